Context: an optimization exercise on an open-source flow, tuned for small area, a short achievable clock period and few clock cycles. The choices shown serve that exercise and are no tape-out recipe.
Where RTL was checked, it was by simulation tests only, not by an equivalence proof against the original.
The runs stand in the order in which they began. Some may have run side by side, so a run need not build on the results above it, and the first need not be the original design.
Some runs may be left out. An edit can pass the tests and still lose a function that they never use.
No functional check of the RTL was part of runs 3 to 6, 12, 15 and 16.

==> design/flow/design.v <==
package ll_pkg;
    localparam int DEF_DATA_DEPTH = 16;
    localparam int DEF_DATA_WD    = 32;
    localparam int DEF_NUM_LISTS  = 4;
    typedef enum logic [2:0] {
        OP_PUSH_TAIL = 3'd0,
        OP_INSERT_AT = 3'd1,
        OP_DELETE_AT = 3'd2,
        OP_READ_AT   = 3'd3,
        OP_CLEAR     = 3'd4
    } ll_op_e;
    typedef enum logic [1:0] {
        ST_OK    = 2'd0,
        ST_FULL  = 2'd1,
        ST_EMPTY = 2'd2,
        ST_BAD   = 2'd3
    } ll_status_e;
    typedef enum logic [1:0] {
        S_IDLE = 2'd0,
        S_WALK = 2'd1,
        S_EXEC = 2'd2,
        S_RESP = 2'd3
    } ll_state_e;
endpackage
module ll_free_list #(
    parameter int DATA_DEPTH = 16,
    parameter int PTR_WD     = $clog2(DATA_DEPTH),
    parameter int CNT_WD     = PTR_WD + 1
) (
    input  logic              clk,
    input  logic              reset_n,
    input  logic              pop,
    input  logic [PTR_WD-1:0] head_nxt,
    input  logic              push,
    input  logic [PTR_WD-1:0] push_node,
    input  logic              splice,
    input  logic [PTR_WD-1:0] splice_head,
    input  logic [PTR_WD-1:0] splice_tail,
    input  logic [CNT_WD-1:0] splice_cnt,
    output logic [PTR_WD-1:0] free_head,
    output logic [PTR_WD-1:0] free_tail,
    output logic [CNT_WD-1:0] free_cnt
);
    always_ff @(posedge clk or posedge reset_n) begin
        if (reset_n) begin
            free_head <= '0;
            free_tail <= PTR_WD'(DATA_DEPTH - 1);
            free_cnt  <= CNT_WD'(DATA_DEPTH);
        end else if (pop) begin
            free_head <= head_nxt;
            free_cnt  <= free_cnt - CNT_WD'(1);
        end else if (push) begin
            if (free_cnt == '0) free_head <= push_node;
            free_tail <= push_node;
            free_cnt  <= free_cnt + CNT_WD'(1);
        end else if (splice) begin
            if (free_cnt == '0) free_head <= splice_head;
            free_tail <= splice_tail;
            free_cnt  <= free_cnt + splice_cnt;
        end
    end
endmodule
import ll_pkg::*;
module ll_ptr_mgr #(
    parameter int DATA_DEPTH = ll_pkg::DEF_DATA_DEPTH,
    parameter int DATA_WD    = ll_pkg::DEF_DATA_WD,
    parameter int NUM_LISTS  = ll_pkg::DEF_NUM_LISTS,
    localparam int PTR_WD    = $clog2(DATA_DEPTH),
    localparam int CNT_WD    = PTR_WD + 1,
    localparam int LID_WD    = (NUM_LISTS > 1) ? $clog2(NUM_LISTS) : 1
) (
    input  logic                        clk,
    input  logic                        reset_n,
    input  logic                        req_vld,
    output logic                        req_rdy,
    input  logic [2:0]                  req_op,
    input  logic [LID_WD-1:0]           req_list,
    input  logic [CNT_WD-1:0]           req_pos,
    input  logic [DATA_WD-1:0]          req_data,
    output logic                        resp_vld,
    input  logic                        resp_rdy,
    output logic [DATA_WD-1:0]          resp_data,
    output logic [1:0]                  resp_status,
    output logic [NUM_LISTS-1:0]        ll_empty,
    output logic [NUM_LISTS*CNT_WD-1:0] ll_size,
    output logic [CNT_WD-1:0]           free_cnt
);
    logic [1:0]         state_q, state_d;
    logic [1:0]         stat_q, chk_stat;
    logic [2:0]         op_q;
    logic [LID_WD-1:0]  list_q;
    logic [CNT_WD-1:0]  pos_q, walk_q, chk_walk, in_size;
    logic [DATA_WD-1:0] data_q;
    logic [PTR_WD-1:0]  cur_q, del_node, fl_head, fl_tail;
    logic [DATA_WD-1:0] data_mem [DATA_DEPTH];
    logic [PTR_WD-1:0]  nxt_mem  [DATA_DEPTH];
    logic [PTR_WD-1:0]  head_q   [NUM_LISTS];
    logic [PTR_WD-1:0]  tail_q   [NUM_LISTS];
    logic [CNT_WD-1:0]  size_q   [NUM_LISTS];
    logic exec_ok, fl_pop, fl_push, fl_splice;
    assign req_rdy  = (state_q == S_IDLE);
    assign in_size  = size_q[req_list];
    assign exec_ok  = (state_q == S_EXEC) && (stat_q == ST_OK);
    assign del_node = (pos_q == '0) ? head_q[list_q] : nxt_mem[cur_q];
    assign fl_pop    = exec_ok && (op_q == OP_PUSH_TAIL || op_q == OP_INSERT_AT);
    assign fl_push   = exec_ok && (op_q == OP_DELETE_AT);
    assign fl_splice = exec_ok && (op_q == OP_CLEAR) && (size_q[list_q] != '0);
    always_comb begin
        chk_stat = ST_OK;
        chk_walk = '0;
        case (req_op)
            OP_PUSH_TAIL: if (free_cnt == '0) chk_stat = ST_FULL;
            OP_INSERT_AT: begin
                if (free_cnt == '0)        chk_stat = ST_FULL;
                else if (req_pos > in_size) chk_stat = ST_BAD;
                else if (req_pos != '0)     chk_walk = req_pos - CNT_WD'(1);
            end
            OP_DELETE_AT: begin
                if (in_size == '0)           chk_stat = ST_EMPTY;
                else if (req_pos >= in_size) chk_stat = ST_BAD;
                else if (req_pos != '0)      chk_walk = req_pos - CNT_WD'(1);
            end
            OP_READ_AT: begin
                if (in_size == '0)           chk_stat = ST_EMPTY;
                else if (req_pos >= in_size) chk_stat = ST_BAD;
                else                         chk_walk = req_pos;
            end
            OP_CLEAR: ;
            default: chk_stat = ST_BAD;
        endcase
    end
    always_comb begin
        ll_size  = '0;
        ll_empty = '0;
        for (int l = 0; l < NUM_LISTS; l++) begin
            ll_size[l*CNT_WD +: CNT_WD] = size_q[l];
            ll_empty[l]                 = (size_q[l] == '0);
        end
    end
    always_ff @(posedge clk or posedge reset_n) begin
        if (reset_n) state_q <= S_IDLE;
        else         state_q <= state_d;
    end
    always_comb begin
        state_d = state_q;
        case (state_q)
            S_IDLE: if (req_vld) state_d = (chk_walk == '0) ? S_EXEC : S_WALK;
            S_WALK: if (walk_q == CNT_WD'(1)) state_d = S_EXEC;
            S_EXEC: state_d = S_RESP;
            S_RESP: if (resp_rdy) state_d = S_IDLE;
            default: state_d = S_IDLE;
        endcase
    end
    always_ff @(posedge clk) begin
        if (fl_pop) data_mem[fl_head] <= data_q;
    end
    always_ff @(posedge clk or posedge reset_n) begin
        if (reset_n) begin
            op_q        <= '0;
            list_q      <= '0;
            pos_q       <= '0;
            data_q      <= '0;
            stat_q      <= ST_OK;
            walk_q      <= '0;
            cur_q       <= '0;
            resp_vld    <= 1'b0;
            resp_data   <= '0;
            resp_status <= '0;
            for (int i = 0; i < DATA_DEPTH; i++) nxt_mem[i] <= PTR_WD'(i + 1);
            for (int l = 0; l < NUM_LISTS; l++) begin
                head_q[l] <= '0;
                tail_q[l] <= '0;
                size_q[l] <= '0;
            end
        end else begin
            case (state_q)
                S_IDLE: if (req_vld) begin
                    op_q   <= req_op;
                    list_q <= req_list;
                    pos_q  <= req_pos;
                    data_q <= req_data;
                    stat_q <= chk_stat;
                    walk_q <= chk_walk;
                    cur_q  <= head_q[req_list];
                end
                S_WALK: begin
                    cur_q  <= nxt_mem[cur_q];
                    walk_q <= walk_q - CNT_WD'(1);
                end
                S_EXEC: begin
                    resp_vld    <= 1'b1;
                    resp_status <= stat_q;
                    resp_data   <= '0;
                    if (stat_q == ST_OK) begin
                        case (op_q)
                            OP_PUSH_TAIL: begin
                                if (size_q[list_q] != '0) nxt_mem[tail_q[list_q]] <= fl_head;
                                else                      head_q[list_q] <= fl_head;
                                tail_q[list_q] <= fl_head;
                                size_q[list_q] <= size_q[list_q] + CNT_WD'(1);
                            end
                            OP_INSERT_AT: begin
                                if (pos_q == '0) begin
                                    nxt_mem[fl_head] <= head_q[list_q];
                                    head_q[list_q]   <= fl_head;
                                    if (size_q[list_q] == '0) tail_q[list_q] <= fl_head;
                                end else begin
                                    nxt_mem[fl_head] <= nxt_mem[cur_q];
                                    nxt_mem[cur_q]   <= fl_head;
                                    if (cur_q == tail_q[list_q]) tail_q[list_q] <= fl_head;
                                end
                                size_q[list_q] <= size_q[list_q] + CNT_WD'(1);
                            end
                            OP_DELETE_AT: begin
                                resp_data <= data_mem[del_node];
                                if (pos_q == '0) begin
                                    head_q[list_q] <= nxt_mem[del_node];
                                end else begin
                                    nxt_mem[cur_q] <= nxt_mem[del_node];
                                    if (del_node == tail_q[list_q]) tail_q[list_q] <= cur_q;
                                end
                                if (free_cnt != '0) nxt_mem[fl_tail] <= del_node;
                                size_q[list_q] <= size_q[list_q] - CNT_WD'(1);
                            end
                            OP_READ_AT: resp_data <= data_mem[cur_q];
                            OP_CLEAR: begin
                                if (size_q[list_q] != '0 && free_cnt != '0)
                                    nxt_mem[fl_tail] <= head_q[list_q];
                                head_q[list_q] <= '0;
                                tail_q[list_q] <= '0;
                                size_q[list_q] <= '0;
                            end
                            default: ;
                        endcase
                    end
                end
                S_RESP: if (resp_rdy) begin
                    resp_vld    <= 1'b0;
                    resp_data   <= '0;
                    resp_status <= '0;
                end
                default: ;
            endcase
        end
    end
    ll_free_list #(
        .DATA_DEPTH (DATA_DEPTH),
        .PTR_WD     (PTR_WD),
        .CNT_WD     (CNT_WD)
    ) u_free_list (
        .clk         (clk),
        .reset_n     (reset_n),
        .pop         (fl_pop),
        .head_nxt    (nxt_mem[fl_head]),
        .push        (fl_push),
        .push_node   (del_node),
        .splice      (fl_splice),
        .splice_head (head_q[list_q]),
        .splice_tail (tail_q[list_q]),
        .splice_cnt  (size_q[list_q]),
        .free_head   (fl_head),
        .free_tail   (fl_tail),
        .free_cnt    (free_cnt)
    );
endmodule
==> design/flow/run.sh <==
#!/bin/bash
# synth_recipe.tcl (not shown) runs the flow's synth.tcl, then flattens the netlist and writes it again
# the make line also repeats each setting of config.mk as NAME=value (left out here)
make -C /OpenROAD-flow-scripts/flow DESIGN_CONFIG=/design/flow/config.mk WORK_HOME=/design/flow/orfs CLKGATE_MAP_FILE= SYNTH_SCRIPT=/design/flow/synth_recipe.tcl finish
==> design/flow/config.mk <==
export PLATFORM = sky130hd
export DESIGN_NAME = ll_ptr_mgr
export DESIGN_NICKNAME = ll_ptr_mgr
export VERILOG_FILES = /design/flow/design.v
export SDC_FILE = /design/flow/constraint.sdc
export NUM_CORES = 4
export LEC_CHECK = 0
export CAP_MARGIN = 20
export CORE_MARGIN = 2
export CORE_UTILIZATION = 40
export SLEW_MARGIN = 20
==> design/flow/constraint.sdc <==
create_clock -name core_clock -period 6.0 [get_ports {clk}]
set_input_delay 1.2000 -clock core_clock [delete_from_list [all_inputs] [get_ports {clk}]]
set_output_delay 1.2000 -clock core_clock [all_outputs]
set_load 0.01 [all_outputs]
==> results of run 1 <==
sequential cells by signal, indices dropped and copies added (netlist names):
name / count
list_q: 2
data_mem: 512
resp_vld: 1
op_q: 3
state_q: 2
u_free_list.free_head: 4
walk_q: 5
resp_status: 2
u_free_list.free_tail: 4
resp_data: 32
size_q: 20
nxt_mem: 64
u_free_list.free_cnt: 5
pos_q: 5
data_q: 32
stat_q: 2
head_q: 16
cur_q: 4
tail_q: 16
layer usage:
| layer | track usage, % | routed length, µm | vias up |
|---|---|---|---|
| met5 | 0 | 16 | - |
| met4 | 15.61 | 9327 | 2 |
| met3 | 7.552 | 19050 | 592 |
| met2 | 46.01 | 68070 | 2484 |
| met1 | 40.58 | 57430 | 16220 |
| li1 | - | - | 13400 |
worst max-delay path: cells and delay by family (launching register included):
kind	cells	cell delay, ns
AO/OA/AOI/OAI	4	1.26
buffers and inverters	2	0.72
flip-flops	1	0.84
multiplexers	1	0.24
AND/OR/NAND/NOR	5	2.08
path summary, 6_finish.rpt:
kind	start	endpoint	slack, ns
min	resp_status[0]	resp_status[0]	0.46
max	cur_q[3]	nxt_mem[11][1]	0.74
min in group asynchronous	reset_n	nxt_mem[2][2]	1.05
max reg2reg	cur_q[3]	nxt_mem[11][1]	0.74
max in group asynchronous	reset_n	data_q[24]	3.77
min reg2reg	resp_status[0]	resp_status[0]	0.46
through the flow:
step / instances / instance area [µm²]
5_1_grt: 4819 / 44690
3_5_place_dp: 4670 / 42110
2_1_floorplan: 3382 / 39170
6_report: 4819 / 44690
4_1_cts: 4819 / 44660
3_3_place_gp: 4670 / 42100
kinds of logic after synthesis:
logic type | Yosys count | synth area share [%]
and+or+nand+nor | 1105 | 12.82
AOI/OAI and AO/OA | 914 | 15.29
muxes | 312 | 14.10
xor gates and xnor gates | 17 | 0.3802
buffers and inverters | 281 | 3.288
adders and majority gates | 22 | 0.7412
DFF | 731 | 53.37
layout by cell type (no fill, tap or decap), types with 48 or more instances in the layout:
master	count
mux2_2	98
a31oi_1	58
clkdlybuf4s50_1	110
mux4_2	182
nor3_1	65
a21oi_1	170
nor2_1	252
dfrtp_1	179
nand2_1	459
o211ai_1	48
clkbuf_16	82
buf_4	140
o22ai_1	96
o21ai_0	206
edfxtp_1	512
nand3_1	120
final cells by class:
type	instances	area (µm²)
clock buffers	117	2263
clock inverters	32	291.5
fillers	8686	52160
inverters	35	136.4
multi-input cells	2370	17170
flip-flops and latches	731	20910
well taps	1276	1597
repair buffers	258	2312
==> impl_metrics.tcl, run 1 <==
set metrics [dict create \
    status "complete, no violations" \
    hp-class "reg -> reg" \
    die-height_um 316.9 \
    critical_path.max_stage_delay_ns 0.84 \
    cts_num_sinks 731 \
    fin_util_pct 46.14 \
    clkLatencyLatePin_ns 0.70 \
    hold_ws_ns 0.4624 \
    grt_pass1_wl_um 221900 \
    detail-route-antenna-nets 0 \
    clockRootBuffer "clkbuf_16" \
    synth_commonest_cells "512 x edfxtp_1, 463 x nand2_1, 256 x nor2_1, 206 x o21ai_0" \
    htreeDepth 3 \
    start_kind "register" \
    antenna_found_initial 1 \
    grt_pass1_vias 31120 \
    setup_tns_ns 0 \
    synth.top_cell.area_share_pct 39.26 \
    min_path_cells 2 \
    async_flop_share_pct 29.96 \
    synth_area_leaders "edfxtp_1 39%, dfrtp_1 12%, mux4_2 10%" \
    avgSynthCellArea_um2 11.58 \
    n_antenna_cell 0 \
    maxCapViolations 0 \
    ys_seq_area_share_pct 53.37 \
    syn-instance-count 3382 \
    start_util_pct 40.43 \
    period_minus_slack_ns 5.255 \
    ys_seq_elements 731 \
    core_um2 96850 \
    cts_setup_buffers 0 \
    drive_above_1_share_pct 18.49 \
    maxSlewViolCount 0 \
    hpwlAfterDp_um 95660 \
    fin_crit_sh_pct 87.59 \
    worst_slack_ns 0.7447 \
    synth_top_area_cell "edfxtp_1" \
    wl_um 153900 \
    fin_skew_ns 0.05129 \
    setup_viol 0 \
    area_growth_pct 14.11 \
    drt_first_pass_iters 6 \
    synth_edf_count 512 \
    die_w_um 316.9 \
    syn_nets 3450 \
    wire_per_inst_um 31.93 \
    ys.flop_type "edfxtp_1" \
    rsz0062_at_grt "no" \
    grt.total_usage_pct 30.38 \
    crit_path_top_delay_cell "dfrtp_1" \
    critical_path.cell_chain "buf_4 -> mux2i_1 -> o2bb2ai_1 -> nor4_4 -> a31o_4 -> nor2_1 -> a222oi_1 -> o22ai_1 -> nor4b_4 -> buf_4 -> nor4_1 -> or3_1" \
    hold_violations 0 \
    drt_iter0_drc 4743 \
    cts_tree "done" \
    crit_type "reg -> reg" \
    postCtsHoldBufs 0 \
    cts_resized 0 \
    clock.fmax_mhz 190.3 \
    nets 3545 \
    synth_cell_types 96 \
    num_vias 32700 \
    arrival_ns 5.84 \
    std_cell_rows 114 \
    synthesis.area_um2 39160 \
    die_area_um2 100400 \
    cts.path.max_buffers 3 \
    rr_worst_depth 12 \
    dp_slack_ns 0.9884 \
    critPathRequiredTime_ns 6.59 \
    io_pins 111 \
    clk_pin_slew_ns 0.08 \
    worstPathMaxFanout 23 \
    grt.overflow.total 0 \
    max-slew-margin-rel_pct 18.16 \
    drc 0 \
    vias_per_cell 6.785 \
    grt_max_degree 98 \
    gp_congestion 1.083 \
    crit_path_frequent_cell "buf_4" \
    tightest_slew_ns 1.228 \
    ys_warn_count 10 \
    numCtsBuffers 81 \
    numPortBuffers 110 \
    critPathCaptureType "register" \
    synth_most_common_cell "edfxtp_1" \
]
Testbench counts, summed over its fixed seeds: cycles 17,929.
Power of run 1 is not shown: the default activity estimate is doubtful for this run.
==> run 2: changes to the inputs <==
==> design/flow/design.v (replaced) <==
package ll_pkg;
    localparam int DEF_DATA_DEPTH = 16;
    localparam int DEF_DATA_WD    = 32;
    localparam int DEF_NUM_LISTS  = 4;
    typedef enum logic [2:0] {
        OP_PUSH_TAIL = 3'd0,
        OP_INSERT_AT = 3'd1,
        OP_DELETE_AT = 3'd2,
        OP_READ_AT   = 3'd3,
        OP_CLEAR     = 3'd4
    } ll_op_e;
    typedef enum logic [1:0] {
        ST_OK    = 2'd0,
        ST_FULL  = 2'd1,
        ST_EMPTY = 2'd2,
        ST_BAD   = 2'd3
    } ll_status_e;
    typedef enum logic [1:0] {
        S_IDLE = 2'd0,
        S_WALK = 2'd1,
        S_EXEC = 2'd2,
        S_RESP = 2'd3
    } ll_state_e;
endpackage
import ll_pkg::*;
module ll_ptr_mgr #(
    parameter int DATA_DEPTH = ll_pkg::DEF_DATA_DEPTH,
    parameter int DATA_WD    = ll_pkg::DEF_DATA_WD,
    parameter int NUM_LISTS  = ll_pkg::DEF_NUM_LISTS,
    localparam int PTR_WD    = $clog2(DATA_DEPTH),
    localparam int CNT_WD    = PTR_WD + 1,
    localparam int LID_WD    = (NUM_LISTS > 1) ? $clog2(NUM_LISTS) : 1
) (
    input  logic                        clk,
    input  logic                        reset_n,
    input  logic                        req_vld,
    output logic                        req_rdy,
    input  logic [2:0]                  req_op,
    input  logic [LID_WD-1:0]           req_list,
    input  logic [CNT_WD-1:0]           req_pos,
    input  logic [DATA_WD-1:0]          req_data,
    output logic                        resp_vld,
    input  logic                        resp_rdy,
    output logic [DATA_WD-1:0]          resp_data,
    output logic [1:0]                  resp_status,
    output logic [NUM_LISTS-1:0]        ll_empty,
    output logic [NUM_LISTS*CNT_WD-1:0] ll_size,
    output logic [CNT_WD-1:0]           free_cnt
);
    logic [DATA_DEPTH-1:0] vld_q;
    logic [LID_WD-1:0]     lid_q   [DATA_DEPTH];
    logic [PTR_WD-1:0]     rank_q  [DATA_DEPTH];
    logic [DATA_WD-1:0]    data_mem[DATA_DEPTH];
    logic [CNT_WD-1:0]     size_q  [NUM_LISTS];
    logic [DATA_DEPTH-1:0] sel_q;
    logic                  acc, free_zero, is_push, is_ins, is_del, is_rd, is_clr;
    logic                  alloc_ok, del_ok;
    logic [1:0]            chk_stat;
    logic [CNT_WD-1:0]     in_size;
    logic [PTR_WD-1:0]     new_rank;
    logic [DATA_DEPTH-1:0] lm, eq, gt, ge, ff;
    assign req_rdy   = !resp_vld || resp_rdy;
    assign acc       = req_vld && req_rdy;
    assign in_size   = size_q[req_list];
    assign free_zero = (free_cnt == '0);
    assign is_push   = (req_op == OP_PUSH_TAIL);
    assign is_ins    = (req_op == OP_INSERT_AT);
    assign is_del    = (req_op == OP_DELETE_AT);
    assign is_rd     = (req_op == OP_READ_AT);
    assign is_clr    = (req_op == OP_CLEAR);
    assign new_rank  = is_push ? in_size[PTR_WD-1:0] : req_pos[PTR_WD-1:0];
    always_comb begin
        chk_stat = ST_OK;
        case (req_op)
            OP_PUSH_TAIL: if (free_zero) chk_stat = ST_FULL;
            OP_INSERT_AT: begin
                if (free_zero)              chk_stat = ST_FULL;
                else if (req_pos > in_size) chk_stat = ST_BAD;
            end
            OP_DELETE_AT, OP_READ_AT: begin
                if (in_size == '0)           chk_stat = ST_EMPTY;
                else if (req_pos >= in_size) chk_stat = ST_BAD;
            end
            OP_CLEAR: ;
            default: chk_stat = ST_BAD;
        endcase
    end
    assign alloc_ok = (is_push || is_ins) && (chk_stat == ST_OK);
    assign del_ok   = is_del && (chk_stat == ST_OK);
    always_comb begin
        logic all_used;
        all_used = 1'b1;
        for (int i = 0; i < DATA_DEPTH; i++) begin
            lm[i] = vld_q[i] && (lid_q[i] == req_list);
            eq[i] = lm[i] && ({1'b0, rank_q[i]} == req_pos);
            gt[i] = lm[i] && ({1'b0, rank_q[i]} >  req_pos);
            ge[i] = lm[i] && ({1'b0, rank_q[i]} >= req_pos);
            ff[i] = !vld_q[i] && all_used;
            all_used = all_used && vld_q[i];
        end
    end
    always_comb begin
        resp_data = '0;
        for (int i = 0; i < DATA_DEPTH; i++)
            resp_data = resp_data | (data_mem[i] & {DATA_WD{sel_q[i]}});
    end
    always_comb begin
        ll_size  = '0;
        ll_empty = '0;
        for (int l = 0; l < NUM_LISTS; l++) begin
            ll_size[l*CNT_WD +: CNT_WD] = size_q[l];
            ll_empty[l]                 = (size_q[l] == '0);
        end
    end
    always_ff @(posedge clk) begin
        for (int i = 0; i < DATA_DEPTH; i++) begin
            if (acc && ff[i]) begin
                data_mem[i] <= req_data;
                lid_q[i]    <= req_list;
                rank_q[i]   <= new_rank;
            end else if (acc && is_ins && !free_zero && ge[i]) begin
                rank_q[i]   <= rank_q[i] + PTR_WD'(1);
            end else if (acc && is_del && gt[i]) begin
                rank_q[i]   <= rank_q[i] - PTR_WD'(1);
            end
        end
    end
    always_ff @(posedge clk or posedge reset_n) begin
        if (reset_n) begin
            vld_q       <= '0;
            sel_q       <= '0;
            resp_vld    <= 1'b0;
            resp_status <= '0;
            free_cnt    <= CNT_WD'(DATA_DEPTH);
            for (int l = 0; l < NUM_LISTS; l++) size_q[l] <= '0;
        end else begin
            if (acc) begin
                resp_vld    <= 1'b1;
                resp_status <= chk_stat;
                sel_q       <= (is_del || is_rd) ? eq : '0;
                for (int i = 0; i < DATA_DEPTH; i++) begin
                    if (alloc_ok && ff[i])            vld_q[i] <= 1'b1;
                    else if (is_del && eq[i])         vld_q[i] <= 1'b0;
                    else if (is_clr && lm[i])         vld_q[i] <= 1'b0;
                end
                if (alloc_ok) begin
                    size_q[req_list] <= in_size + CNT_WD'(1);
                    free_cnt         <= free_cnt - CNT_WD'(1);
                end else if (del_ok) begin
                    size_q[req_list] <= in_size - CNT_WD'(1);
                    free_cnt         <= free_cnt + CNT_WD'(1);
                end else if (is_clr) begin
                    size_q[req_list] <= '0;
                    free_cnt         <= free_cnt + in_size;
                end
            end else if (resp_rdy) begin
                resp_vld    <= 1'b0;
            end
        end
    end
endmodule
==> impl_metrics.tcl, run 2 <==
set metrics [dict create \
    status "complete, no violations" \
    die-height_um 273.4 \
    nets 2233 \
    rr_worst_depth 17 \
    synth_most_common_cell "edfxtp_1" \
    min_path_cells 2 \
    synth.top_cell.area_share_pct 62.90 \
    arrival_ns 5.61 \
    start_kind "input port" \
    clk_pin_slew_ns 0.06 \
    num_vias 17990 \
    cts_setup_buffers 0 \
    fin_crit_sh_pct 84.50 \
    clockRootBuffer "clkbuf_16" \
    ys_warn_count 5 \
    synth_commonest_cells "608 x edfxtp_1, 129 x a221oi_1, 128 x a22o_1, 106 x ha_1, 104 x nand2_1" \
    maxSlewViolCount 0 \
    rsz0062_at_grt "no" \
    syn_nets 2096 \
    largest_register_ffs 512 \
    crit_path_top_delay_cell "a221o_1" \
    vias_per_cell 5.857 \
    wl_um 79690 \
    start_util_pct 40.54 \
    path_buf_inv 3 \
    worstPathMaxFanout 22 \
    crit_family "compound AO/OA/AOI/OAI gates" \
    core_um2 71610 \
    clkLatencyLatePin_ns 0.62 \
    grt_max_degree 61 \
    critical_path.cell_chain "buf_2 -> mux2i_1 -> mux2i_1 -> inv_1 -> ha_1 -> nor3b_1 -> mux2i_1 -> a221o_1 -> a311oi_2 -> or4_1 -> buf_4 -> o21ai_0 -> ha_1 -> a21o_1 -> a21oi_1 -> or3_1 -> a21oi_1 -> xor2_1" \
    numPortBuffers 110 \
    drive_above_1_share_pct 10.04 \
    ys_seq_area_share_pct 68.08 \
    antenna_found_initial 3 \
    dp_slack_ns 0.4049 \
    synth_cell_types 71 \
    crit_type "in -> reg" \
    fin_skew_ns 0.02709 \
    grt.total_usage_pct 21.36 \
    setup_tns_ns 0 \
    cts_tree "done" \
    area_growth_pct 16.20 \
    ys_seq_elements 668 \
    ys.flop_type "edfxtp_1" \
    hold_violations 0 \
    max-slew-margin-rel_pct 21.22 \
    cts_num_sinks 668 \
    largest_registers "data_mem (512), rank_q (64), lid_q (32)" \
    hpwlAfterDp_um 46130 \
    critical_path.max_stage_delay_ns 0.39 \
    io_pins 111 \
    drt_first_pass_iters 5 \
    period_minus_slack_ns 5.070 \
    setup_viol 0 \
    drc 0 \
    hp-class "reg -> reg" \
    die_w_um 273.4 \
    synth_top_area_cell "edfxtp_1" \
    drt_iter0_drc 1652 \
    postCtsHoldBufs 0 \
    critPathRequiredTime_ns 6.54 \
    grt_pass1_vias 18160 \
    cts.path.max_buffers 3 \
    async_flop_share_pct 8.982 \
    final_cell_mix "608 x edfxtp_1, 129 x a221oi_1, 128 x a22o_1, 108 x clkdlybuf4s50_1, 106 x ha_1" \
    std_cell_rows 98 \
    avgSynthCellArea_um2 15.06 \
    grt_pass1_wl_um 118000 \
    clock.fmax_mhz 197.2 \
    synth_edf_count 608 \
    maxCapViolations 0 \
    worst_slack_ns 0.9302 \
    crit_path_frequent_cell "mux2i_1" \
    critPathCaptureType "register" \
    tightest_slew_ns 1.182 \
    gp_congestion 0.8001 \
    path_depth 18 \
    synth_area_leaders "edfxtp_1 63%, dfrtp_1 5.1%, ha_1 4.6%" \
    grt.overflow.total 0 \
    top_register "data_mem" \
    synthesis.area_um2 29030 \
    final_common_cell "edfxtp_1" \
    detail-route-antenna-nets 0 \
    numCtsBuffers 72 \
    cts_resized 0 \
    wire_per_inst_um 25.94 \
    htreeDepth 3 \
    syn-instance-count 1927 \
    die_area_um2 74740 \
]
## run 2: cell count changes after synthesis, sizes merged, moves of 103 or more
cell,change
a22o,+111
a221oi,+119
dfrtp,-123
a21oi,-103
buf,-113
o21ai,-151
nor2,-209
mux4,-178
nand2,-361
## run 2: cell type report
| type | instances | area, µm² |
|---|---|---|
| Multi-Input combinational cell | 1103 | 8761 |
| Sequential cell | 668 | 19770 |
| Antenna cell | 1 | 2.502 |
| Fill cell | 6198 | 37880 |
| Tap cell | 950 | 1189 |
| Inverter | 52 | 195.2 |
| Timing Repair Buffer | 167 | 1569 |
| Clock buffer | 95 | 1919 |
| Clock inverter | 36 | 320.3 |
## run 2: final timing paths
check | start | end | slack [ns]
min in group asynchronous | reset_n | size_q[3][0] | 1.18
worst max-delay path | req_list[0] | free_cnt[4] | 0.93
worst min-delay path | resp_status[0] | resp_status[0] | 0.49
worst max register to register | size_q[3][4] | free_cnt[4] | 1.38
max in group asynchronous | reset_n | sel_q[1] | 4.19
worst min register to register | resp_status[0] | resp_status[0] | 0.49
## run 2: layer usage
metal,GRT usage [%],share of wire (%)
met1,29.23,43
met2,34.98,48
met3,3.842,6.7
met4,5.968,2.5
met5,0,0.014
## run 2: kinds of logic after synthesis
family | count (synthesis) | share of synthesized area, %
AOI/OAI and AO/OA | 492 | 12.69
muxes | 74 | 2.918
xor gates and xnor gates | 87 | 2.625
and+or+nand+nor | 327 | 5.858
DFF | 668 | 68.08
buffers and inverters | 156 | 2.095
adders and majority gates | 123 | 5.742
## run 2: tightest hold or removal path: stages (launching register included)
cell and delay (ns):
dfrtp_1 0.35, nand2_1 0.05, o21ai_0 0.06
## run 2: metrics by stage
step                cell area, µm²  hold WS (ns)  utilization, %  std cells
global route                 33730        0.5322           47.10       3072
floorplan                    29030        0.4663               -       1927
detailed placement           31490        0.4856           43.97       2940
CTS                          33730        0.4984           47.10       3071
finish                       33730        0.4940           47.10       3072
global placement             31490        0.4709           43.97       2940
Testbench counts for the RTL of run 2, summed over its fixed seeds: cycles 4,808.
Power of run 2 is not shown: the default activity estimate is doubtful for this run.
==> run 3: changes to the inputs <==
--- a/design/flow/design.v
+++ b/design/flow/design.v
@@ -70,4 +70,15 @@
     assign is_clr    = (req_op == OP_CLEAR);
     assign new_rank  = is_push ? in_size[PTR_WD-1:0] : req_pos[PTR_WD-1:0];
+    logic [NUM_LISTS-1:0] pos_gt, pos_ge;
+    logic                 ins_bad, at_bad, in_empty;
+    always_comb begin
+        for (int l = 0; l < NUM_LISTS; l++) begin
+            pos_gt[l] = (req_pos >  size_q[l]);
+            pos_ge[l] = (req_pos >= size_q[l]);
+        end
+    end
+    assign ins_bad  = pos_gt[req_list];
+    assign at_bad   = pos_ge[req_list];
+    assign in_empty = ll_empty[req_list];
     always_comb begin
         chk_stat = ST_OK;
@@ -75,10 +86,10 @@
             OP_PUSH_TAIL: if (free_zero) chk_stat = ST_FULL;
             OP_INSERT_AT: begin
-                if (free_zero)              chk_stat = ST_FULL;
-                else if (req_pos > in_size) chk_stat = ST_BAD;
+                if (free_zero)    chk_stat = ST_FULL;
+                else if (ins_bad) chk_stat = ST_BAD;
             end
             OP_DELETE_AT, OP_READ_AT: begin
-                if (in_size == '0)           chk_stat = ST_EMPTY;
-                else if (req_pos >= in_size) chk_stat = ST_BAD;
+                if (in_empty)    chk_stat = ST_EMPTY;
+                else if (at_bad) chk_stat = ST_BAD;
             end
             OP_CLEAR: ;
@@ -86,6 +97,19 @@
         endcase
     end
-    assign alloc_ok = (is_push || is_ins) && (chk_stat == ST_OK);
-    assign del_ok   = is_del && (chk_stat == ST_OK);
+    assign alloc_ok = !free_zero && (is_push || (is_ins && !ins_bad));
+    assign del_ok   = is_del && !at_bad;
+    logic [CNT_WD-1:0] free_inc, free_dec;
+    logic [CNT_WD-1:0] free_clr [NUM_LISTS];
+    logic [CNT_WD-1:0] size_inc [NUM_LISTS];
+    logic [CNT_WD-1:0] size_dec [NUM_LISTS];
+    assign free_inc = free_cnt + CNT_WD'(1);
+    assign free_dec = free_cnt - CNT_WD'(1);
+    always_comb begin
+        for (int l = 0; l < NUM_LISTS; l++) begin
+            free_clr[l] = free_cnt + size_q[l];
+            size_inc[l] = size_q[l] + CNT_WD'(1);
+            size_dec[l] = size_q[l] - CNT_WD'(1);
+        end
+    end
     always_comb begin
         logic all_used;
@@ -144,14 +168,14 @@
                     else if (is_clr && lm[i])         vld_q[i] <= 1'b0;
                 end
-                if (alloc_ok) begin
-                    size_q[req_list] <= in_size + CNT_WD'(1);
-                    free_cnt         <= free_cnt - CNT_WD'(1);
-                end else if (del_ok) begin
-                    size_q[req_list] <= in_size - CNT_WD'(1);
-                    free_cnt         <= free_cnt + CNT_WD'(1);
-                end else if (is_clr) begin
-                    size_q[req_list] <= '0;
-                    free_cnt         <= free_cnt + in_size;
+                for (int l = 0; l < NUM_LISTS; l++) begin
+                    if (req_list == LID_WD'(l)) begin
+                        if (alloc_ok)    size_q[l] <= size_inc[l];
+                        else if (del_ok) size_q[l] <= size_dec[l];
+                        else if (is_clr) size_q[l] <= '0;
+                    end
                 end
+                if (alloc_ok)    free_cnt <= free_dec;
+                else if (del_ok) free_cnt <= free_inc;
+                else if (is_clr) free_cnt <= free_clr[req_list];
             end else if (resp_rdy) begin
                 resp_vld    <= 1'b0;
==> impl_metrics.tcl, run 3 <==
set metrics [dict create \
    syn_nets 2230 \
    die-height_um 276.7 \
    io_pins 111 \
    wire_per_inst_um 26.40 \
    cts_tree "done" \
    critical_path.max_stage_delay_ns 0.72 \
    wl_um 83840 \
    area_growth_pct 15.47 \
    num_vias 19180 \
    nets 2347 \
    fin_crit_sh_pct 81.41 \
    start_util_pct 40.17 \
    ys_seq_elements 668 \
    clock.fmax_mhz 204.7 \
    hold_violations 0 \
    numCtsBuffers 72 \
    arrival_ns 5.42 \
    critPathCaptureType "register" \
    core_um2 74070 \
    avgSynthCellArea_um2 14.60 \
    synth_commonest_cells "608 x edfxtp_1, 129 x a22o_1, 129 x ha_1, 128 x a221oi_1, 107 x a21oi_1" \
    detail-route-antenna-nets 0 \
    start_kind "input port" \
    largest_registers "data_mem (512), rank_q (64), lid_q (32)" \
    grt.overflow.total 0 \
    critical_path.cell_chain "clkdlybuf4s50_1 -> ha_1 -> a21oi_1 -> o21ai_0 -> o32ai_1 -> nor2_1 -> nor3_2 -> buf_4 -> or3_1 -> ha_1 -> inv_1 -> fa_1 -> a21o_1 -> a21o_1 -> and4_1 -> o21ai_1 -> xnor2_1" \
    top_register "data_mem" \
    final_cell_mix "608 x edfxtp_1, 129 x a22o_1, 129 x ha_1, 128 x a221oi_1, 108 x clkdlybuf4s50_1" \
    critPathRequiredTime_ns 6.53 \
    drive_above_1_share_pct 9.470 \
    numPortBuffers 110 \
    grt_max_degree 49 \
    syn-instance-count 2038 \
    grt_pass1_wl_um 123900 \
    status "complete, no violations" \
    drc 0 \
    antenna_found_initial 1 \
    synthesis.area_um2 29750 \
    fin_util_pct 46.38 \
    clkLatencyLatePin_ns 0.61 \
    setup_tns_ns 0 \
    synth_area_leaders "edfxtp_1 61%, ha_1 5.4%, dfrtp_1 5.0%" \
    maxCapViolations 0 \
    cts_resized 0 \
    synth_most_common_cell "edfxtp_1" \
    hpwlAfterDp_um 47440 \
    rsz0062_at_grt "no" \
    hp-class "reg -> reg" \
    gp_congestion 0.8384 \
    synth_edf_count 608 \
    vias_per_cell 6.039 \
    synth.top_cell.area_share_pct 61.37 \
    largest_register_ffs 512 \
    htreeDepth 3 \
    die_w_um 276.7 \
    setup_viol 0 \
    cts.path.max_buffers 3 \
    async_flop_share_pct 8.982 \
    n_antenna_cell 0 \
    grt.total_usage_pct 21.64 \
    ys_warn_count 8 \
    die_area_um2 76570 \
    clockRootBuffer "clkbuf_16" \
    clk_pin_slew_ns 0.06 \
    final_common_cell "edfxtp_1" \
    grt_pass1_vias 19190 \
    crit_path_top_delay_cell "clkdlybuf4s50_1" \
    synth_cell_types 73 \
    cts_setup_buffers 0 \
    max-slew-margin-rel_pct 20.34 \
    worstPathMaxFanout 22 \
    period_minus_slack_ns 4.885 \
    std_cell_rows 100 \
    drt_iter0_drc 2038 \
    synth_top_area_cell "edfxtp_1" \
    ys.flop_type "edfxtp_1" \
    maxSlewViolCount 0 \
    crit_type "in -> reg" \
    fin_skew_ns 0.02271 \
    drt_first_pass_iters 6 \
    tightest_slew_ns 1.195 \
    postCtsHoldBufs 0 \
    ys_seq_area_share_pct 66.42 \
    cts_num_sinks 668 \
]
==> run 3: changes by cell type after synthesis, sizes merged, moves of 9 or more <==
cell	delta
a21oi	+39
ha	+23
mux2	-21
a31oi	+17
mux2i	-17
a21o	+16
o31ai	+15
nand2	-14
inv	+13
and4b	+10
nor2	+10
a211oi	-9
==> run 3: final timing paths <==
kind / start / cells after the start / slack [ns] / to
min in group asynchronous: reset_n / 2 / 1.06 / resp_vld
max in group asynchronous: reset_n / 3 / 3.88 / sel_q[6]
hold / removal: sel_q[1] / 2 / 0.48 / sel_q[1]
setup reg to reg: size_q[3][2] / 17 / 1.81 / free_cnt[4]
setup / recovery: req_pos[2] / 17 / 1.12 / free_cnt[4]
hold reg to reg: sel_q[1] / 2 / 0.48 / sel_q[1]
==> run 3: cell families (layout without fill, tap and decap cells) <==
logic type                 count (synthesis)  in the layout  synth area share [%]
and+or+nand+nor                          326            326                 5.774
buffers and inverters                    177            346                 2.342
AOI/OAI and AO/OA                        599            599                 14.88
muxes                                     38             38                 1.543
xor gates and xnor gates                  84             84                 2.473
adders and majority gates                146            146                 6.569
DFF                                      668            668                 66.42
==> run 3: critical path, delay by kind of cell <==
kind                     cells  cell delay (ns)
AO/OA/AOI/OAI                6             1.31
XOR/XNOR                     1             0.14
adder cells (fa/ha/maj)      3             0.90
buffers and inverters        3             1.09
AND/OR/NAND/NOR              4             0.75
==> run 3: metrics by stage <==
stage               hold slack (ns)  instances  cell area (µm²)  setup WS (ns)
finish                       0.4825       3176            34350          1.115
global route                 0.5022       3176            34350         0.9934
CTS                          0.4833       3176            34350          1.243
detailed placement           0.4704       3050            32080         0.6114
global placement             0.4644       3050            32080         0.7227
floorplan                    0.4935       2038            29750        0.01964
==> run 3: per-layer routing <==
metal	vias to the layer above	track usage [%]	wire, µm
li1	8396	-	-
met1	9915	29.02	35500
met2	727	36.79	41300
met3	141	3.037	4919
met4	2	6.145	2113
met5	-	0	9
==> run 3: cell type report <==
cell class / instances / area (µm²)
clock buffer: 95 / 1939
sequential: 668 / 19770
fill: 6451 / 39720
inverter: 66 / 247.7
clock inverter: 31 / 330.3
timing repair buffer: 154 / 1434
multi-input combinational: 1193 / 9415
tap: 969 / 1212
Power of run 3 is not shown: the default activity estimate is doubtful for this run.
==> run 4: changes to the inputs <==
--- a/design/flow/config.mk
+++ b/design/flow/config.mk
@@ -9,3 +9,4 @@
 export CORE_MARGIN = 2
 export CORE_UTILIZATION = 40
+export SETUP_SLACK_MARGIN = 3
 export SLEW_MARGIN = 20
==> impl_metrics.tcl, run 4 <==
set metrics [dict create \
    status "complete, no violations" \
    ys.flop_type "edfxtp_1" \
    ys_seq_area_share_pct 66.42 \
    critPathRequiredTime_ns 4.80 \
    worst_slack_ns 2.302 \
    drive_above_1_share_pct 32.42 \
    vias_per_cell 6.045 \
    die_w_um 276.7 \
    arrival_ns 2.50 \
    drc 0 \
    clockRootBuffer "clkbuf_16" \
    grt.total_usage_pct 24.30 \
    design_area_um2 39360 \
    top_register "data_mem" \
    num_vias 20690 \
    synth_commonest_cells "608 x edfxtp_1, 129 x a22o_1, 129 x ha_1, 128 x a221oi_1, 107 x a21oi_1" \
    synthesis.area_um2 29750 \
    hpwlAfterDp_um 49450 \
    rr_startpoint "size_q[3][2]" \
    largest_registers "data_mem (512), rank_q (64), lid_q (32)" \
    fin_crit_sh_pct 61.63 \
    critical_path.cell_chain "buf_12 -> buf_4 -> buf_12 -> a22o_1 -> a221oi_2 -> nand4_1 -> buf_2" \
    wire_per_inst_um 27.98 \
    synth_cell_types 73 \
    critical_path.max_stage_delay_ns 0.57 \
    setup_tns_ns 0 \
    cts_tree "done" \
    crit_path_top_delay_cell "dfrtp_4" \
    synth_most_common_cell "edfxtp_1" \
    start_kind "register" \
    tightest_slew_ns 1.158 \
    hp-class "reg -> reg" \
    synth_area_leaders "edfxtp_1 61%, ha_1 5.4%, dfrtp_1 5.0%" \
    drt_iter0_drc 2164 \
    detail-route-antenna-nets 0 \
    synth_top_area_cell "edfxtp_1" \
    grt_pass1_wl_um 137100 \
    syn_nets 2230 \
    r2r_slack_ns 2.52 \
    numPortBuffers 110 \
    rr_worst_depth 16 \
    crit_end "resp_data[21]" \
    synth.top_cell.area_share_pct 61.37 \
    setup_viol 0 \
    ys_seq_elements 668 \
    synth_edf_count 608 \
    syn-instance-count 2038 \
    path_buf_inv 4 \
    grt_pass1_vias 20580 \
    clock.fmax_mhz 270.4 \
    cp-startpoint "sel_q[2]" \
    postCtsHoldBufs 0 \
    final_common_cell "edfxtp_1" \
    io_pins 111 \
    numCtsBuffers 72 \
    fillers 5914 \
    start_util_pct 40.17 \
    grt.overflow.total 0 \
    maxCapViolations 0 \
    cts_num_sinks 668 \
    fin_skew_ns 0.03263 \
    die-height_um 276.7 \
    place_area_um2 33020 \
    path_depth 7 \
    die_area_um2 76570 \
    r2r-end "free_cnt[4]" \
    cts.path.max_buffers 3 \
    antenna_found_initial 3 \
    nets 2587 \
    area_growth_pct 32.30 \
    largest_register_ffs 512 \
    max-slew-margin-rel_pct 22.71 \
    ys_warn_count 8 \
    std_cell_rows 100 \
    period_minus_slack_ns 3.698 \
    hold_violations 0 \
    crit_type "reg -> out" \
    final_cell_mix "608 x edfxtp_1, 150 x buf_4, 129 x a22o_1, 80 x nand2_1, 74 x buf_6" \
    htreeDepth 3 \
    crit_family "buffers and inverters" \
    grt_max_degree 53 \
    crit_path_frequent_cell "buf_12" \
    gp_congestion 0.8490 \
    async_flop_share_pct 8.982 \
    core_um2 74070 \
    rsz0062_at_grt "yes" \
    avgSynthCellArea_um2 14.60 \
    fin_util_pct 53.14 \
    maxSlewViolCount 0 \
    clk_pin_slew_ns 0.06 \
    dp_slack_ns 0.6229 \
    drt_first_pass_iters 6 \
    critPathCaptureType "output pin" \
    wl_um 95780 \
    worstPathMaxFanout 6 \
    clkLatencyLatePin_ns 0.63 \
]
run 4: cell counts after synthesis:
No cell type changed its count.
run 4: area by class of cell:
| cell class | count | area [µm²] | share of cell area (%) |
|---|---|---|---|
| clock buffer | 86 | 1864 | 4.736 |
| timing repair buffer | 392 | 4100 | 10.42 |
| antenna | 2 | 5.005 | 0.01271 |
| timing repair inverter | 1 | 7.507 | 0.01907 |
| clock inverter | 45 | 560.5 | 1.424 |
| sequential | 668 | 19820 | 50.34 |
| tap | 969 | 1212 | 3.080 |
| multi-input combinational | 1194 | 11490 | 29.20 |
| inverter | 66 | 301.5 | 0.7661 |
run 4: logic make-up (layout without fill, tap and decap cells):
logic type	after synthesis	after routing	synth area share [%]
AOI/OAI and AO/OA	599	599	14.88
xor gates and xnor gates	84	84	2.473
adders and majority gates	146	146	6.569
buffers and inverters	177	590	2.342
DFF	668	668	66.42
muxes	38	38	1.543
other	0	2	0
and+or+nand+nor	326	327	5.774
run 4: worst min-delay path by stage:
stage              startpoint              to  slack [ns]  depth (start not counted)
3_3_place_gp         sel_q[6]        sel_q[6]        0.47                          2
2_1_floorplan       vld_q[15]       vld_q[15]        0.49                          2
5_1_grt           free_cnt[4]     free_cnt[4]        0.52                          1
4_1_cts           free_cnt[4]     free_cnt[4]        0.51                          1
6_report          free_cnt[4]     free_cnt[4]        0.51                          1
3_5_place_dp   resp_status[1]  resp_status[1]        0.50                          2
run 4: repair_timing:
action	4_1_cts	5_1_grt
setup endpoints to repair	643	344
pin swaps	161	99
setup buffers	168	54
gates cloned	9	1
hold endpoints to repair	0	0
resized for setup	470	116
run 4: metrics by stage:
stage	cells	hold WS [ns]
3_3_place_gp	3058	0.4739
5_1_grt	3421	0.5245
6_report	3423	0.5084
4_1_cts	3366	0.5135
2_1_floorplan	2038	0.4935
3_5_place_dp	3058	0.5012
run 4: metal layers:
metal / share of wire (%) / vias to the layer above / global-route usage, %
li1: - / 8922 / -
met1: 41 / 10620 / 32.07
met2: 48 / 963 / 40.38
met3: 7.9 / 185 / 4.387
met4: 3.4 / 2 / 8.626
met5: 0.014 / - / 0
Power of run 4 is not shown: the default activity estimate is doubtful for this run.
==> run 5: changes to the inputs <==
--- a/design/flow/design.v
+++ b/design/flow/design.v
@@ -53,14 +53,14 @@
     logic [DATA_WD-1:0]    data_mem[DATA_DEPTH];
     logic [CNT_WD-1:0]     size_q  [NUM_LISTS];
-    logic [DATA_DEPTH-1:0] sel_q;
     logic                  acc, free_zero, is_push, is_ins, is_del, is_rd, is_clr;
-    logic                  alloc_ok, del_ok;
+    logic                  alloc_ok, del_ok, clr_ok, keep;
     logic [1:0]            chk_stat;
+    logic [NUM_LISTS-1:0]  lsel;
     logic [CNT_WD-1:0]     in_size;
     logic [PTR_WD-1:0]     new_rank;
+    logic [DATA_WD-1:0]    rd_data;
     logic [DATA_DEPTH-1:0] lm, eq, gt, ge, ff;
     assign req_rdy   = !resp_vld || resp_rdy;
     assign acc       = req_vld && req_rdy;
-    assign in_size   = size_q[req_list];
     assign free_zero = (free_cnt == '0);
     assign is_push   = (req_op == OP_PUSH_TAIL);
@@ -69,5 +69,12 @@
     assign is_rd     = (req_op == OP_READ_AT);
     assign is_clr    = (req_op == OP_CLEAR);
-    assign new_rank  = is_push ? in_size[PTR_WD-1:0] : req_pos[PTR_WD-1:0];
+    always_comb begin
+        in_size = '0;
+        for (int l = 0; l < NUM_LISTS; l++) begin
+            lsel[l] = (req_list == LID_WD'(l));
+            in_size = in_size | (size_q[l] & {CNT_WD{lsel[l]}});
+        end
+    end
+    assign new_rank = is_push ? in_size[PTR_WD-1:0] : req_pos[PTR_WD-1:0];
     logic [NUM_LISTS-1:0] pos_gt, pos_ge;
     logic                 ins_bad, at_bad, in_empty;
@@ -78,7 +85,7 @@
         end
     end
-    assign ins_bad  = pos_gt[req_list];
-    assign at_bad   = pos_ge[req_list];
-    assign in_empty = ll_empty[req_list];
+    assign ins_bad  = |(pos_gt & lsel);
+    assign at_bad   = |(pos_ge & lsel);
+    assign in_empty = |(ll_empty & lsel);
     always_comb begin
         chk_stat = ST_OK;
@@ -97,8 +104,9 @@
         endcase
     end
-    assign alloc_ok = !free_zero && (is_push || (is_ins && !ins_bad));
-    assign del_ok   = is_del && !at_bad;
-    logic [CNT_WD-1:0] free_inc, free_dec;
-    logic [CNT_WD-1:0] free_clr [NUM_LISTS];
+    assign alloc_ok = acc && !free_zero && (is_push || (is_ins && !ins_bad));
+    assign del_ok   = acc && is_del && !at_bad;
+    assign clr_ok   = acc && is_clr;
+    assign keep     = !(alloc_ok || del_ok || clr_ok);
+    logic [CNT_WD-1:0] free_inc, free_dec, free_clr;
     logic [CNT_WD-1:0] size_inc [NUM_LISTS];
     logic [CNT_WD-1:0] size_dec [NUM_LISTS];
@@ -106,6 +114,7 @@
     assign free_dec = free_cnt - CNT_WD'(1);
     always_comb begin
+        free_clr = '0;
         for (int l = 0; l < NUM_LISTS; l++) begin
-            free_clr[l] = free_cnt + size_q[l];
+            free_clr    = free_clr | ((free_cnt + size_q[l]) & {CNT_WD{lsel[l]}});
             size_inc[l] = size_q[l] + CNT_WD'(1);
             size_dec[l] = size_q[l] - CNT_WD'(1);
@@ -125,7 +134,7 @@
     end
     always_comb begin
-        resp_data = '0;
+        rd_data = '0;
         for (int i = 0; i < DATA_DEPTH; i++)
-            resp_data = resp_data | (data_mem[i] & {DATA_WD{sel_q[i]}});
+            rd_data = rd_data | (data_mem[i] & {DATA_WD{eq[i]}});
     end
     always_comb begin
@@ -138,6 +147,7 @@
     end
     always_ff @(posedge clk) begin
+        if (req_rdy) resp_data <= (is_del || is_rd) ? rd_data : '0;
         for (int i = 0; i < DATA_DEPTH; i++) begin
-            if (acc && ff[i]) begin
+            if (ff[i]) begin
                 data_mem[i] <= req_data;
                 lid_q[i]    <= req_list;
@@ -153,5 +163,4 @@
         if (reset_n) begin
             vld_q       <= '0;
-            sel_q       <= '0;
             resp_vld    <= 1'b0;
             resp_status <= '0;
@@ -162,23 +171,20 @@
                 resp_vld    <= 1'b1;
                 resp_status <= chk_stat;
-                sel_q       <= (is_del || is_rd) ? eq : '0;
-                for (int i = 0; i < DATA_DEPTH; i++) begin
-                    if (alloc_ok && ff[i])            vld_q[i] <= 1'b1;
-                    else if (is_del && eq[i])         vld_q[i] <= 1'b0;
-                    else if (is_clr && lm[i])         vld_q[i] <= 1'b0;
-                end
-                for (int l = 0; l < NUM_LISTS; l++) begin
-                    if (req_list == LID_WD'(l)) begin
-                        if (alloc_ok)    size_q[l] <= size_inc[l];
-                        else if (del_ok) size_q[l] <= size_dec[l];
-                        else if (is_clr) size_q[l] <= '0;
-                    end
-                end
-                if (alloc_ok)    free_cnt <= free_dec;
-                else if (del_ok) free_cnt <= free_inc;
-                else if (is_clr) free_cnt <= free_clr[req_list];
             end else if (resp_rdy) begin
                 resp_vld    <= 1'b0;
             end
+            for (int i = 0; i < DATA_DEPTH; i++) begin
+                if (alloc_ok && ff[i])         vld_q[i] <= 1'b1;
+                else if (del_ok && eq[i])      vld_q[i] <= 1'b0;
+                else if (clr_ok && lm[i])      vld_q[i] <= 1'b0;
+            end
+            for (int l = 0; l < NUM_LISTS; l++)
+                size_q[l] <= ({CNT_WD{alloc_ok && lsel[l]}} & size_inc[l])
+                           | ({CNT_WD{del_ok   && lsel[l]}} & size_dec[l])
+                           | ({CNT_WD{keep || !lsel[l]}}    & size_q[l]);
+            free_cnt <= ({CNT_WD{alloc_ok}} & free_dec)
+                      | ({CNT_WD{del_ok}}   & free_inc)
+                      | ({CNT_WD{clr_ok}}   & free_clr)
+                      | ({CNT_WD{keep}}     & free_cnt);
         end
     end
--- a/design/flow/config.mk
+++ b/design/flow/config.mk
@@ -9,4 +9,4 @@
 export CORE_MARGIN = 2
 export CORE_UTILIZATION = 40
-export SETUP_SLACK_MARGIN = 3
+export SETUP_SLACK_MARGIN = 3.0
 export SLEW_MARGIN = 20
==> impl_metrics.tcl, run 5 <==
set metrics [dict create \
    path_buf_inv 4 \
    critPathRequiredTime_ns 6.32 \
    synth_most_common_cell "edfxtp_1" \
    setup_viol 0 \
    synth_cell_types 69 \
    max-slew-margin-rel_pct 26.34 \
    worst_slack_ns 2.525 \
    async_flop_share_pct 6.433 \
    clk_pin_slew_ns 0.06 \
    tightest_slew_ns 1.104 \
    drt_iter0_drc 2698 \
    clkLatencyLatePin_ns 0.63 \
    syn-instance-count 2132 \
    ys_seq_elements 684 \
    numPortBuffers 110 \
    fin_skew_ns 0.04723 \
    drc 0 \
    rsz0062_at_grt "yes" \
    hp-class "reg -> reg" \
    wire_per_inst_um 28.84 \
    critical_path.max_stage_delay_ns 0.34 \
    clock.fmax_mhz 287.7 \
    die-height_um 281.9 \
    cts_num_sinks 684 \
    largest_register_ffs 512 \
    die_area_um2 79460 \
    grt.overflow.total 0 \
    critPathCaptureType "register" \
    rr_worst_depth 15 \
    postCtsHoldBufs 0 \
    final_cell_mix "640 x edfxtp_1, 174 x buf_4, 110 x a22oi_1, 92 x clkdlybuf4s50_1, 86 x ha_1" \
    crit_path_top_delay_cell "a311oi_2" \
    synth_top_area_cell "edfxtp_1" \
    gp_congestion 0.8847 \
    avgSynthCellArea_um2 14.49 \
    setup_tns_ns 0 \
    start_kind "input port" \
    status "complete, no violations" \
    min_path_cells 3 \
    r2r_slack_ns 2.65 \
    hold_end "size_q[3][0]" \
    drt_first_pass_iters 5 \
    io_pins 111 \
    dp_slack_ns 0.8308 \
    maxSlewViolCount 0 \
    grt_pass1_wl_um 143300 \
    wl_um 104900 \
    crit_type "in -> reg" \
    largest_registers "data_mem (512), rank_q (64)" \
    detail-route-antenna-nets 0 \
    ys_warn_count 7 \
    synth.top_cell.area_share_pct 62.22 \
    hold_ws_ns 0.5961 \
    grt_pass1_vias 21210 \
    drive_above_1_share_pct 31.39 \
    antenna_found_initial 5 \
    syn_nets 2340 \
    arrival_ns 3.79 \
    synth_commonest_cells "640 x edfxtp_1, 142 x ha_1, 118 x a22oi_1, 99 x nand2_1, 82 x xnor2_1" \
    final_common_cell "edfxtp_1" \
    min_from "size_q[3][0]" \
    crit_family "compound AO/OA/AOI/OAI gates" \
    r2r-end "rank_q[4][3]" \
    cts.path.max_buffers 3 \
    multi_input_area_um2 12000 \
    die_w_um 281.9 \
    synthesis.area_um2 30890 \
    numCtsBuffers 71 \
    htreeDepth 3 \
    maxCapViolations 0 \
    top_register "data_mem" \
    worstPathMaxFanout 7 \
    hpwlAfterDp_um 52140 \
    cts_tree "done" \
    fillers 5991 \
    hold_violations 0 \
    area_growth_pct 33.67 \
    grt_max_degree 45 \
    clockRootBuffer "clkbuf_16" \
    nets 2756 \
    critical_path.cell_chain "buf_12 -> clkinvlp_4 -> clkbuf_16 -> buf_12 -> ha_4 -> nor2b_4 -> o21a_1 -> o21ai_2 -> a311oi_2 -> nand2_2 -> ha_1 -> a21o_1 -> a21oi_2 -> xnor2_1 -> xnor2_1 -> mux2i_1" \
    period_minus_slack_ns 3.475 \
    grt.total_usage_pct 24.83 \
    ys.flop_type "edfxtp_1" \
    seqCellArea_um2 20350 \
    start_util_pct 40.54 \
    synth_area_leaders "edfxtp_1 62%, ha_1 5.8%, dfrtp_1 3.5%" \
    num_vias 22070 \
    rr_startpoint "free_cnt[1]" \
    std_cell_rows 101 \
    ys_seq_area_share_pct 65.78 \
    vias_per_cell 6.068 \
    synth_edf_count 640 \
    core_um2 76200 \
    fin_crit_sh_pct 57.92 \
]
## run 5: cell types whose count changed after synthesis, sizes merged, moves of 19 or more
cell	delta
o31ai	-19
a22o	-56
clkbuf	-59
edfxtp	+32
and3	+20
a221oi	-56
xnor2	+20
a21oi	-39
o21a	+26
buf	+50
a22oi	+113
nor2	+20
## run 5: kinds of logic after synthesis
logic type	synth area share, %
compound gates	13.85
xor+xnor	2.807
fa+ha+maj	7.048
buf+inv	2.621
flops	65.78
mux	1.742
simple gates	6.145
## run 5: final cells by class
cell class,instances,area share [%]
clock inverters,35,0.5969
clock buffers,96,4.736
inverters,80,0.8697
repair buffers,442,12.33
multi-input cells,1269,29.06
flip-flops and latches,684,49.28
diodes,1,0.006060
well taps,1030,3.121
## run 5: worst max path at each step
stage,from,endpoint,slack [ns],cells after the start
global placement,req_pos[1],rank_q[13][3],0.96,14
global route,req_pos[1],rank_q[4][3],2.41,16
CTS,req_pos[1],rank_q[12][3],2.62,15
finish,req_pos[1],rank_q[9][3],2.52,16
floorplan,req_pos[1],rank_q[4][3],2.21,13
detailed placement,req_pos[2],rank_q[2][3],0.83,14
## run 5: tightest hold or removal path: stages, from the launching register on
cell     delay, ns
dfrtp_2       0.39
inv_4         0.05
nand2_1       0.05
o22ai_1       0.07
## run 5: timing repair
action | CTS | global route
resized for setup | 250 | 350
setup buffers | 151 | 83
gates cloned | 13 | 11
setup endpoints to repair | 474 | 288
pin swaps | 109 | 229
## run 5: routing by layer
layer,vias to the layer above,global-route usage (%),part of all wire (%)
met4,8,7.297,3.3
met5,-,0,0.044
met1,11320,34.30,40
met2,1177,40.51,47
met3,219,3.911,9.7
li1,9346,-,-
## run 5: through the flow
stage          cells  cell area [µm²]  util [%]
6_report        3637            41290     54.19
5_1_grt         3636            41290     54.18
4_1_cts         3541            38690     50.77
3_5_place_dp    3246            33910     44.50
3_3_place_gp    3246            33910     44.50
2_1_floorplan   2132            31270         -
Power of run 5 is not shown: the default activity estimate is doubtful for this run.
==> run 6: changes to the inputs <==
--- a/design/flow/config.mk
+++ b/design/flow/config.mk
@@ -9,4 +9,4 @@
 export CORE_MARGIN = 2
 export CORE_UTILIZATION = 40
-export SETUP_SLACK_MARGIN = 3.0
+export SETUP_SLACK_MARGIN = 3.3
 export SLEW_MARGIN = 20
==> impl_metrics.tcl, run 6 <==
set metrics [dict create \
    fillers 5676 \
    critical_path.max_stage_delay_ns 0.26 \
    drc 0 \
    min_path_cells 2 \
    r2r-end "rank_q[9][3]" \
    hp-class "reg -> reg" \
    die_w_um 281.9 \
    numPortBuffers 110 \
    synth_most_common_cell "edfxtp_1" \
    start_util_pct 40.54 \
    drt_iter0_drc 2207 \
    period_minus_slack_ns 3.508 \
    ys_seq_area_share_pct 65.78 \
    r2r_slack_ns 2.74 \
    clkLatencyLatePin_ns 0.63 \
    arrival_ns 3.86 \
    crit_path_top_delay_cell "ha_4" \
    wire_per_inst_um 27.90 \
    drt_first_pass_iters 5 \
    avgSynthCellArea_um2 14.49 \
    die-height_um 281.9 \
    final_cell_mix "640 x edfxtp_1, 227 x buf_4, 148 x buf_6, 101 x a22oi_1" \
    seqCellArea_um2 20360 \
    ys_warn_count 7 \
    rr_startpoint "free_cnt[1]" \
    grt.total_usage_pct 25.88 \
    clock.fmax_mhz 285.1 \
    num_vias 22730 \
    worstPathMaxFanout 5 \
    tightest_slew_ns 0.9164 \
    critPathRequiredTime_ns 6.35 \
    maxCapViolations 0 \
    status "complete, no violations" \
    clockRootBuffer "clkbuf_16" \
    area_growth_pct 42.09 \
    cts_tree "done" \
    multi_input_area_um2 12690 \
    largest_registers "data_mem (512), rank_q (64)" \
    setup_tns_ns 0 \
    htreeDepth 3 \
    async_flop_share_pct 6.433 \
    grt_pass1_wl_um 150200 \
    vias_per_cell 5.988 \
    nets 2910 \
    grt.overflow.total 0 \
    numCtsBuffers 74 \
    syn-instance-count 2132 \
    critPathCaptureType "register" \
    syn_nets 2340 \
    antenna_found_initial 4 \
    hpwlAfterDp_um 54220 \
    maxSlewViolCount 0 \
    rr_worst_depth 14 \
    crit_type "in -> reg" \
    finalNonFillerCells 3796 \
    clk_pin_slew_ns 0.06 \
    start_kind "input port" \
    detail-route-antenna-nets 0 \
    gp_congestion 0.8900 \
    max-slew-margin-rel_pct 38.91 \
    rsz0062_at_grt "yes" \
    postCtsHoldBufs 0 \
    synth_top_area_cell "edfxtp_1" \
    synthesis.area_um2 30890 \
    synth_area_leaders "edfxtp_1 62%, ha_1 5.8%, dfrtp_1 3.5%" \
    hold_violations 0 \
    drive_above_1_share_pct 39.69 \
    top_register "data_mem" \
    fin_crit_sh_pct 58.46 \
    dpl.cell_count 3251 \
    grt_max_degree 45 \
    synth.top_cell.area_share_pct 62.22 \
    min_from "resp_status[0]" \
    synth_cell_types 69 \
    critical_path.cell_chain "buf_8 -> clkinvlp_4 -> buf_6 -> buf_12 -> buf_4 -> ha_4 -> nor2b_4 -> o21a_1 -> o21ai_2 -> a311oi_2 -> buf_4 -> nand2_4 -> ha_4 -> a21o_1 -> a21oi_2 -> xnor2_1 -> xnor2_1 -> mux2i_1" \
    hold_end "resp_status[0]" \
    synth_commonest_cells "640 x edfxtp_1, 142 x ha_1, 118 x a22oi_1, 99 x nand2_1, 82 x xnor2_1" \
    wl_um 105900 \
    core_um2 76200 \
    die_area_um2 79460 \
    std_cell_rows 101 \
    setup_viol 0 \
    ys.flop_type "edfxtp_1" \
    final_common_cell "edfxtp_1" \
    cts_num_sinks 684 \
    ys_seq_elements 684 \
    grt_pass1_vias 22740 \
    synth_edf_count 640 \
    fin_skew_ns 0.02088 \
    io_pins 111 \
    cts.path.max_buffers 3 \
    largest_register_ffs 512 \
]
## run 6: cell counts after synthesis
Identical to the previous run, type by type.
## run 6: area by class of cell
class	count	area share, %
multi-input combinational	1270	28.92
sequential	684	46.39
timing repair buffer	592	15.12
inverter	80	0.8210
tap	1030	2.936
antenna	2	0.01140
clock inverter	50	1.311
clock buffer	88	4.481
## run 6: worst max path at each step
stage	start	end	slack (ns)
floorplan	req_pos[1]	rank_q[5][3]	2.21
global placement	req_pos[2]	rank_q[13][3]	0.92
detailed placement	req_pos[2]	rank_q[7][3]	0.86
CTS	req_pos[1]	rank_q[0][3]	2.64
global route	req_pos[1]	rank_q[1][3]	2.41
finish	req_pos[1]	rank_q[2][3]	2.49
## run 6: cells by family after synthesis
| logic type | count (synthesis) | synth area share [%] |
|---|---|---|
| simple gates | 377 | 6.145 |
| fa+ha+maj | 162 | 7.048 |
| xor+xnor | 99 | 2.807 |
| compound gates | 583 | 13.85 |
| flops | 684 | 65.78 |
| buf+inv | 182 | 2.621 |
| mux | 45 | 1.742 |
## run 6: worst max-delay path: cells and delay by family
family | cells | cell delay, ns
AOI/OAI and AO/OA | 5 | 0.76
xor gates and xnor gates | 2 | 0.33
adders and majority gates | 2 | 0.47
buffers and inverters | 6 | 0.78
muxes | 1 | 0.10
and+or+nand+nor | 2 | 0.18
## run 6: through the flow
stage	hold slack (ns)	instance area [µm²]	worst slack, ns	util, %
global route	0.5882	43890	2.409	57.59
global placement	0.5607	34070	0.9219	44.71
CTS	0.5584	42030	2.644	55.15
floorplan	0.5176	31520	2.213	-
detailed placement	0.5610	34070	0.8615	44.71
finish	0.5671	43890	2.492	57.60
## run 6: routing by layer
| metal | GRT usage [%] | vias to the layer above | routed length, µm |
|---|---|---|---|
| li1 | - | 9649 | - |
| met1 | 34.29 | 11750 | 42150 |
| met2 | 42.80 | 1073 | 51130 |
| met3 | 4.276 | 255 | 8548 |
| met4 | 9.711 | 6 | 4041 |
| met5 | 0 | - | 35 |
## run 6: timing repair
action,CTS,global route
resized for setup,675,225
cloned,16,3
hold endpoints to repair,0,0
pin swaps,228,202
endpoints found under the setup margin,528,324
setup buffers,299,87
Power of run 6 is not shown: the default activity estimate is doubtful for this run.
==> run 7: changes to the inputs <==
--- a/design/flow/design.v
+++ b/design/flow/design.v
@@ -48,4 +48,22 @@
     output logic [CNT_WD-1:0]           free_cnt
 );
+    function automatic logic ge4(input logic [3:0] a, input logic [3:0] b);
+        logic [3:0] g, e;
+        g = a & ~b;
+        e = ~(a ^ b);
+        ge4 = g[3] | (e[3] & g[2]) | (e[3] & e[2] & g[1]) | (e[3] & e[2] & e[1] & (a[0] | ~b[0]));
+    endfunction
+    function automatic logic gt4(input logic [3:0] a, input logic [3:0] b);
+        logic [3:0] g, e;
+        g = a & ~b;
+        e = ~(a ^ b);
+        gt4 = g[3] | (e[3] & g[2]) | (e[3] & e[2] & g[1]) | (e[3] & e[2] & e[1] & g[0]);
+    endfunction
+    function automatic logic [3:0] inc4(input logic [3:0] a);
+        inc4 = {a[3] ^ (a[2] & a[1] & a[0]), a[2] ^ (a[1] & a[0]), a[1] ^ a[0], ~a[0]};
+    endfunction
+    function automatic logic [3:0] dec4(input logic [3:0] a);
+        dec4 = {a[3] ^ ~(a[2] | a[1] | a[0]), a[2] ^ ~(a[1] | a[0]), a[1] ^ ~a[0], ~a[0]};
+    endfunction
     logic [DATA_DEPTH-1:0] vld_q;
     logic [LID_WD-1:0]     lid_q   [DATA_DEPTH];
@@ -81,6 +99,8 @@
     always_comb begin
         for (int l = 0; l < NUM_LISTS; l++) begin
-            pos_gt[l] = (req_pos >  size_q[l]);
-            pos_ge[l] = (req_pos >= size_q[l]);
+            pos_gt[l] = size_q[l][4] ? (req_pos[4] && |req_pos[3:0])
+                                     : (req_pos[4] || gt4(req_pos[3:0], size_q[l][3:0]));
+            pos_ge[l] = size_q[l][4] ? req_pos[4]
+                                     : (req_pos[4] || ge4(req_pos[3:0], size_q[l][3:0]));
         end
     end
@@ -126,7 +146,7 @@
         for (int i = 0; i < DATA_DEPTH; i++) begin
             lm[i] = vld_q[i] && (lid_q[i] == req_list);
-            eq[i] = lm[i] && ({1'b0, rank_q[i]} == req_pos);
-            gt[i] = lm[i] && ({1'b0, rank_q[i]} >  req_pos);
-            ge[i] = lm[i] && ({1'b0, rank_q[i]} >= req_pos);
+            eq[i] = lm[i] && !req_pos[4] && (rank_q[i] == req_pos[3:0]);
+            gt[i] = lm[i] && !req_pos[4] && gt4(rank_q[i], req_pos[3:0]);
+            ge[i] = lm[i] && !req_pos[4] && ge4(rank_q[i], req_pos[3:0]);
             ff[i] = !vld_q[i] && all_used;
             all_used = all_used && vld_q[i];
@@ -154,7 +174,7 @@
                 rank_q[i]   <= new_rank;
             end else if (acc && is_ins && !free_zero && ge[i]) begin
-                rank_q[i]   <= rank_q[i] + PTR_WD'(1);
+                rank_q[i]   <= inc4(rank_q[i]);
             end else if (acc && is_del && gt[i]) begin
-                rank_q[i]   <= rank_q[i] - PTR_WD'(1);
+                rank_q[i]   <= dec4(rank_q[i]);
             end
         end
--- a/design/flow/config.mk
+++ b/design/flow/config.mk
@@ -9,4 +9,4 @@
 export CORE_MARGIN = 2
 export CORE_UTILIZATION = 40
-export SETUP_SLACK_MARGIN = 3.3
+export SETUP_SLACK_MARGIN = 2.5
 export SLEW_MARGIN = 20
==> impl_metrics.tcl, run 7 <==
set metrics [dict create \
    htreeDepth 3 \
    final_common_cell "edfxtp_1" \
    clockRootBuffer "clkbuf_16" \
    synth.top_cell.area_share_pct 62.35 \
    antenna_found_initial 3 \
    synth_most_common_cell "edfxtp_1" \
    synth_cell_types 75 \
    syn-instance-count 2162 \
    core_um2 76080 \
    clk_pin_slew_ns 0.06 \
    ys_warn_count 7 \
    drt_iter0_drc 2447 \
    hp-class "reg -> reg" \
    start_kind "input port" \
    arrival_ns 4.07 \
    fin_crit_sh_pct 59.73 \
    ys_seq_area_share_pct 65.93 \
    vias_per_cell 6.136 \
    cts_tree "done" \
    wire_per_inst_um 27.39 \
    ys.flop_type "edfxtp_1" \
    async_flop_share_pct 6.433 \
    cts_num_sinks 684 \
    top_register "data_mem" \
    drive_above_1_share_pct 13.37 \
    max-slew-margin-rel_pct 40.42 \
    cts.path.max_buffers 3 \
    maxCapViolations 0 \
    syn_nets 2330 \
    drc 0 \
    grt_max_degree 38 \
    num_vias 21010 \
    start_util_pct 40.52 \
    period_minus_slack_ns 3.584 \
    hpwlAfterDp_um 52850 \
    wl_um 93780 \
    clkLatencyLatePin_ns 0.62 \
    grt_pass1_wl_um 136500 \
    tightest_slew_ns 0.8937 \
    dp_slack_ns 1.151 \
    fillers 6624 \
    fin_skew_ns 0.02779 \
    die_w_um 281.6 \
    postCtsHoldBufs 0 \
    die-height_um 281.6 \
    worst_slack_ns 2.416 \
    io_pins 111 \
    grt.overflow.total 0 \
    clock.fmax_mhz 279.0 \
    detail-route-antenna-nets 0 \
    largest_register_ffs 512 \
    gp_congestion 0.8913 \
    hold_violations 0 \
    status "complete, no violations" \
    crit_type "in -> reg" \
    synthesis.area_um2 30820 \
    critPathCaptureType "register" \
    maxSlewViolCount 0 \
    die_area_um2 79290 \
    final_cell_mix "640 x edfxtp_1, 178 x a22oi_1, 117 x ha_1, 98 x xnor2_1, 98 x clkdlybuf4s50_1" \
    grt_pass1_vias 20490 \
    numCtsBuffers 71 \
    largest_registers "data_mem (512), rank_q (64)" \
    avgSynthCellArea_um2 14.26 \
    drt_first_pass_iters 6 \
    numPortBuffers 110 \
    critPathRequiredTime_ns 6.49 \
    rsz0062_at_grt "yes" \
    place_area_um2 33510 \
    synth_top_area_cell "edfxtp_1" \
    grt.total_usage_pct 23.33 \
    setup_tns_ns 0 \
    design_area_um2 36440 \
    synth_commonest_cells "640 x edfxtp_1, 178 x a22oi_1, 118 x ha_1, 98 x xnor2_1, 83 x clkbuf_1" \
    area_growth_pct 18.24 \
    std_cell_rows 101 \
    worstPathMaxFanout 21 \
    nets 2504 \
    ys_seq_elements 684 \
    setup_viol 0 \
    synth_edf_count 640 \
    synth_area_leaders "edfxtp_1 62%, ha_1 4.8%, a22oi_1 4.3%" \
]
[run 7: cell count changes after synthesis, sizes merged, moves of 20 or more]
| cell | delta |
|---|---|
| or3 | +20 |
| nand3 | +30 |
| nor3 | +20 |
| a211oi | +27 |
| buf | -39 |
| clkbuf | +48 |
| a221oi | -37 |
| a22oi | +58 |
| a22o | -63 |
| o21a | -33 |
| ha | -24 |
| a21oi | -24 |
| o21ai | -21 |
| a222oi | +32 |
[run 7: worst max-delay path: stages]
cell,delay (ns)
clkdlybuf4s50_1,0.45
nand2b_4,0.23
nand2_1,0.22
or3_1,0.35
buf_4,0.25
o31ai_4,0.42
a211oi_2,0.10
buf_4,0.25
a2111oi_1,0.43
o22ai_1,0.14
[run 7: area by class of cell]
cell class / count / area [µm²] / share of cell area [%]
diodes: 1 / 2.502 / 0.006867
clock buffers: 84 / 1878 / 5.153
clock inverters: 46 / 478.0 / 1.312
inverters: 80 / 314.1 / 0.8618
multi-input cells: 1289 / 10090 / 27.68
flip-flops and latches: 684 / 20330 / 55.79
well taps: 1030 / 1289 / 3.536
repair buffers: 210 / 2061 / 5.655
[run 7: path summary, 6_finish.rpt]
path                           startpoint                to  slack (ns)  cells after the start
max                              resp_rdy      size_q[1][2]        2.42                     10
min                        resp_status[0]    resp_status[0]        0.52                      1
max reg2reg                      vld_q[0]  data_mem[11][26]        2.66                      7
min reg2reg                resp_status[0]    resp_status[0]        0.52                      1
min in group asynchronous         reset_n       free_cnt[0]        0.99                      2
max in group asynchronous         reset_n      size_q[0][1]        4.43                      3
[run 7: cell families after synthesis]
group                      after synthesis  synth area share, %
and+or+nand+nor                        454                7.855
AOI/OAI and AO/OA                      540                13.22
adders and majority gates              122                5.050
buffers and inverters                  191                2.537
xor gates and xnor gates               117                3.325
DFF                                    684                65.93
muxes                                   54                2.082
[run 7: what timing repair did]
action,4_1_cts,5_1_grt
endpoints found under the setup margin,311,123
setup buffers,27,8
resized for setup,56,40
gates cloned,1,1
pin swaps,8,7
[run 7: layer usage]
metal,global-route usage (%),vias to the layer above,routed length (µm)
li1,-,9064,-
met1,32.72,10760,39150
met4,6.751,2,2368
met5,0,-,13
met2,37.34,1018,43820
met3,4.002,168,8431
[run 7: stage by stage]
stage	instances	hold WS [ns]	utilization [%]
2_1_floorplan	2162	0.5106	-
3_3_place_gp	3254	0.4847	43.97
3_5_place_dp	3256	0.5017	44.04
4_1_cts	3414	0.5160	47.64
5_1_grt	3423	0.5423	47.90
6_report	3424	0.5165	47.90
Testbench counts for the RTL of run 7, summed over its fixed seeds: cycles 4,808.
Power of run 7 is not shown: the default activity estimate is doubtful for this run.
==> run 8: changes to the inputs <==
--- a/design/flow/config.mk
+++ b/design/flow/config.mk
@@ -9,4 +9,4 @@
 export CORE_MARGIN = 2
 export CORE_UTILIZATION = 40
-export SETUP_SLACK_MARGIN = 2.5
+export SETUP_SLACK_MARGIN = 3.0
 export SLEW_MARGIN = 20
==> impl_metrics.tcl, run 8 <==
set metrics [dict create \
    period_minus_slack_ns 3.124 \
    synth_fa_ha_area_share_pct 5.050 \
    critical_path.cell_chain "buf_6 -> buf_6 -> clkinvlp_4 -> buf_12 -> buf_12 -> ha_4 -> and3_4 -> buf_12 -> a221o_1 -> buf_4 -> a311oi_2 -> a21oi_2 -> xnor2_1 -> nand2_1 -> o21ai_1" \
    crit_family "buffers and inverters" \
    setup_viol 0 \
    arrival_ns 3.48 \
    start_util_pct 40.52 \
    wl_um 110800 \
    synth_commonest_cells "640 x edfxtp_1, 178 x a22oi_1, 118 x ha_1, 98 x xnor2_1, 83 x clkbuf_1" \
    hp-class "reg -> reg" \
    cts_tree "done" \
    vias_per_cell 6.249 \
    htreeDepth 3 \
    synth_edf_count 640 \
    grt.overflow.total 0 \
    drc 0 \
    tightest_slew_ns 0.9696 \
    final_cell_mix "640 x edfxtp_1, 169 x buf_4, 138 x a22oi_1, 97 x xnor2_1, 87 x clkdlybuf4s50_1" \
    hpwlAfterDp_um 55010 \
    max-slew-margin-rel_pct 35.22 \
    synthesis.area_um2 30820 \
    fin_skew_ns 0.03703 \
    clockRootBuffer "clkbuf_16" \
    synth_most_common_cell "edfxtp_1" \
    grt_pass1_vias 21720 \
    rsz0062_at_grt "yes" \
    grt_pass1_wl_um 154400 \
    largest_registers "data_mem (512), rank_q (64)" \
    yosys.area_share.simple_pct 7.855 \
    synth_comb_area_leader "compound AO/OA/AOI/OAI gates" \
    numPortBuffers 110 \
    nets 2707 \
    synth_xor_area_share_pct 3.325 \
    syn_nets 2330 \
    core_um2 76080 \
    grt.total_usage_pct 27.08 \
    hold_violations 0 \
    setup_tns_ns 0 \
    critPathRequiredTime_ns 6.36 \
    die_w_um 281.6 \
    critPathCaptureType "register" \
    path_buf_inv 7 \
    drt_iter0_drc 3235 \
    cts_num_sinks 684 \
    maxCapViolations 0 \
    die-height_um 281.6 \
    synth_top_area_cell "edfxtp_1" \
    critical_path.max_stage_delay_ns 0.43 \
    area_growth_pct 33.21 \
    std_cell_rows 101 \
    synth-compound-area-share_pct 13.22 \
    num_vias 22670 \
    antenna_found_initial 7 \
    fillers 6089 \
    clk_pin_slew_ns 0.06 \
    ys_seq_area_share_pct 65.93 \
    avgSynthCellArea_um2 14.26 \
    hold_ws_ns 0.5185 \
    die_area_um2 79290 \
    synth.top_cell.area_share_pct 62.35 \
    maxSlewViolCount 0 \
    async_flop_share_pct 6.433 \
    seqCellArea_um2 20350 \
    clock.fmax_mhz 320.1 \
    synth_cell_types 75 \
    syn-instance-count 2162 \
    numCtsBuffers 74 \
    clkLatencyLatePin_ns 0.64 \
    drive_above_1_share_pct 30.79 \
    start_kind "input port" \
    crit_type "in -> reg" \
    wire_per_inst_um 30.54 \
    worstPathMaxFanout 6 \
    largest_register_ffs 512 \
    synthMuxAreaShare_pct 2.082 \
    synth_area_leaders "edfxtp_1 62%, ha_1 4.8%, a22oi_1 4.3%" \
    grt_max_degree 45 \
    top_register "data_mem" \
    final_common_cell "edfxtp_1" \
    ys.flop_type "edfxtp_1" \
    io_pins 111 \
    crit_path_frequent_cell "buf_12" \
    multi_input_area_um2 12110 \
    drt_first_pass_iters 6 \
    gp_congestion 0.8545 \
    ys_warn_count 7 \
    fin_crit_sh_pct 52.06 \
    detail-route-antenna-nets 0 \
    status "complete, no violations" \
    cts.path.max_buffers 3 \
    ys_seq_elements 684 \
    crit_path_top_delay_cell "a221o_1" \
]
-- run 8: cell counts after synthesis --
Identical to the previous run, type by type.
-- run 8: layout make-up --
cell class | count | share of cell area (%)
clock inverter | 45 | 1.271
tap | 1030 | 3.139
antenna | 2 | 0.01219
multi-input combinational | 1300 | 29.50
clock buffer | 87 | 4.681
timing repair buffer | 397 | 10.92
inverter | 80 | 0.8776
sequential | 684 | 49.56
timing repair inverter | 2 | 0.03352
-- run 8: final timing paths --
path | startpoint | endpoint | slack [ns] | cells past startpoint
worst min register to register | resp_status[1] | resp_status[1] | 0.52 | 2
worst max register to register | size_q[1][2] | free_cnt[2] | 3.00 | 11
worst min-delay path | resp_status[1] | resp_status[1] | 0.52 | 2
min in group asynchronous | reset_n | resp_status[0] | 1.08 | 3
max in group asynchronous | reset_n | vld_q[0] | 4.35 | 3
worst max-delay path | req_pos[3] | rank_q[15][2] | 2.88 | 15
-- run 8: logic make-up after synthesis --
logic type                 Yosys count
and+or+nand+nor                    454
xor gates and xnor gates           117
adders and majority gates          122
AOI/OAI and AO/OA                  540
muxes                               54
DFF                                684
buffers and inverters              191
-- run 8: routing by layer --
metal	GRT usage (%)	vias to the layer above	wire [µm]
met3	5.262	261	12170
met2	42.27	1355	50890
li1	-	9487	-
met4	10.46	6	4356
met1	37.47	11560	43280
met5	0	-	76
-- run 8: through the flow --
step	utilization [%]	cells	instance area, µm²	setup slack, ns
2_1_floorplan	-	2162	31600	2.549
3_3_place_gp	44.95	3271	34190	1.269
3_5_place_dp	44.95	3271	34190	1.305
4_1_cts	51.76	3551	39380	2.919
5_1_grt	53.97	3626	41060	2.811
6_report	53.97	3627	41060	2.876
-- run 8: tightest hold or removal path, cell delays in order (launching register included) --
cell     delay [ns]
dfrtp_1        0.36
nand2_1        0.05
o21ai_0        0.07
-- run 8: timing repair --
| action | in CTS | in global routing |
|---|---|---|
| cloned | 26 | 8 |
| setup buffers | 122 | 66 |
| endpoints found under the setup margin | 394 | 261 |
| gates resized for setup | 307 | 200 |
| hold buffers | 0 | 0 |
| pin swaps | 88 | 164 |
Power of run 8 is not shown: the default activity estimate is doubtful for this run.
==> run 9: changes to the inputs <==
--- a/design/flow/config.mk
+++ b/design/flow/config.mk
@@ -8,5 +8,7 @@
 export CAP_MARGIN = 20
 export CORE_MARGIN = 2
-export CORE_UTILIZATION = 40
+export CORE_UTILIZATION = 60
+export CTS_BUF_LIST = sky130_fd_sc_hd__clkbuf_8
+export CTS_CLUSTER_SIZE = 30
 export SETUP_SLACK_MARGIN = 3.0
 export SLEW_MARGIN = 20
==> impl_metrics.tcl, run 9 <==
set metrics [dict create \
    synth_commonest_cells "640 x edfxtp_1, 178 x a22oi_1, 118 x ha_1, 98 x xnor2_1, 83 x clkbuf_1" \
    min_path_cells 2 \
    largest_register_ffs 512 \
    dpl.cell_count 2923 \
    core_um2 51090 \
    wl_um 103400 \
    setup_tns_ns 0 \
    maxCapViolations 0 \
    syn_nets 2330 \
    syn-instance-count 2162 \
    ys.flop_type "edfxtp_1" \
    fin_crit_sh_pct 52.06 \
    ys_warn_count 7 \
    synth_most_common_cell "edfxtp_1" \
    clockRootBuffer "clkbuf_8" \
    fillers 2943 \
    antenna_found_initial 2 \
    worstPathMaxFanout 6 \
    drt_first_pass_iters 5 \
    drt_iter0_drc 2845 \
    avgSynthCellArea_um2 14.26 \
    critPathCaptureType "register" \
    final_common_cell "edfxtp_1" \
    top_register "data_mem" \
    clkLatencyLatePin_ns 0.74 \
    synth.top_cell.area_share_pct 62.35 \
    num_vias 23250 \
    wire_per_inst_um 30.55 \
    tightest_slew_ns 0.9973 \
    numPortBuffers 110 \
    final_cell_mix "640 x edfxtp_1, 220 x buf_4, 147 x a22oi_1, 114 x clkbuf_8, 98 x xnor2_1" \
    arrival_ns 3.77 \
    detail-route-antenna-nets 0 \
    fin_skew_ns 0.05854 \
    clock.fmax_mhz 320.2 \
    max-slew-margin-rel_pct 32.09 \
    start_util_pct 60.32 \
    gp_congestion 0.9064 \
    cts.path.max_buffers 3 \
    grt_pass1_wl_um 147700 \
    grt.overflow.total 0 \
    maxSlewViolCount 0 \
    critPathRequiredTime_ns 6.64 \
    status "complete, no violations" \
    grt.total_usage_pct 38.42 \
    setup_viol 0 \
    ys_seq_elements 684 \
    crit_type "in -> reg" \
    hold_violations 0 \
    cts_tree "done" \
    die_area_um2 53200 \
    synth_top_area_cell "edfxtp_1" \
    drive_above_1_share_pct 30.79 \
    die-height_um 230.7 \
    period_minus_slack_ns 3.123 \
    finalNonFillerCells 3385 \
    grt_max_degree 45 \
    hpwlAfterDp_um 50980 \
    synth_edf_count 640 \
    rsz0062_at_grt "yes" \
    synth_area_leaders "edfxtp_1 62%, ha_1 4.8%, a22oi_1 4.3%" \
    clk_pin_slew_ns 0.08 \
    synthesis.area_um2 30820 \
    numCtsBuffers 106 \
    std_cell_rows 83 \
    io_pins 111 \
    vias_per_cell 6.869 \
    die_w_um 230.7 \
    largest_registers "data_mem (512), rank_q (64)" \
    area_growth_pct 30.44 \
    grt_pass1_vias 22310 \
    synth_cell_types 75 \
    start_kind "input port" \
    hp-class "reg -> reg" \
    nets 2780 \
    cts_num_sinks 684 \
    rr_worst_depth 7 \
    drc 0 \
    ys_seq_area_share_pct 65.93 \
    htreeDepth 3 \
    async_flop_share_pct 6.433 \
]
-- run 9: layout make-up --
cell class / count / area [µm²] / area share [%]
Antenna cell: 3 / 7.507 / 0.01867
Clock inverter: 84 / 447.9 / 1.114
Multi-Input combinational cell: 1299 / 11840 / 29.45
Clock buffer: 114 / 1569 / 3.903
Timing Repair Buffer: 441 / 4782 / 11.89
Tap cell: 680 / 850.8 / 2.116
Inverter: 80 / 352.8 / 0.8776
Sequential cell: 684 / 20350 / 50.63
-- run 9: kinds of logic after synthesis --
group	synth area share (%)
mux	2.082
simple gates	7.855
compound gates	13.22
buf+inv	2.537
fa+ha+maj	5.050
flops	65.93
xor+xnor	3.325
-- run 9: metal layers --
metal	track usage, %	wire, µm
met5	0	0
met4	18.08	5484
met3	7.843	12120
met2	59.71	47560
met1	52.52	38270
-- run 9: per-stage QoR --
| step | area (µm²) | util (%) | setup WS, ns | hold WS [ns] |
|---|---|---|---|---|
| 6_report | 40200 | 78.69 | 2.877 | 0.5000 |
| 5_1_grt | 40200 | 78.68 | 2.904 | 0.5259 |
| 4_1_cts | 38930 | 76.19 | 2.968 | 0.5060 |
| 3_5_place_dp | 33760 | 66.07 | 1.124 | 0.4924 |
| 3_3_place_gp | 33740 | 66.03 | 1.191 | 0.4830 |
| 2_1_floorplan | 31600 | - | 2.549 | 0.5104 |
-- run 9: critical path, stage by stage --
cell and delay, ns:
buf_6 0.09, buf_6 0.12, buf_12 0.13, buf_6 0.12, ha_4 0.27, and3_4 0.20, nand3_2 0.07, a221o_1 0.34
and4_4 0.25, buf_4 0.17, a2111oi_1 0.49, o21ai_0 0.17, o211ai_1 0.14
-- run 9: path summary, 6_finish.rpt --
check	from	endpoint	slack, ns
max	req_pos[3]	size_q[2][1]	2.88
min	resp_status[1]	resp_status[1]	0.50
max reg2reg	vld_q[1]	data_mem[15][30]	3.04
min reg2reg	resp_status[1]	resp_status[1]	0.50
max in group asynchronous	reset_n	size_q[3][3]	4.45
min in group asynchronous	reset_n	size_q[2][3]	0.99
-- run 9: timing repair --
item | 4_1_cts | 5_1_grt
gates cloned | 24 | 4
setup endpoints to repair | 467 | 169
setup buffers | 170 | 63
pin swaps | 96 | 140
hold buffers | 0 | 0
gates resized for setup | 315 | 128
Power of run 9 is not shown: the default activity estimate is doubtful for this run.
==> run 10: changes to the inputs <==
--- a/design/flow/design.v
+++ b/design/flow/design.v
@@ -153,8 +153,20 @@
         end
     end
+    logic                  rd_op;
+    logic [DATA_DEPTH-1:0] rsel;
+    assign rd_op = is_del || is_rd;
+    assign rsel  = eq & {DATA_DEPTH{rd_op}};
     always_comb begin
         rd_data = '0;
         for (int i = 0; i < DATA_DEPTH; i++)
-            rd_data = rd_data | (data_mem[i] & {DATA_WD{eq[i]}});
+            rd_data = rd_data | (data_mem[i] & {DATA_WD{rsel[i]}});
+    end
+    logic [DATA_DEPTH-1:0] rank_en;
+    logic [PTR_WD-1:0]     rank_d [DATA_DEPTH];
+    always_comb begin
+        for (int i = 0; i < DATA_DEPTH; i++) begin
+            rank_en[i] = ff[i] || (acc && is_ins && !free_zero && ge[i]) || (acc && is_del && gt[i]);
+            rank_d[i]  = ff[i] ? new_rank : (is_ins ? inc4(rank_q[i]) : dec4(rank_q[i]));
+        end
     end
     always_comb begin
@@ -167,15 +179,11 @@
     end
     always_ff @(posedge clk) begin
-        if (req_rdy) resp_data <= (is_del || is_rd) ? rd_data : '0;
+        if (req_rdy) resp_data <= rd_data;
         for (int i = 0; i < DATA_DEPTH; i++) begin
             if (ff[i]) begin
                 data_mem[i] <= req_data;
                 lid_q[i]    <= req_list;
-                rank_q[i]   <= new_rank;
-            end else if (acc && is_ins && !free_zero && ge[i]) begin
-                rank_q[i]   <= inc4(rank_q[i]);
-            end else if (acc && is_del && gt[i]) begin
-                rank_q[i]   <= dec4(rank_q[i]);
-            end
+            end
+            if (rank_en[i]) rank_q[i] <= rank_d[i];
         end
     end
@@ -200,11 +208,8 @@
             end
             for (int l = 0; l < NUM_LISTS; l++)
-                size_q[l] <= ({CNT_WD{alloc_ok && lsel[l]}} & size_inc[l])
-                           | ({CNT_WD{del_ok   && lsel[l]}} & size_dec[l])
-                           | ({CNT_WD{keep || !lsel[l]}}    & size_q[l]);
-            free_cnt <= ({CNT_WD{alloc_ok}} & free_dec)
-                      | ({CNT_WD{del_ok}}   & free_inc)
-                      | ({CNT_WD{clr_ok}}   & free_clr)
-                      | ({CNT_WD{keep}}     & free_cnt);
+                if (lsel[l] && !keep)
+                    size_q[l] <= is_clr ? '0 : (is_del ? size_dec[l] : size_inc[l]);
+            if (!keep)
+                free_cnt <= is_clr ? free_clr : (is_del ? free_inc : free_dec);
         end
     end
--- a/design/flow/config.mk
+++ b/design/flow/config.mk
@@ -8,7 +8,5 @@
 export CAP_MARGIN = 20
 export CORE_MARGIN = 2
-export CORE_UTILIZATION = 60
-export CTS_BUF_LIST = sky130_fd_sc_hd__clkbuf_8
-export CTS_CLUSTER_SIZE = 30
-export SETUP_SLACK_MARGIN = 3.0
+export CORE_UTILIZATION = 40
+export SETUP_SLACK_MARGIN = 2.5
 export SLEW_MARGIN = 20
==> impl_metrics.tcl, run 10 <==
set metrics [dict create \
    rr_startpoint "vld_q[0]" \
    crit_type "in -> out" \
    top_register "data_mem" \
    ys_seq_elements 684 \
    synth_commonest_cells "640 x edfxtp_1, 130 x a221oi_1, 129 x a22o_1, 123 x ha_1, 91 x a21oi_1" \
    antenna_found_initial 4 \
    tightest_slew_ns 1.078 \
    synth_cell_types 76 \
    async_flop_share_pct 6.433 \
    critPathCaptureType "output pin" \
    cp-startpoint "resp_rdy" \
    num_vias 19900 \
    area_growth_pct 17.52 \
    postCtsHoldBufs 0 \
    worstPathMaxFanout 5 \
    setup_viol 0 \
    clockRootBuffer "clkbuf_16" \
    syn-instance-count 2067 \
    clk_pin_slew_ns 0.06 \
    avgSynthCellArea_um2 14.88 \
    hp-class "reg -> reg" \
    clkLatencyLatePin_ns 0.63 \
    largest_registers "data_mem (512), rank_q (64)" \
    rsz0062_at_grt "no" \
    fin_crit_sh_pct 57.49 \
    seqCellArea_um2 20340 \
    r2r_slack_ns 2.75 \
    cts_tree "done" \
    synth_area_leaders "edfxtp_1 63%, ha_1 5.0%, a221oi_1 3.7%" \
    wire_per_inst_um 26.80 \
    grt_pass1_vias 20220 \
    std_cell_rows 101 \
    grt_pass1_wl_um 130600 \
    nets 2422 \
    start_kind "input port" \
    numCtsBuffers 71 \
    cts.path.max_buffers 3 \
    period_minus_slack_ns 3.449 \
    synth_top_area_cell "edfxtp_1" \
    synth.top_cell.area_share_pct 62.50 \
    setup_tns_ns 0 \
    drt_iter0_drc 1978 \
    dpl.cell_count 3160 \
    r2r-end "data_mem[10][4]" \
    vias_per_cell 5.981 \
    synth_edf_count 640 \
    fin_skew_ns 0.04725 \
    die-height_um 281.3 \
    syn_nets 2245 \
    ys_seq_area_share_pct 66.09 \
    grt.total_usage_pct 22.46 \
    clock.fmax_mhz 289.9 \
    min_path_cells 2 \
    grt.overflow.total 0 \
    final_common_cell "edfxtp_1" \
    maxCapViolations 0 \
    ys.flop_type "edfxtp_1" \
    grt_max_degree 51 \
    ys_warn_count 8 \
    crit_path_top_delay_cell "clkdlybuf4s50_1" \
    crit_end "req_rdy" \
    final_cell_mix "640 x edfxtp_1, 129 x a22o_1, 128 x a221oi_1, 123 x ha_1, 97 x clkdlybuf4s50_1" \
    synth_most_common_cell "edfxtp_1" \
    drive_above_1_share_pct 13.94 \
    critical_path.cell_chain "clkdlybuf4s50_1 -> nand2b_4 -> dlygate4sd2_1" \
    critPathRequiredTime_ns 4.80 \
    synthesis.area_um2 30750 \
    die_area_um2 79100 \
    drt_first_pass_iters 5 \
    detail-route-antenna-nets 0 \
    numPortBuffers 110 \
    status "complete, no violations" \
    wl_um 89160 \
    hpwlAfterDp_um 48590 \
    htreeDepth 3 \
    max-slew-margin-rel_pct 28.07 \
    io_pins 111 \
    arrival_ns 2.25 \
    finalNonFillerCells 3327 \
    maxSlewViolCount 0 \
    start_util_pct 40.42 \
    gp_congestion 0.8276 \
    critical_path.max_stage_delay_ns 0.45 \
    core_um2 76080 \
    rr_worst_depth 6 \
    hold_violations 0 \
    die_w_um 281.3 \
    largest_register_ffs 512 \
    multi_input_area_um2 9859 \
    cts_num_sinks 684 \
    fillers 6607 \
    drc 0 \
]
## run 10: cell types whose count changed in the layout (fill, tap and decap cells not counted), moves of 64 or more
cell       change
a22oi_1      -146
buf_4        -141
clkbuf_16     +69
a22o_1       +119
a221oi_1     +112
clkbuf_8     -111
xor2_1        +64
## run 10: layout make-up
class | count | area share, %
Sequential cell | 684 | 56.28
Multi-Input combinational cell | 1216 | 27.28
Timing Repair Buffer | 211 | 5.758
Clock buffer | 89 | 5.305
Tap cell | 1030 | 3.566
Clock inverter | 36 | 1.101
Inverter | 60 | 0.7029
Antenna cell | 1 | 0.006925
## run 10: worst min path at each step
stage	slack, ns	startpoint	end
after floorplan	0.49	vld_q[7]	vld_q[7]
after global placement	0.53	resp_status[1]	resp_status[1]
after detailed placement	0.54	data_mem[8][10]	resp_data[10]
after CTS	0.55	data_mem[8][10]	resp_data[10]
after global routing	0.57	data_mem[5][23]	resp_data[23]
final	0.55	resp_status[0]	resp_status[0]
## run 10: metrics by stage
step                      hold slack (ns)  util, %  setup slack [ns]  instance area (µm²)
after floorplan                    0.4919        -             2.485                30760
after global placement             0.5329    43.68             1.172                33230
after detailed placement           0.5374    43.68             1.049                33230
after CTS                          0.5535    47.18             2.276                35890
after global routing               0.5660    47.50             2.502                36130
final                              0.5477    47.50             2.551                36140
## run 10: per-layer routing
metal | vias to the layer above | global-route usage (%) | part of all wire, %
met4 | 8 | 7.706 | 2.7
met2 | 871 | 36.92 | 48
met5 | - | 0 | 0.059
li1 | 8679 | - | -
met3 | 179 | 3.874 | 7.7
met1 | 10160 | 30.13 | 41
## run 10: cell families after synthesis
logic type / after synthesis / synth area share, %
adder cells (fa/ha/maj): 132 / 5.591
multiplexers: 35 / 1.445
buffers and inverters: 169 / 2.682
AND/OR/NAND/NOR: 352 / 6.539
AO/OA/AOI/OAI: 568 / 14.04
XOR/XNOR: 127 / 3.618
flip-flops: 684 / 66.09
## run 10: worst max-delay path: cells and delay by family
kind                   cells  cell delay, ns
buffers and inverters      2            0.80
and+or+nand+nor            1            0.23
## run 10: timing repair
item / CTS / global route
pin swaps: 6 / 7
cloned: 1 / 1
gates resized for setup: 46 / 25
endpoints found under the setup margin: 296 / 160
setup buffers: 22 / 17
Testbench counts for the RTL of run 10, summed over its fixed seeds: cycles 4,808.
Power of run 10 is not shown: the default activity estimate is doubtful for this run.
==> run 11: changes to the inputs <==
--- a/design/flow/config.mk
+++ b/design/flow/config.mk
@@ -9,4 +9,4 @@
 export CORE_MARGIN = 2
 export CORE_UTILIZATION = 40
-export SETUP_SLACK_MARGIN = 2.5
+export SETUP_SLACK_MARGIN = 3.0
 export SLEW_MARGIN = 20
==> impl_metrics.tcl, run 11 <==
set metrics [dict create \
    fin_skew_ns 0.03233 \
    grt.total_usage_pct 24.18 \
    vias_per_cell 6.055 \
    synth_top_area_cell "edfxtp_1" \
    maxSlewViolCount 0 \
    gp_congestion 0.8037 \
    fillers 6424 \
    clk_pin_slew_ns 0.06 \
    setup_tns_ns 0 \
    clkLatencyLatePin_ns 0.63 \
    design_area_um2 37870 \
    maxCapViolations 0 \
    multi_input_area_um2 10500 \
    htreeDepth 3 \
    setup_viol 0 \
    async_flop_share_pct 6.433 \
    seqCellArea_um2 20350 \
    area_growth_pct 23.15 \
    drt_iter0_drc 2281 \
    avgSynthCellArea_um2 14.88 \
    largest_registers "data_mem (512), rank_q (64)" \
    crit_type "reg -> out" \
    start_util_pct 40.42 \
    drive_above_1_share_pct 20.91 \
    arrival_ns 1.83 \
    r2r_slack_ns 3.12 \
    hp-class "reg -> reg" \
    critPathRequiredTime_ns 4.80 \
    min_path_cells 2 \
    tightest_slew_ns 1.207 \
    grt_pass1_wl_um 137800 \
    numCtsBuffers 71 \
    ys_seq_area_share_pct 66.09 \
    hold_end "resp_status[1]" \
    synthesis.area_um2 30750 \
    ys_seq_elements 684 \
    cts_tree "done" \
    synth_commonest_cells "640 x edfxtp_1, 130 x a221oi_1, 129 x a22o_1, 123 x ha_1, 91 x a21oi_1" \
    final_common_cell "edfxtp_1" \
    place_area_um2 33600 \
    rr_startpoint "vld_q[0]" \
    critPathCaptureType "output pin" \
    cts_num_sinks 684 \
    wire_per_inst_um 28.47 \
    largest_register_ffs 512 \
    synth_area_leaders "edfxtp_1 63%, ha_1 5.0%, a221oi_1 3.7%" \
    grt_max_degree 45 \
    start_kind "register" \
    worstPathMaxFanout 2 \
    critical_path.max_stage_delay_ns 0.56 \
    synth_edf_count 640 \
    clock.fmax_mhz 330.5 \
    std_cell_rows 101 \
    syn_nets 2245 \
    drt_first_pass_iters 6 \
    grt_pass1_vias 20410 \
    final_cell_mix "640 x edfxtp_1, 129 x a22o_1, 110 x ha_1, 98 x buf_4, 94 x clkdlybuf4s50_1" \
    die_w_um 281.3 \
    antenna_found_initial 2 \
    synth.top_cell.area_share_pct 62.50 \
    clockRootBuffer "clkbuf_16" \
    hold_violations 0 \
    min_from "resp_status[1]" \
    finalNonFillerCells 3390 \
    r2r-end "resp_data[5]" \
    synth_most_common_cell "edfxtp_1" \
    rr_worst_depth 9 \
    fin_crit_sh_pct 50.42 \
    status "complete, no violations" \
    num_vias 20530 \
    rsz0062_at_grt "yes" \
    drc 0 \
    ys_warn_count 8 \
    die-height_um 281.3 \
    top_register "data_mem" \
    wl_um 96500 \
    cts.path.max_buffers 3 \
    io_pins 111 \
    numPortBuffers 110 \
    synth_cell_types 76 \
    ys.flop_type "edfxtp_1" \
    critical_path.cell_chain "or4_4 -> nor2_4 -> buf_6" \
    core_um2 76080 \
    nets 2481 \
    dpl.cell_count 3159 \
    die_area_um2 79100 \
    max-slew-margin-rel_pct 19.45 \
    detail-route-antenna-nets 0 \
    period_minus_slack_ns 3.025 \
    syn-instance-count 2067 \
    crit_path_top_delay_cell "or4_4" \
    hpwlAfterDp_um 48260 \
    grt.overflow.total 0 \
]
==> run 11: cell counts after synthesis <==
Identical to the previous run, type by type.
==> run 11: cells by family (layout without fill, tap and decap cells) <==
group	Yosys count	in the layout	share of synthesized area, %
XOR/XNOR	127	127	3.618
flip-flops	684	684	66.09
adder cells (fa/ha/maj)	132	132	5.591
other	0	2	0
AND/OR/NAND/NOR	352	354	6.539
multiplexers	35	35	1.445
buffers and inverters	169	458	2.682
AO/OA/AOI/OAI	568	568	14.04
==> run 11: worst max-delay path by stage <==
stage | from | endpoint
6_report | size_q[1][0] | ll_empty[1]
4_1_cts | req_pos[2] | resp_data[22]
5_1_grt | size_q[1][0] | ll_empty[1]
2_1_floorplan | req_op[2] | free_cnt[4]
3_5_place_dp | req_pos[1] | resp_data[24]
3_3_place_gp | req_pos[1] | resp_data[24]
==> run 11: cell type report <==
class / instances / area share (%)
well taps: 1030 / 3.404
flip-flops and latches: 684 / 53.75
repair inverters: 1 / 0.01983
repair buffers: 269 / 8.281
multi-input cells: 1216 / 27.72
diodes: 2 / 0.01322
clock buffers: 86 / 4.924
clock inverters: 42 / 1.170
inverters: 60 / 0.7170
==> run 11: routing by layer <==
metal | share of wire [%] | vias up | global-route usage, %
li1 | - | 8827 | -
met1 | 41 | 10550 | 31.96
met2 | 48 | 955 | 39.28
met3 | 8.3 | 189 | 4.647
met4 | 3.3 | 2 | 9.724
met5 | 0.0073 | - | 0
==> run 11: timing repair <==
action,CTS,global route
cloned,14,2
setup endpoints to repair,441,218
pin swaps,22,26
resized for setup,170,70
hold buffers,0,0
setup buffers,62,23
==> run 11: worst max-delay path, delay by kind of cell (launching register included) <==
kind	cells	cell delay, ns
simple gates	2	0.68
flops	1	0.43
buf+inv	1	0.11
==> run 11: metrics by stage <==
stage	hold WS, ns	utilization, %	setup WS (ns)
floorplan	0.5100	-	2.835
global placement	0.5336	44.17	1.225
detailed placement	0.5342	44.17	1.151
CTS	0.5511	48.97	2.953
global route	0.5754	49.77	2.940
finish	0.5494	49.77	2.975
Power of run 11 is not shown: the default activity estimate is doubtful for this run.
==> run 12: changes to the inputs <==
--- a/design/flow/design.v
+++ b/design/flow/design.v
@@ -60,9 +60,8 @@
         gt4 = g[3] | (e[3] & g[2]) | (e[3] & e[2] & g[1]) | (e[3] & e[2] & e[1] & g[0]);
     endfunction
-    function automatic logic [3:0] inc4(input logic [3:0] a);
-        inc4 = {a[3] ^ (a[2] & a[1] & a[0]), a[2] ^ (a[1] & a[0]), a[1] ^ a[0], ~a[0]};
-    endfunction
-    function automatic logic [3:0] dec4(input logic [3:0] a);
-        dec4 = {a[3] ^ ~(a[2] | a[1] | a[0]), a[2] ^ ~(a[1] | a[0]), a[1] ^ ~a[0], ~a[0]};
+    function automatic logic [3:0] pm4(input logic [3:0] a, input logic d);
+        logic [2:0] e;
+        e = a[2:0] ^ {3{d}};
+        pm4 = {a[3] ^ (e[2] & e[1] & e[0]), a[2] ^ (e[1] & e[0]), a[1] ^ e[0], ~a[0]};
     endfunction
     logic [DATA_DEPTH-1:0] vld_q;
@@ -167,5 +166,5 @@
         for (int i = 0; i < DATA_DEPTH; i++) begin
             rank_en[i] = ff[i] || (acc && is_ins && !free_zero && ge[i]) || (acc && is_del && gt[i]);
-            rank_d[i]  = ff[i] ? new_rank : (is_ins ? inc4(rank_q[i]) : dec4(rank_q[i]));
+            rank_d[i]  = ff[i] ? new_rank : pm4(rank_q[i], !is_ins);
         end
     end
==> impl_metrics.tcl, run 12 <==
set metrics [dict create \
    worstPathMaxFanout 2 \
    clockRootBuffer "clkbuf_16" \
    async_flop_share_pct 6.433 \
    fin_crit_sh_pct 51.20 \
    ys_seq_area_share_pct 66.23 \
    rr_worst_depth 13 \
    synth_cell_types 71 \
    clkLatencyLatePin_ns 0.64 \
    crit_path_top_delay_cell "or4_4" \
    max-slew-margin-rel_pct 39.71 \
    clock.fmax_mhz 325.5 \
    syn-instance-count 2069 \
    drt_iter0_drc 2104 \
    synth_area_leaders "edfxtp_1 63%, ha_1 5.0%, a221oi_1 3.9%" \
    grt.overflow.total 0 \
    grt_pass1_vias 21140 \
    vias_per_cell 6.131 \
    hpwlAfterDp_um 50580 \
    area_growth_pct 29.75 \
    critPathCaptureType "output pin" \
    synth_most_common_cell "edfxtp_1" \
    grt.total_usage_pct 24.96 \
    rsz0062_at_grt "yes" \
    numPortBuffers 110 \
    period_minus_slack_ns 3.072 \
    ys.flop_type "edfxtp_1" \
    setup_tns_ns 0 \
    crit_type "reg -> out" \
    numCtsBuffers 75 \
    setup_viol 0 \
    cts_num_sinks 684 \
    path_buf_inv 1 \
    core_um2 75950 \
    cts.path.max_buffers 3 \
    clk_pin_slew_ns 0.06 \
    hold_violations 0 \
    dr_wl_met3_um 8480 \
    maxCapViolations 0 \
    synth_commonest_cells "640 x edfxtp_1, 135 x a221oi_1, 128 x a22o_1, 123 x ha_1, 91 x a21oi_1" \
    crit_family "simple AND/OR/NAND/NOR gates" \
    drive_above_1_share_pct 26.82 \
    grt_pass1_wl_um 143700 \
    die_w_um 281.0 \
    start_kind "register" \
    grt_max_degree 51 \
    final_common_cell "edfxtp_1" \
    critical_path.cell_chain "or4_4 -> nor2_4 -> buf_6" \
    synth_edf_count 640 \
    start_util_pct 40.40 \
    synth_top_area_cell "edfxtp_1" \
    wl_um 102700 \
    ys_seq_elements 684 \
    critical_path.max_stage_delay_ns 0.57 \
    ys_warn_count 8 \
    gp_congestion 0.8489 \
    io_pins 111 \
    top_layer_used "met5" \
    path_depth 3 \
    largest_registers "data_mem (512), rank_q (64)" \
    status "complete, no violations" \
    r2r_slack_ns 3.09 \
    synth.top_cell.area_share_pct 62.64 \
    synthesis.area_um2 30680 \
    arrival_ns 1.87 \
    maxSlewViolCount 0 \
    wl_met2_um 49400 \
    avgSynthCellArea_um2 14.83 \
    crit_end "ll_empty[2]" \
    largest_register_ffs 512 \
    die-height_um 281.0 \
    fin_skew_ns 0.03004 \
    drt_first_pass_iters 7 \
    drt-met1-wl_um 41000 \
    nets 2567 \
    num_vias 21340 \
    critPathRequiredTime_ns 4.80 \
    std_cell_rows 101 \
    drc 0 \
    die_area_um2 78940 \
    antenna_found_initial 6 \
    rr_startpoint "size_q[2][2]" \
    final_cell_mix "640 x edfxtp_1, 133 x buf_4, 127 x a22o_1, 91 x ha_1, 88 x clkdlybuf4s50_1" \
    syn_nets 2247 \
    detail-route-antenna-nets 0 \
    r2r-end "size_q[1][3]" \
    htreeDepth 3 \
    tightest_slew_ns 0.9044 \
    cp-startpoint "size_q[2][2]" \
    top_register "data_mem" \
    wire_per_inst_um 29.51 \
    cts_tree "done" \
    hp-class "reg -> reg" \
]
-- run 12: cell count changes after synthesis, sizes merged, moves of 3 or more --
cell / previous run / this run
o21ai: 75 / 82
clkbuf: 39 / 42
buf: 70 / 58
nand3: 25 / 29
or3: 10 / 14
o2bb2ai: 3 / 0
o22ai: 17 / 13
xnor2: 44 / 59
xor2: 83 / 68
a221o: 4 / 7
a221oi: 143 / 135
mux2: 5 / 0
nand2: 68 / 75
-- run 12: through the flow --
stage                     hold WS, ns  instance area, µm²  std cells  setup slack [ns]  util [%]
final                          0.5426               39810       3481             2.928     52.42
after detailed placement       0.5413               34120       3177             1.117     44.92
after CTS                      0.5412               38610       3434             2.868     50.83
after global routing           0.5604               39810       3480             2.879     52.42
after floorplan                0.4919               31800       2069             2.538         -
after global placement         0.5340               34120       3177             1.189     44.92
-- run 12: worst min-delay path, stage by stage, from the launching register on --
cell,delay (ns)
edfxtp_1,0.32
a221oi_1,0.08
nand4_1,0.06
-- run 12: how the worst min path moves through the flow --
stage,to,start,depth (start not counted)
after floorplan,vld_q[7],vld_q[7],1
after global placement,resp_data[9],data_mem[8][9],2
after detailed placement,resp_data[31],data_mem[4][31],2
after CTS,resp_data[30],data_mem[14][30],2
after global routing,resp_data[30],data_mem[14][30],2
final,resp_data[30],data_mem[14][30],2
-- run 12: layer usage --
metal / up-vias / global-route usage [%]
met4: 10 / 9.351
met3: 211 / 3.907
met1: 11040 / 32.37
li1: 9042 / -
met2: 1038 / 42.18
met5: - / 0
-- run 12: area by class of cell --
class	instances	area, µm²
multi-input combinational	1229	11430
antenna	1	2.502
timing repair buffer	340	3974
sequential	684	20360
tap	1030	1289
inverter	59	260.3
clock buffer	95	1972
fill	6152	36140
clock inverter	43	533.0
-- run 12: cells by family (layout without fill, tap and decap cells) --
kind of cell | after synthesis | count (layout) | share of synthesized area [%]
adders and majority gates | 132 | 132 | 5.603
buffers and inverters | 159 | 537 | 2.565
DFF | 684 | 684 | 66.23
AOI/OAI and AO/OA | 572 | 573 | 13.86
xor gates and xnor gates | 127 | 127 | 3.625
muxes | 33 | 33 | 1.403
other | 0 | 1 | 0
and+or+nand+nor | 362 | 364 | 6.712
-- run 12: timing repair --
action                                  4_1_cts  5_1_grt
hold buffers                                  0        0
gates resized for setup                     240      101
hold endpoints to repair                      0        0
setup buffers                               108       35
cloned                                       11       11
pin swaps                                    43       73
endpoints found under the setup margin      461      143
Power of run 12 is not shown: the default activity estimate is doubtful for this run.
==> run 13: changes to the inputs <==
--- a/design/flow/design.v
+++ b/design/flow/design.v
@@ -60,8 +60,9 @@
         gt4 = g[3] | (e[3] & g[2]) | (e[3] & e[2] & g[1]) | (e[3] & e[2] & e[1] & g[0]);
     endfunction
-    function automatic logic [3:0] pm4(input logic [3:0] a, input logic d);
-        logic [2:0] e;
-        e = a[2:0] ^ {3{d}};
-        pm4 = {a[3] ^ (e[2] & e[1] & e[0]), a[2] ^ (e[1] & e[0]), a[1] ^ e[0], ~a[0]};
+    function automatic logic [3:0] inc4(input logic [3:0] a);
+        inc4 = {a[3] ^ (a[2] & a[1] & a[0]), a[2] ^ (a[1] & a[0]), a[1] ^ a[0], ~a[0]};
+    endfunction
+    function automatic logic [3:0] dec4(input logic [3:0] a);
+        dec4 = {a[3] ^ ~(a[2] | a[1] | a[0]), a[2] ^ ~(a[1] | a[0]), a[1] ^ ~a[0], ~a[0]};
     endfunction
     logic [DATA_DEPTH-1:0] vld_q;
@@ -166,5 +167,5 @@
         for (int i = 0; i < DATA_DEPTH; i++) begin
             rank_en[i] = ff[i] || (acc && is_ins && !free_zero && ge[i]) || (acc && is_del && gt[i]);
-            rank_d[i]  = ff[i] ? new_rank : pm4(rank_q[i], !is_ins);
+            rank_d[i]  = ff[i] ? new_rank : (is_ins ? inc4(rank_q[i]) : dec4(rank_q[i]));
         end
     end
--- a/design/flow/config.mk
+++ b/design/flow/config.mk
@@ -9,4 +9,6 @@
 export CORE_MARGIN = 2
 export CORE_UTILIZATION = 40
+export CTS_BUF_LIST = sky130_fd_sc_hd__clkbuf_8
+export CTS_CLUSTER_SIZE = 30
 export SETUP_SLACK_MARGIN = 3.0
 export SLEW_MARGIN = 20
==> impl_metrics.tcl, run 13 <==
set metrics [dict create \
    status "complete, no violations" \
    wire_per_inst_um 27.79 \
    tightest_slew_ns 1.197 \
    clock.fmax_mhz 317.9 \
    synth_commonest_cells "640 x edfxtp_1, 130 x a221oi_1, 129 x a22o_1, 123 x ha_1, 91 x a21oi_1" \
    synth_top_area_cell "edfxtp_1" \
    grt.overflow.total 0 \
    start_util_pct 40.42 \
    yosys.area_share.simple_pct 6.539 \
    hpwlAfterDp_um 48260 \
    numCtsBuffers 108 \
    syn_nets 2245 \
    core_um2 76080 \
    nets 2513 \
    wl_um 95760 \
    clockRootBuffer "clkbuf_8" \
    synth_xor_area_share_pct 3.617 \
    final_cell_mix "640 x edfxtp_1, 129 x a22o_1, 112 x clkbuf_8, 111 x ha_1, 101 x buf_4" \
    synth_cell_types 76 \
    htreeDepth 3 \
    synth_most_common_cell "edfxtp_1" \
    numPortBuffers 110 \
    worst_slack_ns 2.854 \
    std_cell_rows 101 \
    ys_seq_area_share_pct 66.09 \
    synth-compound-area-share_pct 14.04 \
    critical_path.cell_chain "or4_4 -> nor2_4 -> buf_6" \
    maxSlewViolCount 0 \
    die-height_um 281.3 \
    setup_viol 0 \
    detail-route-antenna-nets 0 \
    top_register "data_mem" \
    io_pins 111 \
    largest_registers "data_mem (512), rank_q (64)" \
    cts.path.max_buffers 3 \
    crit_type "reg -> out" \
    critPathCaptureType "output pin" \
    die_area_um2 79100 \
    ys_warn_count 8 \
    cts_tree "done" \
    synth.top_cell.area_share_pct 62.50 \
    fin_skew_ns 0.03565 \
    grt_max_degree 45 \
    postCtsHoldBufs 0 \
    multi_input_area_um2 10460 \
    worstPathMaxFanout 2 \
    period_minus_slack_ns 3.146 \
    synthesis.area_um2 30750 \
    synthMuxAreaShare_pct 1.445 \
    max-slew-margin-rel_pct 20.11 \
    rsz0062_at_grt "yes" \
    synth_fa_ha_area_share_pct 5.591 \
    gp_congestion 0.8037 \
    ys.flop_type "edfxtp_1" \
    synth_edf_count 640 \
    crit_path_top_delay_cell "or4_4" \
    clk_pin_slew_ns 0.06 \
    avgSynthCellArea_um2 14.88 \
    largest_register_ffs 512 \
    num_vias 20610 \
    grt_pass1_vias 20630 \
    grt_pass1_wl_um 137800 \
    maxCapViolations 0 \
    seqCellArea_um2 20350 \
    drive_above_1_share_pct 20.91 \
    arrival_ns 1.95 \
    path_buf_inv 1 \
    hp-class "reg -> reg" \
    final_common_cell "edfxtp_1" \
    dp_slack_ns 1.151 \
    async_flop_share_pct 6.433 \
    synth_comb_area_leader "compound AO/OA/AOI/OAI gates" \
    start_kind "register" \
    grt.total_usage_pct 23.97 \
    r2r_slack_ns 3.16 \
    drc 0 \
    critical_path.max_stage_delay_ns 0.56 \
    area_growth_pct 21.07 \
    hold_violations 0 \
    clkLatencyLatePin_ns 0.74 \
    cts_num_sinks 684 \
    fin_crit_sh_pct 52.43 \
    setup_tns_ns 0 \
    critPathRequiredTime_ns 4.80 \
    vias_per_cell 5.979 \
    die_w_um 281.3 \
    crit_family "simple AND/OR/NAND/NOR gates" \
    syn-instance-count 2067 \
    drt_iter0_drc 2120 \
    antenna_found_initial 5 \
    fillers 6522 \
    drt_first_pass_iters 5 \
    ys_seq_elements 684 \
    synth_area_leaders "edfxtp_1 63%, ha_1 5.0%, a221oi_1 3.7%" \
]
-- run 13: metrics by stage --
stage	utilization, %	cells	area (µm²)	hold WS [ns]
after global routing	48.94	3446	37230	0.5427
after detailed placement	44.17	3159	33600	0.5342
after global placement	44.17	3159	33600	0.5336
after floorplan	-	2067	31120	0.5100
final	48.94	3446	37230	0.5375
after CTS	48.11	3418	36600	0.5331
-- run 13: path summary, 6_finish.rpt --
| path | startpoint | end | cells after the start |
|---|---|---|---|
| setup / recovery | size_q[1][0] | ll_empty[1] | 3 |
| setup reg to reg | size_q[1][1] | free_cnt[0] | 11 |
| hold / removal | data_mem[3][29] | resp_data[29] | 2 |
| hold reg to reg | data_mem[3][29] | resp_data[29] | 2 |
| min in group asynchronous | reset_n | free_cnt[3] | 3 |
| max in group asynchronous | reset_n | free_cnt[1] | 3 |
-- run 13: worst reg2reg max path: stages, from the launching register on --
cell and delay (ns):
dfrtp_2 0.40, buf_4 0.21, inv_1 0.11, ha_1 0.28, and3_1 0.20, nand3b_1 0.10, a221o_1 0.37, a41oi_4 0.32
or2b_4 0.20, buf_4 0.16, nand2_1 0.08, a311oi_1 0.28
-- run 13: cell type report --
class | count | area share [%]
Clock buffer | 112 | 4.141
Clock inverter | 78 | 1.149
Sequential cell | 684 | 54.67
Multi-Input combinational cell | 1217 | 28.09
Timing Repair inverter | 1 | 0.02017
Timing Repair Buffer | 263 | 7.723
Inverter | 60 | 0.7293
Antenna cell | 1 | 0.006722
Tap cell | 1030 | 3.462
-- run 13: repair_timing --
item / CTS / global route
setup endpoints to repair: 449 / 255
setup buffers: 60 / 24
cloned: 9 / 3
resized for setup: 151 / 75
pin swaps: 17 / 23
-- run 13: layer usage --
| layer | share of wire, % | global-route usage, % | vias to the layer above |
|---|---|---|---|
| met5 | 0.014 | 0 | - |
| met4 | 3.2 | 7.924 | 2 |
| met3 | 8.4 | 3.733 | 201 |
| met2 | 48 | 40.06 | 992 |
| met1 | 41 | 31.97 | 10500 |
| li1 | - | - | 8914 |
-- run 13: kinds of logic (layout without fill, tap and decap cells) --
kind of cell | Yosys count | count (layout)
other | 0 | 1
multiplexers | 35 | 35
XOR/XNOR | 127 | 127
AND/OR/NAND/NOR | 352 | 354
AO/OA/AOI/OAI | 568 | 569
buffers and inverters | 169 | 514
adder cells (fa/ha/maj) | 132 | 132
flip-flops | 684 | 684
Testbench counts for the RTL of run 13, summed over its fixed seeds: cycles 4,808.
Power of run 13 is not shown: the default activity estimate is doubtful for this run.
==> run 14: changes to the inputs <==
--- a/design/flow/config.mk
+++ b/design/flow/config.mk
@@ -9,6 +9,4 @@
 export CORE_MARGIN = 2
 export CORE_UTILIZATION = 40
-export CTS_BUF_LIST = sky130_fd_sc_hd__clkbuf_8
-export CTS_CLUSTER_SIZE = 30
-export SETUP_SLACK_MARGIN = 3.0
+export SETUP_SLACK_MARGIN = 3.2
 export SLEW_MARGIN = 20
==> impl_metrics.tcl, run 14 <==
set metrics [dict create \
    synthesis.area_um2 30750 \
    hpwlAfterDp_um 49070 \
    grt_pass1_vias 21400 \
    start_util_pct 40.42 \
    synth_most_common_cell "edfxtp_1" \
    crit_type "reg -> out" \
    syn_nets 2245 \
    detail-route-antenna-nets 0 \
    htreeDepth 3 \
    postCtsHoldBufs 0 \
    largest_register_ffs 512 \
    rr_startpoint "size_q[1][1]" \
    hold_violations 0 \
    synth_area_leaders "edfxtp_1 63%, ha_1 5.0%, a221oi_1 3.7%" \
    start_kind "register" \
    maxCapViolations 0 \
    io_pins 111 \
    min_from "data_mem[4][23]" \
    top_register "data_mem" \
    fin_crit_sh_pct 51.79 \
    grt_max_degree 45 \
    synth_cell_types 76 \
    fin_skew_ns 0.03468 \
    die_area_um2 79100 \
    drt_iter0_drc 2756 \
    dp_slack_ns 1.232 \
    ys_seq_elements 684 \
    async_flop_share_pct 6.433 \
    ys_seq_area_share_pct 66.09 \
    rr_worst_depth 12 \
    rsz0062_at_grt "yes" \
    ys_warn_count 8 \
    synth_commonest_cells "640 x edfxtp_1, 130 x a221oi_1, 129 x a22o_1, 123 x ha_1, 91 x a21oi_1" \
    antenna_found_initial 8 \
    worst_slack_ns 2.893 \
    ys.flop_type "edfxtp_1" \
    cts_tree "done" \
    setup_tns_ns 0 \
    hp-class "reg -> reg" \
    die_w_um 281.3 \
    final_cell_mix "640 x edfxtp_1, 136 x buf_4, 126 x a22o_1, 104 x a221oi_2, 86 x ha_1" \
    r2r_slack_ns 3.22 \
    tightest_slew_ns 1.062 \
    die-height_um 281.3 \
    clk_pin_slew_ns 0.06 \
    numCtsBuffers 73 \
    hold_end "resp_data[23]" \
    core_um2 76080 \
    syn-instance-count 2067 \
    seqCellArea_um2 20360 \
    clkLatencyLatePin_ns 0.64 \
    vias_per_cell 6.214 \
    critPathCaptureType "output pin" \
    maxSlewViolCount 0 \
    std_cell_rows 101 \
    numPortBuffers 110 \
    arrival_ns 1.91 \
    critPathRequiredTime_ns 4.80 \
    period_minus_slack_ns 3.107 \
    drt_first_pass_iters 5 \
    avgSynthCellArea_um2 14.88 \
    cts_num_sinks 684 \
    drc 0 \
    gp_congestion 0.8402 \
    synth.top_cell.area_share_pct 62.50 \
    min_path_cells 2 \
    r2r-end "size_q[3][1]" \
    cts.path.max_buffers 3 \
    synth_edf_count 640 \
    area_growth_pct 33.80 \
    fillers 6028 \
    num_vias 21790 \
    nets 2591 \
    clock.fmax_mhz 321.8 \
    wl_um 108300 \
    worstPathMaxFanout 2 \
    wire_per_inst_um 30.88 \
    largest_registers "data_mem (512), rank_q (64)" \
    grt.overflow.total 0 \
    grt_pass1_wl_um 150100 \
    status "complete, no violations" \
    setup_viol 0 \
    multi_input_area_um2 11810 \
    max-slew-margin-rel_pct 29.04 \
    clockRootBuffer "clkbuf_16" \
    drive_above_1_share_pct 31.42 \
    grt.total_usage_pct 26.51 \
    final_common_cell "edfxtp_1" \
    synth_top_area_cell "edfxtp_1" \
]
## run 14: cell counts after synthesis
No cell type changed its count.
## run 14: through the flow
| stage | cells | area (µm²) | util, % | hold WS [ns] |
|---|---|---|---|---|
| after floorplan | 2067 | 31170 | - | 0.4930 |
| after global placement | 3155 | 33570 | 44.12 | 0.5230 |
| after detailed placement | 3155 | 33570 | 44.13 | 0.5435 |
| after CTS | 3445 | 39260 | 51.61 | 0.5438 |
| after global routing | 3503 | 41130 | 54.07 | 0.5805 |
| final | 3506 | 41140 | 54.08 | 0.5507 |
## run 14: worst max-delay path by stage
stage                      start  slack, ns  depth (start not counted)            end
floorplan              req_op[2]       2.84                         12    free_cnt[4]
global placement      req_pos[1]       1.26                         10  resp_data[28]
detailed placement    req_pos[1]       1.23                         10  resp_data[28]
CTS                 size_q[1][0]       2.86                          3    ll_empty[1]
global route        size_q[1][4]       2.88                          3    ll_empty[1]
finish              size_q[1][4]       2.89                          3    ll_empty[1]
## run 14: logic make-up (layout without fill, tap and decap cells)
group | count (synthesis) | in the layout | share of synthesized area [%]
flops | 684 | 684 | 66.09
compound gates | 568 | 568 | 14.04
simple gates | 352 | 354 | 6.539
buf+inv | 169 | 573 | 2.682
fa+ha+maj | 132 | 132 | 5.591
xor+xnor | 127 | 127 | 3.618
mux | 35 | 35 | 1.445
other cells | 0 | 3 | 0
## run 14: what timing repair did
item | CTS | global route
pin swaps | 84 | 113
cloned | 35 | 9
setup endpoints to repair | 559 | 104
hold endpoints to repair | 0 | 0
setup buffers | 120 | 49
gates resized for setup | 346 | 215
## run 14: critical path, stage by stage, from the launching register on
cell	delay, ns
dfrtp_2	0.44
or4_4	0.55
nor2_4	0.16
buf_6	0.12
## run 14: final cells by class
| class | instances | area share (%) |
|---|---|---|
| Sequential cell | 684 | 49.48 |
| Multi-Input combinational cell | 1216 | 28.71 |
| Timing Repair Buffer | 378 | 11.88 |
| Clock buffer | 88 | 4.650 |
| Tap cell | 1030 | 3.132 |
| Clock inverter | 47 | 1.484 |
| Inverter | 60 | 0.6447 |
| Antenna cell | 3 | 0.01825 |
## run 14: routing by layer
| layer | global-route usage, % | vias to the layer above | share of wire (%) |
|---|---|---|---|
| met5 | 0 | - | 0.051 |
| met4 | 11.48 | 8 | 4.4 |
| met3 | 5.404 | 287 | 11 |
| met2 | 43.64 | 1332 | 47 |
| met1 | 34.00 | 11110 | 38 |
| li1 | - | 9055 | - |
Power of run 14 is not shown: the default activity estimate is doubtful for this run.
==> run 15: changes to the inputs <==
--- a/design/flow/design.v
+++ b/design/flow/design.v
@@ -172,8 +172,6 @@
     always_comb begin
         ll_size  = '0;
-        ll_empty = '0;
         for (int l = 0; l < NUM_LISTS; l++) begin
             ll_size[l*CNT_WD +: CNT_WD] = size_q[l];
-            ll_empty[l]                 = (size_q[l] == '0);
         end
     end
@@ -194,4 +192,5 @@
             resp_status <= '0;
             free_cnt    <= CNT_WD'(DATA_DEPTH);
+            ll_empty    <= '1;
             for (int l = 0; l < NUM_LISTS; l++) size_q[l] <= '0;
         end else begin
@@ -208,6 +207,8 @@
             end
             for (int l = 0; l < NUM_LISTS; l++)
-                if (lsel[l] && !keep)
-                    size_q[l] <= is_clr ? '0 : (is_del ? size_dec[l] : size_inc[l]);
+                if (lsel[l] && !keep) begin
+                    size_q[l]   <= is_clr ? '0 : (is_del ? size_dec[l] : size_inc[l]);
+                    ll_empty[l] <= is_clr || (is_del && size_q[l] == CNT_WD'(1));
+                end
             if (!keep)
                 free_cnt <= is_clr ? free_clr : (is_del ? free_inc : free_dec);
==> impl_metrics.tcl, run 15 <==
set metrics [dict create \
    start_util_pct 40.28 \
    arrival_ns 3.51 \
    critPathRequiredTime_ns 6.37 \
    crit_path_frequent_cell "nand4_1" \
    wire_per_inst_um 29.29 \
    synth_fa_ha_area_share_pct 5.271 \
    grt_pass1_wl_um 153400 \
    core_um2 77210 \
    synth-compound-area-share_pct 14.10 \
    synth_comb_area_leader "compound AO/OA/AOI/OAI gates" \
    synth_commonest_cells "640 x edfxtp_1, 137 x a22oi_1, 123 x ha_1, 112 x o21ai_0, 110 x a21oi_1" \
    rsz0062_at_grt "yes" \
    rr_worst_depth 15 \
    critical_path.max_stage_delay_ns 0.42 \
    fin_util_pct 53.41 \
    r2r-end "size_q[3][3]" \
    setup_viol 0 \
    hpwlAfterDp_um 56190 \
    largest_registers "data_mem (512), rank_q (64)" \
    rr_startpoint "size_q[2][3]" \
    setup_tns_ns 0 \
    status "complete, no violations" \
    numCtsBuffers 74 \
    synth_cell_types 79 \
    synthMuxAreaShare_pct 1.746 \
    synthesis.area_um2 31100 \
    worstPathMaxFanout 8 \
    io_pins 111 \
    clockRootBuffer "clkbuf_16" \
    min_from "ll_empty[3]" \
    clkLatencyLatePin_ns 0.64 \
    detail-route-antenna-nets 0 \
    grt_max_degree 49 \
    synth_area_leaders "edfxtp_1 62%, ha_1 4.9%, dfrtp_1 3.5%" \
    gp_congestion 0.8632 \
    drt_first_pass_iters 8 \
    syn_nets 2339 \
    yosys.area_share.simple_pct 7.081 \
    area_growth_pct 32.62 \
    clk_pin_slew_ns 0.06 \
    period_minus_slack_ns 3.141 \
    ys_seq_elements 688 \
    wl_um 106800 \
    critical_path.cell_chain "buf_8 -> clkinvlp_4 -> buf_6 -> ha_4 -> and4_4 -> nand4_1 -> nor2_4 -> buf_12 -> buf_16 -> a222oi_1 -> nand4_1 -> a211o_1" \
    r2r_slack_ns 3.17 \
    cts_num_sinks 688 \
    clock.fmax_mhz 318.4 \
    die_area_um2 79990 \
    drt_iter0_drc 2874 \
    maxSlewViolCount 0 \
    hold_end "ll_empty[3]" \
    num_vias 22420 \
    path_buf_inv 5 \
    grt.overflow.total 0 \
    top_register "data_mem" \
    synth_top_area_cell "edfxtp_1" \
    min_path_cells 2 \
    cts_tree "done" \
    drive_above_1_share_pct 29.21 \
    antenna_found_initial 4 \
    hp-class "reg -> reg" \
    die_w_um 282.8 \
    start_kind "input port" \
    drc 0 \
    fin_crit_sh_pct 52.35 \
    synth_edf_count 640 \
    crit_family "buffers and inverters" \
    maxCapViolations 0 \
    postCtsHoldBufs 0 \
    critPathCaptureType "register" \
    fin_skew_ns 0.02459 \
    std_cell_rows 102 \
    max-slew-margin-rel_pct 39.89 \
    synth_most_common_cell "edfxtp_1" \
    synth.top_cell.area_share_pct 61.80 \
    ys_seq_area_share_pct 65.68 \
    ys.flop_type "edfxtp_1" \
    ys_warn_count 8 \
    vias_per_cell 6.146 \
    grt_pass1_vias 21870 \
    grt.total_usage_pct 26.59 \
    avgSynthCellArea_um2 14.36 \
    synth_xor_area_share_pct 3.372 \
    numPortBuffers 110 \
    largest_register_ffs 512 \
    final_cell_mix "640 x edfxtp_1, 182 x buf_4, 128 x a22oi_1, 81 x a21oi_1, 78 x clkbuf_16" \
    async_flop_share_pct 6.977 \
    final_common_cell "edfxtp_1" \
    syn-instance-count 2165 \
    hold_violations 0 \
    crit_type "in -> reg" \
    crit_path_top_delay_cell "a222oi_1" \
    tightest_slew_ns 0.9016 \
    cts.path.max_buffers 3 \
    die-height_um 282.8 \
    htreeDepth 3 \
    nets 2723 \
]
run 15: cell count changes after synthesis, sizes merged, moves of 20 or more:
| cell | delta |
|---|---|
| a211o | +29 |
| a21oi | +20 |
| a221oi | -107 |
| a222oi | +32 |
| a22o | -94 |
| a22oi | +136 |
| nand4 | +26 |
| nor2 | -26 |
| o21ai | +41 |
| xnor2 | +28 |
| xor2 | -37 |
run 15: kinds of logic (layout without fill, tap and decap cells):
group | after synthesis | in the layout
flip-flops | 688 | 688
AO/OA/AOI/OAI | 621 | 621
AND/OR/NAND/NOR | 384 | 387
buffers and inverters | 182 | 619
adder cells (fa/ha/maj) | 128 | 128
XOR/XNOR | 118 | 118
multiplexers | 44 | 44
other | 0 | 3
run 15: worst max path at each step:
stage,to,cells past startpoint,from
after CTS,resp_data[7],12,req_pos[2]
after global routing,resp_data[1],14,req_pos[3]
after floorplan,resp_data[26],11,req_pos[3]
final,resp_data[1],12,req_pos[2]
after detailed placement,resp_data[29],11,req_pos[0]
after global placement,resp_data[29],11,req_pos[0]
run 15: metrics by stage:
stage                     instance area [µm²]  cells  setup slack, ns  hold WS [ns]
after floorplan                         32000   2165            2.508        0.4692
after global placement                  34350   3266            1.170        0.4664
after detailed placement                34350   3266            1.103        0.4697
after CTS                               40550   3613            2.943        0.4833
after global routing                    41240   3647            2.796        0.5041
final                                   41240   3648            2.859        0.4868
run 15: repair_timing:
| item | in CTS | in global routing |
|---|---|---|
| gates cloned | 31 | 2 |
| setup buffers | 184 | 30 |
| gates resized for setup | 371 | 76 |
| endpoints found under the setup margin | 491 | 177 |
| pin swaps | 122 | 100 |
run 15: final cells by class:
cell class	instances	area [µm²]
Antenna cell	3	7.507
Clock buffer	86	1918
Clock inverter	46	461.7
Fill cell	6139	35970
Inverter	60	246.5
Multi-Input combinational cell	1298	11870
Sequential cell	688	20460
Tap cell	1040	1301
Timing Repair Buffer	427	4979
run 15: tightest hold or removal path, stage by stage, from the launching register on:
cell,delay [ns]
dfstp_2,0.38
inv_1,0.05
a32oi_1,0.05
run 15: metal layers:
| layer | track usage [%] | wire length [µm] | vias up | part of all wire [%] |
|---|---|---|---|---|
| li1 | - | - | 9474 | - |
| met5 | 0 | 13 | - | 0.012 |
| met2 | 42.59 | 50420 | 1283 | 47 |
| met1 | 36.29 | 42400 | 11440 | 40 |
| met4 | 10.08 | 3869 | 2 | 3.6 |
| met3 | 4.611 | 10140 | 223 | 9.5 |
Power of run 15 is not shown: the default activity estimate is doubtful for this run.
==> run 16: changes to the inputs <==
--- a/design/flow/config.mk
+++ b/design/flow/config.mk
@@ -9,4 +9,4 @@
 export CORE_MARGIN = 2
 export CORE_UTILIZATION = 40
-export SETUP_SLACK_MARGIN = 3.2
+export SETUP_SLACK_MARGIN = 3.0
 export SLEW_MARGIN = 20
==> impl_metrics.tcl, run 16 <==
set metrics [dict create \
    status "complete, no violations" \
    hold_ws_ns 0.4934 \
    cts_num_sinks 688 \
    tightest_slew_ns 1.100 \
    die_w_um 282.8 \
    ys.flop_type "edfxtp_1" \
    synthesis.area_um2 31100 \
    grt.overflow.total 0 \
    die_area_um2 79990 \
    drt-met1-wl_um 41380 \
    maxCapViolations 0 \
    die-height_um 282.8 \
    grt.total_usage_pct 26.24 \
    clkLatencyLatePin_ns 0.63 \
    io_pins 111 \
    synth_edf_count 640 \
    grt_pass1_vias 21570 \
    core_um2 77210 \
    ys_warn_count 8 \
    grt_max_degree 52 \
    arrival_ns 3.64 \
    hpwlAfterDp_um 54890 \
    dp_slack_ns 1.108 \
    drt_first_pass_iters 8 \
    largest_registers "data_mem (512), rank_q (64)" \
    fin_skew_ns 0.02365 \
    drt_iter0_drc 2839 \
    hp-class "reg -> reg" \
    clock.fmax_mhz 306.6 \
    std_cell_rows 102 \
    ys_seq_elements 688 \
    ys_seq_area_share_pct 65.68 \
    wl_um 105900 \
    top_register "data_mem" \
    worst_slack_ns 2.738 \
    synth_commonest_cells "640 x edfxtp_1, 137 x a22oi_1, 123 x ha_1, 112 x o21ai_0, 110 x a21oi_1" \
    drive_above_1_share_pct 26.17 \
    maxSlewViolCount 0 \
    vias_per_cell 6.140 \
    numCtsBuffers 73 \
    start_kind "input port" \
    largest_register_ffs 512 \
    synth.top_cell.area_share_pct 61.80 \
    critPathRequiredTime_ns 6.38 \
    synth_top_area_cell "edfxtp_1" \
    nets 2672 \
    antenna_found_initial 6 \
    synth_cell_types 79 \
    avgSynthCellArea_um2 14.36 \
    clk_pin_slew_ns 0.06 \
    crit_type "in -> reg" \
    detail-route-antenna-nets 0 \
    syn-instance-count 2165 \
    cts.path.max_buffers 3 \
    clockRootBuffer "clkbuf_16" \
    area_growth_pct 30.42 \
    top_layer_used "met5" \
    fin_crit_sh_pct 54.36 \
    synth_area_leaders "edfxtp_1 62%, ha_1 4.9%, dfrtp_1 3.5%" \
    critPathCaptureType "register" \
    postCtsHoldBufs 0 \
    synth_most_common_cell "edfxtp_1" \
    syn_nets 2339 \
    cts_tree "done" \
    setup_viol 0 \
    rsz0062_at_grt "yes" \
    hold_violations 0 \
    wl_met2_um 49500 \
    worstPathMaxFanout 4 \
    htreeDepth 3 \
    final_cell_mix "640 x edfxtp_1, 128 x buf_4, 126 x a22oi_1, 98 x clkdlybuf4s50_1, 96 x a21oi_1" \
    gp_congestion 0.8800 \
    wire_per_inst_um 29.45 \
    setup_tns_ns 0 \
    drc 0 \
    dr_wl_met3_um 10240 \
    async_flop_share_pct 6.977 \
    num_vias 22090 \
    numPortBuffers 110 \
    start_util_pct 40.28 \
    grt_pass1_wl_um 151500 \
    max-slew-margin-rel_pct 26.50 \
    final_common_cell "edfxtp_1" \
    period_minus_slack_ns 3.262 \
]
-- run 16: cell counts after synthesis --
No cell type changed its count.
-- run 16: final timing paths --
kind                                  to          from  slack [ns]  depth (start not counted)
setup / recovery           resp_data[31]    req_pos[1]        2.74                         14
max in group asynchronous   size_q[1][1]       reset_n        4.35                          3
min in group asynchronous   size_q[2][4]       reset_n        1.10                          3
setup reg to reg            size_q[2][4]  size_q[0][1]        3.06                         11
hold reg to reg              ll_empty[3]   ll_empty[3]        0.49                          2
hold / removal               ll_empty[3]   ll_empty[3]        0.49                          2
-- run 16: critical path: stages --
cell and delay (ns):
buf_6 0.07, buf_8 0.11, clkinvlp_4 0.13, buf_12 0.16, buf_8 0.13, ha_4 0.23
and4_4 0.18, nand4_1 0.19, nor2_4 0.06, buf_12 0.14, buf_6 0.12, a222oi_1 0.41
nand4_1 0.21, a211o_1 0.28
-- run 16: layer usage --
layer	GRT usage (%)	vias to the layer above
met5	0	-
li1	-	9392
met3	4.429	239
met4	11.84	8
met2	41.78	1288
met1	35.35	11160
-- run 16: cell type report --
type,count,area (µm²)
fill,6194,36650
sequential,688,20450
multi-input combinational,1301,11620
timing repair buffer,373,4507
clock buffer,84,1889
tap,1040,1301
clock inverter,49,526.8
inverter,60,255.2
timing repair inverter,1,7.507
antenna,1,2.502
-- run 16: metrics by stage --
step	util (%)	cell area [µm²]	std cells
2_1_floorplan	-	31720	2165
3_3_place_gp	44.16	34090	3263
3_5_place_dp	44.16	34090	3263
4_1_cts	51.27	39590	3552
5_1_grt	52.53	40560	3596
6_report	52.53	40560	3597
-- run 16: cells by family (layout without fill, tap and decap cells) --
family / after synthesis / in the layout / share of synthesized area, %
AO/OA/AOI/OAI: 621 / 623 / 14.10
XOR/XNOR: 118 / 118 / 3.372
adder cells (fa/ha/maj): 128 / 128 / 5.271
buffers and inverters: 182 / 567 / 2.748
flip-flops: 688 / 688 / 65.68
multiplexers: 44 / 44 / 1.746
other: 0 / 1 / 0
AND/OR/NAND/NOR: 384 / 388 / 7.081
-- run 16: what timing repair did --
action | CTS | global route
setup buffers | 132 | 40
setup endpoints to repair | 464 | 115
gates cloned | 24 | 4
gates resized for setup | 258 | 122
pin swaps | 96 | 87
Power of run 16 is not shown: the default activity estimate is doubtful for this run.
==> run 17: changes to the inputs <==
--- a/design/flow/design.v
+++ b/design/flow/design.v
@@ -172,6 +172,8 @@
     always_comb begin
         ll_size  = '0;
+        ll_empty = '0;
         for (int l = 0; l < NUM_LISTS; l++) begin
             ll_size[l*CNT_WD +: CNT_WD] = size_q[l];
+            ll_empty[l]                 = (size_q[l] == '0);
         end
     end
@@ -192,5 +194,4 @@
             resp_status <= '0;
             free_cnt    <= CNT_WD'(DATA_DEPTH);
-            ll_empty    <= '1;
             for (int l = 0; l < NUM_LISTS; l++) size_q[l] <= '0;
         end else begin
@@ -207,8 +208,6 @@
             end
             for (int l = 0; l < NUM_LISTS; l++)
-                if (lsel[l] && !keep) begin
-                    size_q[l]   <= is_clr ? '0 : (is_del ? size_dec[l] : size_inc[l]);
-                    ll_empty[l] <= is_clr || (is_del && size_q[l] == CNT_WD'(1));
-                end
+                if (lsel[l] && !keep)
+                    size_q[l] <= is_clr ? '0 : (is_del ? size_dec[l] : size_inc[l]);
             if (!keep)
                 free_cnt <= is_clr ? free_clr : (is_del ? free_inc : free_dec);
--- a/design/flow/config.mk
+++ b/design/flow/config.mk
@@ -8,5 +8,6 @@
 export CAP_MARGIN = 20
 export CORE_MARGIN = 2
-export CORE_UTILIZATION = 40
+export CORE_UTILIZATION = 50
 export SETUP_SLACK_MARGIN = 3.0
 export SLEW_MARGIN = 20
+export TNS_END_PERCENT = 100
==> impl_metrics.tcl, run 17 <==
set metrics [dict create \
    synth.top_cell.area_share_pct 62.50 \
    synth_comb_area_leader "compound AO/OA/AOI/OAI gates" \
    top_register "data_mem" \
    maxSlewViolCount 0 \
    synth_xor_area_share_pct 3.617 \
    nets 2478 \
    design_area_um2 37360 \
    hpwlAfterDp_um 47230 \
    crit_type "reg -> out" \
    yosys.area_share.simple_pct 6.539 \
    clk_pin_slew_ns 0.06 \
    synth_most_common_cell "edfxtp_1" \
    fin_skew_ns 0.01853 \
    setup_viol 0 \
    largest_registers "data_mem (512), rank_q (64)" \
    final_common_cell "edfxtp_1" \
    cts.path.max_buffers 3 \
    wire_per_inst_um 29.59 \
    antenna_found_initial 4 \
    start_util_pct 50.75 \
    io_pins 111 \
    numPortBuffers 110 \
    synth_edf_count 640 \
    fin_crit_sh_pct 50.97 \
    ys_warn_count 8 \
    fillers 4570 \
    status "complete, no violations" \
    drt_iter0_drc 2040 \
    synth_fa_ha_area_share_pct 5.591 \
    avgSynthCellArea_um2 14.88 \
    synth_cell_types 76 \
    ys_seq_area_share_pct 66.09 \
    final_cell_mix "640 x edfxtp_1, 129 x a22o_1, 111 x ha_1, 103 x a221oi_1, 98 x buf_4" \
    grt_pass1_wl_um 130800 \
    largest_register_ffs 512 \
    clkLatencyLatePin_ns 0.62 \
    ys_seq_elements 684 \
    rsz0062_at_grt "yes" \
    area_growth_pct 21.50 \
    clock.fmax_mhz 327.0 \
    num_vias 20450 \
    critPathCaptureType "output pin" \
    postCtsHoldBufs 0 \
    clockRootBuffer "clkbuf_16" \
    rr_worst_depth 12 \
    drc 0 \
    drive_above_1_share_pct 20.22 \
    grt_pass1_vias 19580 \
    synth_area_leaders "edfxtp_1 63%, ha_1 5.0%, a221oi_1 3.7%" \
    grt.overflow.total 0 \
    min_path_cells 2 \
    arrival_ns 1.86 \
    n_antenna_cell 0 \
    hp-class "reg -> reg" \
    wl_um 92950 \
    grt_max_degree 45 \
    rr_startpoint "size_q[1][2]" \
    vias_per_cell 6.511 \
    cts_tree "done" \
    syn_nets 2245 \
    grt.total_usage_pct 28.40 \
    die_w_um 252.0 \
    syn-instance-count 2067 \
    max-slew-margin-rel_pct 24.78 \
    numCtsBuffers 73 \
    min_from "data_mem[3][13]" \
    tightest_slew_ns 1.128 \
    synth_top_area_cell "edfxtp_1" \
    ys.flop_type "edfxtp_1" \
    synth_commonest_cells "640 x edfxtp_1, 130 x a221oi_1, 129 x a22o_1, 123 x ha_1, 91 x a21oi_1" \
    place_area_um2 33290 \
    gp_congestion 0.8302 \
    hold_violations 0 \
    htreeDepth 3 \
    std_cell_rows 90 \
    detail-route-antenna-nets 0 \
    critPathRequiredTime_ns 4.80 \
    synthMuxAreaShare_pct 1.445 \
    fin_util_pct 61.66 \
    die_area_um2 63500 \
    synthesis.area_um2 30750 \
    synth-compound-area-share_pct 14.04 \
    core_um2 60580 \
    r2r-end "vld_q[14]" \
    setup_tns_ns 0 \
    die-height_um 252.0 \
    async_flop_share_pct 6.433 \
    start_kind "register" \
    r2r_slack_ns 3.04 \
    period_minus_slack_ns 3.058 \
    worstPathMaxFanout 2 \
    cts_num_sinks 684 \
    drt_first_pass_iters 7 \
    hold_end "resp_data[13]" \
    maxCapViolations 0 \
]
-- run 17: cell types whose count changed after synthesis, sizes merged, moves of 18 or more --
cell / before / now
nor2: 49 / 75
xor2: 46 / 83
xnor2: 72 / 44
o21ai: 116 / 75
a211o: 33 / 4
a21oi: 111 / 91
clkbuf: 57 / 39
a22oi: 137 / 1
a221oi: 36 / 143
a222oi: 32 / 0
nand4: 75 / 49
a22o: 35 / 129
-- run 17: worst max-delay path by stage --
| stage | startpoint | endpoint | slack, ns | cells past startpoint |
|---|---|---|---|---|
| 6_report | size_q[1][2] | ll_empty[1] | 2.94 | 3 |
| 3_5_place_dp | req_pos[2] | resp_data[16] | 1.13 | 11 |
| 3_3_place_gp | req_pos[2] | resp_data[23] | 1.17 | 11 |
| 4_1_cts | size_q[2][1] | ll_empty[2] | 2.85 | 3 |
| 2_1_floorplan | req_op[2] | free_cnt[4] | 2.84 | 12 |
| 5_1_grt | size_q[1][2] | ll_empty[1] | 2.93 | 3 |
-- run 17: area by class of cell --
cell class,instances,area (µm²),area share (%)
clock buffers,88,1914,5.124
clock inverters,46,462.9,1.239
inverters,60,252.7,0.6765
multi-input cells,1218,10460,27.99
flip-flops and latches,684,20350,54.47
well taps,782,978.4,2.619
repair buffers,263,2944,7.881
-- run 17: metal layers --
| metal | routed length (µm) | GRT usage [%] |
|---|---|---|
| met1 | 38550 | 39.62 |
| met2 | 43220 | 44.86 |
| met3 | 8123 | 5.612 |
| met4 | 3000 | 9.670 |
| met5 | 50 | 0 |
-- run 17: stage by stage --
stage / hold slack, ns / setup slack (ns) / cells
after global routing: 0.5779 / 2.926 / 3141
after CTS: 0.5545 / 2.854 / 3100
after global placement: 0.5329 / 1.166 / 2911
final: 0.5534 / 2.942 / 3141
after floorplan: 0.5100 / 2.835 / 2067
after detailed placement: 0.5423 / 1.130 / 2911
-- run 17: critical path: stages (launching register included) --
cell and delay [ns]:
dfrtp_2 0.43, or4_4 0.55, nor2_4 0.15, buf_6 0.12
-- run 17: cells by family (layout without fill, tap and decap cells) --
family / count (synthesis) / after routing
DFF: 684 / 684
adders and majority gates: 132 / 132
and+or+nand+nor: 352 / 355
AOI/OAI and AO/OA: 568 / 569
xor gates and xnor gates: 127 / 127
muxes: 35 / 35
buffers and inverters: 169 / 457
-- run 17: repair_timing --
item,4_1_cts,5_1_grt
setup buffers,48,32
gates resized for setup,132,86
gates cloned,7,9
pin swaps,16,22
endpoints found under the setup margin,464,197
endpoints found under the hold margin,0,0
Testbench counts for the RTL of run 17, summed over its fixed seeds: cycles 4,808.
Power of run 17 is not shown: the default activity estimate is doubtful for this run.
==> run 18: changes to the inputs <==
--- a/design/flow/config.mk
+++ b/design/flow/config.mk
@@ -8,6 +8,5 @@
 export CAP_MARGIN = 20
 export CORE_MARGIN = 2
-export CORE_UTILIZATION = 50
-export SETUP_SLACK_MARGIN = 3.0
+export CORE_UTILIZATION = 40
+export SETUP_SLACK_MARGIN = 2.8
 export SLEW_MARGIN = 20
-export TNS_END_PERCENT = 100
==> impl_metrics.tcl, run 18 <==
set metrics [dict create \
    fin_skew_ns 0.04149 \
    maxCapViolations 0 \
    grt_max_degree 51 \
    synth_commonest_cells "640 x edfxtp_1, 130 x a221oi_1, 129 x a22o_1, 123 x ha_1, 91 x a21oi_1" \
    setup_tns_ns 0 \
    grt_pass1_wl_um 134600 \
    critPathCaptureType "output pin" \
    postCtsHoldBufs 0 \
    period_minus_slack_ns 3.140 \
    io_pins 111 \
    die_area_um2 79100 \
    vias_per_cell 6.024 \
    r2r_slack_ns 2.87 \
    core_um2 76080 \
    design_area_um2 36720 \
    ys_seq_area_share_pct 66.09 \
    drive_above_1_share_pct 16.66 \
    fin_crit_sh_pct 52.34 \
    final_cell_mix "640 x edfxtp_1, 129 x a22o_1, 122 x ha_1, 108 x a221oi_1, 95 x clkdlybuf4s50_1" \
    hold_violations 0 \
    place_area_um2 33240 \
    top_register "data_mem" \
    clockRootBuffer "clkbuf_16" \
    clkLatencyLatePin_ns 0.63 \
    hpwlAfterDp_um 48830 \
    ys.flop_type "edfxtp_1" \
    arrival_ns 1.94 \
    nets 2441 \
    rsz0062_at_grt "yes" \
    detail-route-antenna-nets 0 \
    ys_seq_elements 684 \
    synth_cell_types 76 \
    htreeDepth 3 \
    gp_congestion 0.8310 \
    max-slew-margin-rel_pct 33.54 \
    antenna_found_initial 3 \
    avgSynthCellArea_um2 14.88 \
    grt_pass1_vias 20200 \
    final_common_cell "edfxtp_1" \
    synth_edf_count 640 \
    wire_per_inst_um 27.52 \
    largest_register_ffs 512 \
    cts_num_sinks 684 \
    cts_tree "done" \
    ys_warn_count 8 \
    start_util_pct 40.42 \
    setup_viol 0 \
    std_cell_rows 101 \
    die-height_um 281.3 \
    grt.total_usage_pct 23.21 \
    syn_nets 2245 \
    crit_type "reg -> out" \
    die_w_um 281.3 \
    grt.overflow.total 0 \
    cts.path.max_buffers 3 \
    maxSlewViolCount 0 \
    dp_slack_ns 1.201 \
    clk_pin_slew_ns 0.06 \
    wl_um 92120 \
    synthesis.area_um2 30750 \
    async_flop_share_pct 6.433 \
    syn-instance-count 2067 \
    synth_most_common_cell "edfxtp_1" \
    drt_iter0_drc 2058 \
    status "complete, no violations" \
    synth.top_cell.area_share_pct 62.50 \
    numCtsBuffers 72 \
    critPathRequiredTime_ns 4.80 \
    fin_util_pct 48.27 \
    num_vias 20170 \
    worst_slack_ns 2.860 \
    largest_registers "data_mem (512), rank_q (64)" \
    drt_first_pass_iters 5 \
    clock.fmax_mhz 318.4 \
    worstPathMaxFanout 2 \
    hp-class "reg -> reg" \
    tightest_slew_ns 0.9937 \
    start_kind "register" \
    synth_area_leaders "edfxtp_1 63%, ha_1 5.0%, a221oi_1 3.7%" \
    synth_top_area_cell "edfxtp_1" \
    numPortBuffers 110 \
    area_growth_pct 19.42 \
    drc 0 \
]
run 18: cell types whose count changed in the layout (fill, tap and decap cells not counted), sizes merged, moves of 2 or more:
cell,previous run,this run
buf,155,125
clkbuf,97,83
clkdlybuf4s50,93,95
dlygate4sd2,0,2
bufbuf,3,0
run 18: worst max-delay path: stages, from the launching register on:
cell,delay [ns]
dfrtp_2,0.43
or4_1,0.54
nor2_2,0.19
buf_2,0.16
run 18: metrics by stage:
stage,instances,hold WS (ns)
floorplan,2067,0.4919
global placement,3157,0.5372
detailed placement,3157,0.5432
CTS,3341,0.5520
global route,3347,0.5789
finish,3348,0.5502
run 18: final timing paths:
| path | from | cells past startpoint | to |
|---|---|---|---|
| max | size_q[1][2] | 3 | ll_empty[1] |
| min | resp_status[1] | 2 | resp_status[1] |
| max reg2reg | vld_q[0] | 4 | data_mem[8][0] |
| min reg2reg | resp_status[1] | 2 | resp_status[1] |
| max in group asynchronous | reset_n | 2 | vld_q[0] |
| min in group asynchronous | reset_n | 2 | resp_status[1] |
run 18: cell type report:
cell class                 instances  area, µm²
fill                            6537      39360
clock inverter                    45      480.5
sequential                       684      20340
timing repair buffer             226       2372
multi-input combinational       1219      10090
clock buffer                      83       1864
antenna                            1      2.502
tap                             1030       1289
inverter                          60      271.5
run 18: timing repair:
action,in CTS,in global routing
setup buffers,50,6
pin swaps,17,4
gates resized for setup,130,53
setup endpoints to repair,414,151
gates cloned,6,0
endpoints found under the hold margin,0,0
run 18: layer usage:
metal  GRT usage (%)  vias to the layer above  wire length [µm]
met2           38.63                      880             44440
met1           30.96                    10370             37930
met3           3.724                      190              6897
met5               0                        -                24
met4           7.815                        4              2827
li1                -                     8722                 -
run 18: kinds of logic after synthesis:
family / count (synthesis) / share of synthesized area [%]
flip-flops: 684 / 66.09
multiplexers: 35 / 1.445
AO/OA/AOI/OAI: 568 / 14.04
adder cells (fa/ha/maj): 132 / 5.591
XOR/XNOR: 127 / 3.618
buffers and inverters: 169 / 2.682
AND/OR/NAND/NOR: 352 / 6.539
Power of run 18 is not shown: the default activity estimate is doubtful for this run.

## port drivers added, routing unchanged
In the flow no input, the clock included, has a driving cell. The finished layouts below were timed again as built, in two steps. Step 1 (the two cells are an assumption about what drives the block):
set clk [get_ports {clk}]
set_driving_cell -lib_cell sky130_fd_sc_hd__clkbuf_16 $clk
set_driving_cell -lib_cell sky130_fd_sc_hd__buf_2 [delete_from_list [all_inputs] $clk]
Step 2 also shifts input and output timing later by t, the mid clock arrival at the registers, as if the neighbouring blocks saw the same clock. Slacks: ideal / step 1 / step 2; pairs: ideal / step 1.
run	t (ns)	slack for setup (ns)	latest minus earliest clock arrival (ns)	slew at the worst register clock pin (ns)	worst slew at a driven data input, ns
run 1	0.748	0.745 / 0.745 / 0.745	0.052 / 0.051	0.08 / 0.08	0.05
run 2	0.667	0.930 / 0.889 / 0.221	0.027 / 0.027	0.06 / 0.06	0.13
run 3	0.661	1.115 / 1.133 / 0.472	0.024 / 0.024	0.07 / 0.07	0.12
run 4	0.676	2.302 / 2.240 / 1.758	0.032 / 0.032	0.06 / 0.06	0.18
run 5	0.669	2.525 / 2.526 / 1.857	0.048 / 0.048	0.07 / 0.07	0.16
run 6	0.687	2.492 / 2.508 / 1.821	0.022 / 0.022	0.07 / 0.07	0.14
run 7	0.671	2.416 / 2.406 / 1.735	0.028 / 0.027	0.06 / 0.06	0.15
run 8	0.688	2.876 / 2.881 / 2.212	0.038 / 0.037	0.06 / 0.06	0.13
run 9	0.771	2.877 / 2.904 / 2.133	0.059 / 0.058	0.08 / 0.08	0.09
run 10	0.676	2.551 / 2.521 / 1.943	0.048 / 0.047	0.07 / 0.07	0.09
run 11	0.677	2.975 / 2.913 / 2.299	0.038 / 0.037	0.07 / 0.07	0.18
run 12	0.692	2.928 / 2.858 / 2.288	0.030 / 0.030	0.07 / 0.07	0.19
run 13	0.782	2.854 / 2.793 / 2.283	0.042 / 0.042	0.07 / 0.07	0.14
run 14	0.692	2.893 / 2.826 / 2.329	0.036 / 0.036	0.07 / 0.07	0.23
run 15	0.696	2.859 / 2.856 / 2.161	0.025 / 0.025	0.07 / 0.07	0.16
run 16	0.680	2.738 / 2.745 / 2.064	0.027 / 0.027	0.07 / 0.07	0.13
run 17	0.673	2.942 / 2.882 / 2.253	0.020 / 0.021	0.06 / 0.06	0.20
run 18	0.668	2.860 / 2.796 / 2.230	0.042 / 0.042	0.07 / 0.07	0.11
After both steps every run listed still meets setup and hold. For run 9, which loses most, drivers alone change the setup slack by +0.027 ns; drivers and shift together by -0.744 ns.
